What follows belongs to an exercise in optimizing a design on an open flow for small area, a short achievable clock period and few clock cycles per item; a production flow would make more cautious choices. Where RTL was checked, it was by simulation tests only, not by an equivalence proof against the original. The runs stand in the order in which they began. Some may have run side by side, so a run need not build on the results above it, and the first need not be the original design. Some runs may be left out. An edit can pass the tests and still lose a function that they never use. For runs 2, 3, 13 and 20, only the layout was checked, not whether the RTL still works.

==> design.v <==
module hilo_muldiv_ctrl #(
  parameter int MUL_LAT = 4
) (
  input  logic        clk,
  input  logic        rst,
  input  logic        op_valid,
  input  logic [2:0]  op,
  input  logic [31:0] rs_data,
  input  logic [31:0] rt_data,
  input  logic        rd_req,
  input  logic        flush,
  output logic        op_ready,
  output logic        busy,
  output logic        stall,
  output logic        done,
  output logic [63:0] hilo_out
);
  typedef enum logic [1:0] {IDLE, MUL, DIV} state_t;
  state_t      r_state, w_next;
  logic [63:0] r_hilo;
  logic [31:0] r_a, r_b, r_quo, r_rem, r_dvs;
  logic [4:0]  r_cnt;
  logic        r_sgn, r_qneg, r_rneg, r_fix, r_done;
  logic        w_acc, w_is_mul, w_is_div, w_sgn_in, w_fin, w_wr, w_ge, w_msgn;
  logic [31:0] w_ma, w_mb, w_q, w_r;
  logic [32:0] w_sh, w_sub;
  logic [63:0] w_prod, w_dres, w_res;
  assign w_acc    = (r_state == IDLE) & op_valid & ~flush;
  assign w_is_mul = (op == 3'b001) | (op == 3'b010);
  assign w_is_div = (op == 3'b011) | (op == 3'b100);
  assign w_sgn_in = (op == 3'b001) | (op == 3'b011);
  assign w_fin    = ((r_state == MUL) & (r_cnt == 5'd0)) | ((r_state == DIV) & r_fix);
  assign w_wr     = w_fin & ~flush;
  assign w_ma   = (r_state == IDLE) ? rs_data : r_a;
  assign w_mb   = (r_state == IDLE) ? rt_data : r_b;
  assign w_msgn = (r_state == IDLE) ? w_sgn_in : r_sgn;
  assign w_prod = {{32{w_msgn & w_ma[31]}}, w_ma} * {{32{w_msgn & w_mb[31]}}, w_mb};
  assign w_sh   = {r_rem, r_quo[31]};
  assign w_sub  = w_sh - {1'b0, r_dvs};
  assign w_ge   = ~w_sub[32];
  assign w_q    = r_qneg ? -r_quo : r_quo;
  assign w_r    = r_rneg ? -r_rem : r_rem;
  assign w_dres = (r_b == 32'd0) ? {r_a, 32'hFFFF_FFFF} : {w_r, w_q};
  assign w_res  = (r_state == DIV) ? w_dres : w_prod;
  always_comb begin
    w_next = r_state;
    w_next = (r_state == IDLE) ? ((w_acc & w_is_div) ? DIV :
                                  (w_acc & w_is_mul & (MUL_LAT > 1)) ? MUL : IDLE) :
             (flush | w_fin) ? IDLE : r_state;
  end
  always_ff @(posedge clk) begin
    if (rst) r_state <= IDLE;
    else     r_state <= w_next;
  end
  always_ff @(posedge clk) begin
    if (rst) begin
      r_hilo <= '0;
      r_a    <= '0;
      r_b    <= '0;
      r_quo  <= '0;
      r_rem  <= '0;
      r_dvs  <= '0;
      r_cnt  <= '0;
      r_sgn  <= 1'b0;
      r_qneg <= 1'b0;
      r_rneg <= 1'b0;
      r_fix  <= 1'b0;
      r_done <= 1'b0;
    end else begin
      r_done <= 1'b0;
      if (w_acc) begin
        if (op == 3'b101) r_hilo[63:32] <= rs_data;
        if (op == 3'b110) r_hilo[31:0]  <= rs_data;
        if (w_is_mul && MUL_LAT == 1) begin
          r_hilo <= w_prod;
          r_done <= 1'b1;
        end
        r_a    <= rs_data;
        r_b    <= rt_data;
        r_sgn  <= w_sgn_in;
        r_cnt  <= w_is_div ? 5'd31 : 5'(MUL_LAT - 1);
        r_quo  <= (w_sgn_in & rs_data[31]) ? -rs_data : rs_data;
        r_dvs  <= (w_sgn_in & rt_data[31]) ? -rt_data : rt_data;
        r_rem  <= '0;
        r_qneg <= w_sgn_in & (rs_data[31] ^ rt_data[31]);
        r_rneg <= w_sgn_in & rs_data[31];
        r_fix  <= (rt_data == 32'd0);
      end else if (w_wr) begin
        r_hilo <= w_res;
        r_done <= 1'b1;
      end else if (r_state == MUL) begin
        r_cnt <= r_cnt - 5'd1;
      end else if (r_state == DIV) begin
        r_rem <= w_ge ? w_sub[31:0] : w_sh[31:0];
        r_quo <= {r_quo[30:0], w_ge};
        r_cnt <= r_cnt - 5'd1;
        if (r_cnt == 5'd0) r_fix <= 1'b1;
      end
    end
  end
  assign op_ready = (r_state == IDLE);
  assign busy     = (r_state != IDLE);
  assign done     = r_done;
  assign hilo_out = r_hilo;
  assign stall    = busy & (op_valid | rd_req);
endmodule
==> run.sh <==
#!/bin/bash
# synth_recipe.tcl (not shown) runs the flow's synth.tcl, then flattens the netlist and writes it again
# the make line also repeats each setting of config.mk as NAME=value (left out here)
make -C /OpenROAD-flow-scripts/flow DESIGN_CONFIG=/design/flow/config.mk WORK_HOME=/design/flow/orfs CLKGATE_MAP_FILE= SYNTH_SCRIPT=/design/flow/synth_recipe.tcl finish
==> config.mk <==
export PLATFORM = sky130hd
export DESIGN_NAME = hilo_muldiv_ctrl
export DESIGN_NICKNAME = hilo_muldiv_ctrl
export VERILOG_FILES = /design/flow/design.v
export SDC_FILE = /design/flow/constraint.sdc
export NUM_CORES = 4
export LEC_CHECK = 0
export CAP_MARGIN = 20
export CORE_MARGIN = 2
export CORE_UTILIZATION = 40
export SLEW_MARGIN = 20
==> constraint.sdc <==
create_clock -name core_clock -period 11.0 [get_ports {clk}]
set_input_delay 2.2000 -clock core_clock [delete_from_list [all_inputs] [get_ports {clk}]]
set_output_delay 2.2000 -clock core_clock [all_outputs]
set_load 0.01 [all_outputs]
==> load_flow_metrics.sql, run 1 <==
INSERT INTO impl_metrics (metric_group, metric, value, unit) VALUES
('global_route', 'number_of_global_route_vias_before_repair', '45866', ''),
('die', 'die_w', '366', 'um'),
('layout', 'multi_input_comb_area', '0.0420', 'mm^2'),
('timing', 'finalHoldWorstSlack', '457', 'ps'),
('setup_path', 'worstSetupPathDepth', '30', ''),
('routing', 'detail_route.wirelength', '194', 'mm'),
('timing', 'final.period_utilization', '0.981', ''),
('logic_synthesis', 'syn_area', '0.0524', 'mm^2'),
('timing', 'rsz0062_at_grt', 'false', ''),
('routing', 'antenna_violating_nets_post_route', '0', ''),
('placed_design', 'pre_cts_setup_slack', '-191', 'ps'),
('setup_path', 'cp-start-kind', 'primary input', ''),
('clock_network', 'tritoncts_clock_tree', 'done', ''),
('setup_path', 'cp_data_required_time', '11400', 'ps'),
('clock_network', 'clock_tree.buffer_depth', '3', ''),
('routing', 'route.top_layer_used', 'met5', ''),
('logic_synthesis', 'synth_commonest_cells', 'inv_1, fa_1, nand2_1', ''),
('placed_design', 'placement.io_buffers', '139', ''),
('logic_synthesis', 'average_footprint_of_a_synthesized_cell', '8.45', 'um^2'),
('die', 'die_area', '0.134', 'mm^2'),
('logic_synthesis', 'synthDominantCellAreaShare', '0.430', ''),
('setup_path', 'crit-reg2reg-launch', 'r_state[0]$_SDFFE_PP0P_', ''),
('routing', 'first_iter_violations', '4491', ''),
('setup_path', 'timing.critical_path.max_delay_family', 'adder cells', ''),
('clock_network', 'cts.htree.levels', '1', ''),
('setup_path', 'crit_path_frequent_cell', 'fa_1', ''),
('layout', 'finish.utilization', '0.460', ''),
('setup_path', 'worstSetupStartpoint', 'rs_data[18]', ''),
('die', 'ioPinCount', '140', ''),
('timing', 'setup_viol', '0', ''),
('logic_synthesis', 'synth_largest_area_cell', 'fa_1', ''),
('die', 'fp.coreArea', '0.130', 'mm^2'),
('routing', 'met2_length', '86.4', 'mm'),
('flow_run', 'timing.max_cap.violations', '0', ''),
('routing', 'route.met3.wl', '18.7', 'mm'),
('routing', 'met1_wirelength', '79.0', 'mm'),
('layout', 'synthToLayoutAreaGrowth', '14.0', '%'),
('logic_synthesis', 'yosys.cell_count.top_type', 'inv_1', ''),
('die', 'start_util', '0.404', ''),
('placed_design', 'routabilityCongestion', '1.01', ''),
('clock_network', 'clk_transition_reported_paths', '60', 'ps'),
('setup_path', 'critical_path_peak_fanout', '6', ''),
('timing', 'final_hold_viol_count', '0', ''),
('layout', 'layout-drive-gt1-share', '0.0940', ''),
('clock_network', 'clock_sinks', '235', ''),
('placed_design', 'placed_cells', '8191', ''),
('global_route', 'antenna_found_initial', '7', ''),
('setup_path', 'timing.reg2reg.worst_path_depth', '33', ''),
('global_route', 'gr-usage-all-layers', '0.288', ''),
('setup_path', 'cp.arrival', '11180', 'ps'),
('die', 'std_cell_rows', '132', ''),
('clock_network', 'cts-buffers-inserted', '29', ''),
('timing', 'worst_pin_slew', '1170', 'ps'),
('global_route', 'globalRouteOverflowTotal', '0', ''),
('routing', 'drc_errors', '0', ''),
('timing', 'finClkSkew', '38.8', 'ps'),
('routing', 'drt_pre_antenna_iters', '6', ''),
('logic_synthesis', 'synth.yosys.warnings', '1', ''),
('status', 'run_status', 'no timing/DRC/antenna violations', ''),
('setup_path', 'cp-end-kind', 'flip-flop', ''),
('placed_design', 'hpwlAfterDp', '160', 'mm'),
('die', 'die-height', '366', 'um'),
('timing', 'slew_headroom', '0.217', ''),
('routing', 'num_vias', '44882', ''),
('logic_synthesis', 'gate_count_of_the_mapped_netlist', '6196', ''),
('logic_synthesis', 'synthFlopType', 'dfxtp_1', ''),
('timing', 'fmax', '92.7', 'MHz'),
('hold_path', 'worstHoldPathType', 'reg -> reg', ''),
('clock_network', 'cts_root_buf', 'clkbuf_16', ''),
('setup_path', 'crit_path_top_delay_cell', 'a311oi_1', ''),
('logic_synthesis', 'postSynthRegisterBits', '235', '');
[state kept, by name, indices dropped and copies added (netlist names), 2 cells and up]
register	flops
r_cnt	5
r_b	32
r_dvs	31
r_a	32
r_hilo	64
r_state	2
r_quo	32
r_rem	32
[placed cells by master, fill, tap and decap left out, types with 22 or more instances in the layout]
cell,synthesis,final
a311oi_1,36,36
buf_12,0,45
nor4_1,22,22
nand3_1,34,34
ha_1,250,250
o21ai_0,146,144
xnor2_1,135,134
o31ai_1,27,27
mux2_2,56,56
nor3_1,43,43
a21o_1,47,47
a211oi_1,79,79
xor2_1,77,77
clkbuf_16,0,29
nand2_1,1026,1025
a21oi_1,292,292
clkdlybuf4s50_1,0,138
nand4_1,32,32
inv_1,1189,1188
o211ai_1,35,35
fa_1,1126,1126
nor2b_1,29,27
dfxtp_1,235,235
buf_4,1,409
and2_1,30,30
nor2_1,584,581
mux2i_1,68,61
[what timing repair did]
| item | CTS | global route |
|---|---|---|
| endpoints found under the setup margin | 0 | 2 |
| setup buffers | 0 | 1 |
| hold buffers | 0 | 0 |
| resized for setup | 0 | 3 |
| hold endpoints to repair | 0 | 0 |
[worst min-delay path: stages (launching register included)]
cell and delay [ps]:
dfxtp_1 310, nand2_1 50, a21oi_1 50
[worst min-delay path by stage]
| stage | start | to | cells past startpoint |
|---|---|---|---|
| after floorplan | r_dvs[22]$_SDFFE_PP0P_ | r_dvs[22]$_SDFFE_PP0P_ | 2 |
| after global placement | r_hilo[16]$_SDFFE_PP0P_ | r_hilo[16]$_SDFFE_PP0P_ | 2 |
| after detailed placement | r_sgn$_SDFFE_PP0P_ | r_sgn$_SDFFE_PP0P_ | 2 |
| after CTS | r_sgn$_SDFFE_PP0P_ | r_sgn$_SDFFE_PP0P_ | 2 |
| after global routing | r_hilo[31]$_SDFFE_PP0P_ | r_hilo[31]$_SDFFE_PP0P_ | 2 |
| final | r_hilo[28]$_SDFFE_PP0P_ | r_hilo[28]$_SDFFE_PP0P_ | 2 |
[area by class of cell]
type / instances / share of cell area
clock buffers: 39 / 0.0140
clock inverters: 14 / 0.00260
inverters: 1191 / 0.0750
multi-input cells: 4431 / 0.703
flip-flops and latches: 235 / 0.0788
well taps: 1742 / 0.0365
repair buffers: 593 / 0.0898
[through the flow]
stage          instance area [um^2]  TNS (ps)
6_report                      59700         0
5_1_grt                       59700         0
4_1_cts                       59700         0
3_5_place_dp                  58700     -1020
3_3_place_gp                  58700      -733
2_1_floorplan                 52400         0
[kinds of logic (layout without fill, tap and decap cells)]
family / after synthesis / count (layout) / share of synthesized area
xor gates and xnor gates: 212 / 212 / 0.0354
DFF: 235 / 235 / 0.0898
buffers and inverters: 1530 / 1837 / 0.110
and+or+nand+nor: 1897 / 1897 / 0.150
AOI/OAI and AO/OA: 822 / 822 / 0.0995
adders and majority gates: 1376 / 1376 / 0.490
muxes: 124 / 124 / 0.0250
[routing by layer]
layer  global-route usage  vias up
li1                     -    19631
met5                    0        -
met4                0.116        6
met3               0.0528      382
met1                0.393    22793
met2                0.453     2070
Testbench counts, summed over its fixed seeds: cycles 40,001, ops 3,200.
Power of run 1 is not shown: default switching activity piles up to over one toggle a cycle in this logic, so the estimate is an artifact.
==> run 2: changes to the inputs <==
==> design.v (replaced) <==
module hilo_muldiv_ctrl (
  input  logic        clk,
  input  logic        rst,
  input  logic        op_valid,
  input  logic [2:0]  op,
  input  logic [31:0] rs_data,
  input  logic [31:0] rt_data,
  input  logic        rd_req,
  input  logic        flush,
  output logic        op_ready,
  output logic        busy,
  output logic        stall,
  output logic        done,
  output logic [63:0] hilo_out
);
  logic [63:0] r_hilo;
  logic        r_busy, r_mul, r_prep, r_div, r_fix, r_done;
  logic [32:0] r_x;       
  logic [31:0] r_q;       
  logic [33:0] r_acc;     
  logic [4:0]  r_cnt;
  logic        r_last, r_bp, r_sgn, r_qneg, r_rneg;
  logic w_acc, w_is_mul, w_is_div, w_sgn_in;
  assign w_acc    = ~r_busy & op_valid & ~flush;
  assign w_is_mul = (op == 3'd1) | (op == 3'd2);
  assign w_is_div = (op == 3'd3) | (op == 3'd4);
  assign w_sgn_in = (op == 3'd1) | (op == 3'd3);
  logic [3:0] w_one, w_two, w_neg;
  logic [8:0] w_b;
  assign w_b = {r_q[7:0], r_bp};
  for (genvar m = 0; m < 4; m++) begin : g_dig
    logic h, l, p;
    assign h = w_b[2*m+2];
    assign l = w_b[2*m+1];
    assign p = w_b[2*m];
    if (m == 0) begin : g_d0
      assign w_one[m] = r_div | (l ^ p);
      assign w_neg[m] = r_div | (h & ~(l & p));
      assign w_two[m] = ~r_div & ((h & ~l & ~p) | (~h & l & p));
    end else begin : g_dn
      assign w_one[m] = ~r_div & (l ^ p);
      assign w_neg[m] = ~r_div & h & ~(l & p);
      assign w_two[m] = ~r_div & ((h & ~l & ~p) | (~h & l & p));
    end
  end
  logic [33:0] w_xe;
  assign w_xe = {r_x[32], r_x};
  logic [33:0] w_pp0, w_pp1, w_pp2, w_pp3;
  assign w_pp0 = ({34{w_one[0]}} & w_xe | {34{w_two[0]}} & {w_xe[32:0], 1'b0}) ^ {34{w_neg[0]}};
  assign w_pp1 = ({34{w_one[1]}} & w_xe | {34{w_two[1]}} & {w_xe[32:0], 1'b0}) ^ {34{w_neg[1]}};
  assign w_pp2 = ({34{w_one[2]}} & w_xe | {34{w_two[2]}} & {w_xe[32:0], 1'b0}) ^ {34{w_neg[2]}};
  assign w_pp3 = ({34{w_one[3]}} & w_xe | {34{w_two[3]}} & {w_xe[32:0], 1'b0}) ^ {34{w_neg[3]}};
  logic        w_u;
  logic [32:0] w_ur;
  assign w_u  = r_mul & r_last & ~r_sgn & r_q[7];
  assign w_ur = {33{w_u}} & r_x;
  logic [42-1:0] w_ta, w_tb, w_p;
  wire t0_s = r_acc[4] ^ w_pp0[4];
  wire t0_c = r_acc[4] & w_pp0[4];
  wire t1_s = r_acc[5] ^ w_pp0[5];
  wire t1_c = r_acc[5] & w_pp0[5];
  wire t2_s = r_acc[6] ^ w_pp0[6] ^ w_pp1[4];
  wire t2_c = (r_acc[6] & w_pp0[6]) | (w_pp1[4] & (r_acc[6] ^ w_pp0[6]));
  wire t3_s = w_pp2[2] ^ w_pp3[0];
  wire t3_c = w_pp2[2] & w_pp3[0];
  wire t4_s = r_acc[7] ^ w_pp0[7] ^ w_pp1[5];
  wire t4_c = (r_acc[7] & w_pp0[7]) | (w_pp1[5] & (r_acc[7] ^ w_pp0[7]));
  wire t5_s = w_pp2[3] ^ w_pp3[1];
  wire t5_c = w_pp2[3] & w_pp3[1];
  wire t6_s = r_acc[8] ^ w_pp0[8] ^ w_pp1[6];
  wire t6_c = (r_acc[8] & w_pp0[8]) | (w_pp1[6] & (r_acc[8] ^ w_pp0[8]));
  wire t7_s = w_pp2[4] ^ w_pp3[2] ^ w_ur[0];
  wire t7_c = (w_pp2[4] & w_pp3[2]) | (w_ur[0] & (w_pp2[4] ^ w_pp3[2]));
  wire t8_s = r_acc[9] ^ w_pp0[9] ^ w_pp1[7];
  wire t8_c = (r_acc[9] & w_pp0[9]) | (w_pp1[7] & (r_acc[9] ^ w_pp0[9]));
  wire t9_s = w_pp2[5] ^ w_pp3[3] ^ w_ur[1];
  wire t9_c = (w_pp2[5] & w_pp3[3]) | (w_ur[1] & (w_pp2[5] ^ w_pp3[3]));
  wire t10_s = r_acc[10] ^ w_pp0[10] ^ w_pp1[8];
  wire t10_c = (r_acc[10] & w_pp0[10]) | (w_pp1[8] & (r_acc[10] ^ w_pp0[10]));
  wire t11_s = w_pp2[6] ^ w_pp3[4] ^ w_ur[2];
  wire t11_c = (w_pp2[6] & w_pp3[4]) | (w_ur[2] & (w_pp2[6] ^ w_pp3[4]));
  wire t12_s = r_acc[11] ^ w_pp0[11] ^ w_pp1[9];
  wire t12_c = (r_acc[11] & w_pp0[11]) | (w_pp1[9] & (r_acc[11] ^ w_pp0[11]));
  wire t13_s = w_pp2[7] ^ w_pp3[5] ^ w_ur[3];
  wire t13_c = (w_pp2[7] & w_pp3[5]) | (w_ur[3] & (w_pp2[7] ^ w_pp3[5]));
  wire t14_s = r_acc[12] ^ w_pp0[12] ^ w_pp1[10];
  wire t14_c = (r_acc[12] & w_pp0[12]) | (w_pp1[10] & (r_acc[12] ^ w_pp0[12]));
  wire t15_s = w_pp2[8] ^ w_pp3[6] ^ w_ur[4];
  wire t15_c = (w_pp2[8] & w_pp3[6]) | (w_ur[4] & (w_pp2[8] ^ w_pp3[6]));
  wire t16_s = r_acc[13] ^ w_pp0[13] ^ w_pp1[11];
  wire t16_c = (r_acc[13] & w_pp0[13]) | (w_pp1[11] & (r_acc[13] ^ w_pp0[13]));
  wire t17_s = w_pp2[9] ^ w_pp3[7] ^ w_ur[5];
  wire t17_c = (w_pp2[9] & w_pp3[7]) | (w_ur[5] & (w_pp2[9] ^ w_pp3[7]));
  wire t18_s = r_acc[14] ^ w_pp0[14] ^ w_pp1[12];
  wire t18_c = (r_acc[14] & w_pp0[14]) | (w_pp1[12] & (r_acc[14] ^ w_pp0[14]));
  wire t19_s = w_pp2[10] ^ w_pp3[8] ^ w_ur[6];
  wire t19_c = (w_pp2[10] & w_pp3[8]) | (w_ur[6] & (w_pp2[10] ^ w_pp3[8]));
  wire t20_s = r_acc[15] ^ w_pp0[15] ^ w_pp1[13];
  wire t20_c = (r_acc[15] & w_pp0[15]) | (w_pp1[13] & (r_acc[15] ^ w_pp0[15]));
  wire t21_s = w_pp2[11] ^ w_pp3[9] ^ w_ur[7];
  wire t21_c = (w_pp2[11] & w_pp3[9]) | (w_ur[7] & (w_pp2[11] ^ w_pp3[9]));
  wire t22_s = r_acc[16] ^ w_pp0[16] ^ w_pp1[14];
  wire t22_c = (r_acc[16] & w_pp0[16]) | (w_pp1[14] & (r_acc[16] ^ w_pp0[16]));
  wire t23_s = w_pp2[12] ^ w_pp3[10] ^ w_ur[8];
  wire t23_c = (w_pp2[12] & w_pp3[10]) | (w_ur[8] & (w_pp2[12] ^ w_pp3[10]));
  wire t24_s = r_acc[17] ^ w_pp0[17] ^ w_pp1[15];
  wire t24_c = (r_acc[17] & w_pp0[17]) | (w_pp1[15] & (r_acc[17] ^ w_pp0[17]));
  wire t25_s = w_pp2[13] ^ w_pp3[11] ^ w_ur[9];
  wire t25_c = (w_pp2[13] & w_pp3[11]) | (w_ur[9] & (w_pp2[13] ^ w_pp3[11]));
  wire t26_s = r_acc[18] ^ w_pp0[18] ^ w_pp1[16];
  wire t26_c = (r_acc[18] & w_pp0[18]) | (w_pp1[16] & (r_acc[18] ^ w_pp0[18]));
  wire t27_s = w_pp2[14] ^ w_pp3[12] ^ w_ur[10];
  wire t27_c = (w_pp2[14] & w_pp3[12]) | (w_ur[10] & (w_pp2[14] ^ w_pp3[12]));
  wire t28_s = r_acc[19] ^ w_pp0[19] ^ w_pp1[17];
  wire t28_c = (r_acc[19] & w_pp0[19]) | (w_pp1[17] & (r_acc[19] ^ w_pp0[19]));
  wire t29_s = w_pp2[15] ^ w_pp3[13] ^ w_ur[11];
  wire t29_c = (w_pp2[15] & w_pp3[13]) | (w_ur[11] & (w_pp2[15] ^ w_pp3[13]));
  wire t30_s = r_acc[20] ^ w_pp0[20] ^ w_pp1[18];
  wire t30_c = (r_acc[20] & w_pp0[20]) | (w_pp1[18] & (r_acc[20] ^ w_pp0[20]));
  wire t31_s = w_pp2[16] ^ w_pp3[14] ^ w_ur[12];
  wire t31_c = (w_pp2[16] & w_pp3[14]) | (w_ur[12] & (w_pp2[16] ^ w_pp3[14]));
  wire t32_s = r_acc[21] ^ w_pp0[21] ^ w_pp1[19];
  wire t32_c = (r_acc[21] & w_pp0[21]) | (w_pp1[19] & (r_acc[21] ^ w_pp0[21]));
  wire t33_s = w_pp2[17] ^ w_pp3[15] ^ w_ur[13];
  wire t33_c = (w_pp2[17] & w_pp3[15]) | (w_ur[13] & (w_pp2[17] ^ w_pp3[15]));
  wire t34_s = r_acc[22] ^ w_pp0[22] ^ w_pp1[20];
  wire t34_c = (r_acc[22] & w_pp0[22]) | (w_pp1[20] & (r_acc[22] ^ w_pp0[22]));
  wire t35_s = w_pp2[18] ^ w_pp3[16] ^ w_ur[14];
  wire t35_c = (w_pp2[18] & w_pp3[16]) | (w_ur[14] & (w_pp2[18] ^ w_pp3[16]));
  wire t36_s = r_acc[23] ^ w_pp0[23] ^ w_pp1[21];
  wire t36_c = (r_acc[23] & w_pp0[23]) | (w_pp1[21] & (r_acc[23] ^ w_pp0[23]));
  wire t37_s = w_pp2[19] ^ w_pp3[17] ^ w_ur[15];
  wire t37_c = (w_pp2[19] & w_pp3[17]) | (w_ur[15] & (w_pp2[19] ^ w_pp3[17]));
  wire t38_s = r_acc[24] ^ w_pp0[24] ^ w_pp1[22];
  wire t38_c = (r_acc[24] & w_pp0[24]) | (w_pp1[22] & (r_acc[24] ^ w_pp0[24]));
  wire t39_s = w_pp2[20] ^ w_pp3[18] ^ w_ur[16];
  wire t39_c = (w_pp2[20] & w_pp3[18]) | (w_ur[16] & (w_pp2[20] ^ w_pp3[18]));
  wire t40_s = r_acc[25] ^ w_pp0[25] ^ w_pp1[23];
  wire t40_c = (r_acc[25] & w_pp0[25]) | (w_pp1[23] & (r_acc[25] ^ w_pp0[25]));
  wire t41_s = w_pp2[21] ^ w_pp3[19] ^ w_ur[17];
  wire t41_c = (w_pp2[21] & w_pp3[19]) | (w_ur[17] & (w_pp2[21] ^ w_pp3[19]));
  wire t42_s = r_acc[26] ^ w_pp0[26] ^ w_pp1[24];
  wire t42_c = (r_acc[26] & w_pp0[26]) | (w_pp1[24] & (r_acc[26] ^ w_pp0[26]));
  wire t43_s = w_pp2[22] ^ w_pp3[20] ^ w_ur[18];
  wire t43_c = (w_pp2[22] & w_pp3[20]) | (w_ur[18] & (w_pp2[22] ^ w_pp3[20]));
  wire t44_s = r_acc[27] ^ w_pp0[27] ^ w_pp1[25];
  wire t44_c = (r_acc[27] & w_pp0[27]) | (w_pp1[25] & (r_acc[27] ^ w_pp0[27]));
  wire t45_s = w_pp2[23] ^ w_pp3[21] ^ w_ur[19];
  wire t45_c = (w_pp2[23] & w_pp3[21]) | (w_ur[19] & (w_pp2[23] ^ w_pp3[21]));
  wire t46_s = r_acc[28] ^ w_pp0[28] ^ w_pp1[26];
  wire t46_c = (r_acc[28] & w_pp0[28]) | (w_pp1[26] & (r_acc[28] ^ w_pp0[28]));
  wire t47_s = w_pp2[24] ^ w_pp3[22] ^ w_ur[20];
  wire t47_c = (w_pp2[24] & w_pp3[22]) | (w_ur[20] & (w_pp2[24] ^ w_pp3[22]));
  wire t48_s = r_acc[29] ^ w_pp0[29] ^ w_pp1[27];
  wire t48_c = (r_acc[29] & w_pp0[29]) | (w_pp1[27] & (r_acc[29] ^ w_pp0[29]));
  wire t49_s = w_pp2[25] ^ w_pp3[23] ^ w_ur[21];
  wire t49_c = (w_pp2[25] & w_pp3[23]) | (w_ur[21] & (w_pp2[25] ^ w_pp3[23]));
  wire t50_s = r_acc[30] ^ w_pp0[30] ^ w_pp1[28];
  wire t50_c = (r_acc[30] & w_pp0[30]) | (w_pp1[28] & (r_acc[30] ^ w_pp0[30]));
  wire t51_s = w_pp2[26] ^ w_pp3[24] ^ w_ur[22];
  wire t51_c = (w_pp2[26] & w_pp3[24]) | (w_ur[22] & (w_pp2[26] ^ w_pp3[24]));
  wire t52_s = r_acc[31] ^ w_pp0[31] ^ w_pp1[29];
  wire t52_c = (r_acc[31] & w_pp0[31]) | (w_pp1[29] & (r_acc[31] ^ w_pp0[31]));
  wire t53_s = w_pp2[27] ^ w_pp3[25] ^ w_ur[23];
  wire t53_c = (w_pp2[27] & w_pp3[25]) | (w_ur[23] & (w_pp2[27] ^ w_pp3[25]));
  wire t54_s = r_acc[32] ^ w_pp0[32] ^ w_pp1[30];
  wire t54_c = (r_acc[32] & w_pp0[32]) | (w_pp1[30] & (r_acc[32] ^ w_pp0[32]));
  wire t55_s = w_pp2[28] ^ w_pp3[26] ^ w_ur[24];
  wire t55_c = (w_pp2[28] & w_pp3[26]) | (w_ur[24] & (w_pp2[28] ^ w_pp3[26]));
  wire t56_s = ~r_acc[33] ^ ~w_pp0[33] ^ w_pp1[31];
  wire t56_c = (~r_acc[33] & ~w_pp0[33]) | (w_pp1[31] & (~r_acc[33] ^ ~w_pp0[33]));
  wire t57_s = w_pp2[29] ^ w_pp3[27] ^ w_ur[25];
  wire t57_c = (w_pp2[29] & w_pp3[27]) | (w_ur[25] & (w_pp2[29] ^ w_pp3[27]));
  wire t58_s = w_pp1[32] ^ w_pp2[30] ^ w_pp3[28];
  wire t58_c = (w_pp1[32] & w_pp2[30]) | (w_pp3[28] & (w_pp1[32] ^ w_pp2[30]));
  wire t59_s = w_ur[26] ^ 1'b1;
  wire t59_c = w_ur[26] & 1'b1;
  wire t60_s = ~w_pp1[33] ^ w_pp2[31] ^ w_pp3[29];
  wire t60_c = (~w_pp1[33] & w_pp2[31]) | (w_pp3[29] & (~w_pp1[33] ^ w_pp2[31]));
  wire t61_s = w_pp2[32] ^ w_pp3[30];
  wire t61_c = w_pp2[32] & w_pp3[30];
  wire t62_s = r_acc[2] ^ w_pp0[2];
  wire t62_c = r_acc[2] & w_pp0[2];
  wire t63_s = r_acc[3] ^ w_pp0[3];
  wire t63_c = r_acc[3] & w_pp0[3];
  wire t64_s = t0_s ^ w_pp1[2] ^ w_pp2[0];
  wire t64_c = (t0_s & w_pp1[2]) | (w_pp2[0] & (t0_s ^ w_pp1[2]));
  wire t65_s = t0_c ^ t1_s ^ w_pp1[3];
  wire t65_c = (t0_c & t1_s) | (w_pp1[3] & (t0_c ^ t1_s));
  wire t66_s = t1_c ^ t2_s ^ t3_s;
  wire t66_c = (t1_c & t2_s) | (t3_s & (t1_c ^ t2_s));
  wire t67_s = t2_c ^ t3_c ^ t4_s;
  wire t67_c = (t2_c & t3_c) | (t4_s & (t2_c ^ t3_c));
  wire t68_s = t4_c ^ t5_c ^ t6_s;
  wire t68_c = (t4_c & t5_c) | (t6_s & (t4_c ^ t5_c));
  wire t69_s = t6_c ^ t7_c ^ t8_s;
  wire t69_c = (t6_c & t7_c) | (t8_s & (t6_c ^ t7_c));
  wire t70_s = t8_c ^ t9_c ^ t10_s;
  wire t70_c = (t8_c & t9_c) | (t10_s & (t8_c ^ t9_c));
  wire t71_s = t10_c ^ t11_c ^ t12_s;
  wire t71_c = (t10_c & t11_c) | (t12_s & (t10_c ^ t11_c));
  wire t72_s = t12_c ^ t13_c ^ t14_s;
  wire t72_c = (t12_c & t13_c) | (t14_s & (t12_c ^ t13_c));
  wire t73_s = t14_c ^ t15_c ^ t16_s;
  wire t73_c = (t14_c & t15_c) | (t16_s & (t14_c ^ t15_c));
  wire t74_s = t16_c ^ t17_c ^ t18_s;
  wire t74_c = (t16_c & t17_c) | (t18_s & (t16_c ^ t17_c));
  wire t75_s = t18_c ^ t19_c ^ t20_s;
  wire t75_c = (t18_c & t19_c) | (t20_s & (t18_c ^ t19_c));
  wire t76_s = t20_c ^ t21_c ^ t22_s;
  wire t76_c = (t20_c & t21_c) | (t22_s & (t20_c ^ t21_c));
  wire t77_s = t22_c ^ t23_c ^ t24_s;
  wire t77_c = (t22_c & t23_c) | (t24_s & (t22_c ^ t23_c));
  wire t78_s = t24_c ^ t25_c ^ t26_s;
  wire t78_c = (t24_c & t25_c) | (t26_s & (t24_c ^ t25_c));
  wire t79_s = t26_c ^ t27_c ^ t28_s;
  wire t79_c = (t26_c & t27_c) | (t28_s & (t26_c ^ t27_c));
  wire t80_s = t28_c ^ t29_c ^ t30_s;
  wire t80_c = (t28_c & t29_c) | (t30_s & (t28_c ^ t29_c));
  wire t81_s = t30_c ^ t31_c ^ t32_s;
  wire t81_c = (t30_c & t31_c) | (t32_s & (t30_c ^ t31_c));
  wire t82_s = t32_c ^ t33_c ^ t34_s;
  wire t82_c = (t32_c & t33_c) | (t34_s & (t32_c ^ t33_c));
  wire t83_s = t34_c ^ t35_c ^ t36_s;
  wire t83_c = (t34_c & t35_c) | (t36_s & (t34_c ^ t35_c));
  wire t84_s = t36_c ^ t37_c ^ t38_s;
  wire t84_c = (t36_c & t37_c) | (t38_s & (t36_c ^ t37_c));
  wire t85_s = t38_c ^ t39_c ^ t40_s;
  wire t85_c = (t38_c & t39_c) | (t40_s & (t38_c ^ t39_c));
  wire t86_s = t40_c ^ t41_c ^ t42_s;
  wire t86_c = (t40_c & t41_c) | (t42_s & (t40_c ^ t41_c));
  wire t87_s = t42_c ^ t43_c ^ t44_s;
  wire t87_c = (t42_c & t43_c) | (t44_s & (t42_c ^ t43_c));
  wire t88_s = t44_c ^ t45_c ^ t46_s;
  wire t88_c = (t44_c & t45_c) | (t46_s & (t44_c ^ t45_c));
  wire t89_s = t46_c ^ t47_c ^ t48_s;
  wire t89_c = (t46_c & t47_c) | (t48_s & (t46_c ^ t47_c));
  wire t90_s = t48_c ^ t49_c ^ t50_s;
  wire t90_c = (t48_c & t49_c) | (t50_s & (t48_c ^ t49_c));
  wire t91_s = t50_c ^ t51_c ^ t52_s;
  wire t91_c = (t50_c & t51_c) | (t52_s & (t50_c ^ t51_c));
  wire t92_s = t52_c ^ t53_c ^ t54_s;
  wire t92_c = (t52_c & t53_c) | (t54_s & (t52_c ^ t53_c));
  wire t93_s = t54_c ^ t55_c ^ t56_s;
  wire t93_c = (t54_c & t55_c) | (t56_s & (t54_c ^ t55_c));
  wire t94_s = t56_c ^ t57_c ^ t58_s;
  wire t94_c = (t56_c & t57_c) | (t58_s & (t56_c ^ t57_c));
  wire t95_s = t58_c ^ t59_c ^ t60_s;
  wire t95_c = (t58_c & t59_c) | (t60_s & (t58_c ^ t59_c));
  wire t96_s = t60_c ^ t61_s ^ w_ur[28];
  wire t96_c = (t60_c & t61_s) | (w_ur[28] & (t60_c ^ t61_s));
  wire t97_s = t61_c ^ ~w_pp2[33] ^ w_pp3[31];
  wire t97_c = (t61_c & ~w_pp2[33]) | (w_pp3[31] & (t61_c ^ ~w_pp2[33]));
  wire t98_s = w_pp3[32] ^ w_ur[30];
  wire t98_c = w_pp3[32] & w_ur[30];
  wire t99_s = r_acc[0] ^ w_pp0[0];
  wire t99_c = r_acc[0] & w_pp0[0];
  wire t100_s = r_acc[1] ^ w_pp0[1];
  wire t100_c = r_acc[1] & w_pp0[1];
  wire t101_s = t62_s ^ w_pp1[0] ^ w_neg[1];
  wire t101_c = (t62_s & w_pp1[0]) | (w_neg[1] & (t62_s ^ w_pp1[0]));
  wire t102_s = t62_c ^ t63_s ^ w_pp1[1];
  wire t102_c = (t62_c & t63_s) | (w_pp1[1] & (t62_c ^ t63_s));
  wire t103_s = t63_c ^ t64_s ^ w_neg[2];
  wire t103_c = (t63_c & t64_s) | (w_neg[2] & (t63_c ^ t64_s));
  wire t104_s = t64_c ^ t65_s ^ w_pp2[1];
  wire t104_c = (t64_c & t65_s) | (w_pp2[1] & (t64_c ^ t65_s));
  wire t105_s = t65_c ^ t66_s ^ w_neg[3];
  wire t105_c = (t65_c & t66_s) | (w_neg[3] & (t65_c ^ t66_s));
  wire t106_s = t66_c ^ t67_s ^ t5_s;
  wire t106_c = (t66_c & t67_s) | (t5_s & (t66_c ^ t67_s));
  wire t107_s = t67_c ^ t68_s ^ t7_s;
  wire t107_c = (t67_c & t68_s) | (t7_s & (t67_c ^ t68_s));
  wire t108_s = t68_c ^ t69_s ^ t9_s;
  wire t108_c = (t68_c & t69_s) | (t9_s & (t68_c ^ t69_s));
  wire t109_s = t69_c ^ t70_s ^ t11_s;
  wire t109_c = (t69_c & t70_s) | (t11_s & (t69_c ^ t70_s));
  wire t110_s = t70_c ^ t71_s ^ t13_s;
  wire t110_c = (t70_c & t71_s) | (t13_s & (t70_c ^ t71_s));
  wire t111_s = t71_c ^ t72_s ^ t15_s;
  wire t111_c = (t71_c & t72_s) | (t15_s & (t71_c ^ t72_s));
  wire t112_s = t72_c ^ t73_s ^ t17_s;
  wire t112_c = (t72_c & t73_s) | (t17_s & (t72_c ^ t73_s));
  wire t113_s = t73_c ^ t74_s ^ t19_s;
  wire t113_c = (t73_c & t74_s) | (t19_s & (t73_c ^ t74_s));
  wire t114_s = t74_c ^ t75_s ^ t21_s;
  wire t114_c = (t74_c & t75_s) | (t21_s & (t74_c ^ t75_s));
  wire t115_s = t75_c ^ t76_s ^ t23_s;
  wire t115_c = (t75_c & t76_s) | (t23_s & (t75_c ^ t76_s));
  wire t116_s = t76_c ^ t77_s ^ t25_s;
  wire t116_c = (t76_c & t77_s) | (t25_s & (t76_c ^ t77_s));
  wire t117_s = t77_c ^ t78_s ^ t27_s;
  wire t117_c = (t77_c & t78_s) | (t27_s & (t77_c ^ t78_s));
  wire t118_s = t78_c ^ t79_s ^ t29_s;
  wire t118_c = (t78_c & t79_s) | (t29_s & (t78_c ^ t79_s));
  wire t119_s = t79_c ^ t80_s ^ t31_s;
  wire t119_c = (t79_c & t80_s) | (t31_s & (t79_c ^ t80_s));
  wire t120_s = t80_c ^ t81_s ^ t33_s;
  wire t120_c = (t80_c & t81_s) | (t33_s & (t80_c ^ t81_s));
  wire t121_s = t81_c ^ t82_s ^ t35_s;
  wire t121_c = (t81_c & t82_s) | (t35_s & (t81_c ^ t82_s));
  wire t122_s = t82_c ^ t83_s ^ t37_s;
  wire t122_c = (t82_c & t83_s) | (t37_s & (t82_c ^ t83_s));
  wire t123_s = t83_c ^ t84_s ^ t39_s;
  wire t123_c = (t83_c & t84_s) | (t39_s & (t83_c ^ t84_s));
  wire t124_s = t84_c ^ t85_s ^ t41_s;
  wire t124_c = (t84_c & t85_s) | (t41_s & (t84_c ^ t85_s));
  wire t125_s = t85_c ^ t86_s ^ t43_s;
  wire t125_c = (t85_c & t86_s) | (t43_s & (t85_c ^ t86_s));
  wire t126_s = t86_c ^ t87_s ^ t45_s;
  wire t126_c = (t86_c & t87_s) | (t45_s & (t86_c ^ t87_s));
  wire t127_s = t87_c ^ t88_s ^ t47_s;
  wire t127_c = (t87_c & t88_s) | (t47_s & (t87_c ^ t88_s));
  wire t128_s = t88_c ^ t89_s ^ t49_s;
  wire t128_c = (t88_c & t89_s) | (t49_s & (t88_c ^ t89_s));
  wire t129_s = t89_c ^ t90_s ^ t51_s;
  wire t129_c = (t89_c & t90_s) | (t51_s & (t89_c ^ t90_s));
  wire t130_s = t90_c ^ t91_s ^ t53_s;
  wire t130_c = (t90_c & t91_s) | (t53_s & (t90_c ^ t91_s));
  wire t131_s = t91_c ^ t92_s ^ t55_s;
  wire t131_c = (t91_c & t92_s) | (t55_s & (t91_c ^ t92_s));
  wire t132_s = t92_c ^ t93_s ^ t57_s;
  wire t132_c = (t92_c & t93_s) | (t57_s & (t92_c ^ t93_s));
  wire t133_s = t93_c ^ t94_s ^ t59_s;
  wire t133_c = (t93_c & t94_s) | (t59_s & (t93_c ^ t94_s));
  wire t134_s = t94_c ^ t95_s ^ w_ur[27];
  wire t134_c = (t94_c & t95_s) | (w_ur[27] & (t94_c ^ t95_s));
  wire t135_s = t95_c ^ t96_s ^ 1'b1;
  wire t135_c = (t95_c & t96_s) | (1'b1 & (t95_c ^ t96_s));
  wire t136_s = t96_c ^ t97_s ^ w_ur[29];
  wire t136_c = (t96_c & t97_s) | (w_ur[29] & (t96_c ^ t97_s));
  wire t137_s = t97_c ^ t98_s ^ 1'b1;
  wire t137_c = (t97_c & t98_s) | (1'b1 & (t97_c ^ t98_s));
  wire t138_s = t98_c ^ ~w_pp3[33] ^ w_ur[31];
  wire t138_c = (t98_c & ~w_pp3[33]) | (w_ur[31] & (t98_c ^ ~w_pp3[33]));
  assign w_ta = {1'b1, t138_c, t137_c, t136_c, t135_c, t134_c, t133_c, t132_c, t131_c, t130_c, t129_c, t128_c, t127_c, t126_c, t125_c, t124_c, t123_c, t122_c, t121_c, t120_c, t119_c, t118_c, t117_c, t116_c, t115_c, t114_c, t113_c, t112_c, t111_c, t110_c, t109_c, t108_c, t107_c, t106_c, t105_c, t104_c, t103_c, t102_c, t101_c, t100_c, t99_c, t99_s};
  assign w_tb = {1'b0, ~w_ur[32], t138_s, t137_s, t136_s, t135_s, t134_s, t133_s, t132_s, t131_s, t130_s, t129_s, t128_s, t127_s, t126_s, t125_s, t124_s, t123_s, t122_s, t121_s, t120_s, t119_s, t118_s, t117_s, t116_s, t115_s, t114_s, t113_s, t112_s, t111_s, t110_s, t109_s, t108_s, t107_s, t106_s, t105_s, t104_s, t103_s, t102_s, t101_s, t100_s, w_neg[0]};
  assign w_p = w_ta + w_tb;
  logic [31:0] w_na_in, w_nb_in, w_na, w_nb;
  logic        w_na_n, w_nb_n, w_an, w_bn;
  assign w_an    = r_sgn & r_q[31];
  assign w_bn    = r_sgn & r_x[31];
  assign w_na_in = r_fix ? r_acc[31:0] : r_q;
  assign w_nb_in = r_fix ? r_q : r_x[31:0];
  assign w_na_n  = r_fix ? r_rneg : w_an;
  assign w_nb_n  = r_fix ? r_qneg : w_bn;
  assign w_na    = (w_na_in ^ {32{w_na_n}}) + {31'd0, w_na_n};
  assign w_nb    = (w_nb_in ^ {32{w_nb_n}}) + {31'd0, w_nb_n};
  function automatic logic [5:0] lzc(input logic [31:0] v);
    lzc = 6'd32;
    for (int i = 0; i < 32; i++) if (v[i]) lzc = 6'(31 - i);
  endfunction
  logic [5:0] w_za, w_zb;
  logic [4:0] w_sh;
  logic       w_bz, w_lt;
  assign w_za = lzc(w_na);
  assign w_zb = lzc(w_nb);
  assign w_bz = w_zb[5];
  assign w_lt = (w_za > w_zb);
  assign w_sh = w_zb[4:0] - w_za[4:0];
  logic w_ge;
  assign w_ge = ~w_p[33];
  logic w_mfin, w_pfin, w_dfin;
  assign w_mfin = r_mul & r_last;
  assign w_pfin = r_prep & (w_bz | w_lt);
  assign w_dfin = r_div & r_last;
  always_ff @(posedge clk) begin
    if (rst) begin
      r_busy <= 1'b0;
      r_mul  <= 1'b0;
      r_prep <= 1'b0;
      r_div  <= 1'b0;
      r_fix  <= 1'b0;
      r_done <= 1'b0;
      r_hilo <= '0;
    end else begin
      r_done <= ~flush & (w_mfin | w_pfin | r_fix);
      if (r_busy) begin
        if (flush | w_mfin | w_pfin | r_fix) begin
          r_busy <= 1'b0;
          r_mul  <= 1'b0;
          r_prep <= 1'b0;
          r_div  <= 1'b0;
          r_fix  <= 1'b0;
        end else begin
          if (r_prep) begin
            r_prep <= 1'b0;
            r_div  <= 1'b1;
          end
          if (w_dfin) begin
            r_div <= 1'b0;
            r_fix <= 1'b1;
          end
        end
      end else if (w_acc) begin
        r_busy <= w_is_mul | w_is_div;
        r_mul  <= w_is_mul;
        r_prep <= w_is_div;
      end
      if (~flush) begin
        if (w_acc & (op == 3'd5)) r_hilo[63:32] <= rs_data;
        if (w_acc & (op == 3'd6)) r_hilo[31:0]  <= rs_data;
        if (w_mfin) r_hilo <= {w_p[39:8], w_p[7:0], r_q[31:8]};
        if (w_pfin) r_hilo <= {r_q, {32{w_bz}}};
        if (r_fix)  r_hilo <= {w_na, w_nb};
      end
    end
  end
  always_ff @(posedge clk) begin
    if (~r_busy) begin
      r_x    <= {w_sgn_in & rt_data[31], rt_data};
      r_q    <= rs_data;
      r_acc  <= '0;
      r_bp   <= 1'b0;
      r_sgn  <= w_sgn_in;
      r_cnt  <= 5'd3;
      r_last <= 1'b0;
    end else if (r_mul) begin
      r_q    <= {w_p[7:0], r_q[31:8]};
      r_acc  <= w_p[41:8];
      r_bp   <= r_q[7];
      r_cnt  <= r_cnt - 5'd1;
      r_last <= (r_cnt == 5'd1);
    end else if (r_prep) begin
      r_x    <= {1'b0, w_nb << w_sh};
      r_acc  <= {2'b0, w_na};
      r_q    <= '0;
      r_cnt  <= w_sh;
      r_last <= (w_sh == 5'd0);
      r_qneg <= w_an ^ w_bn;
      r_rneg <= w_an;
    end else if (r_div) begin
      r_x    <= {1'b0, r_x[32:1]};
      if (w_ge) r_acc <= {2'b0, w_p[31:0]};
      r_q    <= {r_q[30:0], w_ge};
      r_cnt  <= r_cnt - 5'd1;
      r_last <= (r_cnt == 5'd1);
    end
  end
  assign op_ready = ~r_busy;
  assign busy     = r_busy;
  assign stall    = r_busy & (op_valid | rd_req);
  assign done     = r_done;
  assign hilo_out = r_hilo;
endmodule
--- a/config.mk
+++ b/config.mk
@@ -5,7 +5,9 @@
 export SDC_FILE = /design/flow/constraint.sdc
 export NUM_CORES = 4
 export LEC_CHECK = 0
+export ABC_AREA = 1
 export CAP_MARGIN = 20
 export CORE_MARGIN = 2
 export CORE_UTILIZATION = 40
+export SETUP_SLACK_MARGIN = 5
 export SLEW_MARGIN = 20
==> load_flow_metrics.sql, run 2 <==
INSERT INTO impl_metrics (metric_group, metric, value, unit) VALUES
('status', 'run_status', 'no timing/DRC/antenna violations', ''),
('layout', 'n_fill_cell', '5838', ''),
('clock_network', 'clk-insertion-delay-late', '510', 'ps'),
('clock_network', 'clock_tree.buffer_depth', '2', ''),
('timing', 'finClkSkew', '21.5', 'ps'),
('die', 'std_cell_rows', '88', ''),
('logic_synthesis', 'synth_largest_area_cell', 'nand2_1', ''),
('die', 'die-height', '246', 'um'),
('setup_path', 'worstSetupStartpoint', 'r_q[0]$_DFFE_PP_', ''),
('setup_path', 'cp_data_required_time', '11370', 'ps'),
('logic_synthesis', 'average_footprint_of_a_synthesized_cell', '6.57', 'um^2'),
('setup_path', 'cp-end-kind', 'flip-flop', ''),
('timing', 'rsz0062_at_grt', 'true', ''),
('clock_network', 'cts_root_buf', 'clkbuf_16', ''),
('logic_synthesis', 'synthFlopType', 'dfxtp_1', ''),
('routing', 'avgRoutedWirePerCell', '24.5', 'um'),
('hold_path', 'worstHoldPathType', 'reg -> reg', ''),
('placed_design', 'placement.io_buffers', '139', ''),
('clock_network', 'cts.htree.levels', '4', ''),
('die', 'die_area', '0.0607', 'mm^2'),
('placed_design', 'placed_cells', '4322', ''),
('setup_path', 'critical_path_peak_fanout', '5', ''),
('global_route', 'globalRouteOverflowTotal', '0', ''),
('die', 'die_w', '246', 'um'),
('die', 'fp.coreArea', '0.0579', 'mm^2'),
('timing', 'finalHoldWorstSlack', '502', 'ps'),
('routing', 'detail_route.wirelength', '112', 'mm'),
('hold_path', 'worstHoldStart', 'r_hilo[24]$_SDFFE_PP0P_', ''),
('clock_network', 'cts-buffers-inserted', '17', ''),
('timing', 'fin_tns_setup', '0', 'ps'),
('setup_path', 'max_stage_delay', '560', 'ps'),
('layout', 'final_cell_mix', 'nand2_1, inv_1, nor2_1', ''),
('flow_run', 'timing.max_cap.violations', '0', ''),
('logic_synthesis', 'synth.yosys.warnings', '1', ''),
('timing', 'fmax', '166', 'MHz'),
('die', 'ioPinCount', '140', ''),
('layout', 'layoutNonFillerInstCount', '4568', ''),
('logic_synthesis', 'post_synth_main_area_contributors', 'nand2_1, fa_1, dfxtp_1', ''),
('routing', 'first_iter_violations', '3496', ''),
('routing', 'vias_per_cell', '5.92', ''),
('logic_synthesis', 'ys_seq_area_frac', '0.182', ''),
('layout', 'largest_register', 'r_hilo', ''),
('setup_path', 'cp-start-kind', 'flip-flop', ''),
('timing', 'final.period_utilization', '0.546', ''),
('layout', 'synthToLayoutAreaGrowth', '27.5', '%'),
('timing', 'slew_headroom', '0.338', ''),
('setup_path', 'worst-setup-path-type', 'reg -> reg', ''),
('logic_synthesis', 'synthDominantCellAreaShare', '0.120', ''),
('clock_network', 'clk_transition_reported_paths', '80', 'ps'),
('setup_path', 'cp.arrival', '6380', 'ps'),
('global_route', 'gr-usage-all-layers', '0.350', ''),
('logic_synthesis', 'ys_async_sr_fraction', '0', ''),
('layout', 'fin_nets', '4059', ''),
('timing', 'worst_pin_slew', '992', 'ps'),
('global_route', 'grt_start_max_net_pins', '79', ''),
('timing', 'timing_max_transition_violations_final', '0', ''),
('layout', 'layout-drive-gt1-share', '0.172', ''),
('layout', 'biggestRegsByFlops', 'r_hilo: 64 flops, r_acc: 34 flops, r_x: 33 flops', ''),
('logic_synthesis', 'synth.distinct_cells', '67', ''),
('timing', 'final_hold_viol_count', '0', ''),
('routing', 'drc_errors', '0', ''),
('die', 'start_util', '0.406', ''),
('timing', 'setup_viol', '0', ''),
('logic_synthesis', 'mappedNetlistNets', '3846', ''),
('routing', 'antenna_violating_nets_post_route', '0', ''),
('logic_synthesis', 'synth_enable_flop_cells', '68', ''),
('layout', 'max_reg_flops', '64', ''),
('global_route', 'antenna_found_initial', '2', ''),
('setup_path', 'crit-reg2reg-launch', 'r_q[0]$_DFFE_PP_', ''),
('placed_design', 'hpwlAfterDp', '79.2', 'mm'),
('placed_design', 'routabilityCongestion', '1.04', ''),
('global_route', 'number_of_global_route_vias_before_repair', '23923', ''),
('clock_network', 'clock_sinks', '179', ''),
('routing', 'drt_pre_antenna_iters', '6', ''),
('routing', 'num_vias', '27052', ''),
('layout', 'mostFrequentLayoutCell', 'nand2_1', ''),
('timing', 'period_needed', '6010', 'ps'),
('logic_synthesis', 'gate_count_of_the_mapped_netlist', '3576', ''),
('logic_synthesis', 'synth_commonest_cells', 'nand2_1, inv_1, nor2_1', ''),
('global_route', 'global_route_wire_length_before_repair', '157', 'mm'),
('logic_synthesis', 'postSynthRegisterBits', '179', ''),
('logic_synthesis', 'syn_area', '0.0235', 'mm^2'),
('setup_path', 'crit_path_top_delay_cell', 'fa_1', ''),
('logic_synthesis', 'yosys.cell_count.top_type', 'nand2_1', ''),
('clock_network', 'tritoncts_clock_tree', 'done', '');
[run 2: changes by cell type after synthesis, sizes merged, moves of 80 or more]
cell	change
ha	-179
o22ai	+144
nor2	-153
nand2	-261
fa	-999
xor2	+103
a21oi	-118
o21ai	+286
nand3	+80
clkbuf	-155
inv	-745
dfxtp	-124
[run 2: stage by stage]
step	setup WS (ps)	cell area, um^2	util
after global placement	2870	25300	0.436
after detailed placement	2700	25300	0.436
final	4990	30000	0.517
after global routing	4850	30000	0.517
after floorplan	5020	23500	-
after CTS	4960	27500	0.475
[run 2: logic make-up after synthesis]
| group | Yosys count | synth area share |
|---|---|---|
| adders and majority gates | 198 | 0.146 |
| buffers and inverters | 668 | 0.115 |
| and+or+nand+nor | 1382 | 0.244 |
| DFF | 179 | 0.182 |
| muxes | 10 | 0.00453 |
| xor gates and xnor gates | 257 | 0.0990 |
| AOI/OAI and AO/OA | 882 | 0.210 |
[run 2: per-layer routing]
| metal | vias up | routed length, um | GRT usage |
|---|---|---|---|
| met3 | 314 | 14200 | 0.0908 |
| met4 | 0 | 5880 | 0.155 |
| met1 | 12832 | 46300 | 0.497 |
| li1 | 12106 | - | - |
| met5 | - | 0 | 0 |
| met2 | 1800 | 45200 | 0.493 |
[run 2: critical path, delay by kind of cell, from the launching register on]
family | cells | cell delay (ps)
buf+inv | 8 | 1150
simple gates | 3 | 230
compound gates | 12 | 1770
xor+xnor | 1 | 230
fa+ha+maj | 5 | 1930
flops | 1 | 550
[run 2: path summary, 6_finish.rpt]
path	to	slack (ps)	cells past startpoint
worst max-delay path	r_acc[24]$_SDFFE_PN0P_	4990	29
worst max register to register	r_acc[24]$_SDFFE_PN0P_	4990	29
worst min register to register	r_hilo[24]$_SDFFE_PP0P_	500	2
worst min-delay path	r_hilo[24]$_SDFFE_PP0P_	500	2
[run 2: timing repair]
| action | in CTS | in global routing |
|---|---|---|
| resized for setup | 158 | 364 |
| setup buffers | 78 | 108 |
| hold buffers | 0 | 0 |
| cloned | 15 | 12 |
| endpoints found under the setup margin | 141 | 140 |
| endpoints found under the hold margin | 0 | 0 |
| pin swaps | 33 | 112 |
[run 2: area by class of cell]
class,count,area (um^2),share of cell area
multi-input combinational,2737,18200,0.609
sequential,179,4270,0.143
timing repair buffer,383,3950,0.132
inverter,468,1900,0.0634
tap,765,957,0.0319
clock buffer,17,425,0.0142
clock inverter,15,194,0.00647
timing repair inverter,3,20.0,0.000668
antenna,1,2.50,0.0000835
Power of run 2 is left out for the same reason.
==> run 3: changes to the inputs <==
--- a/config.mk
+++ b/config.mk
@@ -9,5 +9,4 @@
 export CAP_MARGIN = 20
 export CORE_MARGIN = 2
 export CORE_UTILIZATION = 40
-export SETUP_SLACK_MARGIN = 5
 export SLEW_MARGIN = 20
==> load_flow_metrics.sql, run 3 <==
INSERT INTO impl_metrics (metric_group, metric, value, unit) VALUES
('timing', 'worst_pin_slew', '1030', 'ps'),
('logic_synthesis', 'largest_family_of_logic_cells_by_synthesized_area', 'simple AND/OR/NAND/NOR gates', ''),
('logic_synthesis', 'mappedNetlistNets', '3846', ''),
('setup_path', 'cp-start-kind', 'flip-flop', ''),
('die', 'die-height', '246', 'um'),
('global_route', 'grt_start_max_net_pins', '83', ''),
('routing', 'num_vias', '24859', ''),
('die', 'start_util', '0.406', ''),
('clock_network', 'cts.htree.levels', '4', ''),
('die', 'die_w', '246', 'um'),
('logic_synthesis', 'synth_commonest_cells', 'nand2_1, inv_1, nor2_1', ''),
('logic_synthesis', 'synth_compound_gate_area_share', '0.210', ''),
('logic_synthesis', 'yosys-mux-area-fraction', '0.00453', ''),
('timing', 'final.period_utilization', '0.748', ''),
('logic_synthesis', 'synth_largest_area_cell', 'nand2_1', ''),
('layout', 'biggestRegsByFlops', 'r_hilo: 64 flops, r_acc: 34 flops, r_x: 33 flops', ''),
('clock_network', 'clk_transition_reported_paths', '90', 'ps'),
('timing', 'final_hold_viol_count', '0', ''),
('clock_network', 'clk-insertion-delay-late', '520', 'ps'),
('placed_design', 'placement.io_buffers', '139', ''),
('global_route', 'gr-usage-all-layers', '0.330', ''),
('clock_network', 'post_cts_resize_count', '0', ''),
('die', 'std_cell_rows', '88', ''),
('logic_synthesis', 'yosys.cell_count.top_type', 'nand2_1', ''),
('routing', 'drc_errors', '0', ''),
('status', 'run_status', 'no timing/DRC/antenna violations', ''),
('setup_path', 'crit_path_frequent_cell', 'nand2_1', ''),
('logic_synthesis', 'syn_area', '0.0235', 'mm^2'),
('timing', 'fmax', '121', 'MHz'),
('clock_network', 'clock_tree.buffer_depth', '2', ''),
('timing', 'period_needed', '8230', 'ps'),
('timing', 'timing_max_transition_violations_final', '0', ''),
('layout', 'layout-drive-gt1-share', '0.0529', ''),
('hold_path', 'worstHoldPathType', 'reg -> reg', ''),
('timing', 'slew_headroom', '0.306', ''),
('global_route', 'globalRouteOverflowTotal', '0', ''),
('routing', 'avgRoutedWirePerCell', '23.2', 'um'),
('die', 'ioPinCount', '140', ''),
('setup_path', 'cp-end-kind', 'flip-flop', ''),
('logic_synthesis', 'gate_count_of_the_mapped_netlist', '3576', ''),
('logic_synthesis', 'synth.yosys.warnings', '1', ''),
('global_route', 'number_of_global_route_vias_before_repair', '22644', ''),
('routing', 'antenna_violating_nets_post_route', '0', ''),
('routing', 'first_iter_violations', '2994', ''),
('logic_synthesis', 'synth_enable_flop_cells', '68', ''),
('layout', 'final_cell_mix', 'nand2_1, inv_1, nor2_1', ''),
('placed_design', 'routabilityCongestion', '1.02', ''),
('clock_network', 'clock_sinks', '179', ''),
('timing', 'setup_viol', '0', ''),
('logic_synthesis', 'ys_async_sr_fraction', '0', ''),
('routing', 'vias_per_cell', '5.71', ''),
('global_route', 'antenna_found_initial', '4', ''),
('logic_synthesis', 'synthAdderAreaFrac', '0.146', ''),
('logic_synthesis', 'postSynthRegisterBits', '179', ''),
('layout', 'synthToLayoutAreaGrowth', '10.3', '%'),
('clock_network', 'cts_root_buf', 'clkbuf_16', ''),
('setup_path', 'cp.arrival', '8500', 'ps'),
('layout', 'n_fill_cell', '6270', ''),
('layout', 'mostFrequentLayoutCell', 'nand2_1', ''),
('layout', 'max_reg_flops', '64', ''),
('placed_design', 'hpwlAfterDp', '78.2', 'mm'),
('logic_synthesis', 'synthFlopType', 'dfxtp_1', ''),
('timing', 'finClkSkew', '26.9', 'ps'),
('flow_run', 'timing.max_cap.violations', '0', ''),
('setup_path', 'crit_path_top_delay_cell', 'fa_1', ''),
('die', 'fp.coreArea', '0.0579', 'mm^2'),
('die', 'die_area', '0.0607', 'mm^2'),
('routing', 'detail_route.wirelength', '101', 'mm'),
('setup_path', 'cp_data_required_time', '11270', 'ps'),
('setup_path', 'critical_path_peak_fanout', '80', ''),
('logic_synthesis', 'ys_seq_area_frac', '0.182', ''),
('layout', 'largest_register', 'r_hilo', ''),
('logic_synthesis', 'synth-xor-area-share', '0.0990', ''),
('clock_network', 'cts-buffers-inserted', '17', ''),
('logic_synthesis', 'synthSimpleGateAreaFrac', '0.244', ''),
('logic_synthesis', 'synthDominantCellAreaShare', '0.120', ''),
('timing', 'rsz0062_at_grt', 'false', ''),
('routing', 'drt_pre_antenna_iters', '6', ''),
('global_route', 'global_route_wire_length_before_repair', '148', 'mm'),
('setup_path', 'max_stage_delay', '1120', 'ps'),
('logic_synthesis', 'synth.distinct_cells', '67', ''),
('clock_network', 'tritoncts_clock_tree', 'done', ''),
('clock_network', 'post_cts_buffers', '0', ''),
('logic_synthesis', 'average_footprint_of_a_synthesized_cell', '6.57', 'um^2'),
('clock_network', 'holdBufCountCts', '0', ''),
('logic_synthesis', 'post_synth_main_area_contributors', 'nand2_1, fa_1, dfxtp_1', ''),
('layout', 'fin_nets', '3846', ''),
('setup_path', 'worst-setup-path-type', 'reg -> reg', ''),
('timing', 'fin_tns_setup', '0', 'ps');
run 3: cell types whose count changed in the layout (fill, tap and decap cells not counted), moves of 25 or more:
cell	previous run	this run
ha_1	44	71
buf_4	182	42
nor2_1	385	413
nand2_2	43	11
nand2_1	708	749
a21oi_1	149	174
o21ai_0	288	380
o21ai_1	117	58
run 3: cell type report:
cell class / instances / area, um^2 / area share
inverter: 468 / 1770 / 0.0682
clock buffer: 17 / 425 / 0.0164
multi-input combinational: 2729 / 16600 / 0.639
clock inverter: 15 / 211 / 0.00816
antenna: 2 / 5.00 / 0.000193
timing repair buffer: 181 / 1710 / 0.0659
tap: 765 / 957 / 0.0369
sequential: 179 / 4270 / 0.165
run 3: critical path: cells and delay by family (launching register included):
| family | cells | cell delay, ps |
|---|---|---|
| AND/OR/NAND/NOR | 37 | 3040 |
| adder cells (fa/ha/maj) | 3 | 1780 |
| buffers and inverters | 5 | 1620 |
| AO/OA/AOI/OAI | 4 | 980 |
| flip-flops | 1 | 530 |
run 3: through the flow:
stage / instances / instance area [um^2] / setup slack (ps) / hold WS, ps / utilization
after global routing: 4354 / 25900 / 1920 / 526 / 0.447
after global placement: 4321 / 25300 / 2990 / 477 / 0.436
after detailed placement: 4321 / 25300 / 2970 / 482 / 0.436
final: 4356 / 25900 / 2770 / 500 / 0.447
after floorplan: 3576 / 23500 / 4810 / 466 / -
after CTS: 4353 / 25900 / 2930 / 505 / 0.447
run 3: logic make-up after synthesis:
group                      count (synthesis)
DFF                                      179
xor gates and xnor gates                 257
and+or+nand+nor                         1382
AOI/OAI and AO/OA                        882
buffers and inverters                    668
adders and majority gates                198
muxes                                     10
run 3: metal layers:
metal	wire (um)	global-route usage	up-vias
li1	-	-	11683
met1	44400	0.478	11584
met2	40600	0.465	1394
met3	11300	0.0703	196
met4	4680	0.146	2
met5	13	0	-
run 3: final timing paths:
| kind | from | end | slack [ps] | cells after the start |
|---|---|---|---|---|
| worst min-delay path | r_hilo[25]$_SDFFE_PP0P_ | r_hilo[25]$_SDFFE_PP0P_ | 500 | 2 |
| worst max register to register | r_fix$_SDFFE_PP0P_ | r_x[31]$_DFFE_PP_ | 2770 | 49 |
| worst max-delay path | r_fix$_SDFFE_PP0P_ | r_x[31]$_DFFE_PP_ | 2770 | 49 |
| worst min register to register | r_hilo[25]$_SDFFE_PP0P_ | r_hilo[25]$_SDFFE_PP0P_ | 500 | 2 |
Power of run 3 is not shown: the default activity estimate is doubtful for this run.
==> run 4: changes to the inputs <==
--- a/design.v
+++ b/design.v
@@ -14,46 +14,41 @@
   output logic [63:0] hilo_out
 );
   logic [63:0] r_hilo;
-  logic        r_busy, r_mul, r_prep, r_div, r_fix, r_done;
+  logic        r_busy, r_mul, r_prep, r_div, r_corr, r_fix, r_done;
   logic [32:0] r_x;       
   logic [31:0] r_q;       
   logic [33:0] r_acc;     
-  logic [4:0]  r_cnt;
-  logic        r_last, r_bp, r_sgn, r_qneg, r_rneg;
-  logic w_acc, w_is_mul, w_is_div, w_sgn_in;
-  assign w_acc    = ~r_busy & op_valid & ~flush;
-  assign w_is_mul = (op == 3'd1) | (op == 3'd2);
-  assign w_is_div = (op == 3'd3) | (op == 3'd4);
-  assign w_sgn_in = (op == 3'd1) | (op == 3'd3);
-  logic [3:0] w_one, w_two, w_neg;
-  logic [8:0] w_b;
-  assign w_b = {r_q[7:0], r_bp};
-  for (genvar m = 0; m < 4; m++) begin : g_dig
-    logic h, l, p;
-    assign h = w_b[2*m+2];
-    assign l = w_b[2*m+1];
-    assign p = w_b[2*m];
-    if (m == 0) begin : g_d0
-      assign w_one[m] = r_div | (l ^ p);
-      assign w_neg[m] = r_div | (h & ~(l & p));
-      assign w_two[m] = ~r_div & ((h & ~l & ~p) | (~h & l & p));
-    end else begin : g_dn
-      assign w_one[m] = ~r_div & (l ^ p);
-      assign w_neg[m] = ~r_div & h & ~(l & p);
-      assign w_two[m] = ~r_div & ((h & ~l & ~p) | (~h & l & p));
+  logic [1:0]  r_cnt;     
+  logic [4:0]  r_dcnt;    
+  logic        r_last, r_sgn, r_qneg, r_rneg, r_u;
+  logic [3:0]  r_one, r_two, r_neg;   
+  logic w_acc, w_is_mul, w_is_div, w_sgn_in, w_na_in_n, w_nb_in_n;
+  assign w_acc     = ~r_busy & op_valid & ~flush;
+  assign w_is_mul  = (op == 3'd1) | (op == 3'd2);
+  assign w_is_div  = (op == 3'd3) | (op == 3'd4);
+  assign w_sgn_in  = (op == 3'd1) | (op == 3'd3);
+  assign w_na_in_n = (op == 3'd3) & rs_data[31];
+  assign w_nb_in_n = (op == 3'd3) & rt_data[31];
+  function automatic logic [11:0] benc(input logic [8:0] b);   
+    logic [3:0] one, two, neg;
+    for (int m = 0; m < 4; m++) begin
+      one[m] = b[2*m+1] ^ b[2*m];
+      two[m] = (b[2*m+2] & ~b[2*m+1] & ~b[2*m]) | (~b[2*m+2] & b[2*m+1] & b[2*m]);
+      neg[m] = b[2*m+2] & ~(b[2*m+1] & b[2*m]);
     end
-  end
+    benc = {neg, two, one};
+  endfunction
   logic [33:0] w_xe;
   assign w_xe = {r_x[32], r_x};
   logic [33:0] w_pp0, w_pp1, w_pp2, w_pp3;
-  assign w_pp0 = ({34{w_one[0]}} & w_xe | {34{w_two[0]}} & {w_xe[32:0], 1'b0}) ^ {34{w_neg[0]}};
-  assign w_pp1 = ({34{w_one[1]}} & w_xe | {34{w_two[1]}} & {w_xe[32:0], 1'b0}) ^ {34{w_neg[1]}};
-  assign w_pp2 = ({34{w_one[2]}} & w_xe | {34{w_two[2]}} & {w_xe[32:0], 1'b0}) ^ {34{w_neg[2]}};
-  assign w_pp3 = ({34{w_one[3]}} & w_xe | {34{w_two[3]}} & {w_xe[32:0], 1'b0}) ^ {34{w_neg[3]}};
-  logic        w_u;
+  assign w_pp0 = ({34{r_one[0]}} & w_xe | {34{r_two[0]}} & {w_xe[32:0], 1'b0}) ^ {34{r_neg[0]}};
+  assign w_pp1 = ({34{r_one[1]}} & w_xe | {34{r_two[1]}} & {w_xe[32:0], 1'b0}) ^ {34{r_neg[1]}};
+  assign w_pp2 = ({34{r_one[2]}} & w_xe | {34{r_two[2]}} & {w_xe[32:0], 1'b0}) ^ {34{r_neg[2]}};
+  assign w_pp3 = ({34{r_one[3]}} & w_xe | {34{r_two[3]}} & {w_xe[32:0], 1'b0}) ^ {34{r_neg[3]}};
+  logic [3:0]  w_neg;
+  assign w_neg = r_neg;
   logic [32:0] w_ur;
-  assign w_u  = r_mul & r_last & ~r_sgn & r_q[7];
-  assign w_ur = {33{w_u}} & r_x;
+  assign w_ur = {33{r_u}} & r_x;
   logic [42-1:0] w_ta, w_tb, w_p;
   wire t0_s = r_acc[4] ^ w_pp0[4];
   wire t0_c = r_acc[4] & w_pp0[4];
@@ -336,25 +331,45 @@
   assign w_ta = {1'b1, t138_c, t137_c, t136_c, t135_c, t134_c, t133_c, t132_c, t131_c, t130_c, t129_c, t128_c, t127_c, t126_c, t125_c, t124_c, t123_c, t122_c, t121_c, t120_c, t119_c, t118_c, t117_c, t116_c, t115_c, t114_c, t113_c, t112_c, t111_c, t110_c, t109_c, t108_c, t107_c, t106_c, t105_c, t104_c, t103_c, t102_c, t101_c, t100_c, t99_c, t99_s};
   assign w_tb = {1'b0, ~w_ur[32], t138_s, t137_s, t136_s, t135_s, t134_s, t133_s, t132_s, t131_s, t130_s, t129_s, t128_s, t127_s, t126_s, t125_s, t124_s, t123_s, t122_s, t121_s, t120_s, t119_s, t118_s, t117_s, t116_s, t115_s, t114_s, t113_s, t112_s, t111_s, t110_s, t109_s, t108_s, t107_s, t106_s, t105_s, t104_s, t103_s, t102_s, t101_s, t100_s, w_neg[0]};
   assign w_p = w_ta + w_tb;
-  logic [31:0] w_na_in, w_nb_in, w_na, w_nb;
-  logic        w_na_n, w_nb_n, w_an, w_bn;
-  assign w_an    = r_sgn & r_q[31];
-  assign w_bn    = r_sgn & r_x[31];
-  assign w_na_in = r_fix ? r_acc[31:0] : r_q;
-  assign w_nb_in = r_fix ? r_q : r_x[31:0];
-  assign w_na_n  = r_fix ? r_rneg : w_an;
-  assign w_nb_n  = r_fix ? r_qneg : w_bn;
-  assign w_na    = (w_na_in ^ {32{w_na_n}}) + {31'd0, w_na_n};
-  assign w_nb    = (w_nb_in ^ {32{w_nb_n}}) + {31'd0, w_nb_n};
+  function automatic logic [31:0] cneg(input logic [31:0] v, input logic n);
+    logic [31:0] o;
+    o = v;
+    for (int k = 1; k < 32; k = k * 2)
+      for (int i = 31; i >= 0; i--)
+        if ((i / k) % 2 == 1) o[i] = o[i] | o[(i / k) * k - 1];
+    cneg = v ^ ({32{n}} & {o[30:0], 1'b0});
+  endfunction
+  logic [31:0] w_na, w_nb;
+  assign w_na = cneg(r_busy ? r_acc[31:0] : rs_data, r_busy ? (r_fix & r_rneg) : w_na_in_n);
+  assign w_nb = cneg(r_busy ? r_q : rt_data, r_busy ? r_qneg : w_nb_in_n);
   function automatic logic [5:0] lzc(input logic [31:0] v);
-    lzc = 6'd32;
-    for (int i = 0; i < 32; i++) if (v[i]) lzc = 6'(31 - i);
+    logic [15:0] z1; logic [15:0] c1;
+    logic [7:0]  z2; logic [15:0] c2;
+    logic [3:0]  z3; logic [11:0] c3;
+    logic [1:0]  z4; logic [7:0]  c4;
+    for (int i = 0; i < 16; i++) begin
+      z1[i] = ~(v[2*i+1] | v[2*i]);
+      c1[i] = ~v[2*i+1];
+    end
+    for (int i = 0; i < 8; i++) begin
+      z2[i] = z1[2*i+1] & z1[2*i];
+      c2[2*i+:2] = z1[2*i+1] ? {1'b1, c1[2*i]} : {1'b0, c1[2*i+1]};
+    end
+    for (int i = 0; i < 4; i++) begin
+      z3[i] = z2[2*i+1] & z2[2*i];
+      c3[3*i+:3] = z2[2*i+1] ? {1'b1, c2[2*(2*i)+:2]} : {1'b0, c2[2*(2*i+1)+:2]};
+    end
+    for (int i = 0; i < 2; i++) begin
+      z4[i] = z3[2*i+1] & z3[2*i];
+      c4[4*i+:4] = z3[2*i+1] ? {1'b1, c3[3*(2*i)+:3]} : {1'b0, c3[3*(2*i+1)+:3]};
+    end
+    lzc = (z4[1] & z4[0]) ? 6'd32 : z4[1] ? {2'b01, c4[3:0]} : {2'b00, c4[7:4]};
   endfunction
   logic [5:0] w_za, w_zb;
   logic [4:0] w_sh;
   logic       w_bz, w_lt;
-  assign w_za = lzc(w_na);
-  assign w_zb = lzc(w_nb);
+  assign w_za = lzc(r_q);
+  assign w_zb = lzc(r_x[31:0]);
   assign w_bz = w_zb[5];
   assign w_lt = (w_za > w_zb);
   assign w_sh = w_zb[4:0] - w_za[4:0];
@@ -370,6 +385,7 @@
       r_mul  <= 1'b0;
       r_prep <= 1'b0;
       r_div  <= 1'b0;
+      r_corr <= 1'b0;
       r_fix  <= 1'b0;
       r_done <= 1'b0;
       r_hilo <= '0;
@@ -381,6 +397,7 @@
           r_mul  <= 1'b0;
           r_prep <= 1'b0;
           r_div  <= 1'b0;
+          r_corr <= 1'b0;
           r_fix  <= 1'b0;
         end else begin
           if (r_prep) begin
@@ -388,8 +405,13 @@
             r_div  <= 1'b1;
           end
           if (w_dfin) begin
-            r_div <= 1'b0;
-            r_fix <= 1'b1;
+            r_div  <= 1'b0;
+            r_corr <= ~w_ge;
+            r_fix  <= w_ge;
+          end
+          if (r_corr) begin
+            r_corr <= 1'b0;
+            r_fix  <= 1'b1;
           end
         end
       end else if (w_acc) begin
@@ -401,40 +423,45 @@
         if (w_acc & (op == 3'd5)) r_hilo[63:32] <= rs_data;
         if (w_acc & (op == 3'd6)) r_hilo[31:0]  <= rs_data;
         if (w_mfin) r_hilo <= {w_p[39:8], w_p[7:0], r_q[31:8]};
-        if (w_pfin) r_hilo <= {r_q, {32{w_bz}}};
-        if (r_fix)  r_hilo <= {w_na, w_nb};
+        if (w_pfin | r_fix) r_hilo <= {w_na, r_fix ? w_nb : {32{w_bz}}};
       end
     end
   end
   always_ff @(posedge clk) begin
     if (~r_busy) begin
-      r_x    <= {w_sgn_in & rt_data[31], rt_data};
-      r_q    <= rs_data;
-      r_acc  <= '0;
-      r_bp   <= 1'b0;
+      r_x    <= {w_is_mul & w_sgn_in & rt_data[31], w_nb};
+      r_q    <= w_na;
+      r_acc  <= {2'b0, {32{w_is_div}} & rs_data};
       r_sgn  <= w_sgn_in;
-      r_cnt  <= 5'd3;
+      r_rneg <= w_na_in_n;
+      r_qneg <= w_na_in_n ^ w_nb_in_n;
+      r_cnt  <= 2'd3;
       r_last <= 1'b0;
+      r_u    <= 1'b0;
+      {r_neg, r_two, r_one} <= benc({rs_data[7:0], 1'b0});
     end else if (r_mul) begin
       r_q    <= {w_p[7:0], r_q[31:8]};
       r_acc  <= w_p[41:8];
-      r_bp   <= r_q[7];
-      r_cnt  <= r_cnt - 5'd1;
-      r_last <= (r_cnt == 5'd1);
+      r_cnt  <= r_cnt - 2'd1;
+      r_last <= (r_cnt == 2'd1);
+      r_u    <= (r_cnt == 2'd1) & ~r_sgn & r_q[15];
+      {r_neg, r_two, r_one} <= benc(r_q[15:7]);
     end else if (r_prep) begin
-      r_x    <= {1'b0, w_nb << w_sh};
-      r_acc  <= {2'b0, w_na};
+      r_x    <= {1'b0, r_x[31:0] << w_sh};
+      r_acc  <= {2'b0, r_q};
       r_q    <= '0;
-      r_cnt  <= w_sh;
+      r_dcnt <= w_sh;
       r_last <= (w_sh == 5'd0);
-      r_qneg <= w_an ^ w_bn;
-      r_rneg <= w_an;
+      {r_neg, r_two, r_one} <= {4'b0001, 4'b0000, 4'b0001};
     end else if (r_div) begin
-      r_x    <= {1'b0, r_x[32:1]};
-      if (w_ge) r_acc <= {2'b0, w_p[31:0]};
-      r_q    <= {r_q[30:0], w_ge};
-      r_cnt  <= r_cnt - 5'd1;
-      r_last <= (r_cnt == 5'd1);
+      if (~r_last) r_x <= {1'b0, r_x[32:1]};
+      r_acc    <= w_p[33:0];
+      r_q      <= {r_q[30:0], w_ge};
+      r_dcnt   <= r_dcnt - 5'd1;
+      r_last   <= (r_dcnt == 5'd1);
+      r_neg[0] <= w_ge;
+    end else if (r_corr) begin
+      r_acc  <= w_p[33:0];
     end
   end
   assign op_ready = ~r_busy;
--- a/config.mk
+++ b/config.mk
@@ -5,7 +5,6 @@
 export SDC_FILE = /design/flow/constraint.sdc
 export NUM_CORES = 4
 export LEC_CHECK = 0
-export ABC_AREA = 1
 export CAP_MARGIN = 20
 export CORE_MARGIN = 2
 export CORE_UTILIZATION = 40
==> load_flow_metrics.sql, run 4 <==
INSERT INTO impl_metrics (metric_group, metric, value, unit) VALUES
('logic_synthesis', 'yosys-mux-area-fraction', '0.0614', ''),
('logic_synthesis', 'average_footprint_of_a_synthesized_cell', '8.23', 'um^2'),
('setup_path', 'critical_path.reg2reg.endpoint', 'r_q[0]$_DFFE_PP_', ''),
('logic_synthesis', 'synthAdderAreaFrac', '0.150', ''),
('logic_synthesis', 'synth_largest_area_cell', 'edfxtp_1', ''),
('timing', 'period_needed', '6360', 'ps'),
('timing', 'finalHoldWorstSlack', '465', 'ps'),
('logic_synthesis', 'synth_enable_flop_cells', '117', ''),
('logic_synthesis', 'ys_async_sr_fraction', '0', ''),
('layout', 'fin_nets', '3041', ''),
('timing', 'worst_pin_slew', '1190', 'ps'),
('global_route', 'gr-usage-all-layers', '0.331', ''),
('setup_path', 'max_stage_delay', '910', 'ps'),
('setup_path', 'crit-reg2reg-launch', 'r_x[9]$_DFFE_PP_', ''),
('logic_synthesis', 'syn_area', '0.0231', 'mm^2'),
('setup_path', 'endpoint', 'r_q[0]$_DFFE_PP_', ''),
('placed_design', 'hpwlAfterDp', '75.0', 'mm'),
('timing', 'fmax', '157', 'MHz'),
('logic_synthesis', 'yosys.cell_count.top_type', 'nand2_1', ''),
('timing', 'slew_headroom', '0.196', ''),
('flow_run', 'timing.max_cap.violations', '0', ''),
('logic_synthesis', 'synth-xor-area-share', '0.101', ''),
('layout', 'biggestRegsByFlops', 'r_hilo: 64 flops, r_acc: 34 flops, r_x: 33 flops', ''),
('clock_network', 'cts.htree.levels', '4', ''),
('logic_synthesis', 'synth.yosys.warnings', '1', ''),
('logic_synthesis', 'gate_count_of_the_mapped_netlist', '2807', ''),
('setup_path', 'crit_path_top_delay_cell', 'edfxtp_1', ''),
('global_route', 'grt.met2_usage', '0.473', ''),
('timing', 'rsz0062_at_grt', 'false', ''),
('hold_path', 'worstHoldPathType', 'reg -> reg', ''),
('layout', 'sequential_cell_area', '0.00506', 'mm^2'),
('clock_network', 'holdBufCountCts', '0', ''),
('global_route', 'number_of_global_route_vias_before_repair', '21839', ''),
('logic_synthesis', 'mappedNetlistNets', '3079', ''),
('layout', 'synthToLayoutAreaGrowth', '10.6', '%'),
('die', 'start_util', '0.403', ''),
('logic_synthesis', 'synth.distinct_cells', '101', ''),
('global_route', 'global_route_wire_length_before_repair', '147', 'mm'),
('logic_synthesis', 'synthFlopType', 'edfxtp_1', ''),
('setup_path', 'cp-start-kind', 'flip-flop', ''),
('clock_network', 'cts_root_buf', 'clkbuf_16', ''),
('routing', 'avgRoutedWirePerCell', '28.3', 'um'),
('routing', 'vias_per_cell', '6.49', ''),
('logic_synthesis', 'ys_seq_area_frac', '0.219', ''),
('setup_path', 'cp-end-kind', 'flip-flop', ''),
('layout', 'final_cell_mix', 'nand2_1, nor2_1, a21oi_1', ''),
('die', 'std_cell_rows', '88', ''),
('placed_design', 'routabilityCongestion', '1.02', ''),
('global_route', 'globalRouteOverflowTotal', '0', ''),
('timing', 'fin_tns_setup', '0', 'ps'),
('setup_path', 'regToRegSetupSlack', '4640', 'ps'),
('global_route', 'grt_start_max_net_pins', '69', ''),
('global_route', 'grt.met3_usage', '0.0590', ''),
('setup_path', 'cp.arrival', '6660', 'ps'),
('logic_synthesis', 'largest_family_of_logic_cells_by_synthesized_area', 'compound AO/OA/AOI/OAI gates', ''),
('routing', 'drt_pre_antenna_iters', '9', ''),
('layout', 'mostFrequentLayoutCell', 'nand2_1', ''),
('layout', 'insertedDiodeCount', '0', ''),
('die', 'die_w', '244', 'um'),
('logic_synthesis', 'postSynthRegisterBits', '194', ''),
('clock_network', 'clk_transition_reported_paths', '80', 'ps'),
('die', 'die-height', '244', 'um'),
('timing', 'setup_viol', '0', ''),
('routing', 'antenna_violating_nets_post_route', '0', ''),
('timing', 'timing_max_transition_violations_final', '0', ''),
('setup_path', 'worst-setup-path-type', 'reg -> reg', ''),
('setup_path', 'worstSetupStartpoint', 'r_x[9]$_DFFE_PP_', ''),
('layout', 'max_reg_flops', '64', ''),
('timing', 'final_hold_viol_count', '0', ''),
('routing', 'first_iter_violations', '3694', ''),
('layout', 'layout-drive-gt1-share', '0.0654', ''),
('routing', 'num_vias', '23019', ''),
('layout', 'multi_input_comb_area', '0.0164', 'mm^2'),
('logic_synthesis', 'synth_compound_gate_area_share', '0.237', ''),
('setup_path', 'cp_data_required_time', '11300', 'ps'),
('setup_path', 'critical_path_peak_fanout', '17', ''),
('layout', 'largest_register', 'r_hilo', ''),
('global_route', 'busiest_layer', 'met2', ''),
('clock_network', 'cts-buffers-inserted', '17', ''),
('layout', 'n_fill_cell', '5618', ''),
('die', 'die_area', '0.0597', 'mm^2'),
('die', 'ioPinCount', '140', ''),
('logic_synthesis', 'synthSimpleGateAreaFrac', '0.160', ''),
('clock_network', 'clock_sinks', '194', ''),
('die', 'fp.coreArea', '0.0574', 'mm^2'),
('global_route', 'use_met1', '0.468', ''),
('setup_path', 'timing.reg2reg.worst_path_depth', '15', ''),
('clock_network', 'post_cts_buffers', '0', ''),
('timing', 'finClkSkew', '15.7', 'ps'),
('routing', 'detail_route.wirelength', '100', 'mm'),
('setup_path', 'crit_path_frequent_cell', 'fa_1', ''),
('clock_network', 'clock_tree.buffer_depth', '2', ''),
('placed_design', 'placement.io_buffers', '139', ''),
('clock_network', 'tritoncts_clock_tree', 'done', ''),
('logic_synthesis', 'synth_commonest_cells', 'nand2_1, nor2_1, a21oi_1', ''),
('clock_network', 'post_cts_resize_count', '0', ''),
('status', 'run_status', 'no timing/DRC/antenna violations', ''),
('global_route', 'antenna_found_initial', '0', ''),
('setup_path', 'ordered_list_of_cells_on_the_worst_path', 'a22oi_1 > xnor2_1 > fa_1 > fa_1 > fa_1 > ha_1 > a21oi_1 > o21ai_0 > a221oi_1 > nand3_1 > a31oi_1 > o311ai_1 > xnor2_1 > inv_1 > o21ai_1', ''),
('logic_synthesis', 'post_synth_main_area_contributors', 'edfxtp_1, fa_1, dfxtp_1', ''),
('timing', 'final.period_utilization', '0.578', ''),
('logic_synthesis', 'synthDominantCellAreaShare', '0.152', ''),
('clock_network', 'clk-insertion-delay-late', '470', 'ps'),
('routing', 'drc_errors', '0', '');
==> run 4: final cells by class <==
| class | instances | area share |
|---|---|---|
| flip-flops and latches | 194 | 0.198 |
| well taps | 765 | 0.0375 |
| multi-input cells | 2190 | 0.644 |
| clock buffers | 20 | 0.0179 |
| inverters | 167 | 0.0246 |
| repair buffers | 199 | 0.0728 |
| clock inverters | 12 | 0.00539 |
==> run 4: logic make-up (layout without fill, tap and decap cells) <==
kind of cell,after synthesis,after routing
and+or+nand+nor,800,800
AOI/OAI and AO/OA,807,807
buffers and inverters,423,398
adders and majority gates,200,200
xor gates and xnor gates,265,265
muxes,118,118
DFF,194,194
==> run 4: worst min path at each step <==
stage                             from                 endpoint  slack (ps)  cells past startpoint
2_1_floorplan    r_cnt[0]$_SDFFE_PN1P_    r_cnt[0]$_SDFFE_PN1P_         460                      2
3_3_place_gp   r_hilo[61]$_SDFFE_PP0P_  r_hilo[61]$_SDFFE_PP0P_         450                      2
3_5_place_dp   r_hilo[33]$_SDFFE_PP0P_  r_hilo[33]$_SDFFE_PP0P_         450                      2
4_1_cts        r_hilo[33]$_SDFFE_PP0P_  r_hilo[33]$_SDFFE_PP0P_         460                      2
5_1_grt        r_hilo[61]$_SDFFE_PP0P_  r_hilo[61]$_SDFFE_PP0P_         480                      2
6_report       r_hilo[61]$_SDFFE_PP0P_  r_hilo[61]$_SDFFE_PP0P_         470                      2
==> run 4: per-layer routing <==
metal  vias to the layer above  share of wire
met5                         -              0
met2                      1577           0.41
met1                     11209           0.42
met4                         0          0.064
li1                       9954              -
met3                       279           0.11
==> run 4: critical path: cells and delay by family (launching register included) <==
kind                     cells  cell delay, ps
AND/OR/NAND/NOR              1             240
AO/OA/AOI/OAI                7            1750
adder cells (fa/ha/maj)      4            1890
XOR/XNOR                     2            1140
buffers and inverters        1             240
flip-flops                   1             910
==> run 4: per-stage QoR <==
step	cell area [um^2]	instances	setup WS [ps]	utilization
finish	25500	3547	4640	0.445
CTS	25500	3545	4560	0.445
global placement	24900	3512	4650	0.434
floorplan	23100	2807	5660	-
global route	25500	3547	4370	0.445
detailed placement	24900	3513	4610	0.434
Testbench counts for the RTL of run 4, summed over its fixed seeds: cycles 15,934, ops 3,200.
Power of run 4 is not shown: default switching activity piles up to over one toggle a cycle in this logic, so the estimate is an artifact.
==> run 5: changes to the inputs <==
--- a/config.mk
+++ b/config.mk
@@ -8,4 +8,5 @@
 export CAP_MARGIN = 20
 export CORE_MARGIN = 2
 export CORE_UTILIZATION = 40
+export SETUP_SLACK_MARGIN = 5
 export SLEW_MARGIN = 20
==> load_flow_metrics.sql, run 5 <==
INSERT INTO impl_metrics (metric_group, metric, value, unit) VALUES
('placed_design', 'routabilityCongestion', '1.02', ''),
('timing', 'fmax', '174', 'MHz'),
('die', 'start_util', '0.403', ''),
('hold_path', 'worstHoldPathType', 'reg -> reg', ''),
('timing', 'finClkSkew', '14.5', 'ps'),
('routing', 'first_iter_violations', '3572', ''),
('logic_synthesis', 'synthFlopType', 'edfxtp_1', ''),
('logic_synthesis', 'ys_seq_area_frac', '0.219', ''),
('setup_path', 'ordered_list_of_cells_on_the_worst_path', 'or4_1 > or4_1 > o21ai_0 > nand3_1 > a311oi_1 > ha_1 > inv_1 > fa_1 > buf_4 > mux4_2 > mux2i_1 > nor2_1 > o311ai_1 > o21ai_0 > a22o_1', ''),
('routing', 'avgRoutedWirePerCell', '28.2', 'um'),
('timing', 'final.period_utilization', '0.524', ''),
('logic_synthesis', 'post_synth_main_area_contributors', 'edfxtp_1, fa_1, dfxtp_1', ''),
('global_route', 'number_of_global_route_vias_before_repair', '21825', ''),
('global_route', 'gr-usage-all-layers', '0.332', ''),
('layout', 'fin_nets', '3071', ''),
('logic_synthesis', 'synth_enable_flop_cells', '117', ''),
('logic_synthesis', 'average_footprint_of_a_synthesized_cell', '8.23', 'um^2'),
('die', 'fp.coreArea', '0.0574', 'mm^2'),
('clock_network', 'clock_tree.buffer_depth', '2', ''),
('timing', 'fin_tns_setup', '0', 'ps'),
('logic_synthesis', 'synthDominantCellAreaShare', '0.152', ''),
('die', 'std_cell_rows', '88', ''),
('timing', 'timing_max_transition_violations_final', '0', ''),
('setup_path', 'worstSetupStartpoint', 'r_q[14]$_DFFE_PP_', ''),
('status', 'run_status', 'no timing/DRC/antenna violations', ''),
('routing', 'drc_errors', '0', ''),
('setup_path', 'crit-reg2reg-launch', 'r_q[14]$_DFFE_PP_', ''),
('logic_synthesis', 'synth_largest_area_cell', 'edfxtp_1', ''),
('setup_path', 'max_stage_delay', '680', 'ps'),
('timing', 'period_needed', '5760', 'ps'),
('timing', 'final_hold_viol_count', '0', ''),
('setup_path', 'cp.arrival', '5990', 'ps'),
('logic_synthesis', 'synth.distinct_cells', '101', ''),
('routing', 'num_vias', '23185', ''),
('logic_synthesis', 'syn_area', '0.0231', 'mm^2'),
('setup_path', 'cp-start-kind', 'flip-flop', ''),
('setup_path', 'cp-end-kind', 'flip-flop', ''),
('global_route', 'globalRouteOverflowTotal', '0', ''),
('logic_synthesis', 'postSynthRegisterBits', '194', ''),
('clock_network', 'tritoncts_clock_tree', 'done', ''),
('clock_network', 'clk-insertion-delay-late', '470', 'ps'),
('layout', 'insertedDiodeCount', '0', ''),
('logic_synthesis', 'synth_commonest_cells', 'nand2_1, nor2_1, a21oi_1', ''),
('logic_synthesis', 'mappedNetlistNets', '3079', ''),
('die', 'die-height', '244', 'um'),
('layout', 'final_cell_mix', 'nand2_1, nor2_1, a21oi_1', ''),
('setup_path', 'endpoint', 'r_x[31]$_DFFE_PP_', ''),
('layout', 'largest_register', 'r_hilo', ''),
('flow_run', 'timing.max_cap.violations', '0', ''),
('clock_network', 'holdBufCountCts', '0', ''),
('clock_network', 'cts_root_buf', 'clkbuf_16', ''),
('routing', 'antenna_violating_nets_post_route', '0', ''),
('layout', 'finish.utilization', '0.451', ''),
('timing', 'worst_pin_slew', '1060', 'ps'),
('routing', 'vias_per_cell', '6.48', ''),
('setup_path', 'timing.reg2reg.worst_path_depth', '15', ''),
('clock_network', 'clock_sinks', '194', ''),
('logic_synthesis', 'gate_count_of_the_mapped_netlist', '2807', ''),
('layout', 'mostFrequentLayoutCell', 'nand2_1', ''),
('routing', 'drt_pre_antenna_iters', '6', ''),
('timing', 'setup_viol', '0', ''),
('logic_synthesis', 'synth.yosys.warnings', '1', ''),
('global_route', 'global_route_wire_length_before_repair', '148', 'mm'),
('logic_synthesis', 'yosys.cell_count.top_type', 'nand2_1', ''),
('placed_design', 'hpwlAfterDp', '75.0', 'mm'),
('setup_path', 'critical_path_peak_fanout', '37', ''),
('clock_network', 'clk_transition_reported_paths', '80', 'ps'),
('routing', 'detail_route.wirelength', '101', 'mm'),
('layout', 'synthToLayoutAreaGrowth', '12.1', '%'),
('layout', 'biggestRegsByFlops', 'r_hilo: 64 flops, r_acc: 34 flops, r_x: 33 flops', ''),
('layout', 'max_reg_flops', '64', ''),
('die', 'die_area', '0.0597', 'mm^2'),
('layout', 'layout-drive-gt1-share', '0.0772', ''),
('logic_synthesis', 'ys_async_sr_fraction', '0', ''),
('setup_path', 'cp_data_required_time', '11230', 'ps'),
('placed_design', 'placement.io_buffers', '139', ''),
('setup_path', 'crit_path_top_delay_cell', 'edfxtp_1', ''),
('setup_path', 'regToRegSetupSlack', '5240', 'ps'),
('global_route', 'grt_start_max_net_pins', '69', ''),
('setup_path', 'critical_path.reg2reg.endpoint', 'r_x[31]$_DFFE_PP_', ''),
('setup_path', 'worst-setup-path-type', 'reg -> reg', ''),
('timing', 'slew_headroom', '0.297', ''),
('timing', 'rsz0062_at_grt', 'false', ''),
('die', 'die_w', '244', 'um'),
('global_route', 'antenna_found_initial', '0', ''),
('die', 'ioPinCount', '140', ''),
('clock_network', 'cts-buffers-inserted', '17', ''),
('clock_network', 'cts.htree.levels', '4', '');
==> run 5: kinds of logic after synthesis <==
group / after synthesis / synth area share
AO/OA/AOI/OAI: 807 / 0.237
XOR/XNOR: 265 / 0.101
adder cells (fa/ha/maj): 200 / 0.150
buffers and inverters: 423 / 0.0725
flip-flops: 194 / 0.219
multiplexers: 118 / 0.0614
AND/OR/NAND/NOR: 800 / 0.160
==> run 5: timing repair <==
item                                    in CTS  in global routing
cloned                                       0                  0
gates resized for setup                      1                  7
pin swaps                                    0                  1
endpoints found under the setup margin      12                 64
setup buffers                                2                 30
==> run 5: cell type report <==
cell class / count / area (um^2)
Clock inverter: 12 / 138
Clock buffer: 20 / 458
Multi-Input combinational cell: 2190 / 16500
Fill cell: 5594 / 31500
Timing Repair Buffer: 229 / 2160
Sequential cell: 194 / 5060
Inverter: 167 / 628
Tap cell: 765 / 957
==> run 5: how the worst min path moves through the flow <==
stage	start	endpoint	depth (start not counted)
finish	r_hilo[61]$_SDFFE_PP0P_	r_hilo[61]$_SDFFE_PP0P_	2
CTS	r_hilo[33]$_SDFFE_PP0P_	r_hilo[33]$_SDFFE_PP0P_	2
global placement	r_hilo[61]$_SDFFE_PP0P_	r_hilo[61]$_SDFFE_PP0P_	2
floorplan	r_cnt[0]$_SDFFE_PN1P_	r_cnt[0]$_SDFFE_PN1P_	2
global route	r_hilo[61]$_SDFFE_PP0P_	r_hilo[61]$_SDFFE_PP0P_	2
detailed placement	r_hilo[33]$_SDFFE_PP0P_	r_hilo[33]$_SDFFE_PP0P_	2
==> run 5: worst max-delay path: cells and delay by family, from the launching register on <==
| kind | cells | cell delay, ps |
|---|---|---|
| AOI/OAI and AO/OA | 5 | 1370 |
| adders and majority gates | 2 | 730 |
| buffers and inverters | 2 | 460 |
| DFF | 1 | 680 |
| muxes | 2 | 870 |
| and+or+nand+nor | 4 | 1390 |
==> run 5: layer usage <==
metal | track usage | part of all wire | vias to the layer above
li1 | - | - | 10015
met5 | 0 | 0 | -
met4 | 0.179 | 0.061 | 0
met1 | 0.469 | 0.41 | 11311
met3 | 0.0600 | 0.11 | 274
met2 | 0.476 | 0.42 | 1585
==> run 5: through the flow <==
| stage | hold slack [ps] | cell area (um^2) | worst slack [ps] | cells |
|---|---|---|---|---|
| 6_report | 466 | 25900 | 5240 | 3577 |
| 5_1_grt | 483 | 25900 | 5000 | 3577 |
| 4_1_cts | 465 | 25500 | 5050 | 3547 |
| 3_5_place_dp | 450 | 24900 | 4610 | 3513 |
| 3_3_place_gp | 447 | 24900 | 4650 | 3512 |
| 2_1_floorplan | 462 | 23100 | 5660 | 2807 |
Power of run 5 is left out for the same reason.
==> run 6: changes to the inputs <==
==> flow/run.sh (new file) <==
#!/bin/bash
set -euo pipefail
bash standard.sh SETUP_SLACK_MARGIN=6.1 finish > flow_make.log 2>&1
==> standard.sh (new file) <==
#!/bin/bash
# synth_recipe.tcl (not shown) runs the flow's synth.tcl, then flattens the netlist and writes it again
# the make line also repeats each setting of config.mk as NAME=value (left out here)
make -C /OpenROAD-flow-scripts/flow DESIGN_CONFIG=/design/flow/config.mk WORK_HOME=/design/flow/orfs CLKGATE_MAP_FILE= SYNTH_SCRIPT=/design/flow/synth_recipe.tcl "${@:-finish}"
--- a/config.mk
+++ b/config.mk
@@ -8,5 +8,4 @@
 export CAP_MARGIN = 20
 export CORE_MARGIN = 2
 export CORE_UTILIZATION = 40
-export SETUP_SLACK_MARGIN = 5
 export SLEW_MARGIN = 20
removed: run.sh
==> load_flow_metrics.sql, run 6 <==
INSERT INTO impl_metrics (metric_group, metric, value, unit) VALUES
('status', 'run_status', 'no timing/DRC/antenna violations', ''),
('routing', 'vias_per_cell', '6.53', ''),
('timing', 'finalHoldWorstSlack', '454', 'ps'),
('logic_synthesis', 'synth.yosys.warnings', '1', ''),
('logic_synthesis', 'synth_commonest_cells', 'nand2_1, nor2_1, a21oi_1', ''),
('die', 'die-height', '244', 'um'),
('layout', 'biggestRegsByFlops', 'r_hilo: 64 flops, r_acc: 34 flops, r_x: 33 flops', ''),
('clock_network', 'clock_sinks', '194', ''),
('logic_synthesis', 'yosys.cell_count.top_type', 'nand2_1', ''),
('placed_design', 'placement.io_buffers', '139', ''),
('logic_synthesis', 'syn_area', '0.0231', 'mm^2'),
('logic_synthesis', 'post_synth_main_area_contributors', 'edfxtp_1, fa_1, dfxtp_1', ''),
('logic_synthesis', 'mappedNetlistNets', '3079', ''),
('timing', 'setup_viol', '0', ''),
('flow_run', 'timing.max_cap.violations', '0', ''),
('clock_network', 'clk_transition_reported_paths', '80', 'ps'),
('routing', 'antenna_violating_nets_post_route', '0', ''),
('clock_network', 'holdBufCountCts', '0', ''),
('clock_network', 'cts.htree.levels', '4', ''),
('timing', 'rsz0062_at_grt', 'true', ''),
('timing', 'finClkSkew', '21.7', 'ps'),
('setup_path', 'crit-reg2reg-launch', 'r_x[9]$_DFFE_PP_', ''),
('setup_path', 'critical_path_peak_fanout', '5', ''),
('clock_network', 'clk-insertion-delay-late', '470', 'ps'),
('die', 'std_cell_rows', '88', ''),
('timing', 'worst_pin_slew', '1100', 'ps'),
('hold_path', 'worstHoldPathType', 'reg -> reg', ''),
('layout', 'mostFrequentLayoutCell', 'nand2_1', ''),
('timing', 'final.period_utilization', '0.458', ''),
('setup_path', 'regToRegSetupSlack', '5970', 'ps'),
('clock_network', 'clock_tree.buffer_depth', '2', ''),
('layout', 'max_reg_flops', '64', ''),
('layout', 'final_cell_mix', 'nand2_1, nor2_1, buf_4', ''),
('routing', 'detail_route.wirelength', '108', 'mm'),
('global_route', 'grt_start_max_net_pins', '69', ''),
('setup_path', 'cp-start-kind', 'flip-flop', ''),
('die', 'fp.coreArea', '0.0574', 'mm^2'),
('setup_path', 'worstSetupStartpoint', 'r_x[9]$_DFFE_PP_', ''),
('global_route', 'number_of_global_route_vias_before_repair', '22959', ''),
('timing', 'timing_max_transition_violations_final', '0', ''),
('setup_path', 'cp-end-kind', 'flip-flop', ''),
('timing', 'slew_headroom', '0.265', ''),
('routing', 'drt_pre_antenna_iters', '7', ''),
('logic_synthesis', 'synthDominantCellAreaShare', '0.152', ''),
('clock_network', 'cts_root_buf', 'clkbuf_16', ''),
('timing', 'final_hold_viol_count', '0', ''),
('setup_path', 'cp_data_required_time', '11180', 'ps'),
('setup_path', 'cp.arrival', '5220', 'ps'),
('die', 'die_w', '244', 'um'),
('logic_synthesis', 'gate_count_of_the_mapped_netlist', '2807', ''),
('logic_synthesis', 'synth.distinct_cells', '101', ''),
('placed_design', 'hpwlAfterDp', '74.5', 'mm'),
('layout', 'synthToLayoutAreaGrowth', '27.0', '%'),
('timing', 'fmax', '199', 'MHz'),
('placed_design', 'routabilityCongestion', '0.998', ''),
('logic_synthesis', 'ys_seq_area_frac', '0.219', ''),
('global_route', 'gr-usage-all-layers', '0.347', ''),
('layout', 'fin_nets', '3259', ''),
('die', 'start_util', '0.403', ''),
('logic_synthesis', 'synthFlopType', 'edfxtp_1', ''),
('global_route', 'globalRouteOverflowTotal', '0', ''),
('setup_path', 'endpoint', 'r_acc[26]$_DFFE_PP_', ''),
('layout', 'largest_register', 'r_hilo', ''),
('logic_synthesis', 'synth_largest_area_cell', 'edfxtp_1', ''),
('routing', 'avgRoutedWirePerCell', '28.7', 'um'),
('setup_path', 'worst-setup-path-type', 'reg -> reg', ''),
('layout', 'finish.utilization', '0.511', ''),
('clock_network', 'cts-buffers-inserted', '17', ''),
('routing', 'first_iter_violations', '3951', ''),
('die', 'die_area', '0.0597', 'mm^2'),
('global_route', 'antenna_found_initial', '2', ''),
('logic_synthesis', 'postSynthRegisterBits', '194', ''),
('logic_synthesis', 'ys_async_sr_fraction', '0', ''),
('setup_path', 'timing.reg2reg.worst_path_depth', '17', ''),
('die', 'ioPinCount', '140', ''),
('timing', 'fin_tns_setup', '0', 'ps'),
('logic_synthesis', 'average_footprint_of_a_synthesized_cell', '8.23', 'um^2'),
('layout', 'layout-drive-gt1-share', '0.210', ''),
('logic_synthesis', 'synth_enable_flop_cells', '117', ''),
('clock_network', 'tritoncts_clock_tree', 'done', ''),
('timing', 'period_needed', '5030', 'ps'),
('global_route', 'global_route_wire_length_before_repair', '155', 'mm'),
('routing', 'num_vias', '24583', ''),
('setup_path', 'critical_path.reg2reg.endpoint', 'r_acc[26]$_DFFE_PP_', ''),
('routing', 'drc_errors', '0', '');
[run 6: cell counts after synthesis]
No cell type changed its count.
[run 6: how the worst min path moves through the flow]
| stage | cells past startpoint | to | from |
|---|---|---|---|
| finish | 2 | r_hilo[61]$_SDFFE_PP0P_ | r_hilo[61]$_SDFFE_PP0P_ |
| global route | 2 | r_hilo[34]$_SDFFE_PP0P_ | r_hilo[34]$_SDFFE_PP0P_ |
| CTS | 2 | r_hilo[61]$_SDFFE_PP0P_ | r_hilo[61]$_SDFFE_PP0P_ |
| detailed placement | 2 | r_hilo[61]$_SDFFE_PP0P_ | r_hilo[61]$_SDFFE_PP0P_ |
| global placement | 2 | r_hilo[61]$_SDFFE_PP0P_ | r_hilo[61]$_SDFFE_PP0P_ |
| floorplan | 2 | r_cnt[0]$_SDFFE_PN1P_ | r_cnt[0]$_SDFFE_PN1P_ |
[run 6: kinds of logic (layout without fill, tap and decap cells)]
kind of cell,count (synthesis),in the layout,synth area share
multiplexers,118,118,0.0614
other,0,2,0
AO/OA/AOI/OAI,807,807,0.237
AND/OR/NAND/NOR,800,800,0.160
buffers and inverters,423,616,0.0725
XOR/XNOR,265,265,0.101
flip-flops,194,194,0.219
adder cells (fa/ha/maj),200,200,0.150
[run 6: layout make-up]
cell class                      instances  area, um^2
Timing Repair Buffer                  417        4020
Multi-Input combinational cell       2190       18100
Antenna cell                            2        5.00
Tap cell                              765         957
Inverter                              167         636
Clock buffer                           19         433
Clock inverter                         13         104
Sequential cell                       194        5060
Fill cell                            5296       28000
[run 6: what timing repair did]
action | 4_1_cts | 5_1_grt
endpoints found under the setup margin | 140 | 131
pin swaps | 69 | 100
setup buffers | 150 | 61
resized for setup | 171 | 200
cloned | 1 | 4
hold endpoints to repair | 0 | 0
[run 6: per-layer routing]
metal  wire, um  track usage
met1      42500        0.477
met2      45400        0.509
met3      12400       0.0647
met4       7790        0.202
met5          0            0
[run 6: critical path, stage by stage, from the launching register on]
cell and delay, ps:
edfxtp_1 520, buf_6 190, a22oi_2 200, xnor2_1 180, fa_1 480, fa_1 500
fa_1 560, ha_4 360, and3_4 230, buf_4 120, a41oi_4 150, o21a_4 260
o31ai_4 220, buf_12 160, buf_12 100, xor2_4 70, a222oi_1 340, o21ai_1 130
[run 6: through the flow]
step / instance area, um^2 / std cells / setup slack (ps)
after CTS: 27800 / 3700 / 6020
after global routing: 29300 / 3765 / 5830
after detailed placement: 24900 / 3517 / 4700
after global placement: 24900 / 3516 / 4860
after floorplan: 23100 / 2807 / 6100
final: 29300 / 3767 / 5970
Power of run 6 is left out for the same reason.
==> run 7: changes to the inputs <==
==> design.v (replaced) <==
module hilo_muldiv_ctrl (
  input  logic        clk,
  input  logic        rst,
  input  logic        op_valid,
  input  logic [2:0]  op,
  input  logic [31:0] rs_data,
  input  logic [31:0] rt_data,
  input  logic        rd_req,
  input  logic        flush,
  output logic        op_ready,
  output logic        busy,
  output logic        stall,
  output logic        done,
  output logic [63:0] hilo_out
);
  logic [63:0] r_hilo;
  logic        r_busy, r_mul, r_prep, r_div, r_fix, r_done;
  logic [32:0] r_x;       
  logic [31:0] r_q;       
  logic [33:0] r_acc;     
  logic [1:0]  r_cnt;     
  logic [4:0]  r_dcnt;    
  logic        r_last, r_sgn, r_qneg, r_rneg, r_u;
  logic [3:0]  r_one, r_two, r_neg;   
  logic w_acc, w_is_mul, w_is_div, w_sgn_in, w_na_in_n, w_nb_in_n;
  assign w_acc     = ~r_busy & op_valid & ~flush;
  assign w_is_mul  = (op == 3'd1) | (op == 3'd2);
  assign w_is_div  = (op == 3'd3) | (op == 3'd4);
  assign w_sgn_in  = (op == 3'd1) | (op == 3'd3);
  assign w_na_in_n = (op == 3'd3) & rs_data[31];
  assign w_nb_in_n = (op == 3'd3) & rt_data[31];
  function automatic logic [11:0] benc(input logic [8:0] b);   
    logic [3:0] one, two, neg;
    for (int m = 0; m < 4; m++) begin
      one[m] = b[2*m+1] ^ b[2*m];
      two[m] = (b[2*m+2] & ~b[2*m+1] & ~b[2*m]) | (~b[2*m+2] & b[2*m+1] & b[2*m]);
      neg[m] = b[2*m+2] & ~(b[2*m+1] & b[2*m]);
    end
    benc = {neg, two, one};
  endfunction
  logic [33:0] w_xe;
  assign w_xe = {r_x[32], r_x};
  logic [33:0] w_pp0, w_pp1, w_pp2, w_pp3;
  assign w_pp0 = ({34{r_one[0]}} & w_xe | {34{r_two[0]}} & {w_xe[32:0], 1'b0}) ^ {34{r_neg[0]}};
  assign w_pp1 = ({34{r_one[1]}} & w_xe | {34{r_two[1]}} & {w_xe[32:0], 1'b0}) ^ {34{r_neg[1]}};
  assign w_pp2 = ({34{r_one[2]}} & w_xe | {34{r_two[2]}} & {w_xe[32:0], 1'b0}) ^ {34{r_neg[2]}};
  assign w_pp3 = ({34{r_one[3]}} & w_xe | {34{r_two[3]}} & {w_xe[32:0], 1'b0}) ^ {34{r_neg[3]}};
  logic [3:0]  w_neg;
  assign w_neg = r_neg;
  logic        w_rinc;
  logic [33:0] w_acc_in;
  assign w_rinc   = (r_fix | r_prep) & r_rneg;
  assign w_acc_in = r_acc ^ {34{w_rinc}};
  logic [32:0] w_ur;
  assign w_ur = {33{r_u}} & r_x;
  logic [42-1:0] w_ta, w_tb, w_p;
  wire t0_s = w_acc_in[4] ^ w_pp0[4];
  wire t0_c = w_acc_in[4] & w_pp0[4];
  wire t1_s = w_acc_in[5] ^ w_pp0[5];
  wire t1_c = w_acc_in[5] & w_pp0[5];
  wire t2_s = w_acc_in[6] ^ w_pp0[6] ^ w_pp1[4];
  wire t2_c = (w_acc_in[6] & w_pp0[6]) | (w_pp1[4] & (w_acc_in[6] ^ w_pp0[6]));
  wire t3_s = w_pp2[2] ^ w_pp3[0];
  wire t3_c = w_pp2[2] & w_pp3[0];
  wire t4_s = w_acc_in[7] ^ w_pp0[7] ^ w_pp1[5];
  wire t4_c = (w_acc_in[7] & w_pp0[7]) | (w_pp1[5] & (w_acc_in[7] ^ w_pp0[7]));
  wire t5_s = w_pp2[3] ^ w_pp3[1];
  wire t5_c = w_pp2[3] & w_pp3[1];
  wire t6_s = w_acc_in[8] ^ w_pp0[8] ^ w_pp1[6];
  wire t6_c = (w_acc_in[8] & w_pp0[8]) | (w_pp1[6] & (w_acc_in[8] ^ w_pp0[8]));
  wire t7_s = w_pp2[4] ^ w_pp3[2] ^ w_ur[0];
  wire t7_c = (w_pp2[4] & w_pp3[2]) | (w_ur[0] & (w_pp2[4] ^ w_pp3[2]));
  wire t8_s = w_acc_in[9] ^ w_pp0[9] ^ w_pp1[7];
  wire t8_c = (w_acc_in[9] & w_pp0[9]) | (w_pp1[7] & (w_acc_in[9] ^ w_pp0[9]));
  wire t9_s = w_pp2[5] ^ w_pp3[3] ^ w_ur[1];
  wire t9_c = (w_pp2[5] & w_pp3[3]) | (w_ur[1] & (w_pp2[5] ^ w_pp3[3]));
  wire t10_s = w_acc_in[10] ^ w_pp0[10] ^ w_pp1[8];
  wire t10_c = (w_acc_in[10] & w_pp0[10]) | (w_pp1[8] & (w_acc_in[10] ^ w_pp0[10]));
  wire t11_s = w_pp2[6] ^ w_pp3[4] ^ w_ur[2];
  wire t11_c = (w_pp2[6] & w_pp3[4]) | (w_ur[2] & (w_pp2[6] ^ w_pp3[4]));
  wire t12_s = w_acc_in[11] ^ w_pp0[11] ^ w_pp1[9];
  wire t12_c = (w_acc_in[11] & w_pp0[11]) | (w_pp1[9] & (w_acc_in[11] ^ w_pp0[11]));
  wire t13_s = w_pp2[7] ^ w_pp3[5] ^ w_ur[3];
  wire t13_c = (w_pp2[7] & w_pp3[5]) | (w_ur[3] & (w_pp2[7] ^ w_pp3[5]));
  wire t14_s = w_acc_in[12] ^ w_pp0[12] ^ w_pp1[10];
  wire t14_c = (w_acc_in[12] & w_pp0[12]) | (w_pp1[10] & (w_acc_in[12] ^ w_pp0[12]));
  wire t15_s = w_pp2[8] ^ w_pp3[6] ^ w_ur[4];
  wire t15_c = (w_pp2[8] & w_pp3[6]) | (w_ur[4] & (w_pp2[8] ^ w_pp3[6]));
  wire t16_s = w_acc_in[13] ^ w_pp0[13] ^ w_pp1[11];
  wire t16_c = (w_acc_in[13] & w_pp0[13]) | (w_pp1[11] & (w_acc_in[13] ^ w_pp0[13]));
  wire t17_s = w_pp2[9] ^ w_pp3[7] ^ w_ur[5];
  wire t17_c = (w_pp2[9] & w_pp3[7]) | (w_ur[5] & (w_pp2[9] ^ w_pp3[7]));
  wire t18_s = w_acc_in[14] ^ w_pp0[14] ^ w_pp1[12];
  wire t18_c = (w_acc_in[14] & w_pp0[14]) | (w_pp1[12] & (w_acc_in[14] ^ w_pp0[14]));
  wire t19_s = w_pp2[10] ^ w_pp3[8] ^ w_ur[6];
  wire t19_c = (w_pp2[10] & w_pp3[8]) | (w_ur[6] & (w_pp2[10] ^ w_pp3[8]));
  wire t20_s = w_acc_in[15] ^ w_pp0[15] ^ w_pp1[13];
  wire t20_c = (w_acc_in[15] & w_pp0[15]) | (w_pp1[13] & (w_acc_in[15] ^ w_pp0[15]));
  wire t21_s = w_pp2[11] ^ w_pp3[9] ^ w_ur[7];
  wire t21_c = (w_pp2[11] & w_pp3[9]) | (w_ur[7] & (w_pp2[11] ^ w_pp3[9]));
  wire t22_s = w_acc_in[16] ^ w_pp0[16] ^ w_pp1[14];
  wire t22_c = (w_acc_in[16] & w_pp0[16]) | (w_pp1[14] & (w_acc_in[16] ^ w_pp0[16]));
  wire t23_s = w_pp2[12] ^ w_pp3[10] ^ w_ur[8];
  wire t23_c = (w_pp2[12] & w_pp3[10]) | (w_ur[8] & (w_pp2[12] ^ w_pp3[10]));
  wire t24_s = w_acc_in[17] ^ w_pp0[17] ^ w_pp1[15];
  wire t24_c = (w_acc_in[17] & w_pp0[17]) | (w_pp1[15] & (w_acc_in[17] ^ w_pp0[17]));
  wire t25_s = w_pp2[13] ^ w_pp3[11] ^ w_ur[9];
  wire t25_c = (w_pp2[13] & w_pp3[11]) | (w_ur[9] & (w_pp2[13] ^ w_pp3[11]));
  wire t26_s = w_acc_in[18] ^ w_pp0[18] ^ w_pp1[16];
  wire t26_c = (w_acc_in[18] & w_pp0[18]) | (w_pp1[16] & (w_acc_in[18] ^ w_pp0[18]));
  wire t27_s = w_pp2[14] ^ w_pp3[12] ^ w_ur[10];
  wire t27_c = (w_pp2[14] & w_pp3[12]) | (w_ur[10] & (w_pp2[14] ^ w_pp3[12]));
  wire t28_s = w_acc_in[19] ^ w_pp0[19] ^ w_pp1[17];
  wire t28_c = (w_acc_in[19] & w_pp0[19]) | (w_pp1[17] & (w_acc_in[19] ^ w_pp0[19]));
  wire t29_s = w_pp2[15] ^ w_pp3[13] ^ w_ur[11];
  wire t29_c = (w_pp2[15] & w_pp3[13]) | (w_ur[11] & (w_pp2[15] ^ w_pp3[13]));
  wire t30_s = w_acc_in[20] ^ w_pp0[20] ^ w_pp1[18];
  wire t30_c = (w_acc_in[20] & w_pp0[20]) | (w_pp1[18] & (w_acc_in[20] ^ w_pp0[20]));
  wire t31_s = w_pp2[16] ^ w_pp3[14] ^ w_ur[12];
  wire t31_c = (w_pp2[16] & w_pp3[14]) | (w_ur[12] & (w_pp2[16] ^ w_pp3[14]));
  wire t32_s = w_acc_in[21] ^ w_pp0[21] ^ w_pp1[19];
  wire t32_c = (w_acc_in[21] & w_pp0[21]) | (w_pp1[19] & (w_acc_in[21] ^ w_pp0[21]));
  wire t33_s = w_pp2[17] ^ w_pp3[15] ^ w_ur[13];
  wire t33_c = (w_pp2[17] & w_pp3[15]) | (w_ur[13] & (w_pp2[17] ^ w_pp3[15]));
  wire t34_s = w_acc_in[22] ^ w_pp0[22] ^ w_pp1[20];
  wire t34_c = (w_acc_in[22] & w_pp0[22]) | (w_pp1[20] & (w_acc_in[22] ^ w_pp0[22]));
  wire t35_s = w_pp2[18] ^ w_pp3[16] ^ w_ur[14];
  wire t35_c = (w_pp2[18] & w_pp3[16]) | (w_ur[14] & (w_pp2[18] ^ w_pp3[16]));
  wire t36_s = w_acc_in[23] ^ w_pp0[23] ^ w_pp1[21];
  wire t36_c = (w_acc_in[23] & w_pp0[23]) | (w_pp1[21] & (w_acc_in[23] ^ w_pp0[23]));
  wire t37_s = w_pp2[19] ^ w_pp3[17] ^ w_ur[15];
  wire t37_c = (w_pp2[19] & w_pp3[17]) | (w_ur[15] & (w_pp2[19] ^ w_pp3[17]));
  wire t38_s = w_acc_in[24] ^ w_pp0[24] ^ w_pp1[22];
  wire t38_c = (w_acc_in[24] & w_pp0[24]) | (w_pp1[22] & (w_acc_in[24] ^ w_pp0[24]));
  wire t39_s = w_pp2[20] ^ w_pp3[18] ^ w_ur[16];
  wire t39_c = (w_pp2[20] & w_pp3[18]) | (w_ur[16] & (w_pp2[20] ^ w_pp3[18]));
  wire t40_s = w_acc_in[25] ^ w_pp0[25] ^ w_pp1[23];
  wire t40_c = (w_acc_in[25] & w_pp0[25]) | (w_pp1[23] & (w_acc_in[25] ^ w_pp0[25]));
  wire t41_s = w_pp2[21] ^ w_pp3[19] ^ w_ur[17];
  wire t41_c = (w_pp2[21] & w_pp3[19]) | (w_ur[17] & (w_pp2[21] ^ w_pp3[19]));
  wire t42_s = w_acc_in[26] ^ w_pp0[26] ^ w_pp1[24];
  wire t42_c = (w_acc_in[26] & w_pp0[26]) | (w_pp1[24] & (w_acc_in[26] ^ w_pp0[26]));
  wire t43_s = w_pp2[22] ^ w_pp3[20] ^ w_ur[18];
  wire t43_c = (w_pp2[22] & w_pp3[20]) | (w_ur[18] & (w_pp2[22] ^ w_pp3[20]));
  wire t44_s = w_acc_in[27] ^ w_pp0[27] ^ w_pp1[25];
  wire t44_c = (w_acc_in[27] & w_pp0[27]) | (w_pp1[25] & (w_acc_in[27] ^ w_pp0[27]));
  wire t45_s = w_pp2[23] ^ w_pp3[21] ^ w_ur[19];
  wire t45_c = (w_pp2[23] & w_pp3[21]) | (w_ur[19] & (w_pp2[23] ^ w_pp3[21]));
  wire t46_s = w_acc_in[28] ^ w_pp0[28] ^ w_pp1[26];
  wire t46_c = (w_acc_in[28] & w_pp0[28]) | (w_pp1[26] & (w_acc_in[28] ^ w_pp0[28]));
  wire t47_s = w_pp2[24] ^ w_pp3[22] ^ w_ur[20];
  wire t47_c = (w_pp2[24] & w_pp3[22]) | (w_ur[20] & (w_pp2[24] ^ w_pp3[22]));
  wire t48_s = w_acc_in[29] ^ w_pp0[29] ^ w_pp1[27];
  wire t48_c = (w_acc_in[29] & w_pp0[29]) | (w_pp1[27] & (w_acc_in[29] ^ w_pp0[29]));
  wire t49_s = w_pp2[25] ^ w_pp3[23] ^ w_ur[21];
  wire t49_c = (w_pp2[25] & w_pp3[23]) | (w_ur[21] & (w_pp2[25] ^ w_pp3[23]));
  wire t50_s = w_acc_in[30] ^ w_pp0[30] ^ w_pp1[28];
  wire t50_c = (w_acc_in[30] & w_pp0[30]) | (w_pp1[28] & (w_acc_in[30] ^ w_pp0[30]));
  wire t51_s = w_pp2[26] ^ w_pp3[24] ^ w_ur[22];
  wire t51_c = (w_pp2[26] & w_pp3[24]) | (w_ur[22] & (w_pp2[26] ^ w_pp3[24]));
  wire t52_s = w_acc_in[31] ^ w_pp0[31] ^ w_pp1[29];
  wire t52_c = (w_acc_in[31] & w_pp0[31]) | (w_pp1[29] & (w_acc_in[31] ^ w_pp0[31]));
  wire t53_s = w_pp2[27] ^ w_pp3[25] ^ w_ur[23];
  wire t53_c = (w_pp2[27] & w_pp3[25]) | (w_ur[23] & (w_pp2[27] ^ w_pp3[25]));
  wire t54_s = w_acc_in[32] ^ w_pp0[32] ^ w_pp1[30];
  wire t54_c = (w_acc_in[32] & w_pp0[32]) | (w_pp1[30] & (w_acc_in[32] ^ w_pp0[32]));
  wire t55_s = w_pp2[28] ^ w_pp3[26] ^ w_ur[24];
  wire t55_c = (w_pp2[28] & w_pp3[26]) | (w_ur[24] & (w_pp2[28] ^ w_pp3[26]));
  wire t56_s = ~w_acc_in[33] ^ ~w_pp0[33] ^ w_pp1[31];
  wire t56_c = (~w_acc_in[33] & ~w_pp0[33]) | (w_pp1[31] & (~w_acc_in[33] ^ ~w_pp0[33]));
  wire t57_s = w_pp2[29] ^ w_pp3[27] ^ w_ur[25];
  wire t57_c = (w_pp2[29] & w_pp3[27]) | (w_ur[25] & (w_pp2[29] ^ w_pp3[27]));
  wire t58_s = w_pp1[32] ^ w_pp2[30] ^ w_pp3[28];
  wire t58_c = (w_pp1[32] & w_pp2[30]) | (w_pp3[28] & (w_pp1[32] ^ w_pp2[30]));
  wire t59_s = w_ur[26] ^ 1'b1;
  wire t59_c = w_ur[26] & 1'b1;
  wire t60_s = ~w_pp1[33] ^ w_pp2[31] ^ w_pp3[29];
  wire t60_c = (~w_pp1[33] & w_pp2[31]) | (w_pp3[29] & (~w_pp1[33] ^ w_pp2[31]));
  wire t61_s = w_pp2[32] ^ w_pp3[30];
  wire t61_c = w_pp2[32] & w_pp3[30];
  wire t62_s = w_acc_in[0] ^ w_pp0[0];
  wire t62_c = w_acc_in[0] & w_pp0[0];
  wire t63_s = w_acc_in[2] ^ w_pp0[2];
  wire t63_c = w_acc_in[2] & w_pp0[2];
  wire t64_s = w_acc_in[3] ^ w_pp0[3];
  wire t64_c = w_acc_in[3] & w_pp0[3];
  wire t65_s = t0_s ^ w_pp1[2] ^ w_pp2[0];
  wire t65_c = (t0_s & w_pp1[2]) | (w_pp2[0] & (t0_s ^ w_pp1[2]));
  wire t66_s = t0_c ^ t1_s ^ w_pp1[3];
  wire t66_c = (t0_c & t1_s) | (w_pp1[3] & (t0_c ^ t1_s));
  wire t67_s = t1_c ^ t2_s ^ t3_s;
  wire t67_c = (t1_c & t2_s) | (t3_s & (t1_c ^ t2_s));
  wire t68_s = t2_c ^ t3_c ^ t4_s;
  wire t68_c = (t2_c & t3_c) | (t4_s & (t2_c ^ t3_c));
  wire t69_s = t4_c ^ t5_c ^ t6_s;
  wire t69_c = (t4_c & t5_c) | (t6_s & (t4_c ^ t5_c));
  wire t70_s = t6_c ^ t7_c ^ t8_s;
  wire t70_c = (t6_c & t7_c) | (t8_s & (t6_c ^ t7_c));
  wire t71_s = t8_c ^ t9_c ^ t10_s;
  wire t71_c = (t8_c & t9_c) | (t10_s & (t8_c ^ t9_c));
  wire t72_s = t10_c ^ t11_c ^ t12_s;
  wire t72_c = (t10_c & t11_c) | (t12_s & (t10_c ^ t11_c));
  wire t73_s = t12_c ^ t13_c ^ t14_s;
  wire t73_c = (t12_c & t13_c) | (t14_s & (t12_c ^ t13_c));
  wire t74_s = t14_c ^ t15_c ^ t16_s;
  wire t74_c = (t14_c & t15_c) | (t16_s & (t14_c ^ t15_c));
  wire t75_s = t16_c ^ t17_c ^ t18_s;
  wire t75_c = (t16_c & t17_c) | (t18_s & (t16_c ^ t17_c));
  wire t76_s = t18_c ^ t19_c ^ t20_s;
  wire t76_c = (t18_c & t19_c) | (t20_s & (t18_c ^ t19_c));
  wire t77_s = t20_c ^ t21_c ^ t22_s;
  wire t77_c = (t20_c & t21_c) | (t22_s & (t20_c ^ t21_c));
  wire t78_s = t22_c ^ t23_c ^ t24_s;
  wire t78_c = (t22_c & t23_c) | (t24_s & (t22_c ^ t23_c));
  wire t79_s = t24_c ^ t25_c ^ t26_s;
  wire t79_c = (t24_c & t25_c) | (t26_s & (t24_c ^ t25_c));
  wire t80_s = t26_c ^ t27_c ^ t28_s;
  wire t80_c = (t26_c & t27_c) | (t28_s & (t26_c ^ t27_c));
  wire t81_s = t28_c ^ t29_c ^ t30_s;
  wire t81_c = (t28_c & t29_c) | (t30_s & (t28_c ^ t29_c));
  wire t82_s = t30_c ^ t31_c ^ t32_s;
  wire t82_c = (t30_c & t31_c) | (t32_s & (t30_c ^ t31_c));
  wire t83_s = t32_c ^ t33_c ^ t34_s;
  wire t83_c = (t32_c & t33_c) | (t34_s & (t32_c ^ t33_c));
  wire t84_s = t34_c ^ t35_c ^ t36_s;
  wire t84_c = (t34_c & t35_c) | (t36_s & (t34_c ^ t35_c));
  wire t85_s = t36_c ^ t37_c ^ t38_s;
  wire t85_c = (t36_c & t37_c) | (t38_s & (t36_c ^ t37_c));
  wire t86_s = t38_c ^ t39_c ^ t40_s;
  wire t86_c = (t38_c & t39_c) | (t40_s & (t38_c ^ t39_c));
  wire t87_s = t40_c ^ t41_c ^ t42_s;
  wire t87_c = (t40_c & t41_c) | (t42_s & (t40_c ^ t41_c));
  wire t88_s = t42_c ^ t43_c ^ t44_s;
  wire t88_c = (t42_c & t43_c) | (t44_s & (t42_c ^ t43_c));
  wire t89_s = t44_c ^ t45_c ^ t46_s;
  wire t89_c = (t44_c & t45_c) | (t46_s & (t44_c ^ t45_c));
  wire t90_s = t46_c ^ t47_c ^ t48_s;
  wire t90_c = (t46_c & t47_c) | (t48_s & (t46_c ^ t47_c));
  wire t91_s = t48_c ^ t49_c ^ t50_s;
  wire t91_c = (t48_c & t49_c) | (t50_s & (t48_c ^ t49_c));
  wire t92_s = t50_c ^ t51_c ^ t52_s;
  wire t92_c = (t50_c & t51_c) | (t52_s & (t50_c ^ t51_c));
  wire t93_s = t52_c ^ t53_c ^ t54_s;
  wire t93_c = (t52_c & t53_c) | (t54_s & (t52_c ^ t53_c));
  wire t94_s = t54_c ^ t55_c ^ t56_s;
  wire t94_c = (t54_c & t55_c) | (t56_s & (t54_c ^ t55_c));
  wire t95_s = t56_c ^ t57_c ^ t58_s;
  wire t95_c = (t56_c & t57_c) | (t58_s & (t56_c ^ t57_c));
  wire t96_s = t58_c ^ t59_c ^ t60_s;
  wire t96_c = (t58_c & t59_c) | (t60_s & (t58_c ^ t59_c));
  wire t97_s = t60_c ^ t61_s ^ w_ur[28];
  wire t97_c = (t60_c & t61_s) | (w_ur[28] & (t60_c ^ t61_s));
  wire t98_s = t61_c ^ ~w_pp2[33] ^ w_pp3[31];
  wire t98_c = (t61_c & ~w_pp2[33]) | (w_pp3[31] & (t61_c ^ ~w_pp2[33]));
  wire t99_s = w_pp3[32] ^ w_ur[30];
  wire t99_c = w_pp3[32] & w_ur[30];
  wire t100_s = t62_s ^ w_neg[0];
  wire t100_c = t62_s & w_neg[0];
  wire t101_s = t62_c ^ w_acc_in[1] ^ w_pp0[1];
  wire t101_c = (t62_c & w_acc_in[1]) | (w_pp0[1] & (t62_c ^ w_acc_in[1]));
  wire t102_s = t63_s ^ w_pp1[0] ^ w_neg[1];
  wire t102_c = (t63_s & w_pp1[0]) | (w_neg[1] & (t63_s ^ w_pp1[0]));
  wire t103_s = t63_c ^ t64_s ^ w_pp1[1];
  wire t103_c = (t63_c & t64_s) | (w_pp1[1] & (t63_c ^ t64_s));
  wire t104_s = t64_c ^ t65_s ^ w_neg[2];
  wire t104_c = (t64_c & t65_s) | (w_neg[2] & (t64_c ^ t65_s));
  wire t105_s = t65_c ^ t66_s ^ w_pp2[1];
  wire t105_c = (t65_c & t66_s) | (w_pp2[1] & (t65_c ^ t66_s));
  wire t106_s = t66_c ^ t67_s ^ w_neg[3];
  wire t106_c = (t66_c & t67_s) | (w_neg[3] & (t66_c ^ t67_s));
  wire t107_s = t67_c ^ t68_s ^ t5_s;
  wire t107_c = (t67_c & t68_s) | (t5_s & (t67_c ^ t68_s));
  wire t108_s = t68_c ^ t69_s ^ t7_s;
  wire t108_c = (t68_c & t69_s) | (t7_s & (t68_c ^ t69_s));
  wire t109_s = t69_c ^ t70_s ^ t9_s;
  wire t109_c = (t69_c & t70_s) | (t9_s & (t69_c ^ t70_s));
  wire t110_s = t70_c ^ t71_s ^ t11_s;
  wire t110_c = (t70_c & t71_s) | (t11_s & (t70_c ^ t71_s));
  wire t111_s = t71_c ^ t72_s ^ t13_s;
  wire t111_c = (t71_c & t72_s) | (t13_s & (t71_c ^ t72_s));
  wire t112_s = t72_c ^ t73_s ^ t15_s;
  wire t112_c = (t72_c & t73_s) | (t15_s & (t72_c ^ t73_s));
  wire t113_s = t73_c ^ t74_s ^ t17_s;
  wire t113_c = (t73_c & t74_s) | (t17_s & (t73_c ^ t74_s));
  wire t114_s = t74_c ^ t75_s ^ t19_s;
  wire t114_c = (t74_c & t75_s) | (t19_s & (t74_c ^ t75_s));
  wire t115_s = t75_c ^ t76_s ^ t21_s;
  wire t115_c = (t75_c & t76_s) | (t21_s & (t75_c ^ t76_s));
  wire t116_s = t76_c ^ t77_s ^ t23_s;
  wire t116_c = (t76_c & t77_s) | (t23_s & (t76_c ^ t77_s));
  wire t117_s = t77_c ^ t78_s ^ t25_s;
  wire t117_c = (t77_c & t78_s) | (t25_s & (t77_c ^ t78_s));
  wire t118_s = t78_c ^ t79_s ^ t27_s;
  wire t118_c = (t78_c & t79_s) | (t27_s & (t78_c ^ t79_s));
  wire t119_s = t79_c ^ t80_s ^ t29_s;
  wire t119_c = (t79_c & t80_s) | (t29_s & (t79_c ^ t80_s));
  wire t120_s = t80_c ^ t81_s ^ t31_s;
  wire t120_c = (t80_c & t81_s) | (t31_s & (t80_c ^ t81_s));
  wire t121_s = t81_c ^ t82_s ^ t33_s;
  wire t121_c = (t81_c & t82_s) | (t33_s & (t81_c ^ t82_s));
  wire t122_s = t82_c ^ t83_s ^ t35_s;
  wire t122_c = (t82_c & t83_s) | (t35_s & (t82_c ^ t83_s));
  wire t123_s = t83_c ^ t84_s ^ t37_s;
  wire t123_c = (t83_c & t84_s) | (t37_s & (t83_c ^ t84_s));
  wire t124_s = t84_c ^ t85_s ^ t39_s;
  wire t124_c = (t84_c & t85_s) | (t39_s & (t84_c ^ t85_s));
  wire t125_s = t85_c ^ t86_s ^ t41_s;
  wire t125_c = (t85_c & t86_s) | (t41_s & (t85_c ^ t86_s));
  wire t126_s = t86_c ^ t87_s ^ t43_s;
  wire t126_c = (t86_c & t87_s) | (t43_s & (t86_c ^ t87_s));
  wire t127_s = t87_c ^ t88_s ^ t45_s;
  wire t127_c = (t87_c & t88_s) | (t45_s & (t87_c ^ t88_s));
  wire t128_s = t88_c ^ t89_s ^ t47_s;
  wire t128_c = (t88_c & t89_s) | (t47_s & (t88_c ^ t89_s));
  wire t129_s = t89_c ^ t90_s ^ t49_s;
  wire t129_c = (t89_c & t90_s) | (t49_s & (t89_c ^ t90_s));
  wire t130_s = t90_c ^ t91_s ^ t51_s;
  wire t130_c = (t90_c & t91_s) | (t51_s & (t90_c ^ t91_s));
  wire t131_s = t91_c ^ t92_s ^ t53_s;
  wire t131_c = (t91_c & t92_s) | (t53_s & (t91_c ^ t92_s));
  wire t132_s = t92_c ^ t93_s ^ t55_s;
  wire t132_c = (t92_c & t93_s) | (t55_s & (t92_c ^ t93_s));
  wire t133_s = t93_c ^ t94_s ^ t57_s;
  wire t133_c = (t93_c & t94_s) | (t57_s & (t93_c ^ t94_s));
  wire t134_s = t94_c ^ t95_s ^ t59_s;
  wire t134_c = (t94_c & t95_s) | (t59_s & (t94_c ^ t95_s));
  wire t135_s = t95_c ^ t96_s ^ w_ur[27];
  wire t135_c = (t95_c & t96_s) | (w_ur[27] & (t95_c ^ t96_s));
  wire t136_s = t96_c ^ t97_s ^ 1'b1;
  wire t136_c = (t96_c & t97_s) | (1'b1 & (t96_c ^ t97_s));
  wire t137_s = t97_c ^ t98_s ^ w_ur[29];
  wire t137_c = (t97_c & t98_s) | (w_ur[29] & (t97_c ^ t98_s));
  wire t138_s = t98_c ^ t99_s ^ 1'b1;
  wire t138_c = (t98_c & t99_s) | (1'b1 & (t98_c ^ t99_s));
  wire t139_s = t99_c ^ ~w_pp3[33] ^ w_ur[31];
  wire t139_c = (t99_c & ~w_pp3[33]) | (w_ur[31] & (t99_c ^ ~w_pp3[33]));
  assign w_ta = {1'b1, t139_c, t138_c, t137_c, t136_c, t135_c, t134_c, t133_c, t132_c, t131_c, t130_c, t129_c, t128_c, t127_c, t126_c, t125_c, t124_c, t123_c, t122_c, t121_c, t120_c, t119_c, t118_c, t117_c, t116_c, t115_c, t114_c, t113_c, t112_c, t111_c, t110_c, t109_c, t108_c, t107_c, t106_c, t105_c, t104_c, t103_c, t102_c, t101_c, t100_c, t100_s};
  assign w_tb = {1'b0, ~w_ur[32], t139_s, t138_s, t137_s, t136_s, t135_s, t134_s, t133_s, t132_s, t131_s, t130_s, t129_s, t128_s, t127_s, t126_s, t125_s, t124_s, t123_s, t122_s, t121_s, t120_s, t119_s, t118_s, t117_s, t116_s, t115_s, t114_s, t113_s, t112_s, t111_s, t110_s, t109_s, t108_s, t107_s, t106_s, t105_s, t104_s, t103_s, t102_s, t101_s, w_rinc};
  assign w_p = w_ta + w_tb;
  function automatic logic [31:0] cneg(input logic [31:0] v, input logic n);
    logic [31:0] o;
    o = v;
    for (int k = 1; k < 32; k = k * 2)
      for (int i = 31; i >= 0; i--)
        if ((i / k) % 2 == 1) o[i] = o[i] | o[(i / k) * k - 1];
    cneg = v ^ ({32{n}} & {o[30:0], 1'b0});
  endfunction
  logic [31:0] w_na, w_nb;
  assign w_na = cneg(rs_data, w_na_in_n);
  assign w_nb = cneg(r_busy ? r_q : rt_data, r_busy ? r_qneg : w_nb_in_n);
  function automatic logic [5:0] lzc(input logic [31:0] v);
    logic [15:0] z1; logic [15:0] c1;
    logic [7:0]  z2; logic [15:0] c2;
    logic [3:0]  z3; logic [11:0] c3;
    logic [1:0]  z4; logic [7:0]  c4;
    for (int i = 0; i < 16; i++) begin
      z1[i] = ~(v[2*i+1] | v[2*i]);
      c1[i] = ~v[2*i+1];
    end
    for (int i = 0; i < 8; i++) begin
      z2[i] = z1[2*i+1] & z1[2*i];
      c2[2*i+:2] = z1[2*i+1] ? {1'b1, c1[2*i]} : {1'b0, c1[2*i+1]};
    end
    for (int i = 0; i < 4; i++) begin
      z3[i] = z2[2*i+1] & z2[2*i];
      c3[3*i+:3] = z2[2*i+1] ? {1'b1, c2[2*(2*i)+:2]} : {1'b0, c2[2*(2*i+1)+:2]};
    end
    for (int i = 0; i < 2; i++) begin
      z4[i] = z3[2*i+1] & z3[2*i];
      c4[4*i+:4] = z3[2*i+1] ? {1'b1, c3[3*(2*i)+:3]} : {1'b0, c3[3*(2*i+1)+:3]};
    end
    lzc = (z4[1] & z4[0]) ? 6'd32 : z4[1] ? {2'b01, c4[3:0]} : {2'b00, c4[7:4]};
  endfunction
  logic [5:0] w_za, w_zb;
  logic [4:0] w_sh;
  logic       w_bz, w_lt;
  assign w_za = lzc(r_acc[31:0]);
  assign w_zb = lzc(r_x[31:0]);
  assign w_bz = w_zb[5];
  assign w_lt = (w_za > w_zb);
  assign w_sh = w_zb[4:0] - w_za[4:0];
  logic w_ge;
  assign w_ge = ~w_p[33];
  logic w_mfin, w_pfin, w_dfin;
  assign w_mfin = r_mul & r_last;
  assign w_pfin = r_prep & (w_bz | w_lt);
  assign w_dfin = r_div & r_last;
  always_ff @(posedge clk) begin
    if (rst) begin
      r_busy <= 1'b0;
      r_mul  <= 1'b0;
      r_prep <= 1'b0;
      r_div  <= 1'b0;
      r_fix  <= 1'b0;
      r_done <= 1'b0;
      r_hilo <= '0;
    end else begin
      r_done <= ~flush & (w_mfin | w_pfin | r_fix);
      if (r_busy) begin
        if (flush | w_mfin | w_pfin | r_fix) begin
          r_busy <= 1'b0;
          r_mul  <= 1'b0;
          r_prep <= 1'b0;
          r_div  <= 1'b0;
          r_fix  <= 1'b0;
        end else begin
          if (r_prep) begin
            r_prep <= 1'b0;
            r_div  <= 1'b1;
          end
          if (w_dfin) begin
            r_div  <= 1'b0;
            r_fix  <= 1'b1;
          end
        end
      end else if (w_acc) begin
        r_busy <= w_is_mul | w_is_div;
        r_mul  <= w_is_mul;
        r_prep <= w_is_div;
      end
      if (~flush) begin
        if (w_acc & (op == 3'd5)) r_hilo[63:32] <= rs_data;
        if (w_acc & (op == 3'd6)) r_hilo[31:0]  <= rs_data;
        if (w_mfin) r_hilo <= {w_p[39:8], w_p[7:0], r_q[31:8]};
        if (w_pfin | r_fix) r_hilo <= {w_p[31:0], r_fix ? w_nb : {32{w_bz}}};
      end
    end
  end
  always_ff @(posedge clk) begin
    if (~r_busy) begin
      r_x    <= {w_is_mul & w_sgn_in & rt_data[31], w_nb};
      r_q    <= rs_data;
      r_acc  <= {2'b0, {32{w_is_div}} & w_na};
      r_sgn  <= w_sgn_in;
      r_rneg <= w_na_in_n;
      r_qneg <= w_na_in_n ^ w_nb_in_n;
      r_cnt  <= 2'd3;
      r_last <= 1'b0;
      r_u    <= 1'b0;
      {r_neg, r_two, r_one} <= {12{w_is_mul}} & benc({rs_data[7:0], 1'b0});
    end else if (r_mul) begin
      r_q    <= {w_p[7:0], r_q[31:8]};
      r_acc  <= w_p[41:8];
      r_cnt  <= r_cnt - 2'd1;
      r_last <= (r_cnt == 2'd1);
      r_u    <= (r_cnt == 2'd1) & ~r_sgn & r_q[15];
      {r_neg, r_two, r_one} <= benc(r_q[15:7]);
    end else if (r_prep) begin
      r_x    <= {1'b0, r_x[31:0] << w_sh};
      r_q    <= '0;
      r_dcnt <= w_sh;
      r_last <= (w_sh == 5'd0);
      {r_neg, r_two, r_one} <= {4'b0001, 4'b0000, 4'b0001};
    end else if (r_div) begin
      if (~r_last) r_x <= {1'b0, r_x[32:1]};
      r_acc    <= w_p[33:0];
      r_q      <= {r_q[30:0], w_ge};
      r_dcnt   <= r_dcnt - 5'd1;
      r_last   <= (r_dcnt == 5'd1);
      r_one[0] <= ~r_last | ~w_ge;
      r_neg[0] <= r_last ? r_rneg : w_ge;
    end
  end
  assign op_ready = ~r_busy;
  assign busy     = r_busy;
  assign stall    = r_busy & (op_valid | rd_req);
  assign done     = r_done;
  assign hilo_out = r_hilo;
endmodule
==> run.sh (new file) <==
#!/bin/bash
# synth_recipe.tcl (not shown) runs the flow's synth.tcl, then flattens the netlist and writes it again
# the make line also repeats each setting of config.mk as NAME=value (left out here)
make -C /OpenROAD-flow-scripts/flow DESIGN_CONFIG=/design/flow/config.mk WORK_HOME=/design/flow/orfs CLKGATE_MAP_FILE= SYNTH_SCRIPT=/design/flow/synth_recipe.tcl finish
--- a/config.mk
+++ b/config.mk
@@ -8,4 +8,5 @@
 export CAP_MARGIN = 20
 export CORE_MARGIN = 2
 export CORE_UTILIZATION = 40
+export SETUP_SLACK_MARGIN = 5
 export SLEW_MARGIN = 20
removed: flow/run.sh
removed: standard.sh
==> load_flow_metrics.sql, run 7 <==
INSERT INTO impl_metrics (metric_group, metric, value, unit) VALUES
('hold_path', 'whs_path_depth', '2', ''),
('clock_network', 'clock_sinks', '193', ''),
('timing', 'fin_tns_setup', '0', 'ps'),
('routing', 'antenna_violating_nets_post_route', '0', ''),
('clock_network', 'clock_tree.buffer_depth', '2', ''),
('logic_synthesis', 'synth.distinct_cells', '78', ''),
('global_route', 'number_of_global_route_vias_before_repair', '20556', ''),
('routing', 'drt_pre_antenna_iters', '7', ''),
('timing', 'finClkSkew', '16.6', 'ps'),
('logic_synthesis', 'synth_largest_area_cell', 'edfxtp_1', ''),
('setup_path', 'crit-reg2reg-launch', 'r_rneg$_DFFE_PN_', ''),
('setup_path', 'critical_path.reg2reg.endpoint', 'r_hilo[53]$_SDFFE_PP0P_', ''),
('global_route', 'gr-usage-all-layers', '0.316', ''),
('placed_design', 'pre_cts_setup_slack', '4690', 'ps'),
('logic_synthesis', 'ys_async_sr_fraction', '0', ''),
('logic_synthesis', 'postSynthRegisterBits', '193', ''),
('setup_path', 'crit_path_top_delay_cell', 'fa_1', ''),
('logic_synthesis', 'post_synth_main_area_contributors', 'edfxtp_1, fa_1, dfxtp_1', ''),
('die', 'std_cell_rows', '86', ''),
('setup_path', 'timing.critical_path.max_delay_family', 'compound AO/OA/AOI/OAI gates', ''),
('logic_synthesis', 'synth_enable_flop_cells', '117', ''),
('clock_network', 'clk_transition_reported_paths', '80', 'ps'),
('logic_synthesis', 'average_footprint_of_a_synthesized_cell', '8.17', 'um^2'),
('layout', 'mostFrequentLayoutCell', 'nand2_1', ''),
('routing', 'first_iter_violations', '3223', ''),
('hold_path', 'worstHoldEndpoint', 'r_hilo[33]$_SDFFE_PP0P_', ''),
('logic_synthesis', 'gate_count_of_the_mapped_netlist', '2720', ''),
('logic_synthesis', 'synth.yosys.warnings', '1', ''),
('global_route', 'antenna_found_initial', '1', ''),
('setup_path', 'timing.reg2reg.worst_path_depth', '18', ''),
('clock_network', 'clk-insertion-delay-late', '470', 'ps'),
('timing', 'final_hold_viol_count', '0', ''),
('setup_path', 'critical_path_peak_fanout', '35', ''),
('layout', 'multi_input_comb_area', '0.0158', 'mm^2'),
('die', 'die_w', '240', 'um'),
('die', 'die-height', '240', 'um'),
('timing', 'final.period_utilization', '0.520', ''),
('logic_synthesis', 'synth_commonest_cells', 'nand2_1, nor2_1, clkbuf_1', ''),
('die', 'start_util', '0.404', ''),
('timing', 'rsz0062_at_grt', 'false', ''),
('hold_path', 'worstHoldStart', 'r_hilo[33]$_SDFFE_PP0P_', ''),
('global_route', 'global_route_wire_length_before_repair', '136', 'mm'),
('setup_path', 'cp-end-kind', 'flip-flop', ''),
('global_route', 'grt_start_max_net_pins', '77', ''),
('layout', 'n_fill_cell', '5450', ''),
('placed_design', 'hpwlAfterDp', '67.3', 'mm'),
('die', 'fp.coreArea', '0.0550', 'mm^2'),
('clock_network', 'cts_root_buf', 'clkbuf_16', ''),
('setup_path', 'cp-start-kind', 'flip-flop', ''),
('logic_synthesis', 'ys_seq_area_frac', '0.227', ''),
('flow_run', 'timing.max_cap.violations', '0', ''),
('die', 'die_area', '0.0575', 'mm^2'),
('timing', 'timing_max_transition_violations_final', '0', ''),
('logic_synthesis', 'synthDominantCellAreaShare', '0.158', ''),
('layout', 'largest_register', 'r_hilo', ''),
('layout', 'synthToLayoutAreaGrowth', '13.2', '%'),
('logic_synthesis', 'yosys.cell_count.top_type', 'nand2_1', ''),
('timing', 'period_needed', '5720', 'ps'),
('setup_path', 'worst_path_buffer_plus_inverter_count', '3', ''),
('die', 'ioPinCount', '140', ''),
('layout', 'layout-drive-gt1-share', '0.0664', ''),
('global_route', 'globalRouteOverflowTotal', '0', ''),
('layout', 'max_reg_flops', '64', ''),
('clock_network', 'tritoncts_clock_tree', 'done', ''),
('routing', 'num_vias', '21882', ''),
('logic_synthesis', 'synthFlopType', 'edfxtp_1', ''),
('layout', 'sequential_cell_area', '0.00504', 'mm^2'),
('layout', 'final_cell_mix', 'nand2_1, nor2_1, a21oi_1', ''),
('logic_synthesis', 'mappedNetlistNets', '2993', ''),
('timing', 'fmax', '175', 'MHz'),
('placed_design', 'routabilityCongestion', '1.01', ''),
('setup_path', 'ordered_list_of_cells_on_the_worst_path', 'o21ai_4 > clkbuf_8 > xnor2_1 > fa_1 > fa_1 > inv_1 > fa_1 > inv_1 > ha_1 > nand2_1 > a221oi_1 > a21boi_0 > o41a_1 > o31a_1 > o221ai_1 > xnor2_1 > a211o_1 > a211oi_1', ''),
('setup_path', 'cp.arrival', '6100', 'ps'),
('hold_path', 'worstHoldPathType', 'reg -> reg', ''),
('routing', 'vias_per_cell', '6.27', ''),
('placed_design', 'placement.io_buffers', '139', ''),
('setup_path', 'crit_path_frequent_cell', 'fa_1', ''),
('timing', 'worst_pin_slew', '1100', 'ps'),
('timing', 'worst_slack', '5280', 'ps'),
('routing', 'avgRoutedWirePerCell', '26.1', 'um'),
('layout', 'fin_nets', '3003', ''),
('setup_path', 'max_stage_delay', '550', 'ps'),
('timing', 'setup_viol', '0', ''),
('clock_network', 'cts.htree.levels', '4', ''),
('clock_network', 'holdBufCountCts', '0', ''),
('timing', 'slew_headroom', '0.262', ''),
('setup_path', 'worst-setup-path-type', 'reg -> reg', ''),
('setup_path', 'cp_data_required_time', '11380', 'ps'),
('setup_path', 'regToRegSetupSlack', '5280', 'ps'),
('logic_synthesis', 'syn_area', '0.0222', 'mm^2'),
('routing', 'detail_route.wirelength', '91.2', 'mm'),
('layout', 'insertedDiodeCount', '0', ''),
('routing', 'drc_errors', '0', ''),
('layout', 'biggestRegsByFlops', 'r_hilo: 64 flops, r_acc: 34 flops, r_x: 33 flops', ''),
('clock_network', 'cts-buffers-inserted', '17', ''),
('status', 'run_status', 'no timing/DRC/antenna violations', '');
-- run 7: changes by cell type after synthesis, moves of 15 or more --
cell / before / now
o21ai_0: 92 / 150
a211oi_1: 45 / 29
buf_2: 36 / 10
mux2i_1: 87 / 69
xor2_1: 90 / 127
nor3_1: 74 / 91
a21oi_1: 214 / 199
nand2_1: 310 / 268
o21ai_1: 25 / 3
-- run 7: repair_timing --
item / CTS / global route
gates resized for setup: 0 / 7
setup endpoints to repair: 38 / 43
setup buffers: 8 / 24
-- run 7: kinds of logic (layout without fill, tap and decap cells) --
kind of cell / after synthesis / after routing / share of synthesized area
buffers and inverters: 400 / 423 / 0.0681
adder cells (fa/ha/maj): 201 / 201 / 0.156
AO/OA/AOI/OAI: 776 / 776 / 0.228
multiplexers: 95 / 95 / 0.0508
AND/OR/NAND/NOR: 759 / 759 / 0.154
XOR/XNOR: 296 / 296 / 0.117
flip-flops: 193 / 193 / 0.227
-- run 7: per-stage QoR --
stage                      util  instances  instance area [um^2]  hold WS (ps)
after floorplan               -       2720                 22200           459
after global routing      0.458       3491                 25200           487
after global placement    0.439       3426                 24100           452
final                     0.458       3491                 25200           476
after CTS                 0.452       3467                 24800           471
after detailed placement  0.439       3427                 24200           450
-- run 7: final cells by class --
cell class              instances  area share
clock buffers                  17      0.0169
clock inverters                15     0.00716
inverters                     162      0.0243
multi-input cells            2127       0.626
flip-flops and latches        193       0.200
well taps                     748      0.0372
repair buffers                229      0.0881
-- run 7: layer usage --
| metal | track usage | vias up | share of wire |
|---|---|---|---|
| met4 | 0.148 | 0 | 0.055 |
| li1 | - | 9651 | - |
| met5 | 0 | - | 0 |
| met2 | 0.451 | 1405 | 0.42 |
| met1 | 0.470 | 10615 | 0.44 |
| met3 | 0.0390 | 211 | 0.092 |
-- run 7: tightest hold or removal path, cell delays in order, from the launching register on --
cell and delay [ps]:
dfxtp_1 330, nand2_1 60, a21oi_1 50
-- run 7: how the worst max path moves through the flow --
stage,start,endpoint,slack (ps),cells after the start
global route,r_acc[21]$_DFFE_PP_,r_last$_SDFFE_PN0P_,5000,19
floorplan,r_prep$_SDFFE_PP0P_,r_acc[30]$_DFFE_PP_,5270,19
finish,r_rneg$_DFFE_PN_,r_hilo[53]$_SDFFE_PP0P_,5280,18
global placement,r_two[0]$_DFFE_PP_,r_acc[30]$_DFFE_PP_,4700,16
detailed placement,r_one[1]$_DFFE_PP_,r_one[0]$_DFFE_PP_,4690,18
CTS,r_x[5]$_DFFE_PP_,r_one[0]$_DFFE_PP_,5010,18
Testbench counts for the RTL of run 7, summed over its fixed seeds: cycles 15,693, ops 3,200.
Power of run 7 is left out for the same reason.
==> run 8: changes to the inputs <==
==> flow/run.sh (new file) <==
#!/bin/bash
# The standard layout (standard.sh: ORFS synthesis through finish, unchanged), with
# timing repair aimed 6.1 ns below the clock period and at the worst endpoints only.
set -euo pipefail
bash standard.sh SETUP_SLACK_MARGIN=6.1 TNS_END_PERCENT=10 finish > flow_make.log 2>&1
==> standard.sh (new file) <==
#!/bin/bash
# synth_recipe.tcl (not shown) runs the flow's synth.tcl, then flattens the netlist and writes it again
# the make line also repeats each setting of config.mk as NAME=value (left out here)
make -C /OpenROAD-flow-scripts/flow DESIGN_CONFIG=/design/flow/config.mk WORK_HOME=/design/flow/orfs CLKGATE_MAP_FILE= SYNTH_SCRIPT=/design/flow/synth_recipe.tcl "${@:-finish}"
--- a/config.mk
+++ b/config.mk
@@ -8,5 +8,4 @@
 export CAP_MARGIN = 20
 export CORE_MARGIN = 2
 export CORE_UTILIZATION = 40
-export SETUP_SLACK_MARGIN = 5
 export SLEW_MARGIN = 20
removed: run.sh
==> load_flow_metrics.sql, run 8 <==
INSERT INTO impl_metrics (metric_group, metric, value, unit) VALUES
('status', 'run_status', 'no timing/DRC/antenna violations', ''),
('layout', 'largest_register', 'r_hilo', ''),
('die', 'fp.coreArea', '0.0550', 'mm^2'),
('routing', 'vias_per_cell', '6.28', ''),
('logic_synthesis', 'ys_async_sr_fraction', '0', ''),
('timing', 'setup_viol', '0', ''),
('logic_synthesis', 'synthDominantCellAreaShare', '0.158', ''),
('setup_path', 'critical_path.reg2reg.endpoint', 'r_acc[30]$_DFFE_PP_', ''),
('layout', 'synthToLayoutAreaGrowth', '23.9', '%'),
('clock_network', 'clk-insertion-delay-late', '470', 'ps'),
('routing', 'drc_errors', '0', ''),
('timing', 'final.period_utilization', '0.477', ''),
('global_route', 'globalRouteOverflowTotal', '0', ''),
('setup_path', 'cp_data_required_time', '11220', 'ps'),
('logic_synthesis', 'mappedNetlistNets', '2993', ''),
('logic_synthesis', 'synth.yosys.warnings', '1', ''),
('layout', 'final_cell_mix', 'nand2_1, nor2_1, a21oi_1', ''),
('logic_synthesis', 'average_footprint_of_a_synthesized_cell', '8.17', 'um^2'),
('layout', 'fin_nets', '3121', ''),
('die', 'start_util', '0.404', ''),
('timing', 'slew_headroom', '0.338', ''),
('die', 'die_area', '0.0575', 'mm^2'),
('logic_synthesis', 'gate_count_of_the_mapped_netlist', '2720', ''),
('routing', 'drt_pre_antenna_iters', '8', ''),
('setup_path', 'timing.reg2reg.worst_path_depth', '15', ''),
('setup_path', 'cp-end-kind', 'flip-flop', ''),
('logic_synthesis', 'synth.distinct_cells', '78', ''),
('die', 'die-height', '240', 'um'),
('die', 'die_w', '240', 'um'),
('hold_path', 'whs_path_depth', '2', ''),
('logic_synthesis', 'synth_commonest_cells', 'nand2_1, nor2_1, clkbuf_1', ''),
('global_route', 'global_route_wire_length_before_repair', '142', 'mm'),
('layout', 'layout-drive-gt1-share', '0.163', ''),
('hold_path', 'worstHoldStart', 'r_hilo[33]$_SDFFE_PP0P_', ''),
('timing', 'period_needed', '5250', 'ps'),
('logic_synthesis', 'post_synth_main_area_contributors', 'edfxtp_1, fa_1, dfxtp_1', ''),
('setup_path', 'ordered_list_of_cells_on_the_worst_path', 'buf_12 > a22oi_2 > xnor2_1 > fa_1 > fa_1 > fa_2 > ha_4 > a21oi_1 > o21a_1 > o21ai_4 > o211ai_1 > or3b_4 > o31ai_4 > o211ai_1 > a221o_1', ''),
('layout', 'insertedDiodeCount', '0', ''),
('clock_network', 'clock_sinks', '193', ''),
('clock_network', 'cts-buffers-inserted', '17', ''),
('logic_synthesis', 'postSynthRegisterBits', '193', ''),
('routing', 'avgRoutedWirePerCell', '26.5', 'um'),
('routing', 'first_iter_violations', '3091', ''),
('flow_run', 'timing.max_cap.violations', '0', ''),
('setup_path', 'crit_path_top_delay_cell', 'fa_2', ''),
('logic_synthesis', 'syn_area', '0.0222', 'mm^2'),
('setup_path', 'critical_path_peak_fanout', '7', ''),
('timing', 'finClkSkew', '22.2', 'ps'),
('placed_design', 'pre_cts_setup_slack', '4970', 'ps'),
('hold_path', 'worstHoldEndpoint', 'r_hilo[33]$_SDFFE_PP0P_', ''),
('setup_path', 'timing.critical_path.max_delay_family', 'adder cells', ''),
('setup_path', 'regToRegSetupSlack', '5750', 'ps'),
('layout', 'max_reg_flops', '64', ''),
('logic_synthesis', 'synth_enable_flop_cells', '117', ''),
('timing', 'fin_tns_setup', '0', 'ps'),
('placed_design', 'hpwlAfterDp', '67.8', 'mm'),
('layout', 'n_fill_cell', '5138', ''),
('setup_path', 'max_stage_delay', '660', 'ps'),
('logic_synthesis', 'synthFlopType', 'edfxtp_1', ''),
('layout', 'biggestRegsByFlops', 'r_hilo: 64 flops, r_acc: 34 flops, r_x: 33 flops', ''),
('layout', 'post-route-cell-area', '0.0275', 'mm^2'),
('die', 'ioPinCount', '140', ''),
('routing', 'num_vias', '22677', ''),
('global_route', 'number_of_global_route_vias_before_repair', '21610', ''),
('die', 'std_cell_rows', '86', ''),
('timing', 'worst_slack', '5750', 'ps'),
('setup_path', 'cp.arrival', '5470', 'ps'),
('setup_path', 'worst-setup-path-type', 'reg -> reg', ''),
('timing', 'fmax', '190', 'MHz'),
('timing', 'final_hold_viol_count', '0', ''),
('global_route', 'antenna_found_initial', '1', ''),
('logic_synthesis', 'synth_largest_area_cell', 'edfxtp_1', ''),
('placed_design', 'placement.io_buffers', '139', ''),
('clock_network', 'cts_root_buf', 'clkbuf_16', ''),
('timing', 'timing_max_transition_violations_final', '0', ''),
('clock_network', 'clk_transition_reported_paths', '90', 'ps'),
('clock_network', 'tritoncts_clock_tree', 'done', ''),
('global_route', 'grt_start_max_net_pins', '85', ''),
('timing', 'rsz0062_at_grt', 'true', ''),
('logic_synthesis', 'ys_seq_area_frac', '0.227', ''),
('clock_network', 'cts.htree.levels', '4', ''),
('global_route', 'gr-usage-all-layers', '0.330', ''),
('logic_synthesis', 'yosys.cell_count.top_type', 'nand2_1', ''),
('placed_design', 'place_area', '0.0241', 'mm^2'),
('routing', 'detail_route.wirelength', '95.7', 'mm'),
('routing', 'antenna_violating_nets_post_route', '0', ''),
('setup_path', 'worst_path_buffer_plus_inverter_count', '1', ''),
('placed_design', 'routabilityCongestion', '0.970', ''),
('timing', 'worst_pin_slew', '991', 'ps'),
('layout', 'mostFrequentLayoutCell', 'nand2_1', ''),
('clock_network', 'clock_tree.buffer_depth', '2', ''),
('setup_path', 'crit-reg2reg-launch', 'r_x[7]$_DFFE_PP_', ''),
('hold_path', 'worstHoldPathType', 'reg -> reg', ''),
('setup_path', 'cp-start-kind', 'flip-flop', '');
## run 8: cell counts after synthesis
Identical to the previous run, type by type.
## run 8: metrics by stage
step	hold slack [ps]	utilization	cells
floorplan	459	-	2720
global placement	452	0.438	3412
detailed placement	450	0.439	3416
CTS	467	0.486	3576
global route	493	0.501	3609
finish	465	0.501	3609
## run 8: worst max path at each step
stage,from,end,slack [ps],cells past startpoint
finish,r_x[7]$_DFFE_PP_,r_acc[30]$_DFFE_PP_,5750,15
CTS,r_x[3]$_DFFE_PP_,r_acc[30]$_DFFE_PP_,5810,16
global route,r_two[0]$_DFFE_PP_,r_acc[30]$_DFFE_PP_,5560,17
global placement,r_one[1]$_DFFE_PP_,r_one[0]$_DFFE_PP_,4910,18
detailed placement,r_two[0]$_DFFE_PP_,r_one[0]$_DFFE_PP_,4970,16
floorplan,r_x[4]$_DFFE_PP_,r_hilo[53]$_SDFFE_PP0P_,6100,19
## run 8: worst min-delay path, cell delays in order, from the launching register on
cell and delay (ps):
dfxtp_1 320, nand2_1 50, a21oi_1 50
## run 8: logic make-up (layout without fill, tap and decap cells)
group,Yosys count,count (layout),synth area share
and+or+nand+nor,759,759,0.154
xor gates and xnor gates,296,296,0.117
DFF,193,193,0.227
AOI/OAI and AO/OA,776,776,0.228
buffers and inverters,400,541,0.0681
adders and majority gates,201,201,0.156
muxes,95,95,0.0508
## run 8: cell type report
type | count | area (um^2) | area share
Tap cell | 748 | 936 | 0.0340
Clock inverter | 15 | 201 | 0.00732
Timing Repair Buffer | 347 | 3360 | 0.122
Sequential cell | 193 | 5040 | 0.183
Inverter | 162 | 614 | 0.0223
Clock buffer | 17 | 425 | 0.0154
Multi-Input combinational cell | 2127 | 17000 | 0.616
## run 8: repair_timing
action	CTS	global route
gates resized for setup	137	109
pin swaps	57	34
hold buffers	0	0
setup buffers	127	32
endpoints found under the setup margin	139	134
gates cloned	1	1
## run 8: per-layer routing
layer / part of all wire / wire, um / track usage / up-vias
met1: 0.41 / 39400 / 0.468 / 11092
li1: - / - / - / 9876
met2: 0.43 / 41000 / 0.484 / 1472
met4: 0.059 / 5680 / 0.174 / 2
met3: 0.10 / 9600 / 0.0464 / 235
met5: 0.00016 / 15 / 0 / -
Power of run 8 is left out for the same reason.
==> run 9: changes to the inputs <==
==> run.sh (new file) <==
#!/bin/bash
# synth_recipe.tcl (not shown) runs the flow's synth.tcl, then flattens the netlist and writes it again
# the make line also repeats each setting of config.mk as NAME=value (left out here)
make -C /OpenROAD-flow-scripts/flow DESIGN_CONFIG=/design/flow/config.mk WORK_HOME=/design/flow/orfs CLKGATE_MAP_FILE= SYNTH_SCRIPT=/design/flow/synth_recipe.tcl finish
--- a/config.mk
+++ b/config.mk
@@ -7,5 +7,6 @@
 export LEC_CHECK = 0
 export CAP_MARGIN = 20
 export CORE_MARGIN = 2
-export CORE_UTILIZATION = 40
+export CORE_UTILIZATION = 60
+export SETUP_SLACK_MARGIN = 5
 export SLEW_MARGIN = 20
removed: flow/run.sh
removed: standard.sh
==> load_flow_metrics.sql, run 9 <==
INSERT INTO impl_metrics (metric_group, metric, value, unit) VALUES
('placed_design', 'placement.io_buffers', '139', ''),
('logic_synthesis', 'postSynthRegisterBits', '193', ''),
('setup_path', 'worst-setup-path-type', 'reg -> reg', ''),
('timing', 'rsz0062_at_grt', 'false', ''),
('timing', 'slew_headroom', '0.243', ''),
('logic_synthesis', 'synthFlopType', 'edfxtp_1', ''),
('global_route', 'number_of_global_route_vias_before_repair', '21354', ''),
('global_route', 'antenna_found_initial', '3', ''),
('logic_synthesis', 'synth.yosys.warnings', '1', ''),
('timing', 'fmax', '170', 'MHz'),
('global_route', 'globalRouteOverflowTotal', '0', ''),
('timing', 'period_needed', '5870', 'ps'),
('clock_network', 'cts_root_buf', 'clkbuf_16', ''),
('layout', 'n_fill_cell', '3034', ''),
('setup_path', 'cp-start-kind', 'flip-flop', ''),
('logic_synthesis', 'synth_enable_flop_cells', '117', ''),
('clock_network', 'cts.htree.levels', '4', ''),
('logic_synthesis', 'gate_count_of_the_mapped_netlist', '2720', ''),
('routing', 'avgRoutedWirePerCell', '27.1', 'um'),
('clock_network', 'holdBufCountCts', '0', ''),
('timing', 'finalHoldWorstSlack', '474', 'ps'),
('logic_synthesis', 'yosys.cell_count.top_type', 'nand2_1', ''),
('layout', 'mostFrequentLayoutCell', 'nand2_1', ''),
('clock_network', 'clk-insertion-delay-late', '460', 'ps'),
('logic_synthesis', 'synthDominantCellAreaShare', '0.158', ''),
('layout', 'fin_nets', '3022', ''),
('timing', 'worst_pin_slew', '1140', 'ps'),
('timing', 'finClkSkew', '19.6', 'ps'),
('setup_path', 'cp_data_required_time', '11220', 'ps'),
('layout', 'largest_register', 'r_hilo', ''),
('routing', 'first_iter_violations', '3955', ''),
('logic_synthesis', 'synth_largest_area_cell', 'edfxtp_1', ''),
('logic_synthesis', 'synth_commonest_cells', 'nand2_1, nor2_1, clkbuf_1', ''),
('routing', 'antenna_violating_nets_post_route', '0', ''),
('global_route', 'gr-usage-all-layers', '0.452', ''),
('routing', 'vias_per_cell', '7.08', ''),
('clock_network', 'clock_sinks', '193', ''),
('routing', 'detail_route.wirelength', '87.4', 'mm'),
('die', 'die_area', '0.0386', 'mm^2'),
('layout', 'layout-drive-gt1-share', '0.0760', ''),
('flow_run', 'timing.max_cap.violations', '0', ''),
('clock_network', 'clk_transition_reported_paths', '90', 'ps'),
('routing', 'drc_errors', '0', ''),
('layout', 'synthToLayoutAreaGrowth', '12.8', '%'),
('logic_synthesis', 'syn_area', '0.0222', 'mm^2'),
('placed_design', 'placed_cells', '3139', ''),
('placed_design', 'hpwlAfterDp', '63.5', 'mm'),
('clock_network', 'cts-buffers-inserted', '17', ''),
('placed_design', 'routabilityCongestion', '1.07', ''),
('timing', 'timing_max_transition_violations_final', '0', ''),
('global_route', 'grt_start_max_net_pins', '82', ''),
('setup_path', 'critical_path_peak_fanout', '15', ''),
('logic_synthesis', 'average_footprint_of_a_synthesized_cell', '8.17', 'um^2'),
('setup_path', 'cp.arrival', '6090', 'ps'),
('routing', 'drt_pre_antenna_iters', '7', ''),
('global_route', 'global_route_wire_length_before_repair', '132', 'mm'),
('layout', 'layoutNonFillerInstCount', '3231', ''),
('timing', 'final.period_utilization', '0.533', ''),
('clock_network', 'tritoncts_clock_tree', 'done', ''),
('logic_synthesis', 'post_synth_main_area_contributors', 'edfxtp_1, fa_1, dfxtp_1', ''),
('die', 'ioPinCount', '140', ''),
('status', 'run_status', 'no timing/DRC/antenna violations', ''),
('layout', 'final_cell_mix', 'nand2_1, nor2_1, a21oi_1', ''),
('logic_synthesis', 'ys_async_sr_fraction', '0', ''),
('layout', 'max_reg_flops', '64', ''),
('layout', 'biggestRegsByFlops', 'r_hilo: 64 flops, r_acc: 34 flops, r_x: 33 flops', ''),
('timing', 'fin_tns_setup', '0', 'ps'),
('logic_synthesis', 'ys_seq_area_frac', '0.227', ''),
('die', 'std_cell_rows', '70', ''),
('clock_network', 'clock_tree.buffer_depth', '2', ''),
('die', 'fp.coreArea', '0.0365', 'mm^2'),
('die', 'die_w', '196', 'um'),
('die', 'die-height', '196', 'um'),
('hold_path', 'worstHoldPathType', 'reg -> reg', ''),
('logic_synthesis', 'synth.distinct_cells', '78', ''),
('setup_path', 'cp-end-kind', 'flip-flop', ''),
('timing', 'setup_viol', '0', ''),
('die', 'start_util', '0.609', ''),
('logic_synthesis', 'mappedNetlistNets', '2993', ''),
('timing', 'final_hold_viol_count', '0', ''),
('routing', 'num_vias', '22862', '');
==> run 9: area by class of cell <==
type                       instances  area, um^2  area share
clock buffer                      17         425      0.0170
tap                              468         586      0.0233
antenna                            1        2.50   0.0000998
sequential                       193        5040       0.201
inverter                         162         611      0.0243
timing repair buffer             248        2400      0.0956
multi-input combinational       2127       15800       0.631
clock inverter                    15         190     0.00758
==> run 9: worst max-delay path, cell delays in order, from the launching register on <==
cell      delay (ps)
edfxtp_1         910
a22oi_1          220
xor2_1           200
fa_1             570
inv_1             60
fa_1             650
fa_1             480
ha_1             430
and3_1           280
nand4_1          150
nor3_1            70
o211ai_1          90
or3b_2           550
o31ai_2          410
o211ai_1         200
a221o_1          350
==> run 9: repair_timing <==
action,in CTS,in global routing
setup buffers,5,54
gates resized for setup,4,19
cloned,0,0
pin swaps,0,0
setup endpoints to repair,43,55
==> run 9: path summary, 6_finish.rpt <==
path / start / end / slack, ps / cells after the start
hold reg to reg: r_hilo[32]$_SDFFE_PP0P_ / r_hilo[32]$_SDFFE_PP0P_ / 470 / 2
setup / recovery: r_x[25]$_DFFE_PP_ / r_acc[30]$_DFFE_PP_ / 5130 / 15
setup reg to reg: r_x[25]$_DFFE_PP_ / r_acc[30]$_DFFE_PP_ / 5130 / 15
hold / removal: r_hilo[32]$_SDFFE_PP0P_ / r_hilo[32]$_SDFFE_PP0P_ / 470 / 2
==> run 9: per-layer routing <==
layer  global-route usage  routed length, um  up-vias
li1                     -                  -     9686
met1                0.644              33300    10786
met4                0.184               4830        4
met3                0.121              13500      356
met5                    0                 23        -
met2                0.649              35800     2030
==> run 9: logic make-up after synthesis <==
logic type	Yosys count	share of synthesized area
muxes	95	0.0508
AOI/OAI and AO/OA	776	0.228
xor gates and xnor gates	296	0.117
buffers and inverters	400	0.0681
adders and majority gates	201	0.156
DFF	193	0.227
and+or+nand+nor	759	0.154
==> run 9: metrics by stage <==
stage | util | setup slack [ps] | area (um^2)
5_1_grt | 0.687 | 5010 | 25100
4_1_cts | 0.669 | 5020 | 24400
2_1_floorplan | - | 5270 | 22200
3_5_place_dp | 0.650 | 4660 | 23700
6_report | 0.687 | 5130 | 25100
3_3_place_gp | 0.650 | 4750 | 23700
Power of run 9 is left out for the same reason.
==> run 10: changes to the inputs <==
==> flow/run.sh (new file) <==
#!/bin/bash
# The standard layout (standard.sh: ORFS synthesis through finish, unchanged), with
# the ports buffered by buf_2 cells and timing repair aimed 6.1 ns below the clock period.
set -euo pipefail
bash standard.sh SETUP_SLACK_MARGIN=6.1 "BUFFER_PORTS_ARGS=-buffer_cell sky130_fd_sc_hd__buf_2" finish > flow_make.log 2>&1
==> standard.sh (new file) <==
#!/bin/bash
# synth_recipe.tcl (not shown) runs the flow's synth.tcl, then flattens the netlist and writes it again
# the make line also repeats each setting of config.mk as NAME=value (left out here)
make -C /OpenROAD-flow-scripts/flow DESIGN_CONFIG=/design/flow/config.mk WORK_HOME=/design/flow/orfs CLKGATE_MAP_FILE= SYNTH_SCRIPT=/design/flow/synth_recipe.tcl "${@:-finish}"
--- a/config.mk
+++ b/config.mk
@@ -7,6 +7,5 @@
 export LEC_CHECK = 0
 export CAP_MARGIN = 20
 export CORE_MARGIN = 2
-export CORE_UTILIZATION = 60
-export SETUP_SLACK_MARGIN = 5
+export CORE_UTILIZATION = 40
 export SLEW_MARGIN = 20
removed: run.sh
==> load_flow_metrics.sql, run 10 <==
INSERT INTO impl_metrics (metric_group, metric, value, unit) VALUES
('timing', 'timing_max_transition_violations_final', '0', ''),
('placed_design', 'placement.io_buffers', '139', ''),
('global_route', 'grt_start_max_net_pins', '80', ''),
('routing', 'first_iter_violations', '3055', ''),
('global_route', 'global_route_wire_length_before_repair', '145', 'mm'),
('status', 'run_status', 'no timing/DRC/antenna violations', ''),
('global_route', 'number_of_global_route_vias_before_repair', '22127', ''),
('clock_network', 'cts_root_buf', 'clkbuf_16', ''),
('placed_design', 'routabilityCongestion', '0.979', ''),
('routing', 'drc_errors', '0', ''),
('global_route', 'antenna_found_initial', '3', ''),
('clock_network', 'clk_transition_reported_paths', '90', 'ps'),
('setup_path', 'critical_path_peak_fanout', '22', ''),
('global_route', 'gr-usage-all-layers', '0.337', ''),
('clock_network', 'clock_sinks', '193', ''),
('logic_synthesis', 'synth.yosys.warnings', '1', ''),
('logic_synthesis', 'synthDominantCellAreaShare', '0.158', ''),
('clock_network', 'clock_tree.buffer_depth', '2', ''),
('setup_path', 'cp-start-kind', 'flip-flop', ''),
('global_route', 'globalRouteOverflowTotal', '0', ''),
('timing', 'fin_tns_setup', '0', 'ps'),
('layout', 'largest_register', 'r_hilo', ''),
('logic_synthesis', 'ys_async_sr_fraction', '0', ''),
('layout', 'mostFrequentLayoutCell', 'nand2_1', ''),
('die', 'die_area', '0.0575', 'mm^2'),
('clock_network', 'holdBufCountCts', '0', ''),
('setup_path', 'cp-end-kind', 'flip-flop', ''),
('timing', 'setup_viol', '0', ''),
('setup_path', 'worst-setup-path-type', 'reg -> reg', ''),
('routing', 'vias_per_cell', '6.33', ''),
('die', 'start_util', '0.404', ''),
('routing', 'avgRoutedWirePerCell', '27.1', 'um'),
('clock_network', 'cts-buffers-inserted', '17', ''),
('timing', 'rsz0062_at_grt', 'true', ''),
('logic_synthesis', 'synthFlopType', 'edfxtp_1', ''),
('logic_synthesis', 'average_footprint_of_a_synthesized_cell', '8.17', 'um^2'),
('layout', 'biggestRegsByFlops', 'r_hilo: 64 flops, r_acc: 34 flops, r_x: 33 flops', ''),
('logic_synthesis', 'postSynthRegisterBits', '193', ''),
('routing', 'detail_route.wirelength', '100', 'mm'),
('layout', 'synthToLayoutAreaGrowth', '28.9', '%'),
('logic_synthesis', 'synth_commonest_cells', 'nand2_1, nor2_1, clkbuf_1', ''),
('clock_network', 'clk-insertion-delay-late', '480', 'ps'),
('logic_synthesis', 'yosys.cell_count.top_type', 'nand2_1', ''),
('die', 'std_cell_rows', '86', ''),
('global_route', 'grt.met2_usage', '0.509', ''),
('global_route', 'use_met1', '0.455', ''),
('timing', 'slew_headroom', '0.302', ''),
('flow_run', 'timing.max_cap.violations', '0', ''),
('routing', 'num_vias', '23489', ''),
('setup_path', 'cp_data_required_time', '11230', 'ps'),
('layout', 'final_cell_mix', 'nand2_1, buf_4, nor2_1', ''),
('timing', 'final_hold_viol_count', '0', ''),
('die', 'die-height', '240', 'um'),
('setup_path', 'cp.arrival', '5420', 'ps'),
('timing', 'fmax', '193', 'MHz'),
('timing', 'finClkSkew', '20.8', 'ps'),
('logic_synthesis', 'synth_enable_flop_cells', '117', ''),
('timing', 'final.period_utilization', '0.472', ''),
('die', 'ioPinCount', '140', ''),
('layout', 'layout-drive-gt1-share', '0.265', ''),
('global_route', 'busiest_layer', 'met2', ''),
('timing', 'worst_pin_slew', '1050', 'ps'),
('routing', 'antenna_violating_nets_post_route', '0', ''),
('logic_synthesis', 'post_synth_main_area_contributors', 'edfxtp_1, fa_1, dfxtp_1', ''),
('clock_network', 'tritoncts_clock_tree', 'done', ''),
('logic_synthesis', 'synth_largest_area_cell', 'edfxtp_1', ''),
('logic_synthesis', 'synth.distinct_cells', '78', ''),
('routing', 'drt_pre_antenna_iters', '5', ''),
('logic_synthesis', 'ys_seq_area_frac', '0.227', ''),
('logic_synthesis', 'syn_area', '0.0222', 'mm^2'),
('die', 'fp.coreArea', '0.0550', 'mm^2'),
('timing', 'finalHoldWorstSlack', '467', 'ps'),
('layout', 'max_reg_flops', '64', ''),
('timing', 'period_needed', '5190', 'ps'),
('layout', 'fin_nets', '3219', ''),
('hold_path', 'worstHoldPathType', 'reg -> reg', ''),
('die', 'die_w', '240', 'um'),
('global_route', 'grt.met3_usage', '0.0630', ''),
('placed_design', 'hpwlAfterDp', '67.8', 'mm'),
('logic_synthesis', 'mappedNetlistNets', '2993', ''),
('logic_synthesis', 'gate_count_of_the_mapped_netlist', '2720', ''),
('clock_network', 'cts.htree.levels', '4', '');
[run 10: cell types whose count changed in the layout (fill, tap and decap cells not counted), moves of 21 or more]
cell,before,now
buf_4,91,234
buf_2,1,139
clkdlybuf4s50_1,138,0
a22oi_1,137,95
a22oi_2,0,42
ha_1,72,43
ha_4,1,27
o21ai_0,147,121
buf_6,3,26
a21oi_1,198,176
xnor2_1,162,141
[run 10: timing repair]
action,CTS,global route
setup endpoints to repair,126,133
gates cloned,3,6
gates resized for setup,250,158
setup buffers,188,64
pin swaps,135,71
[run 10: path summary, 6_finish.rpt]
path                                         startpoint                       to  cells past startpoint  slack (ps)
worst max-delay path                 r_two[1]$_DFFE_PP_      r_acc[30]$_DFFE_PP_                     16        5810
worst min-delay path            r_hilo[34]$_SDFFE_PP0P_  r_hilo[34]$_SDFFE_PP0P_                      2         470
worst max register to register       r_two[1]$_DFFE_PP_      r_acc[30]$_DFFE_PP_                     16        5810
worst min register to register  r_hilo[34]$_SDFFE_PP0P_  r_hilo[34]$_SDFFE_PP0P_                      2         470
[run 10: metrics by stage]
step                cell area, um^2  setup WS [ps]   util  cells
finish                        28700           5810  0.521   3709
global route                  28700           5700  0.521   3708
CTS                           27200           5900  0.495   3637
detailed placement            23500           4900  0.427   3414
global placement              23400           4850  0.425   3409
floorplan                     22400           6100      -   2720
[run 10: area by class of cell]
type                    instances  area [um^2]
diodes                          2         5.00
clock buffers                  17          425
clock inverters                15          224
fillers                      4965        26300
inverters                     162          619
multi-input cells            2128        17700
flip-flops and latches        193         5040
well taps                     748          936
repair buffers                444         3700
[run 10: routing by layer]
| layer | routed length, um | vias to the layer above |
|---|---|---|
| li1 | - | 10079 |
| met1 | 39500 | 11525 |
| met2 | 43800 | 1581 |
| met3 | 10200 | 302 |
| met4 | 6920 | 2 |
| met5 | 12 | - |
[run 10: kinds of logic after synthesis]
logic type / count (synthesis) / synth area share
AO/OA/AOI/OAI: 776 / 0.228
XOR/XNOR: 296 / 0.117
adder cells (fa/ha/maj): 201 / 0.156
buffers and inverters: 400 / 0.0681
flip-flops: 193 / 0.227
multiplexers: 95 / 0.0508
AND/OR/NAND/NOR: 759 / 0.154
[run 10: worst max-delay path, stage by stage (launching register included)]
cell      delay [ps]
edfxtp_1         440
buf_12           170
buf_12           160
a22oi_1          220
xnor2_1          210
fa_1             480
fa_1             510
fa_1             590
ha_4             250
a21oi_2          210
o21bai_1         110
a21oi_2          200
o21ai_0          100
or3b_4           440
o31ai_4          310
o211ai_1         170
a221o_1          350
Power of run 10 is left out for the same reason.
==> run 11: changes to the inputs <==
==> flow/run.sh (replaced) <==
#!/bin/bash
# The standard layout (standard.sh: ORFS synthesis through finish, unchanged), with
# the ports buffered by buf_2 cells and timing repair aimed 5 ns below the clock period.
set -euo pipefail
bash standard.sh SETUP_SLACK_MARGIN=5 "BUFFER_PORTS_ARGS=-buffer_cell sky130_fd_sc_hd__buf_2" finish > flow_make.log 2>&1
==> load_flow_metrics.sql, run 11 <==
INSERT INTO impl_metrics (metric_group, metric, value, unit) VALUES
('status', 'run_status', 'no timing/DRC/antenna violations', ''),
('layout', 'sequential_cell_area', '0.00504', 'mm^2'),
('routing', 'detail_route.wirelength', '88.8', 'mm'),
('setup_path', 'worst_path_buffer_plus_inverter_count', '0', ''),
('die', 'std_cell_rows', '86', ''),
('timing', 'fin_tns_setup', '0', 'ps'),
('logic_synthesis', 'postSynthRegisterBits', '193', ''),
('setup_path', 'cp-start-kind', 'flip-flop', ''),
('layout', 'multi_input_comb_area', '0.0158', 'mm^2'),
('die', 'die-height', '240', 'um'),
('clock_network', 'cts-buffers-inserted', '17', ''),
('layout', 'layoutNonFillerInstCount', '3513', ''),
('routing', 'drt_pre_antenna_iters', '6', ''),
('logic_synthesis', 'mappedNetlistNets', '2993', ''),
('clock_network', 'clock_tree.buffer_depth', '2', ''),
('placed_design', 'placed_cells', '3413', ''),
('global_route', 'global_route_wire_length_before_repair', '133', 'mm'),
('routing', 'vias_per_cell', '6.33', ''),
('timing', 'finClkSkew', '23.9', 'ps'),
('global_route', 'use_met1', '0.437', ''),
('logic_synthesis', 'ys_seq_area_frac', '0.227', ''),
('hold_path', 'worstHoldEndpoint', 'r_hilo[63]$_SDFFE_PP0P_', ''),
('clock_network', 'clk_transition_reported_paths', '80', 'ps'),
('logic_synthesis', 'synthDominantCellAreaShare', '0.158', ''),
('logic_synthesis', 'post_synth_main_area_contributors', 'edfxtp_1, fa_1, dfxtp_1', ''),
('timing', 'final_hold_viol_count', '0', ''),
('hold_path', 'worstHoldPathType', 'reg -> reg', ''),
('setup_path', 'regToRegSetupSlack', '5220', 'ps'),
('clock_network', 'cts.htree.levels', '4', ''),
('global_route', 'grt_start_max_net_pins', '85', ''),
('layout', 'finish.utilization', '0.449', ''),
('logic_synthesis', 'yosys.cell_count.top_type', 'nand2_1', ''),
('logic_synthesis', 'synthFlopType', 'edfxtp_1', ''),
('die', 'fp.coreArea', '0.0550', 'mm^2'),
('layout', 'max_reg_flops', '64', ''),
('clock_network', 'clock_sinks', '193', ''),
('clock_network', 'cts_root_buf', 'clkbuf_16', ''),
('global_route', 'grt.met2_usage', '0.460', ''),
('setup_path', 'crit_path_frequent_cell', 'fa_1', ''),
('layout', 'fin_nets', '3024', ''),
('global_route', 'gr-usage-all-layers', '0.308', ''),
('routing', 'drc_errors', '0', ''),
('layout', 'mostFrequentLayoutCell', 'nand2_1', ''),
('global_route', 'antenna_found_initial', '2', ''),
('setup_path', 'max_stage_delay', '900', 'ps'),
('layout', 'post-route-cell-area', '0.0247', 'mm^2'),
('setup_path', 'crit-reg2reg-launch', 'r_x[18]$_DFFE_PP_', ''),
('setup_path', 'timing.reg2reg.worst_path_depth', '14', ''),
('timing', 'rsz0062_at_grt', 'false', ''),
('setup_path', 'crit_path_top_delay_cell', 'edfxtp_1', ''),
('logic_synthesis', 'synth.distinct_cells', '78', ''),
('setup_path', 'cp-end-kind', 'flip-flop', ''),
('timing', 'fmax', '173', 'MHz'),
('placed_design', 'routabilityCongestion', '0.987', ''),
('timing', 'setup_viol', '0', ''),
('logic_synthesis', 'average_footprint_of_a_synthesized_cell', '8.17', 'um^2'),
('logic_synthesis', 'synth_commonest_cells', 'nand2_1, nor2_1, clkbuf_1', ''),
('timing', 'slew_headroom', '0.315', ''),
('setup_path', 'critical_path.reg2reg.endpoint', 'r_acc[30]$_DFFE_PP_', ''),
('setup_path', 'ordered_list_of_cells_on_the_worst_path', 'a22oi_1 > xnor2_1 > fa_1 > fa_1 > fa_1 > ha_1 > a21oi_1 > o21bai_1 > a21oi_1 > o21ai_0 > or3b_2 > o31ai_2 > o211ai_1 > a221o_1', ''),
('setup_path', 'cp.arrival', '6000', 'ps'),
('logic_synthesis', 'syn_area', '0.0222', 'mm^2'),
('logic_synthesis', 'synth_largest_area_cell', 'edfxtp_1', ''),
('routing', 'first_iter_violations', '3261', ''),
('routing', 'avgRoutedWirePerCell', '25.3', 'um'),
('global_route', 'number_of_global_route_vias_before_repair', '20803', ''),
('global_route', 'busiest_layer', 'met2', ''),
('hold_path', 'whs_path_depth', '2', ''),
('timing', 'worst_pin_slew', '1030', 'ps'),
('flow_run', 'timing.max_cap.violations', '0', ''),
('die', 'ioPinCount', '140', ''),
('placed_design', 'placement.io_buffers', '139', ''),
('routing', 'num_vias', '22224', ''),
('timing', 'timing_max_transition_violations_final', '0', ''),
('die', 'start_util', '0.404', ''),
('layout', 'n_fill_cell', '5490', ''),
('timing', 'final.period_utilization', '0.526', ''),
('logic_synthesis', 'synth_enable_flop_cells', '117', ''),
('layout', 'synthToLayoutAreaGrowth', '11.1', '%'),
('global_route', 'grt.met3_usage', '0.0490', ''),
('global_route', 'globalRouteOverflowTotal', '0', ''),
('hold_path', 'worstHoldStart', 'r_hilo[63]$_SDFFE_PP0P_', ''),
('die', 'die_w', '240', 'um'),
('layout', 'layout-drive-gt1-share', '0.124', ''),
('setup_path', 'worst-setup-path-type', 'reg -> reg', ''),
('setup_path', 'worstSetupStartpoint', 'r_x[18]$_DFFE_PP_', ''),
('timing', 'period_needed', '5780', 'ps'),
('setup_path', 'cp_data_required_time', '11220', 'ps'),
('layout', 'biggestRegsByFlops', 'r_hilo: 64 flops, r_acc: 34 flops, r_x: 33 flops', ''),
('clock_network', 'tritoncts_clock_tree', 'done', ''),
('placed_design', 'place_area', '0.0234', 'mm^2'),
('logic_synthesis', 'ys_async_sr_fraction', '0', ''),
('layout', 'final_cell_mix', 'nand2_1, nor2_1, a21oi_1', ''),
('clock_network', 'clk-insertion-delay-late', '480', 'ps'),
('layout', 'largest_register', 'r_hilo', ''),
('setup_path', 'critical_path_peak_fanout', '16', ''),
('clock_network', 'holdBufCountCts', '0', ''),
('die', 'die_area', '0.0575', 'mm^2'),
('routing', 'antenna_violating_nets_post_route', '0', ''),
('placed_design', 'hpwlAfterDp', '66.2', 'mm'),
('logic_synthesis', 'synth.yosys.warnings', '1', ''),
('logic_synthesis', 'gate_count_of_the_mapped_netlist', '2720', ''),
('setup_path', 'timing.critical_path.max_delay_family', 'adder cells', '');
==> run 11: area by class of cell <==
type,instances,area share
inverter,162,0.0247
clock buffer,18,0.0174
sequential,193,0.204
antenna,1,0.000101
timing repair buffer,250,0.0710
tap,748,0.0379
multi-input combinational,2127,0.639
clock inverter,14,0.00583
==> run 11: kinds of logic after synthesis <==
logic type | after synthesis | share of synthesized area
flip-flops | 193 | 0.227
adder cells (fa/ha/maj) | 201 | 0.156
buffers and inverters | 400 | 0.0681
AND/OR/NAND/NOR | 759 | 0.154
XOR/XNOR | 296 | 0.117
AO/OA/AOI/OAI | 776 | 0.228
multiplexers | 95 | 0.0508
==> run 11: per-layer routing <==
metal | routed length, um | part of all wire
met4 | 4380 | 0.049
met3 | 9040 | 0.10
met1 | 36800 | 0.41
met2 | 38500 | 0.43
met5 | 23 | 0.00026
==> run 11: worst reg2reg max path, delay by kind of cell (launching register included) <==
kind            cells  cell delay [ps]
compound gates      8             1850
simple gates        1              540
flops               1              900
xor+xnor            1              260
fa+ha+maj           4             1970
==> run 11: worst max-delay path by stage <==
stage,slack (ps),end,cells after the start
final,5220,r_acc[30]$_DFFE_PP_,14
after global placement,4790,r_one[0]$_DFFE_PP_,18
after floorplan,5270,r_acc[30]$_DFFE_PP_,19
after detailed placement,4610,r_acc[30]$_DFFE_PP_,16
after global routing,4950,r_acc[27]$_DFFE_PP_,15
after CTS,5000,r_acc[30]$_DFFE_PP_,16
==> run 11: timing repair <==
item / 4_1_cts / 5_1_grt
endpoints found under the setup margin: 46 / 50
pin swaps: 0 / 0
gates cloned: 0 / 0
gates resized for setup: 0 / 12
setup buffers: 3 / 64
==> run 11: per-stage QoR <==
stage,setup slack [ps],hold WS [ps]
after floorplan,5270,459
after global placement,4790,443
after detailed placement,4610,441
after CTS,5000,457
after global routing,4950,469
final,5220,455
Power of run 11 is left out for the same reason.
==> run 12: changes to the inputs <==
==> flow/run.sh (replaced) <==
#!/bin/bash
# The standard layout (standard.sh: ORFS synthesis through finish, unchanged), with
# the ports buffered by buf_1 cells and timing repair aimed 5 ns below the clock period.
set -euo pipefail
bash standard.sh SETUP_SLACK_MARGIN=5 "BUFFER_PORTS_ARGS=-buffer_cell sky130_fd_sc_hd__buf_1" finish > flow_make.log 2>&1
==> load_flow_metrics.sql, run 12 <==
INSERT INTO impl_metrics (metric_group, metric, value, unit) VALUES
('status', 'run_status', 'no timing/DRC/antenna violations', ''),
('placed_design', 'routabilityCongestion', '0.982', ''),
('global_route', 'busiest_layer', 'met2', ''),
('logic_synthesis', 'gate_count_of_the_mapped_netlist', '2720', ''),
('layout', 'biggestRegsByFlops', 'r_hilo: 64 flops, r_acc: 34 flops, r_x: 33 flops', ''),
('setup_path', 'worst-setup-path-type', 'reg -> reg', ''),
('logic_synthesis', 'synth.distinct_cells', '78', ''),
('routing', 'avgRoutedWirePerCell', '25.3', 'um'),
('layout', 'final_cell_mix', 'nand2_1, nor2_1, a21oi_1', ''),
('setup_path', 'cp_data_required_time', '11380', 'ps'),
('logic_synthesis', 'postSynthRegisterBits', '193', ''),
('logic_synthesis', 'synthDominantCellAreaShare', '0.158', ''),
('hold_path', 'worstHoldStart', 'r_hilo[34]$_SDFFE_PP0P_', ''),
('logic_synthesis', 'synth_largest_area_cell', 'edfxtp_1', ''),
('global_route', 'grt.met2_usage', '0.448', ''),
('setup_path', 'crit-reg2reg-launch', 'r_x[15]$_DFFE_PP_', ''),
('global_route', 'use_met1', '0.434', ''),
('die', 'die-height', '240', 'um'),
('hold_path', 'worstHoldEndpoint', 'r_hilo[34]$_SDFFE_PP0P_', ''),
('global_route', 'globalRouteOverflowTotal', '0', ''),
('global_route', 'gr-usage-all-layers', '0.306', ''),
('die', 'ioPinCount', '140', ''),
('global_route', 'antenna_found_initial', '1', ''),
('global_route', 'global_route_wire_length_before_repair', '132', 'mm'),
('layout', 'synthToLayoutAreaGrowth', '9.45', '%'),
('layout', 'n_fill_cell', '5501', ''),
('setup_path', 'regToRegSetupSlack', '5250', 'ps'),
('setup_path', 'timing.critical_path.max_delay_family', 'adder cells', ''),
('setup_path', 'critical_path_peak_fanout', '16', ''),
('global_route', 'grt_start_max_net_pins', '78', ''),
('die', 'std_cell_rows', '86', ''),
('logic_synthesis', 'syn_area', '0.0222', 'mm^2'),
('logic_synthesis', 'synth.yosys.warnings', '1', ''),
('setup_path', 'ordered_list_of_cells_on_the_worst_path', 'a22oi_1 > xnor2_1 > fa_1 > fa_1 > fa_1 > ha_1 > nand4_1 > nor3_1 > nand3_1 > a31oi_1 > nor2b_1 > o21ai_0 > xor2_1 > nand2_1 > a311oi_1', ''),
('routing', 'drt_pre_antenna_iters', '6', ''),
('hold_path', 'whs_path_depth', '2', ''),
('die', 'start_util', '0.404', ''),
('routing', 'drc_errors', '0', ''),
('clock_network', 'tritoncts_clock_tree', 'done', ''),
('setup_path', 'crit_path_frequent_cell', 'fa_1', ''),
('layout', 'layout-drive-gt1-share', '0.0711', ''),
('logic_synthesis', 'average_footprint_of_a_synthesized_cell', '8.17', 'um^2'),
('logic_synthesis', 'post_synth_main_area_contributors', 'edfxtp_1, fa_1, dfxtp_1', ''),
('layout', 'multi_input_comb_area', '0.0158', 'mm^2'),
('clock_network', 'cts_root_buf', 'clkbuf_16', ''),
('clock_network', 'cts.htree.levels', '4', ''),
('timing', 'fmax', '174', 'MHz'),
('logic_synthesis', 'synthFlopType', 'edfxtp_1', ''),
('timing', 'finClkSkew', '20.1', 'ps'),
('logic_synthesis', 'synth_enable_flop_cells', '117', ''),
('timing', 'final_hold_viol_count', '0', ''),
('die', 'die_area', '0.0575', 'mm^2'),
('setup_path', 'max_stage_delay', '920', 'ps'),
('logic_synthesis', 'synth_commonest_cells', 'nand2_1, nor2_1, clkbuf_1', ''),
('logic_synthesis', 'mappedNetlistNets', '2993', ''),
('logic_synthesis', 'yosys.cell_count.top_type', 'nand2_1', ''),
('routing', 'antenna_violating_nets_post_route', '0', ''),
('timing', 'fin_tns_setup', '0', 'ps'),
('layout', 'largest_register', 'r_hilo', ''),
('setup_path', 'critical_path.reg2reg.endpoint', 'r_hilo[51]$_SDFFE_PP0P_', ''),
('timing', 'period_needed', '5750', 'ps'),
('routing', 'vias_per_cell', '6.24', ''),
('setup_path', 'worst_path_buffer_plus_inverter_count', '0', ''),
('setup_path', 'cp-start-kind', 'flip-flop', ''),
('global_route', 'number_of_global_route_vias_before_repair', '20459', ''),
('hold_path', 'worstHoldPathType', 'reg -> reg', ''),
('layout', 'mostFrequentLayoutCell', 'nand2_1', ''),
('layout', 'sequential_cell_area', '0.00504', 'mm^2'),
('timing', 'rsz0062_at_grt', 'false', ''),
('die', 'fp.coreArea', '0.0550', 'mm^2'),
('placed_design', 'placement.io_buffers', '139', ''),
('setup_path', 'cp-end-kind', 'flip-flop', ''),
('layout', 'fin_nets', '3015', ''),
('placed_design', 'hpwlAfterDp', '66.2', 'mm'),
('clock_network', 'holdBufCountCts', '0', ''),
('die', 'die_w', '240', 'um'),
('global_route', 'grt.met3_usage', '0.0522', ''),
('clock_network', 'clk_transition_reported_paths', '90', 'ps'),
('setup_path', 'cp.arrival', '6130', 'ps'),
('placed_design', 'place_area', '0.0233', 'mm^2'),
('clock_network', 'clock_tree.buffer_depth', '2', ''),
('logic_synthesis', 'ys_async_sr_fraction', '0', ''),
('timing', 'slew_headroom', '0.294', ''),
('layout', 'post-route-cell-area', '0.0243', 'mm^2'),
('flow_run', 'timing.max_cap.violations', '0', ''),
('timing', 'final.period_utilization', '0.523', ''),
('routing', 'num_vias', '21875', ''),
('timing', 'worst_pin_slew', '1040', 'ps'),
('routing', 'detail_route.wirelength', '88.6', 'mm'),
('setup_path', 'timing.reg2reg.worst_path_depth', '15', ''),
('timing', 'setup_viol', '0', ''),
('timing', 'timing_max_transition_violations_final', '0', ''),
('setup_path', 'crit_path_top_delay_cell', 'edfxtp_1', ''),
('logic_synthesis', 'ys_seq_area_frac', '0.227', ''),
('clock_network', 'clk-insertion-delay-late', '470', 'ps'),
('clock_network', 'clock_sinks', '193', ''),
('clock_network', 'cts-buffers-inserted', '17', ''),
('routing', 'first_iter_violations', '2695', ''),
('layout', 'max_reg_flops', '64', '');
[run 12: cell type report]
type / instances / share of cell area
clock inverters: 14 / 0.00751
repair buffers: 241 / 0.0560
multi-input cells: 2127 / 0.648
clock buffers: 18 / 0.0176
diodes: 1 / 0.000103
well taps: 748 / 0.0385
inverters: 162 / 0.0251
flip-flops and latches: 193 / 0.207
[run 12: repair_timing]
item	CTS	global route
gates resized for setup	0	11
endpoints found under the setup margin	46	54
setup buffers	3	45
[run 12: through the flow]
step	hold slack (ps)	worst slack, ps	util	std cells
2_1_floorplan	459	5270	-	2720
3_3_place_gp	442	4750	0.423	3422
3_5_place_dp	448	4630	0.423	3423
6_report	461	5250	0.442	3504
5_1_grt	486	5030	0.442	3503
4_1_cts	462	4970	0.435	3458
[run 12: cell families after synthesis]
kind of cell | after synthesis | share of synthesized area
AO/OA/AOI/OAI | 776 | 0.228
XOR/XNOR | 296 | 0.117
adder cells (fa/ha/maj) | 201 | 0.156
buffers and inverters | 400 | 0.0681
flip-flops | 193 | 0.227
multiplexers | 95 | 0.0508
AND/OR/NAND/NOR | 759 | 0.154
[run 12: worst max-delay path by stage]
stage | startpoint | end | slack [ps] | cells after the start
final | r_x[15]$_DFFE_PP_ | r_hilo[51]$_SDFFE_PP0P_ | 5250 | 15
after global routing | r_rneg$_DFFE_PN_ | r_acc[30]$_DFFE_PP_ | 5030 | 17
after CTS | r_two[0]$_DFFE_PP_ | r_acc[30]$_DFFE_PP_ | 4970 | 16
after detailed placement | r_two[0]$_DFFE_PP_ | r_acc[30]$_DFFE_PP_ | 4630 | 16
after global placement | r_two[0]$_DFFE_PP_ | r_acc[30]$_DFFE_PP_ | 4750 | 16
after floorplan | r_prep$_SDFFE_PP0P_ | r_acc[30]$_DFFE_PP_ | 5270 | 19
[run 12: metal layers]
| metal | vias to the layer above | part of all wire |
|---|---|---|
| met5 | - | 0.00015 |
| met4 | 2 | 0.057 |
| met3 | 230 | 0.11 |
| met2 | 1457 | 0.42 |
| met1 | 10520 | 0.42 |
| li1 | 9666 | - |
[run 12: worst reg2reg max path: stages (launching register included)]
cell and delay (ps):
edfxtp_1 920, a22oi_1 250, xnor2_1 210, fa_1 520, fa_1 610, fa_1 480, ha_1 450, nand4_1 190
nor3_1 190, nand3_1 160, a31oi_1 430, nor2b_1 140, o21ai_0 230, xor2_1 480, nand2_1 110, a311oi_1 300
Power of run 12 is left out for the same reason.
==> run 13: changes to the inputs <==
--- a/design.v
+++ b/design.v
@@ -19,6 +19,7 @@
   logic [31:0] r_q;       
   logic [33:0] r_acc;     
   logic [1:0]  r_cnt;     
+  logic        r_short;   
   logic [4:0]  r_dcnt;    
   logic        r_last, r_sgn, r_qneg, r_rneg, r_u;
   logic [3:0]  r_one, r_two, r_neg;   
@@ -29,6 +30,12 @@
   assign w_sgn_in  = (op == 3'd1) | (op == 3'd3);
   assign w_na_in_n = (op == 3'd3) & rs_data[31];
   assign w_nb_in_n = (op == 3'd3) & rt_data[31];
+  logic w_fa, w_fb, w_swap;
+  logic [31:0] w_mq;
+  assign w_fa   = w_sgn_in ? ((&rs_data[31:15]) | ~(|rs_data[31:15])) : ~(|rs_data[31:16]);
+  assign w_fb   = w_sgn_in ? ((&rt_data[31:15]) | ~(|rt_data[31:15])) : ~(|rt_data[31:16]);
+  assign w_swap = w_is_mul & ~w_fa & w_fb;
+  assign w_mq   = w_swap ? rt_data : rs_data;
   function automatic logic [11:0] benc(input logic [8:0] b);   
     logic [3:0] one, two, neg;
     for (int m = 0; m < 4; m++) begin
@@ -421,23 +428,26 @@
       if (~flush) begin
         if (w_acc & (op == 3'd5)) r_hilo[63:32] <= rs_data;
         if (w_acc & (op == 3'd6)) r_hilo[31:0]  <= rs_data;
-        if (w_mfin) r_hilo <= {w_p[39:8], w_p[7:0], r_q[31:8]};
+        if (w_mfin) r_hilo <= r_short ? {{14{w_p[41]}}, w_p[41:0], r_q[31:24]}
+                                       : {w_p[39:8], w_p[7:0], r_q[31:8]};
         if (w_pfin | r_fix) r_hilo <= {w_p[31:0], r_fix ? w_nb : {32{w_bz}}};
       end
     end
   end
   always_ff @(posedge clk) begin
     if (~r_busy) begin
-      r_x    <= {w_is_mul & w_sgn_in & rt_data[31], w_nb};
-      r_q    <= rs_data;
+      r_x    <= w_swap ? {w_sgn_in & rs_data[31], rs_data}
+                       : {w_is_mul & w_sgn_in & rt_data[31], w_nb};
+      r_q    <= w_mq;
       r_acc  <= {2'b0, {32{w_is_div}} & w_na};
       r_sgn  <= w_sgn_in;
       r_rneg <= w_na_in_n;
       r_qneg <= w_na_in_n ^ w_nb_in_n;
-      r_cnt  <= 2'd3;
+      r_cnt  <= (w_fa | w_fb) ? 2'd1 : 2'd3;
+      r_short <= w_fa | w_fb;
       r_last <= 1'b0;
       r_u    <= 1'b0;
-      {r_neg, r_two, r_one} <= {12{w_is_mul}} & benc({rs_data[7:0], 1'b0});
+      {r_neg, r_two, r_one} <= {12{w_is_mul}} & benc({w_mq[7:0], 1'b0});
     end else if (r_mul) begin
       r_q    <= {w_p[7:0], r_q[31:8]};
       r_acc  <= w_p[41:8];
==> flow/run.sh (replaced) <==
#!/bin/bash
# The standard layout (standard.sh: ORFS synthesis through finish, unchanged), with
# the ports buffered by buf_2 cells and timing repair aimed 5.6 ns below the clock period, at the worst endpoints only.
set -euo pipefail
bash standard.sh SETUP_SLACK_MARGIN=5.6 TNS_END_PERCENT=10 "BUFFER_PORTS_ARGS=-buffer_cell sky130_fd_sc_hd__buf_2" finish > flow_make.log 2>&1
==> load_flow_metrics.sql, run 13 <==
INSERT INTO impl_metrics (metric_group, metric, value, unit) VALUES
('layout', 'max_reg_flops', '64', ''),
('logic_synthesis', 'synth_commonest_cells', 'nor2_1, nand2_1, clkbuf_1', ''),
('hold_path', 'worstHoldPathType', 'reg -> reg', ''),
('logic_synthesis', 'yosys.cell_count.top_type', 'nor2_1', ''),
('setup_path', 'crit_path_top_delay_cell', 'xnor2_1', ''),
('routing', 'num_vias', '25597', ''),
('logic_synthesis', 'gate_count_of_the_mapped_netlist', '3020', ''),
('logic_synthesis', 'synth.distinct_cells', '94', ''),
('placed_design', 'hpwlAfterDp', '80.5', 'mm'),
('timing', 'worst_pin_slew', '1130', 'ps'),
('logic_synthesis', 'ys_async_sr_fraction', '0', ''),
('setup_path', 'worst-setup-path-type', 'reg -> reg', ''),
('global_route', 'gr-usage-all-layers', '0.352', ''),
('clock_network', 'clock_tree.buffer_depth', '2', ''),
('layout', 'fin_nets', '3359', ''),
('setup_path', 'worst_path_buffer_plus_inverter_count', '6', ''),
('placed_design', 'place_area', '0.0255', 'mm^2'),
('logic_synthesis', 'synth_largest_area_cell', 'edfxtp_1', ''),
('logic_synthesis', 'average_footprint_of_a_synthesized_cell', '8.05', 'um^2'),
('clock_network', 'clk-insertion-delay-late', '490', 'ps'),
('logic_synthesis', 'synthFlopType', 'edfxtp_1', ''),
('logic_synthesis', 'synth_enable_flop_cells', '120', ''),
('timing', 'setup_viol', '0', ''),
('timing', 'timing_max_transition_violations_final', '0', ''),
('clock_network', 'cts_root_buf', 'clkbuf_16', ''),
('die', 'fp.coreArea', '0.0602', 'mm^2'),
('die', 'start_util', '0.404', ''),
('timing', 'finClkSkew', '19.9', 'ps'),
('layout', 'largest_register', 'r_hilo', ''),
('setup_path', 'cp-start-kind', 'flip-flop', ''),
('clock_network', 'cts.htree.levels', '4', ''),
('global_route', 'grt_start_max_net_pins', '81', ''),
('routing', 'drc_errors', '0', ''),
('layout', 'mostFrequentLayoutCell', 'nor2_1', ''),
('timing', 'fin_tns_setup', '0', 'ps'),
('global_route', 'number_of_global_route_vias_before_repair', '24149', ''),
('timing', 'rsz0062_at_grt', 'true', ''),
('layout', 'post-route-cell-area', '0.0281', 'mm^2'),
('setup_path', 'cp-end-kind', 'flip-flop', ''),
('timing', 'final_hold_viol_count', '0', ''),
('setup_path', 'cp.arrival', '6000', 'ps'),
('timing', 'final.period_utilization', '0.516', ''),
('clock_network', 'tritoncts_clock_tree', 'done', ''),
('global_route', 'antenna_found_initial', '2', ''),
('setup_path', 'critical_path_peak_fanout', '16', ''),
('logic_synthesis', 'syn_area', '0.0243', 'mm^2'),
('timing', 'fmax', '176', 'MHz'),
('placed_design', 'placed_cells', '3728', ''),
('die', 'die_area', '0.0628', 'mm^2'),
('global_route', 'global_route_wire_length_before_repair', '165', 'mm'),
('layout', 'n_fill_cell', '5851', ''),
('layout', 'synthToLayoutAreaGrowth', '15.4', '%'),
('clock_network', 'cts-buffers-inserted', '17', ''),
('die', 'ioPinCount', '140', ''),
('routing', 'drt_pre_antenna_iters', '7', ''),
('global_route', 'globalRouteOverflowTotal', '0', ''),
('logic_synthesis', 'synthDominantCellAreaShare', '0.148', ''),
('logic_synthesis', 'synth.yosys.warnings', '1', ''),
('routing', 'vias_per_cell', '6.59', ''),
('layout', 'layout-drive-gt1-share', '0.173', ''),
('setup_path', 'max_stage_delay', '880', 'ps'),
('layout', 'biggestRegsByFlops', 'r_hilo: 64 flops, r_acc: 34 flops, r_x: 33 flops', ''),
('logic_synthesis', 'mappedNetlistNets', '3293', ''),
('clock_network', 'clk_transition_reported_paths', '80', 'ps'),
('logic_synthesis', 'ys_seq_area_frac', '0.209', ''),
('setup_path', 'cp_data_required_time', '11330', 'ps'),
('routing', 'avgRoutedWirePerCell', '29.0', 'um'),
('die', 'std_cell_rows', '90', ''),
('placed_design', 'placement.io_buffers', '139', ''),
('setup_path', 'timing.critical_path.max_delay_family', 'adder cells', ''),
('setup_path', 'ordered_list_of_cells_on_the_worst_path', 'buf_12 > o21ai_4 > buf_6 > buf_16 > xor2_1 > fa_1 > inv_1 > fa_1 > inv_1 > fa_1 > inv_1 > ha_1 > a21oi_1 > o21ai_0 > a31oi_1 > o21bai_1 > xnor2_1 > mux2i_1 > mux2i_1 > a211o_1 > a31oi_1', ''),
('flow_run', 'timing.max_cap.violations', '0', ''),
('clock_network', 'clock_sinks', '194', ''),
('layout', 'final_cell_mix', 'nor2_1, nand2_1, a21oi_1', ''),
('die', 'die_w', '251', 'um'),
('die', 'die-height', '251', 'um'),
('timing', 'slew_headroom', '0.242', ''),
('routing', 'detail_route.wirelength', '113', 'mm'),
('placed_design', 'routabilityCongestion', '1.01', ''),
('routing', 'first_iter_violations', '3390', ''),
('timing', 'period_needed', '5670', 'ps'),
('status', 'run_status', 'no timing/DRC/antenna violations', ''),
('routing', 'antenna_violating_nets_post_route', '0', ''),
('logic_synthesis', 'postSynthRegisterBits', '194', ''),
('layout', 'layoutNonFillerInstCount', '3882', ''),
('logic_synthesis', 'post_synth_main_area_contributors', 'edfxtp_1, fa_1, xnor2_1', '');
## run 13: cell count changes in the layout (fill, tap and decap cells not counted), moves of 19 or more
cell      before  now
nand2_1      268  231
a211oi_1      29   57
nor2_1       237  263
ha_1          72   53
buf_1        138    0
a21oi_1      198  217
buf_2          0  139
buf_4         91  149
xor2_1       126  100
mux2i_1       69   96
## run 13: metrics by stage
stage                     worst slack (ps)  utilization  hold slack [ps]
final                                 5330        0.466              459
after global routing                  5190        0.466              477
after CTS                             5410        0.457              462
after detailed placement              4450        0.422              443
after global placement                4450        0.422              439
after floorplan                       5620            -              476
## run 13: cells by family (layout without fill, tap and decap cells)
logic type | Yosys count | after routing | share of synthesized area
buffers and inverters | 457 | 536 | 0.0722
AND/OR/NAND/NOR | 827 | 827 | 0.159
XOR/XNOR | 290 | 290 | 0.104
other | 0 | 1 | 0
adder cells (fa/ha/maj) | 201 | 201 | 0.143
AO/OA/AOI/OAI | 921 | 921 | 0.249
multiplexers | 130 | 130 | 0.0631
flip-flops | 194 | 194 | 0.209
## run 13: path summary, 6_finish.rpt
path                                start                      end  slack [ps]  depth (start not counted)
setup / recovery      r_prep$_SDFFE_PP0P_  r_hilo[46]$_SDFFE_PP0P_        5330                         21
hold reg to reg   r_hilo[15]$_SDFFE_PP0P_  r_hilo[15]$_SDFFE_PP0P_         460                          2
setup reg to reg      r_prep$_SDFFE_PP0P_  r_hilo[46]$_SDFFE_PP0P_        5330                         21
hold / removal    r_hilo[15]$_SDFFE_PP0P_  r_hilo[15]$_SDFFE_PP0P_         460                          2
## run 13: layout make-up
type	count	area (um^2)	share of cell area
clock inverters	14	168	0.00598
clock buffers	18	429	0.0153
flip-flops and latches	194	5090	0.182
well taps	782	978	0.0349
inverters	184	691	0.0246
diodes	1	2.50	0.0000892
repair buffers	320	2380	0.0848
multi-input cells	2369	18300	0.653
## run 13: timing repair
action | in CTS | in global routing
setup buffers | 96 | 21
gates cloned | 3 | 1
hold buffers | 0 | 0
gates resized for setup | 132 | 56
pin swaps | 24 | 9
setup endpoints to repair | 114 | 129
## run 13: worst reg2reg max path, stage by stage (launching register included)
cell and delay [ps]:
dfxtp_4 360, buf_12 150, o21ai_4 280, buf_6 170, buf_16 140, xor2_1 90
fa_1 500, inv_1 60, fa_1 540, inv_1 60, fa_1 510, inv_1 50
ha_1 320, a21oi_1 190, o21ai_0 150, a31oi_1 290, o21bai_1 120, xnor2_1 880
mux2i_1 270, mux2i_1 230, a211o_1 120, a31oi_1 40
## run 13: metal layers
metal	up-vias	wire [um]	global-route usage
met5	-	13	0
met4	2	7300	0.196
met3	331	11500	0.0689
met2	1739	47800	0.514
met1	12538	46000	0.486
li1	10987	-	-
Power of run 13 is left out for the same reason.
==> run 14: changes to the inputs <==
--- a/design.v
+++ b/design.v
@@ -19,7 +19,6 @@
   logic [31:0] r_q;       
   logic [33:0] r_acc;     
   logic [1:0]  r_cnt;     
-  logic        r_short;   
   logic [4:0]  r_dcnt;    
   logic        r_last, r_sgn, r_qneg, r_rneg, r_u;
   logic [3:0]  r_one, r_two, r_neg;   
@@ -30,12 +29,6 @@
   assign w_sgn_in  = (op == 3'd1) | (op == 3'd3);
   assign w_na_in_n = (op == 3'd3) & rs_data[31];
   assign w_nb_in_n = (op == 3'd3) & rt_data[31];
-  logic w_fa, w_fb, w_swap;
-  logic [31:0] w_mq;
-  assign w_fa   = w_sgn_in ? ((&rs_data[31:15]) | ~(|rs_data[31:15])) : ~(|rs_data[31:16]);
-  assign w_fb   = w_sgn_in ? ((&rt_data[31:15]) | ~(|rt_data[31:15])) : ~(|rt_data[31:16]);
-  assign w_swap = w_is_mul & ~w_fa & w_fb;
-  assign w_mq   = w_swap ? rt_data : rs_data;
   function automatic logic [11:0] benc(input logic [8:0] b);   
     logic [3:0] one, two, neg;
     for (int m = 0; m < 4; m++) begin
@@ -428,26 +421,23 @@
       if (~flush) begin
         if (w_acc & (op == 3'd5)) r_hilo[63:32] <= rs_data;
         if (w_acc & (op == 3'd6)) r_hilo[31:0]  <= rs_data;
-        if (w_mfin) r_hilo <= r_short ? {{14{w_p[41]}}, w_p[41:0], r_q[31:24]}
-                                       : {w_p[39:8], w_p[7:0], r_q[31:8]};
+        if (w_mfin) r_hilo <= {w_p[39:8], w_p[7:0], r_q[31:8]};
         if (w_pfin | r_fix) r_hilo <= {w_p[31:0], r_fix ? w_nb : {32{w_bz}}};
       end
     end
   end
   always_ff @(posedge clk) begin
     if (~r_busy) begin
-      r_x    <= w_swap ? {w_sgn_in & rs_data[31], rs_data}
-                       : {w_is_mul & w_sgn_in & rt_data[31], w_nb};
-      r_q    <= w_mq;
+      r_x    <= {w_is_mul & w_sgn_in & rt_data[31], w_nb};
+      r_q    <= rs_data;
       r_acc  <= {2'b0, {32{w_is_div}} & w_na};
       r_sgn  <= w_sgn_in;
       r_rneg <= w_na_in_n;
       r_qneg <= w_na_in_n ^ w_nb_in_n;
-      r_cnt  <= (w_fa | w_fb) ? 2'd1 : 2'd3;
-      r_short <= w_fa | w_fb;
+      r_cnt  <= 2'd3;
       r_last <= 1'b0;
       r_u    <= 1'b0;
-      {r_neg, r_two, r_one} <= {12{w_is_mul}} & benc({w_mq[7:0], 1'b0});
+      {r_neg, r_two, r_one} <= {12{w_is_mul}} & benc({rs_data[7:0], 1'b0});
     end else if (r_mul) begin
       r_q    <= {w_p[7:0], r_q[31:8]};
       r_acc  <= w_p[41:8];
==> load_flow_metrics.sql, run 14 <==
INSERT INTO impl_metrics (metric_group, metric, value, unit) VALUES
('status', 'run_status', 'no timing/DRC/antenna violations', ''),
('layout', 'n_fill_cell', '5441', ''),
('global_route', 'grt_start_max_net_pins', '71', ''),
('setup_path', 'worst-setup-path-type', 'reg -> reg', ''),
('routing', 'detail_route.wirelength', '92.2', 'mm'),
('timing', 'rsz0062_at_grt', 'true', ''),
('global_route', 'antenna_found_initial', '2', ''),
('routing', 'avgRoutedWirePerCell', '26.1', 'um'),
('timing', 'period_needed', '5390', 'ps'),
('placed_design', 'placed_cells', '3422', ''),
('logic_synthesis', 'synthDominantCellAreaShare', '0.158', ''),
('setup_path', 'critical_path_peak_fanout', '35', ''),
('setup_path', 'max_stage_delay', '560', 'ps'),
('clock_network', 'cts_root_buf', 'clkbuf_16', ''),
('layout', 'post-route-cell-area', '0.0253', 'mm^2'),
('layout', 'layoutNonFillerInstCount', '3530', ''),
('logic_synthesis', 'synthFlopType', 'edfxtp_1', ''),
('setup_path', 'crit-reg2reg-launch', 'r_acc[31]$_DFFE_PP_', ''),
('timing', 'slew_headroom', '0.267', ''),
('timing', 'finClkSkew', '21.0', 'ps'),
('routing', 'first_iter_violations', '3074', ''),
('placed_design', 'routabilityCongestion', '0.969', ''),
('routing', 'antenna_violating_nets_post_route', '0', ''),
('logic_synthesis', 'ys_seq_area_frac', '0.227', ''),
('global_route', 'gr-usage-all-layers', '0.319', ''),
('logic_synthesis', 'yosys.cell_count.top_type', 'nand2_1', ''),
('routing', 'drt_pre_antenna_iters', '6', ''),
('logic_synthesis', 'mappedNetlistNets', '2993', ''),
('timing', 'timing_max_transition_violations_final', '0', ''),
('setup_path', 'crit_path_top_delay_cell', 'edfxtp_1', ''),
('flow_run', 'timing.max_cap.violations', '0', ''),
('logic_synthesis', 'gate_count_of_the_mapped_netlist', '2720', ''),
('timing', 'setup_viol', '0', ''),
('logic_synthesis', 'postSynthRegisterBits', '193', ''),
('logic_synthesis', 'syn_area', '0.0222', 'mm^2'),
('layout', 'fin_nets', '3041', ''),
('setup_path', 'timing.reg2reg.worst_path_depth', '19', ''),
('logic_synthesis', 'synth.distinct_cells', '78', ''),
('die', 'ioPinCount', '140', ''),
('timing', 'final.period_utilization', '0.490', ''),
('global_route', 'globalRouteOverflowTotal', '0', ''),
('clock_network', 'clock_tree.buffer_depth', '2', ''),
('setup_path', 'cp_data_required_time', '11190', 'ps'),
('clock_network', 'clk-insertion-delay-late', '460', 'ps'),
('layout', 'max_reg_flops', '64', ''),
('placed_design', 'place_area', '0.0234', 'mm^2'),
('die', 'fp.coreArea', '0.0550', 'mm^2'),
('routing', 'vias_per_cell', '6.29', ''),
('logic_synthesis', 'post_synth_main_area_contributors', 'edfxtp_1, fa_1, dfxtp_1', ''),
('die', 'die-height', '240', 'um'),
('clock_network', 'cts-buffers-inserted', '17', ''),
('global_route', 'number_of_global_route_vias_before_repair', '21197', ''),
('setup_path', 'ordered_list_of_cells_on_the_worst_path', 'nor4_2 > nand3_1 > or2_2 > nand2b_1 > o31a_1 > inv_1 > ha_1 > inv_1 > fa_1 > buf_4 > clkinvlp_4 > buf_4 > mux2i_1 > mux2i_1 > nor2_1 > a21oi_1 > o22ai_1 > a21oi_1 > mux2i_1', ''),
('layout', 'finish.utilization', '0.460', ''),
('setup_path', 'cp-start-kind', 'flip-flop', ''),
('placed_design', 'hpwlAfterDp', '67.1', 'mm'),
('global_route', 'global_route_wire_length_before_repair', '137', 'mm'),
('die', 'std_cell_rows', '86', ''),
('routing', 'drc_errors', '0', ''),
('setup_path', 'crit_path_frequent_cell', 'mux2i_1', ''),
('layout', 'multi_input_comb_area', '0.0162', 'mm^2'),
('hold_path', 'worstHoldPathType', 'reg -> reg', ''),
('timing', 'fin_tns_setup', '0', 'ps'),
('layout', 'sequential_cell_area', '0.00504', 'mm^2'),
('setup_path', 'cp-end-kind', 'flip-flop', ''),
('logic_synthesis', 'average_footprint_of_a_synthesized_cell', '8.17', 'um^2'),
('timing', 'fmax', '186', 'MHz'),
('layout', 'layout-drive-gt1-share', '0.150', ''),
('layout', 'synthToLayoutAreaGrowth', '13.8', '%'),
('layout', 'biggestRegsByFlops', 'r_hilo: 64 flops, r_acc: 34 flops, r_x: 33 flops', ''),
('timing', 'worst_pin_slew', '1090', 'ps'),
('clock_network', 'clock_sinks', '193', ''),
('logic_synthesis', 'synth.yosys.warnings', '1', ''),
('routing', 'num_vias', '22212', ''),
('die', 'start_util', '0.404', ''),
('clock_network', 'clk_transition_reported_paths', '90', 'ps'),
('layout', 'largest_register', 'r_hilo', ''),
('layout', 'mostFrequentLayoutCell', 'nand2_1', ''),
('layout', 'final_cell_mix', 'nand2_1, nor2_1, a21oi_1', ''),
('setup_path', 'cp.arrival', '5580', 'ps'),
('setup_path', 'critical_path.reg2reg.endpoint', 'r_x[19]$_DFFE_PP_', ''),
('die', 'die_area', '0.0575', 'mm^2'),
('timing', 'final_hold_viol_count', '0', ''),
('die', 'die_w', '240', 'um'),
('placed_design', 'placement.io_buffers', '139', ''),
('logic_synthesis', 'synth_largest_area_cell', 'edfxtp_1', ''),
('setup_path', 'endpoint', 'r_x[19]$_DFFE_PP_', ''),
('setup_path', 'worstSetupStartpoint', 'r_acc[31]$_DFFE_PP_', ''),
('setup_path', 'regToRegSetupSlack', '5610', 'ps'),
('clock_network', 'cts.htree.levels', '4', ''),
('logic_synthesis', 'ys_async_sr_fraction', '0', ''),
('logic_synthesis', 'synth_enable_flop_cells', '117', ''),
('clock_network', 'tritoncts_clock_tree', 'done', ''),
('logic_synthesis', 'synth_commonest_cells', 'nand2_1, nor2_1, clkbuf_1', '');
-- run 14: logic make-up (layout without fill, tap and decap cells) --
kind of cell | Yosys count | in the layout | share of synthesized area
AOI/OAI and AO/OA | 776 | 776 | 0.228
buffers and inverters | 400 | 461 | 0.0681
other | 0 | 1 | 0
and+or+nand+nor | 759 | 759 | 0.154
muxes | 95 | 95 | 0.0508
adders and majority gates | 201 | 201 | 0.156
xor gates and xnor gates | 296 | 296 | 0.117
DFF | 193 | 193 | 0.227
-- run 14: worst min-delay path by stage --
stage          cells past startpoint                       to               startpoint  slack, ps
2_1_floorplan                      2    r_cnt[1]$_SDFFE_PN1P_    r_cnt[1]$_SDFFE_PN1P_        460
3_3_place_gp                       2  r_hilo[32]$_SDFFE_PP0P_  r_hilo[32]$_SDFFE_PP0P_        440
3_5_place_dp                       2  r_hilo[33]$_SDFFE_PP0P_  r_hilo[33]$_SDFFE_PP0P_        440
4_1_cts                            2  r_hilo[33]$_SDFFE_PP0P_  r_hilo[33]$_SDFFE_PP0P_        460
5_1_grt                            2  r_hilo[33]$_SDFFE_PP0P_  r_hilo[33]$_SDFFE_PP0P_        480
6_report                           2  r_hilo[40]$_SDFFE_PP0P_  r_hilo[40]$_SDFFE_PP0P_        470
-- run 14: layout make-up --
type | count | area share
inverters | 162 | 0.0244
diodes | 1 | 0.0000990
clock buffers | 17 | 0.0168
well taps | 748 | 0.0370
clock inverters | 15 | 0.00851
repair buffers | 267 | 0.0736
flip-flops and latches | 193 | 0.199
multi-input cells | 2127 | 0.640
-- run 14: per-layer routing --
| metal | vias to the layer above | track usage | part of all wire |
|---|---|---|---|
| li1 | 9724 | - | - |
| met3 | 263 | 0.0511 | 0.096 |
| met1 | 10808 | 0.443 | 0.41 |
| met5 | - | 0 | 0.00017 |
| met2 | 1415 | 0.471 | 0.42 |
| met4 | 2 | 0.179 | 0.067 |
-- run 14: what timing repair did --
| item | in CTS | in global routing |
|---|---|---|
| resized for setup | 20 | 79 |
| setup buffers | 62 | 12 |
| gates cloned | 0 | 1 |
| endpoints found under the hold margin | 0 | 0 |
| endpoints found under the setup margin | 67 | 107 |
| pin swaps | 3 | 12 |
| hold buffers | 0 | 0 |
-- run 14: stage by stage --
step           setup WS (ps)  hold WS [ps]
3_5_place_dp            4940           444
6_report                5610           466
3_3_place_gp            4710           443
5_1_grt                 5440           479
4_1_cts                 5490           463
2_1_floorplan           5610           459
-- run 14: critical path, delay by kind of cell, from the launching register on --
kind            cells  cell delay, ps
flops               1             560
buf+inv             5            1100
fa+ha+maj           2             710
simple gates        5            1270
mux                 3             450
compound gates      4             980
Testbench counts for the RTL of run 14, summed over its fixed seeds: cycles 15,693, ops 3,200.
Power of run 14 is left out for the same reason.
==> run 15: changes to the inputs <==
==> flow/run.sh (replaced) <==
#!/bin/bash
# The standard layout (standard.sh: ORFS synthesis through finish, unchanged), with
# the ports buffered by buf_1 cells and timing repair aimed 5.6 ns below the clock period, at the worst endpoints only.
set -euo pipefail
bash standard.sh SETUP_SLACK_MARGIN=5.6 TNS_END_PERCENT=3 "BUFFER_PORTS_ARGS=-buffer_cell sky130_fd_sc_hd__buf_1" finish > flow_make.log 2>&1
==> load_flow_metrics.sql, run 15 <==
INSERT INTO impl_metrics (metric_group, metric, value, unit) VALUES
('die', 'fp.coreArea', '0.0550', 'mm^2'),
('global_route', 'global_route_wire_length_before_repair', '136', 'mm'),
('die', 'die_w', '240', 'um'),
('layout', 'fin_nets', '3042', ''),
('clock_network', 'clock_sinks', '193', ''),
('logic_synthesis', 'synth.distinct_cells', '78', ''),
('global_route', 'gr-usage-all-layers', '0.314', ''),
('layout', 'largest_register', 'r_hilo', ''),
('die', 'die-height', '240', 'um'),
('logic_synthesis', 'synthSimpleGateAreaFrac', '0.154', ''),
('routing', 'antenna_violating_nets_post_route', '0', ''),
('global_route', 'busiest_layer', 'met2', ''),
('setup_path', 'cp_data_required_time', '11420', 'ps'),
('timing', 'setup_viol', '0', ''),
('timing', 'final.period_utilization', '0.491', ''),
('die', 'std_cell_rows', '86', ''),
('placed_design', 'placement.io_buffers', '139', ''),
('timing', 'period_needed', '5400', 'ps'),
('setup_path', 'endpoint', 'r_hilo[55]$_SDFFE_PP0P_', ''),
('logic_synthesis', 'synth_commonest_cells', 'nand2_1, nor2_1, clkbuf_1', ''),
('logic_synthesis', 'average_footprint_of_a_synthesized_cell', '8.17', 'um^2'),
('layout', 'sequential_cell_area', '0.00504', 'mm^2'),
('setup_path', 'worstSetupStartpoint', 'r_acc[31]$_DFFE_PP_', ''),
('logic_synthesis', 'postSynthRegisterBits', '193', ''),
('setup_path', 'worst-setup-path-type', 'reg -> reg', ''),
('timing', 'rsz0062_at_grt', 'true', ''),
('routing', 'drt_pre_antenna_iters', '6', ''),
('routing', 'detail_route.wirelength', '91.2', 'mm'),
('layout', 'biggestRegsByFlops', 'r_hilo: 64 flops, r_acc: 34 flops, r_x: 33 flops', ''),
('placed_design', 'routabilityCongestion', '0.990', ''),
('timing', 'fmax', '185', 'MHz'),
('logic_synthesis', 'largest_family_of_logic_cells_by_synthesized_area', 'compound AO/OA/AOI/OAI gates', ''),
('clock_network', 'clock_tree.buffer_depth', '2', ''),
('die', 'start_util', '0.404', ''),
('layout', 'n_fill_cell', '5454', ''),
('setup_path', 'regToRegSetupSlack', '5600', 'ps'),
('setup_path', 'crit-reg2reg-launch', 'r_acc[31]$_DFFE_PP_', ''),
('logic_synthesis', 'synth_largest_area_cell', 'edfxtp_1', ''),
('logic_synthesis', 'gate_count_of_the_mapped_netlist', '2720', ''),
('routing', 'avgRoutedWirePerCell', '25.8', 'um'),
('global_route', 'antenna_found_initial', '1', ''),
('logic_synthesis', 'ys_async_sr_fraction', '0', ''),
('setup_path', 'ordered_list_of_cells_on_the_worst_path', 'nor4_2 > nand3_1 > or2_2 > nand2b_1 > inv_1 > nand2_1 > o41a_1 > ha_1 > nor2b_1 > o21ai_0 > nand3b_1 > a211oi_2 > buf_4 > o21ai_1 > buf_4 > a21boi_4 > buf_4 > nor2_1 > a31oi_1 > o221a_2', ''),
('logic_synthesis', 'synth_enable_flop_cells', '117', ''),
('logic_synthesis', 'synthDominantCellAreaShare', '0.158', ''),
('clock_network', 'cts.htree.levels', '4', ''),
('routing', 'vias_per_cell', '6.24', ''),
('flow_run', 'timing.max_cap.violations', '0', ''),
('global_route', 'grt.met2_usage', '0.468', ''),
('clock_network', 'clk_transition_reported_paths', '80', 'ps'),
('clock_network', 'tritoncts_clock_tree', 'done', ''),
('routing', 'drc_errors', '0', ''),
('setup_path', 'max_stage_delay', '540', 'ps'),
('die', 'ioPinCount', '140', ''),
('logic_synthesis', 'synth-xor-area-share', '0.117', ''),
('setup_path', 'worst_path_buffer_plus_inverter_count', '4', ''),
('logic_synthesis', 'synth.yosys.warnings', '1', ''),
('logic_synthesis', 'post_synth_main_area_contributors', 'edfxtp_1, fa_1, dfxtp_1', ''),
('layout', 'final_cell_mix', 'nand2_1, nor2_1, a21oi_1', ''),
('logic_synthesis', 'yosys-mux-area-fraction', '0.0508', ''),
('logic_synthesis', 'ys_seq_area_frac', '0.227', ''),
('routing', 'num_vias', '22056', ''),
('layout', 'mostFrequentLayoutCell', 'nand2_1', ''),
('logic_synthesis', 'mappedNetlistNets', '2993', ''),
('clock_network', 'cts_root_buf', 'clkbuf_16', ''),
('timing', 'finClkSkew', '19.4', 'ps'),
('hold_path', 'worstHoldPathType', 'reg -> reg', ''),
('setup_path', 'cp.arrival', '5820', 'ps'),
('setup_path', 'timing.critical_path.max_delay_family', 'simple AND/OR/NAND/NOR gates', ''),
('timing', 'final_hold_viol_count', '0', ''),
('timing', 'timing_max_transition_violations_final', '0', ''),
('setup_path', 'cp-end-kind', 'flip-flop', ''),
('clock_network', 'holdBufCountCts', '0', ''),
('logic_synthesis', 'synthFlopType', 'edfxtp_1', ''),
('setup_path', 'critical_path.reg2reg.endpoint', 'r_hilo[55]$_SDFFE_PP0P_', ''),
('timing', 'worst_pin_slew', '1000', 'ps'),
('global_route', 'grt_start_max_net_pins', '83', ''),
('setup_path', 'cp-start-kind', 'flip-flop', ''),
('logic_synthesis', 'syn_area', '0.0222', 'mm^2'),
('setup_path', 'worstSetupPathDepth', '20', ''),
('setup_path', 'critical_path_peak_fanout', '16', ''),
('layout', 'max_reg_flops', '64', ''),
('setup_path', 'timing.reg2reg.worst_path_depth', '20', ''),
('logic_synthesis', 'synthAdderAreaFrac', '0.156', ''),
('logic_synthesis', 'synth_compound_gate_area_share', '0.228', ''),
('timing', 'fin_tns_setup', '0', 'ps'),
('placed_design', 'hpwlAfterDp', '66.3', 'mm'),
('timing', 'slew_headroom', '0.330', ''),
('global_route', 'globalRouteOverflowTotal', '0', ''),
('global_route', 'use_met1', '0.443', ''),
('layout', 'multi_input_comb_area', '0.0162', 'mm^2'),
('global_route', 'grt.met3_usage', '0.0469', ''),
('logic_synthesis', 'yosys.cell_count.top_type', 'nand2_1', ''),
('layout', 'synthToLayoutAreaGrowth', '12.5', '%'),
('status', 'run_status', 'no timing/DRC/antenna violations', ''),
('layout', 'layout-drive-gt1-share', '0.100', ''),
('die', 'die_area', '0.0575', 'mm^2'),
('setup_path', 'crit_path_top_delay_cell', 'edfxtp_1', ''),
('global_route', 'number_of_global_route_vias_before_repair', '20871', ''),
('clock_network', 'clk-insertion-delay-late', '470', 'ps'),
('setup_path', 'crit_path_frequent_cell', 'buf_4', ''),
('routing', 'first_iter_violations', '2715', ''),
('clock_network', 'cts-buffers-inserted', '17', '');
[run 15: cell count changes in the layout (fill, tap and decap cells not counted), sizes merged]
cell	delta
bufinv	-1
diode	+1
a21boi	+1
inv	+1
nor2	+1
buf	-1
[run 15: metrics by stage]
step | worst slack (ps) | cell area (um^2) | hold slack (ps) | std cells | util
after floorplan | 5610 | 22200 | 459 | 2720 | -
after global placement | 4700 | 23300 | 441 | 3425 | 0.423
after detailed placement | 4610 | 23300 | 447 | 3426 | 0.424
after CTS | 5500 | 24600 | 465 | 3522 | 0.447
after global routing | 5390 | 25000 | 485 | 3531 | 0.455
final | 5600 | 25000 | 463 | 3532 | 0.455
[run 15: cells by family (layout without fill, tap and decap cells)]
group	count (synthesis)	count (layout)
other	0	2
adder cells (fa/ha/maj)	201	201
buffers and inverters	400	460
flip-flops	193	193
multiplexers	95	95
XOR/XNOR	296	296
AND/OR/NAND/NOR	759	760
AO/OA/AOI/OAI	776	777
[run 15: area by class of cell]
class | instances | area share
Clock buffer | 17 | 0.0170
Antenna cell | 2 | 0.000200
Tap cell | 748 | 0.0374
Timing Repair Buffer | 266 | 0.0654
Sequential cell | 193 | 0.202
Inverter | 162 | 0.0246
Multi-Input combinational cell | 2129 | 0.647
Clock inverter | 15 | 0.00716
[run 15: per-layer routing]
metal / up-vias / share of wire
met1: 10662 / 0.41
met5: - / 0
met3: 227 / 0.10
li1: 9728 / -
met4: 0 / 0.056
met2: 1439 / 0.43
[run 15: worst min-delay path by stage]
stage	start	end	slack (ps)	depth (start not counted)
after floorplan	r_cnt[1]$_SDFFE_PN1P_	r_cnt[1]$_SDFFE_PN1P_	460	2
after global placement	r_hilo[37]$_SDFFE_PP0P_	r_hilo[37]$_SDFFE_PP0P_	440	2
after detailed placement	r_hilo[40]$_SDFFE_PP0P_	r_hilo[40]$_SDFFE_PP0P_	450	2
after CTS	r_hilo[32]$_SDFFE_PP0P_	r_hilo[32]$_SDFFE_PP0P_	460	2
after global routing	r_hilo[32]$_SDFFE_PP0P_	r_hilo[32]$_SDFFE_PP0P_	480	2
final	r_hilo[40]$_SDFFE_PP0P_	r_hilo[40]$_SDFFE_PP0P_	460	2
[run 15: worst min-delay path: stages (launching register included)]
cell     delay [ps]
dfxtp_1         320
nand2_1          50
a21oi_1          50
[run 15: what timing repair did]
item	4_1_cts	5_1_grt
setup buffers	63	7
pin swaps	2	5
endpoints found under the setup margin	69	105
gates resized for setup	21	68
cloned	1	1
Power of run 15 is left out for the same reason.
==> run 16: changes to the inputs <==
==> flow/run.sh (replaced) <==
#!/bin/bash
# The standard layout (standard.sh: ORFS synthesis through finish, unchanged), with
# the ports buffered by buf_1 cells and timing repair aimed 5.6 ns below the clock period, at the worst endpoints only.
set -euo pipefail
bash standard.sh SETUP_SLACK_MARGIN=5.6 TNS_END_PERCENT=10 "BUFFER_PORTS_ARGS=-buffer_cell sky130_fd_sc_hd__buf_1" finish > flow_make.log 2>&1
==> load_flow_metrics.sql, run 16 <==
INSERT INTO impl_metrics (metric_group, metric, value, unit) VALUES
('status', 'run_status', 'no timing/DRC/antenna violations', ''),
('timing', 'timing_max_transition_violations_final', '0', ''),
('layout', 'fin_nets', '3044', ''),
('timing', 'slew_headroom', '0.325', ''),
('placed_design', 'hpwlAfterDp', '66.3', 'mm'),
('hold_path', 'worstHoldPathType', 'reg -> reg', ''),
('clock_network', 'cts_root_buf', 'clkbuf_16', ''),
('routing', 'avgRoutedWirePerCell', '25.8', 'um'),
('timing', 'fin_tns_setup', '0', 'ps'),
('logic_synthesis', 'yosys.cell_count.top_type', 'nand2_1', ''),
('setup_path', 'cp.arrival', '5640', 'ps'),
('logic_synthesis', 'synth-xor-area-share', '0.117', ''),
('global_route', 'gr-usage-all-layers', '0.314', ''),
('die', 'die-height', '240', 'um'),
('logic_synthesis', 'postSynthRegisterBits', '193', ''),
('clock_network', 'clk_transition_reported_paths', '80', 'ps'),
('setup_path', 'cp-end-kind', 'flip-flop', ''),
('clock_network', 'tritoncts_clock_tree', 'done', ''),
('routing', 'num_vias', '22114', ''),
('clock_network', 'cts.htree.levels', '4', ''),
('global_route', 'number_of_global_route_vias_before_repair', '20874', ''),
('layout', 'finish.utilization', '0.456', ''),
('timing', 'final_hold_viol_count', '0', ''),
('setup_path', 'critical_path_peak_fanout', '16', ''),
('logic_synthesis', 'synthAdderAreaFrac', '0.156', ''),
('layout', 'sequential_cell_area', '0.00504', 'mm^2'),
('global_route', 'antenna_found_initial', '1', ''),
('die', 'fp.coreArea', '0.0550', 'mm^2'),
('routing', 'detail_route.wirelength', '91.3', 'mm'),
('logic_synthesis', 'yosys-mux-area-fraction', '0.0508', ''),
('logic_synthesis', 'synth_enable_flop_cells', '117', ''),
('logic_synthesis', 'ys_async_sr_fraction', '0', ''),
('die', 'std_cell_rows', '86', ''),
('routing', 'antenna_violating_nets_post_route', '0', ''),
('logic_synthesis', 'gate_count_of_the_mapped_netlist', '2720', ''),
('timing', 'rsz0062_at_grt', 'true', ''),
('timing', 'fmax', '185', 'MHz'),
('routing', 'vias_per_cell', '6.26', ''),
('layout', 'multi_input_comb_area', '0.0162', 'mm^2'),
('layout', 'final_cell_mix', 'nand2_1, nor2_1, a21oi_1', ''),
('placed_design', 'placed_cells', '3426', ''),
('logic_synthesis', 'synthSimpleGateAreaFrac', '0.154', ''),
('placed_design', 'routabilityCongestion', '0.990', ''),
('logic_synthesis', 'syn_area', '0.0222', 'mm^2'),
('timing', 'period_needed', '5410', 'ps'),
('setup_path', 'cp-start-kind', 'flip-flop', ''),
('logic_synthesis', 'mappedNetlistNets', '2993', ''),
('layout', 'biggestRegsByFlops', 'r_hilo: 64 flops, r_acc: 34 flops, r_x: 33 flops', ''),
('placed_design', 'placement.io_buffers', '139', ''),
('timing', 'worst_pin_slew', '1010', 'ps'),
('routing', 'first_iter_violations', '2885', ''),
('setup_path', 'worst-setup-path-type', 'reg -> reg', ''),
('clock_network', 'cts-buffers-inserted', '17', ''),
('clock_network', 'clk-insertion-delay-late', '470', 'ps'),
('logic_synthesis', 'average_footprint_of_a_synthesized_cell', '8.17', 'um^2'),
('timing', 'setup_viol', '0', ''),
('logic_synthesis', 'synth.distinct_cells', '78', ''),
('layout', 'max_reg_flops', '64', ''),
('clock_network', 'clock_tree.buffer_depth', '2', ''),
('layout', 'n_fill_cell', '5445', ''),
('layout', 'layoutNonFillerInstCount', '3533', ''),
('routing', 'drc_errors', '0', ''),
('logic_synthesis', 'largest_family_of_logic_cells_by_synthesized_area', 'compound AO/OA/AOI/OAI gates', ''),
('routing', 'drt_pre_antenna_iters', '6', ''),
('logic_synthesis', 'post_synth_main_area_contributors', 'edfxtp_1, fa_1, dfxtp_1', ''),
('timing', 'final.period_utilization', '0.492', ''),
('die', 'die_w', '240', 'um'),
('layout', 'largest_register', 'r_hilo', ''),
('logic_synthesis', 'ys_seq_area_frac', '0.227', ''),
('die', 'die_area', '0.0575', 'mm^2'),
('global_route', 'globalRouteOverflowTotal', '0', ''),
('logic_synthesis', 'synth_compound_gate_area_share', '0.228', ''),
('logic_synthesis', 'synth_largest_area_cell', 'edfxtp_1', ''),
('logic_synthesis', 'synth_commonest_cells', 'nand2_1, nor2_1, clkbuf_1', ''),
('die', 'ioPinCount', '140', ''),
('layout', 'layout-drive-gt1-share', '0.102', ''),
('clock_network', 'clock_sinks', '193', ''),
('global_route', 'grt_start_max_net_pins', '83', ''),
('layout', 'synthToLayoutAreaGrowth', '12.8', '%'),
('die', 'start_util', '0.404', ''),
('logic_synthesis', 'synth.yosys.warnings', '1', ''),
('global_route', 'global_route_wire_length_before_repair', '136', 'mm'),
('flow_run', 'timing.max_cap.violations', '0', ''),
('layout', 'mostFrequentLayoutCell', 'nand2_1', ''),
('logic_synthesis', 'synthDominantCellAreaShare', '0.158', ''),
('logic_synthesis', 'synthFlopType', 'edfxtp_1', ''),
('timing', 'finClkSkew', '18.1', 'ps'),
('setup_path', 'cp_data_required_time', '11220', 'ps');
[run 16: cell count changes in the layout (fill, tap and decap cells not counted), sizes merged]
cell / delta
buf: +2
diode: -1
[run 16: cell families after synthesis]
group / Yosys count
AND/OR/NAND/NOR: 759
buffers and inverters: 400
adder cells (fa/ha/maj): 201
flip-flops: 193
XOR/XNOR: 296
AO/OA/AOI/OAI: 776
multiplexers: 95
[run 16: worst max-delay path, cell delays in order, from the launching register on]
cell	delay, ps
edfxtp_1	480
buf_4	190
buf_6	160
a22oi_1	190
xor2_1	120
fa_1	560
inv_1	60
fa_1	500
fa_1	630
ha_2	370
and3_1	220
nand4_1	140
or3_1	120
o21ai_0	100
or3b_4	440
o31ai_4	350
o211ai_1	200
a221o_1	350
[run 16: cell type report]
| class | instances | area share |
|---|---|---|
| diodes | 1 | 0.0000998 |
| clock inverters | 15 | 0.00714 |
| clock buffers | 17 | 0.0170 |
| repair buffers | 268 | 0.0658 |
| inverters | 162 | 0.0245 |
| multi-input cells | 2129 | 0.647 |
| flip-flops and latches | 193 | 0.201 |
| well taps | 748 | 0.0373 |
[run 16: worst paths after layout]
path                           startpoint  slack (ps)  cells past startpoint                 endpoint
hold reg to reg   r_hilo[40]$_SDFFE_PP0P_         460                      2  r_hilo[40]$_SDFFE_PP0P_
hold / removal    r_hilo[40]$_SDFFE_PP0P_         460                      2  r_hilo[40]$_SDFFE_PP0P_
setup / recovery       r_two[1]$_DFFE_PP_        5590                     17      r_acc[30]$_DFFE_PP_
setup reg to reg       r_two[1]$_DFFE_PP_        5590                     17      r_acc[30]$_DFFE_PP_
[run 16: stage by stage]
step	worst slack, ps	hold WS [ps]	instance area [um^2]
floorplan	5610	459	22200
global placement	4700	441	23300
detailed placement	4610	447	23300
CTS	5500	465	24600
global route	5380	485	25100
finish	5590	463	25100
[run 16: metal layers]
layer | part of all wire | wire, um | up-vias | track usage
li1 | - | - | 9740 | -
met1 | 0.41 | 37500 | 10688 | 0.443
met2 | 0.43 | 39400 | 1452 | 0.468
met3 | 0.10 | 9140 | 234 | 0.0464
met4 | 0.057 | 5210 | 0 | 0.155
met5 | 0 | 0 | - | 0
[run 16: repair_timing]
| item | in CTS | in global routing |
|---|---|---|
| pin swaps | 2 | 8 |
| gates cloned | 1 | 1 |
| hold buffers | 0 | 0 |
| resized for setup | 22 | 79 |
| setup buffers | 64 | 8 |
| endpoints found under the setup margin | 69 | 105 |
Power of run 16 is left out for the same reason.
==> run 17: changes to the inputs <==
==> flow/run.sh (replaced) <==
#!/bin/bash
# The standard layout (standard.sh: ORFS synthesis through finish, unchanged), with
# the ports buffered by buf_1 cells and timing repair aimed 5.8 ns below the clock period, at the worst endpoints only.
set -euo pipefail
bash standard.sh SETUP_SLACK_MARGIN=5.8 TNS_END_PERCENT=10 "BUFFER_PORTS_ARGS=-buffer_cell sky130_fd_sc_hd__buf_1" finish > flow_make.log 2>&1
==> load_flow_metrics.sql, run 17 <==
INSERT INTO impl_metrics (metric_group, metric, value, unit) VALUES
('logic_synthesis', 'yosys-mux-area-fraction', '0.0508', ''),
('die', 'fp.coreArea', '0.0550', 'mm^2'),
('logic_synthesis', 'synthAdderAreaFrac', '0.156', ''),
('routing', 'avgRoutedWirePerCell', '26.7', 'um'),
('logic_synthesis', 'synth_commonest_cells', 'nand2_1, nor2_1, clkbuf_1', ''),
('global_route', 'antenna_found_initial', '1', ''),
('logic_synthesis', 'mappedNetlistNets', '2993', ''),
('clock_network', 'clock_sinks', '193', ''),
('timing', 'worst_pin_slew', '1070', 'ps'),
('timing', 'setup_viol', '0', ''),
('placed_design', 'hpwlAfterDp', '67.0', 'mm'),
('routing', 'antenna_violating_nets_post_route', '0', ''),
('logic_synthesis', 'synth.distinct_cells', '78', ''),
('routing', 'vias_per_cell', '6.31', ''),
('layout', 'finish.utilization', '0.476', ''),
('timing', 'period_needed', '5330', 'ps'),
('global_route', 'grt_start_max_net_pins', '90', ''),
('placed_design', 'routabilityCongestion', '0.949', ''),
('layout', 'biggestRegsByFlops', 'r_hilo: 64 flops, r_acc: 34 flops, r_x: 33 flops', ''),
('die', 'start_util', '0.404', ''),
('global_route', 'globalRouteOverflowTotal', '0', ''),
('layout', 'mostFrequentLayoutCell', 'nand2_1', ''),
('timing', 'slew_headroom', '0.282', ''),
('clock_network', 'clk-insertion-delay-late', '470', 'ps'),
('logic_synthesis', 'synthDominantCellAreaShare', '0.158', ''),
('setup_path', 'ordered_list_of_cells_on_the_worst_path', 'nor4_2 > nand3_1 > or2_2 > nand2b_1 > inv_1 > nand2_1 > o41a_1 > buf_4 > fa_1 > clkbuf_8 > clkinvlp_4 > buf_4 > nor2_1 > a21oi_1 > a21oi_1 > mux2_2 > o221ai_1 > o211ai_1 > o21ai_0', ''),
('logic_synthesis', 'syn_area', '0.0222', 'mm^2'),
('timing', 'fin_tns_setup', '0', 'ps'),
('status', 'run_status', 'no timing/DRC/antenna violations', ''),
('logic_synthesis', 'yosys.cell_count.top_type', 'nand2_1', ''),
('setup_path', 'cp-end-kind', 'flip-flop', ''),
('flow_run', 'timing.max_cap.violations', '0', ''),
('logic_synthesis', 'synth_largest_area_cell', 'edfxtp_1', ''),
('logic_synthesis', 'largest_family_of_logic_cells_by_synthesized_area', 'compound AO/OA/AOI/OAI gates', ''),
('layout', 'synthToLayoutAreaGrowth', '17.9', '%'),
('die', 'die_w', '240', 'um'),
('die', 'die_area', '0.0575', 'mm^2'),
('setup_path', 'cp-start-kind', 'flip-flop', ''),
('routing', 'num_vias', '22690', ''),
('setup_path', 'timing.critical_path.max_delay_family', 'simple AND/OR/NAND/NOR gates', ''),
('logic_synthesis', 'post_synth_main_area_contributors', 'edfxtp_1, fa_1, dfxtp_1', ''),
('clock_network', 'holdBufCountCts', '0', ''),
('die', 'ioPinCount', '140', ''),
('layout', 'layout-drive-gt1-share', '0.146', ''),
('layout', 'largest_register', 'r_hilo', ''),
('die', 'die-height', '240', 'um'),
('hold_path', 'worstHoldPathType', 'reg -> reg', ''),
('logic_synthesis', 'synthSimpleGateAreaFrac', '0.154', ''),
('logic_synthesis', 'ys_seq_area_frac', '0.227', ''),
('routing', 'drt_pre_antenna_iters', '6', ''),
('clock_network', 'cts-buffers-inserted', '17', ''),
('layout', 'max_reg_flops', '64', ''),
('timing', 'final_hold_viol_count', '0', ''),
('setup_path', 'cp_data_required_time', '11170', 'ps'),
('timing', 'rsz0062_at_grt', 'true', ''),
('layout', 'fin_nets', '3107', ''),
('clock_network', 'cts.htree.levels', '4', ''),
('routing', 'detail_route.wirelength', '95.8', 'mm'),
('clock_network', 'clock_tree.buffer_depth', '2', ''),
('die', 'std_cell_rows', '86', ''),
('logic_synthesis', 'synth-xor-area-share', '0.117', ''),
('global_route', 'number_of_global_route_vias_before_repair', '21187', ''),
('setup_path', 'max_stage_delay', '540', 'ps'),
('routing', 'drc_errors', '0', ''),
('timing', 'fmax', '188', 'MHz'),
('logic_synthesis', 'ys_async_sr_fraction', '0', ''),
('setup_path', 'cp.arrival', '5510', 'ps'),
('clock_network', 'tritoncts_clock_tree', 'done', ''),
('routing', 'first_iter_violations', '2798', ''),
('timing', 'finClkSkew', '22.6', 'ps'),
('timing', 'final.period_utilization', '0.485', ''),
('global_route', 'gr-usage-all-layers', '0.322', ''),
('global_route', 'global_route_wire_length_before_repair', '139', 'mm'),
('logic_synthesis', 'synth_enable_flop_cells', '117', ''),
('layout', 'final_cell_mix', 'nand2_1, nor2_1, a21oi_1', ''),
('logic_synthesis', 'gate_count_of_the_mapped_netlist', '2720', ''),
('clock_network', 'cts_root_buf', 'clkbuf_16', ''),
('placed_design', 'placement.io_buffers', '139', ''),
('logic_synthesis', 'average_footprint_of_a_synthesized_cell', '8.17', 'um^2'),
('logic_synthesis', 'postSynthRegisterBits', '193', ''),
('timing', 'timing_max_transition_violations_final', '0', ''),
('setup_path', 'worst-setup-path-type', 'reg -> reg', ''),
('clock_network', 'clk_transition_reported_paths', '80', 'ps'),
('setup_path', 'worst_path_buffer_plus_inverter_count', '5', ''),
('logic_synthesis', 'synthFlopType', 'edfxtp_1', ''),
('logic_synthesis', 'synth.yosys.warnings', '1', ''),
('logic_synthesis', 'synth_compound_gate_area_share', '0.228', ''),
('layout', 'insertedDiodeCount', '0', ''),
('setup_path', 'crit_path_top_delay_cell', 'edfxtp_1', ''),
('setup_path', 'critical_path_peak_fanout', '35', '');
run 17: path summary, 6_finish.rpt:
| kind | to | depth (start not counted) | slack, ps | startpoint |
|---|---|---|---|---|
| setup / recovery | r_x[21]$_DFFE_PP_ | 19 | 5670 | r_acc[31]$_DFFE_PP_ |
| setup reg to reg | r_x[21]$_DFFE_PP_ | 19 | 5670 | r_acc[31]$_DFFE_PP_ |
| hold reg to reg | r_hilo[34]$_SDFFE_PP0P_ | 2 | 460 | r_hilo[34]$_SDFFE_PP0P_ |
| hold / removal | r_hilo[34]$_SDFFE_PP0P_ | 2 | 460 | r_hilo[34]$_SDFFE_PP0P_ |
run 17: logic make-up after synthesis:
| group | after synthesis |
|---|---|
| buffers and inverters | 400 |
| AND/OR/NAND/NOR | 759 |
| flip-flops | 193 |
| multiplexers | 95 |
| AO/OA/AOI/OAI | 776 |
| adder cells (fa/ha/maj) | 201 |
| XOR/XNOR | 296 |
run 17: area by class of cell:
type | count | area [um^2]
tap | 748 | 936
fill | 5364 | 28800
timing repair buffer | 332 | 2270
clock inverter | 14 | 178
sequential | 193 | 5040
clock buffer | 18 | 429
multi-input combinational | 2128 | 16700
inverter | 162 | 617
run 17: layer usage:
layer / track usage / share of wire / wire [um]
met2: 0.487 / 0.44 / 42000
met5: 0 / 0.00014 / 13
met4: 0.167 / 0.060 / 5800
met1: 0.436 / 0.39 / 37600
met3: 0.0643 / 0.11 / 10400
run 17: worst register-to-register path: cells and delay by family (launching register included):
kind | cells | cell delay (ps)
and+or+nand+nor | 6 | 1470
DFF | 1 | 540
adders and majority gates | 1 | 530
buffers and inverters | 5 | 1060
muxes | 1 | 240
AOI/OAI and AO/OA | 6 | 1220
run 17: what timing repair did:
| action | CTS | global route |
|---|---|---|
| setup buffers | 52 | 74 |
| pin swaps | 9 | 78 |
| gates resized for setup | 49 | 161 |
| setup endpoints to repair | 74 | 99 |
| gates cloned | 1 | 5 |
run 17: stage by stage:
| step | hold slack [ps] | instances | area [um^2] | worst slack [ps] |
|---|---|---|---|---|
| after floorplan | 459 | 2720 | 22300 | 5790 |
| after global placement | 441 | 3430 | 23300 | 5030 |
| after detailed placement | 447 | 3431 | 23300 | 5060 |
| after CTS | 461 | 3516 | 24700 | 5600 |
| after global routing | 492 | 3595 | 26200 | 5540 |
| final | 464 | 3595 | 26200 | 5670 |
Power of run 17 is left out for the same reason.
==> run 18: changes to the inputs <==
==> flow/run.sh (replaced) <==
#!/bin/bash
# The standard layout (standard.sh: ORFS synthesis through finish, unchanged), with
# the ports buffered by buf_1 cells and timing repair aimed 5.4 ns below the clock period, at the worst endpoints only.
set -euo pipefail
bash standard.sh SETUP_SLACK_MARGIN=5.4 TNS_END_PERCENT=10 "BUFFER_PORTS_ARGS=-buffer_cell sky130_fd_sc_hd__buf_1" finish > flow_make.log 2>&1
==> load_flow_metrics.sql, run 18 <==
INSERT INTO impl_metrics (metric_group, metric, value, unit) VALUES
('logic_synthesis', 'syn_area', '0.0222', 'mm^2'),
('setup_path', 'critical_path_peak_fanout', '17', ''),
('routing', 'vias_per_cell', '6.23', ''),
('global_route', 'gr-usage-all-layers', '0.316', ''),
('layout', 'final_cell_mix', 'nand2_1, nor2_1, a21oi_1', ''),
('logic_synthesis', 'synthFlopType', 'edfxtp_1', ''),
('die', 'die_area', '0.0575', 'mm^2'),
('logic_synthesis', 'synth.distinct_cells', '78', ''),
('layout', 'fin_nets', '3049', ''),
('clock_network', 'clock_tree.buffer_depth', '2', ''),
('timing', 'rsz0062_at_grt', 'true', ''),
('global_route', 'grt_start_max_net_pins', '84', ''),
('routing', 'drt_pre_antenna_iters', '8', ''),
('layout', 'biggestRegsByFlops', 'r_hilo: 64 flops, r_acc: 34 flops, r_x: 33 flops', ''),
('clock_network', 'clk_transition_reported_paths', '80', 'ps'),
('layout', 'n_fill_cell', '5509', ''),
('status', 'run_status', 'no timing/DRC/antenna violations', ''),
('setup_path', 'cp-start-kind', 'flip-flop', ''),
('timing', 'fin_tns_setup', '0', 'ps'),
('logic_synthesis', 'postSynthRegisterBits', '193', ''),
('placed_design', 'placed_cells', '3419', ''),
('timing', 'finalHoldWorstSlack', '465', 'ps'),
('flow_run', 'timing.max_cap.violations', '0', ''),
('layout', 'mostFrequentLayoutCell', 'nand2_1', ''),
('logic_synthesis', 'mappedNetlistNets', '2993', ''),
('layout', 'largest_register', 'r_hilo', ''),
('timing', 'final.period_utilization', '0.502', ''),
('placed_design', 'place_area', '0.0232', 'mm^2'),
('layout', 'post-route-cell-area', '0.0249', 'mm^2'),
('timing', 'finClkSkew', '14.7', 'ps'),
('logic_synthesis', 'post_synth_main_area_contributors', 'edfxtp_1, fa_1, dfxtp_1', ''),
('clock_network', 'cts-buffers-inserted', '17', ''),
('die', 'fp.coreArea', '0.0550', 'mm^2'),
('routing', 'antenna_violating_nets_post_route', '0', ''),
('global_route', 'globalRouteOverflowTotal', '0', ''),
('global_route', 'global_route_wire_length_before_repair', '135', 'mm'),
('clock_network', 'cts_root_buf', 'clkbuf_16', ''),
('clock_network', 'clk-insertion-delay-late', '470', 'ps'),
('hold_path', 'worstHoldEndpoint', 'r_hilo[33]$_SDFFE_PP0P_', ''),
('global_route', 'antenna_found_initial', '2', ''),
('clock_network', 'clock_sinks', '193', ''),
('layout', 'max_reg_flops', '64', ''),
('clock_network', 'tritoncts_clock_tree', 'done', ''),
('timing', 'period_needed', '5520', 'ps'),
('logic_synthesis', 'ys_async_sr_fraction', '0', ''),
('hold_path', 'whs_path_depth', '2', ''),
('die', 'die_w', '240', 'um'),
('clock_network', 'cts.htree.levels', '4', ''),
('setup_path', 'worst-setup-path-type', 'reg -> reg', ''),
('layout', 'layoutNonFillerInstCount', '3539', ''),
('setup_path', 'timing.reg2reg.worst_path_depth', '18', ''),
('logic_synthesis', 'gate_count_of_the_mapped_netlist', '2720', ''),
('hold_path', 'worstHoldStart', 'r_hilo[33]$_SDFFE_PP0P_', ''),
('setup_path', 'cp-end-kind', 'flip-flop', ''),
('setup_path', 'crit-reg2reg-launch', 'r_one[1]$_DFFE_PP_', ''),
('logic_synthesis', 'synth.yosys.warnings', '1', ''),
('logic_synthesis', 'yosys.cell_count.top_type', 'nand2_1', ''),
('global_route', 'number_of_global_route_vias_before_repair', '20820', ''),
('die', 'start_util', '0.404', ''),
('timing', 'setup_viol', '0', ''),
('timing', 'worst_pin_slew', '1030', 'ps'),
('logic_synthesis', 'average_footprint_of_a_synthesized_cell', '8.17', 'um^2'),
('routing', 'first_iter_violations', '3030', ''),
('placed_design', 'placement.io_buffers', '139', ''),
('routing', 'drc_errors', '0', ''),
('layout', 'synthToLayoutAreaGrowth', '12.0', '%'),
('timing', 'slew_headroom', '0.304', ''),
('hold_path', 'worstHoldPathType', 'reg -> reg', ''),
('placed_design', 'routabilityCongestion', '0.971', ''),
('logic_synthesis', 'synth_commonest_cells', 'nand2_1, nor2_1, clkbuf_1', ''),
('logic_synthesis', 'synth_enable_flop_cells', '117', ''),
('placed_design', 'hpwlAfterDp', '66.4', 'mm'),
('timing', 'fmax', '181', 'MHz'),
('clock_network', 'holdBufCountCts', '0', ''),
('setup_path', 'cp.arrival', '5720', 'ps'),
('timing', 'timing_max_transition_violations_final', '0', ''),
('routing', 'detail_route.wirelength', '91.3', 'mm'),
('die', 'die-height', '240', 'um'),
('die', 'std_cell_rows', '86', ''),
('routing', 'avgRoutedWirePerCell', '25.8', 'um'),
('logic_synthesis', 'ys_seq_area_frac', '0.227', ''),
('setup_path', 'critical_path.reg2reg.endpoint', 'r_acc[27]$_DFFE_PP_', ''),
('logic_synthesis', 'synth_largest_area_cell', 'edfxtp_1', ''),
('setup_path', 'cp_data_required_time', '11190', 'ps'),
('logic_synthesis', 'synthDominantCellAreaShare', '0.158', ''),
('timing', 'final_hold_viol_count', '0', ''),
('die', 'ioPinCount', '140', ''),
('setup_path', 'regToRegSetupSlack', '5480', 'ps'),
('routing', 'num_vias', '22052', ''),
('layout', 'layout-drive-gt1-share', '0.0939', '');
==> run 18: timing repair <==
item                                    CTS  global route
gates cloned                              0             0
pin swaps                                 0             3
resized for setup                        10            44
endpoints found under the setup margin   66            68
setup buffers                            65            21
==> run 18: logic make-up (layout without fill, tap and decap cells) <==
family / after synthesis / after routing / share of synthesized area
and+or+nand+nor: 759 / 759 / 0.154
muxes: 95 / 95 / 0.0508
xor gates and xnor gates: 296 / 296 / 0.117
adders and majority gates: 201 / 201 / 0.156
buffers and inverters: 400 / 469 / 0.0681
DFF: 193 / 193 / 0.227
other: 0 / 2 / 0
AOI/OAI and AO/OA: 776 / 776 / 0.228
==> run 18: cell type report <==
| class | instances | area [um^2] | area share |
|---|---|---|---|
| timing repair buffer | 275 | 1760 | 0.0707 |
| tap | 748 | 936 | 0.0376 |
| sequential | 193 | 5040 | 0.203 |
| multi-input combinational | 2127 | 15900 | 0.641 |
| antenna | 2 | 5.00 | 0.000201 |
| inverter | 162 | 617 | 0.0248 |
| clock inverter | 14 | 139 | 0.00558 |
| clock buffer | 18 | 450 | 0.0181 |
==> run 18: critical path: stages (launching register included) <==
cell      delay, ps
edfxtp_1        480
buf_4           190
buf_6           160
a22oi_1         190
xor2_1          130
fa_1            560
inv_1            60
fa_1            560
fa_1            490
ha_1            430
a21o_1          230
a31oi_1         220
o21ai_0         160
a221oi_1        360
a21boi_0        380
o21bai_1        140
xor2_1          190
a22oi_1         200
o21ai_0         100
==> run 18: worst max path at each step <==
stage | from | endpoint | cells past startpoint
after floorplan | r_prep$_SDFFE_PP0P_ | r_acc[30]$_DFFE_PP_ | 19
after global placement | r_one[1]$_DFFE_PP_ | r_one[0]$_DFFE_PP_ | 18
after detailed placement | r_two[1]$_DFFE_PP_ | r_one[0]$_DFFE_PP_ | 16
after CTS | r_neg[1]$_DFFE_PP_ | r_hilo[53]$_SDFFE_PP0P_ | 16
after global routing | r_x[6]$_DFFE_PP_ | r_acc[19]$_DFFE_PP_ | 16
final | r_one[1]$_DFFE_PP_ | r_acc[27]$_DFFE_PP_ | 18
==> run 18: layer usage <==
| metal | part of all wire | vias up | routed length [um] | GRT usage |
|---|---|---|---|---|
| met5 | 0 | - | 0 | 0 |
| met4 | 0.054 | 0 | 4920 | 0.157 |
| met3 | 0.096 | 196 | 8800 | 0.0470 |
| met2 | 0.43 | 1370 | 39500 | 0.468 |
| met1 | 0.42 | 10749 | 38100 | 0.446 |
| li1 | - | 9737 | - | - |
==> run 18: through the flow <==
step                      setup slack [ps]   util
final                                 5480  0.453
after floorplan                       5430      -
after detailed placement              4710  0.422
after CTS                             5360  0.445
after global routing                  5360  0.453
after global placement                4750  0.422
Power of run 18 is left out for the same reason.
==> run 19: changes to the inputs <==
==> flow/run.sh (replaced) <==
#!/bin/bash
# The standard layout (standard.sh: ORFS synthesis through finish, unchanged), with
# the ports buffered by buf_1 cells and timing repair aimed 5.6 ns below the clock period, at the worst endpoints only.
set -euo pipefail
bash standard.sh SETUP_SLACK_MARGIN=5.6 TNS_END_PERCENT=10 "BUFFER_PORTS_ARGS=-buffer_cell sky130_fd_sc_hd__buf_1" finish > flow_make.log 2>&1
--- a/config.mk
+++ b/config.mk
@@ -7,5 +7,5 @@
 export LEC_CHECK = 0
 export CAP_MARGIN = 20
 export CORE_MARGIN = 2
-export CORE_UTILIZATION = 40
+export CORE_UTILIZATION = 50
 export SLEW_MARGIN = 20
==> load_flow_metrics.sql, run 19 <==
INSERT INTO impl_metrics (metric_group, metric, value, unit) VALUES
('logic_synthesis', 'mappedNetlistNets', '2993', ''),
('timing', 'worst_pin_slew', '1010', 'ps'),
('logic_synthesis', 'synth.distinct_cells', '78', ''),
('routing', 'drt_pre_antenna_iters', '6', ''),
('hold_path', 'worstHoldEndpoint', 'r_hilo[32]$_SDFFE_PP0P_', ''),
('clock_network', 'clock_sinks', '193', ''),
('logic_synthesis', 'average_footprint_of_a_synthesized_cell', '8.17', 'um^2'),
('die', 'fp.coreArea', '0.0440', 'mm^2'),
('placed_design', 'placement.io_buffers', '139', ''),
('flow_run', 'timing.max_cap.violations', '0', ''),
('layout', 'layout-drive-gt1-share', '0.122', ''),
('logic_synthesis', 'synth_largest_area_cell', 'edfxtp_1', ''),
('routing', 'vias_per_cell', '6.54', ''),
('clock_network', 'clk-insertion-delay-late', '470', 'ps'),
('clock_network', 'clock_tree.buffer_depth', '2', ''),
('die', 'ioPinCount', '140', ''),
('clock_network', 'clk_transition_reported_paths', '80', 'ps'),
('logic_synthesis', 'ys_seq_area_frac', '0.227', ''),
('timing', 'final.period_utilization', '0.492', ''),
('setup_path', 'critical_path_peak_fanout', '9', ''),
('logic_synthesis', 'postSynthRegisterBits', '193', ''),
('clock_network', 'tritoncts_clock_tree', 'done', ''),
('setup_path', 'regToRegSetupSlack', '5590', 'ps'),
('placed_design', 'routabilityCongestion', '0.982', ''),
('timing', 'timing_max_transition_violations_final', '0', ''),
('logic_synthesis', 'synthDominantCellAreaShare', '0.158', ''),
('timing', 'fmax', '185', 'MHz'),
('logic_synthesis', 'synthFlopType', 'edfxtp_1', ''),
('routing', 'antenna_violating_nets_post_route', '0', ''),
('placed_design', 'placed_cells', '3261', ''),
('layout', 'max_reg_flops', '64', ''),
('logic_synthesis', 'syn_area', '0.0222', 'mm^2'),
('die', 'std_cell_rows', '77', ''),
('setup_path', 'crit-reg2reg-launch', 'r_fix$_SDFFE_PP0P_', ''),
('routing', 'avgRoutedWirePerCell', '26.9', 'um'),
('global_route', 'globalRouteOverflowTotal', '0', ''),
('setup_path', 'cp_data_required_time', '11220', 'ps'),
('timing', 'fin_tns_setup', '0', 'ps'),
('layout', 'fin_nets', '3069', ''),
('global_route', 'gr-usage-all-layers', '0.391', ''),
('logic_synthesis', 'synth_commonest_cells', 'nand2_1, nor2_1, clkbuf_1', ''),
('die', 'die_w', '215', 'um'),
('die', 'start_util', '0.505', ''),
('logic_synthesis', 'synth_enable_flop_cells', '117', ''),
('timing', 'worst_slack', '5590', 'ps'),
('global_route', 'number_of_global_route_vias_before_repair', '21113', ''),
('clock_network', 'cts.htree.levels', '4', ''),
('logic_synthesis', 'post_synth_main_area_contributors', 'edfxtp_1, fa_1, dfxtp_1', ''),
('setup_path', 'worst-setup-path-type', 'reg -> reg', ''),
('routing', 'detail_route.wirelength', '91.7', 'mm'),
('layout', 'layoutNonFillerInstCount', '3403', ''),
('layout', 'synthToLayoutAreaGrowth', '14.2', '%'),
('routing', 'drc_errors', '0', ''),
('layout', 'n_fill_cell', '4137', ''),
('timing', 'period_needed', '5410', 'ps'),
('timing', 'rsz0062_at_grt', 'true', ''),
('logic_synthesis', 'synth.yosys.warnings', '1', ''),
('layout', 'mostFrequentLayoutCell', 'nand2_1', ''),
('hold_path', 'whs_path_depth', '2', ''),
('logic_synthesis', 'gate_count_of_the_mapped_netlist', '2720', ''),
('timing', 'finClkSkew', '19.1', 'ps'),
('die', 'die_area', '0.0462', 'mm^2'),
('placed_design', 'place_area', '0.0230', 'mm^2'),
('clock_network', 'holdBufCountCts', '0', ''),
('layout', 'largest_register', 'r_hilo', ''),
('setup_path', 'critical_path.reg2reg.endpoint', 'r_acc[26]$_DFFE_PP_', ''),
('layout', 'biggestRegsByFlops', 'r_hilo: 64 flops, r_acc: 34 flops, r_x: 33 flops', ''),
('global_route', 'antenna_found_initial', '2', ''),
('setup_path', 'timing.reg2reg.worst_path_depth', '18', ''),
('routing', 'num_vias', '22267', ''),
('timing', 'final_hold_viol_count', '0', ''),
('logic_synthesis', 'ys_async_sr_fraction', '0', ''),
('setup_path', 'cp-end-kind', 'flip-flop', ''),
('status', 'run_status', 'no timing/DRC/antenna violations', ''),
('setup_path', 'cp-start-kind', 'flip-flop', ''),
('layout', 'final_cell_mix', 'nand2_1, nor2_1, a21oi_1', ''),
('layout', 'post-route-cell-area', '0.0254', 'mm^2'),
('clock_network', 'cts_root_buf', 'clkbuf_16', ''),
('global_route', 'grt_start_max_net_pins', '71', ''),
('hold_path', 'worstHoldPathType', 'reg -> reg', ''),
('routing', 'first_iter_violations', '3326', ''),
('timing', 'setup_viol', '0', ''),
('placed_design', 'hpwlAfterDp', '65.3', 'mm'),
('hold_path', 'worstHoldStart', 'r_hilo[32]$_SDFFE_PP0P_', ''),
('logic_synthesis', 'yosys.cell_count.top_type', 'nand2_1', ''),
('setup_path', 'cp.arrival', '5630', 'ps'),
('placed_design', 'pre_cts_setup_slack', '4700', 'ps'),
('die', 'die-height', '215', 'um'),
('global_route', 'global_route_wire_length_before_repair', '137', 'mm'),
('clock_network', 'cts-buffers-inserted', '17', ''),
('timing', 'slew_headroom', '0.329', '');
-- run 19: cell counts after synthesis --
Identical to the previous run, type by type.
-- run 19: worst max path at each step --
stage               slack [ps]                 endpoint  depth (start not counted)                start
finish                    5590      r_acc[26]$_DFFE_PP_                         18   r_fix$_SDFFE_PP0P_
global route              5410  r_hilo[53]$_SDFFE_PP0P_                         18   r_neg[0]$_DFFE_PP_
CTS                       5540      r_acc[27]$_DFFE_PP_                         18   r_one[1]$_DFFE_PP_
detailed placement        4700       r_one[0]$_DFFE_PP_                         16   r_two[0]$_DFFE_PP_
global placement          4790       r_one[0]$_DFFE_PP_                         18   r_two[0]$_DFFE_PP_
floorplan                 5610      r_acc[30]$_DFFE_PP_                         19  r_prep$_SDFFE_PP0P_
-- run 19: kinds of logic (layout without fill, tap and decap cells) --
logic type      count (synthesis)  in the layout  synth area share
compound gates                776            776             0.228
simple gates                  759            760             0.154
buf+inv                       400            488            0.0681
xor+xnor                      296            296             0.117
fa+ha+maj                     201            201             0.156
flops                         193            193             0.227
mux                            95             95            0.0508
other cells                     0              2                 0
-- run 19: metrics by stage --
step | utilization | hold slack [ps]
floorplan | - | 459
global placement | 0.523 | 443
detailed placement | 0.523 | 446
CTS | 0.560 | 460
global route | 0.576 | 476
finish | 0.577 | 461
-- run 19: area by class of cell --
class                           count  area [um^2]  area share
Inverter                          162          614      0.0242
Multi-Input combinational cell   2128        16400       0.648
Timing Repair Buffer              294         1930      0.0760
Tap cell                          592          741      0.0292
Sequential cell                   193         5040       0.199
Clock buffer                       17          425      0.0168
Clock inverter                     15          181     0.00715
Antenna cell                        2         5.00    0.000197
-- run 19: critical path: stages, from the launching register on --
cell,delay (ps)
dfxtp_2,410
buf_12,140
o21ai_4,70
buf_12,150
buf_12,150
xnor2_1,290
fa_1,520
fa_1,580
fa_1,500
ha_1,440
a21o_1,230
a21o_1,200
nand3_1,80
a21oi_1,80
or3b_4,440
buf_4,160
a31oi_2,220
xnor2_2,130
a221o_1,360
-- run 19: repair_timing --
| action | CTS | global route |
|---|---|---|
| pin swaps | 3 | 21 |
| setup buffers | 85 | 20 |
| gates resized for setup | 45 | 95 |
| setup endpoints to repair | 93 | 116 |
| cloned | 2 | 1 |
-- run 19: routing by layer --
layer / GRT usage / vias up / share of wire
met3: 0.0801 / 254 / 0.11
li1: - / 9786 / -
met4: 0.181 / 0 / 0.058
met1: 0.560 / 10716 / 0.41
met5: 0 / - / 0
met2: 0.563 / 1511 / 0.42
Power of run 19 is left out for the same reason.
==> run 20: changes to the inputs <==
--- a/design.v
+++ b/design.v
@@ -19,6 +19,7 @@
   logic [31:0] r_q;       
   logic [33:0] r_acc;     
   logic [1:0]  r_cnt;     
+  logic        r_short;   
   logic [4:0]  r_dcnt;    
   logic        r_last, r_sgn, r_qneg, r_rneg, r_u;
   logic [3:0]  r_one, r_two, r_neg;   
@@ -29,6 +30,8 @@
   assign w_sgn_in  = (op == 3'd1) | (op == 3'd3);
   assign w_na_in_n = (op == 3'd3) & rs_data[31];
   assign w_nb_in_n = (op == 3'd3) & rt_data[31];
+  logic w_fa;
+  assign w_fa   = w_sgn_in ? ((&rs_data[31:15]) | ~(|rs_data[31:15])) : ~(|rs_data[31:16]);
   function automatic logic [11:0] benc(input logic [8:0] b);   
     logic [3:0] one, two, neg;
     for (int m = 0; m < 4; m++) begin
@@ -421,7 +424,8 @@
       if (~flush) begin
         if (w_acc & (op == 3'd5)) r_hilo[63:32] <= rs_data;
         if (w_acc & (op == 3'd6)) r_hilo[31:0]  <= rs_data;
-        if (w_mfin) r_hilo <= {w_p[39:8], w_p[7:0], r_q[31:8]};
+        if (w_mfin) r_hilo <= r_short ? {{14{w_p[41]}}, w_p[41:0], r_q[31:24]}
+                                       : {w_p[39:8], w_p[7:0], r_q[31:8]};
         if (w_pfin | r_fix) r_hilo <= {w_p[31:0], r_fix ? w_nb : {32{w_bz}}};
       end
     end
@@ -434,7 +438,8 @@
       r_sgn  <= w_sgn_in;
       r_rneg <= w_na_in_n;
       r_qneg <= w_na_in_n ^ w_nb_in_n;
-      r_cnt  <= 2'd3;
+      r_cnt  <= w_fa ? 2'd1 : 2'd3;
+      r_short <= w_fa;
       r_last <= 1'b0;
       r_u    <= 1'b0;
       {r_neg, r_two, r_one} <= {12{w_is_mul}} & benc({rs_data[7:0], 1'b0});
--- a/config.mk
+++ b/config.mk
@@ -7,5 +7,5 @@
 export LEC_CHECK = 0
 export CAP_MARGIN = 20
 export CORE_MARGIN = 2
-export CORE_UTILIZATION = 50
+export CORE_UTILIZATION = 40
 export SLEW_MARGIN = 20
==> load_flow_metrics.sql, run 20 <==
INSERT INTO impl_metrics (metric_group, metric, value, unit) VALUES
('status', 'run_status', 'no timing/DRC/antenna violations', ''),
('setup_path', 'worst-setup-path-type', 'reg -> reg', ''),
('logic_synthesis', 'gate_count_of_the_mapped_netlist', '2936', ''),
('die', 'start_util', '0.403', ''),
('layout', 'fin_nets', '3325', ''),
('die', 'std_cell_rows', '89', ''),
('routing', 'vias_per_cell', '6.56', ''),
('clock_network', 'tritoncts_clock_tree', 'done', ''),
('setup_path', 'ordered_list_of_cells_on_the_worst_path', 'buf_12 > a22oi_2 > xnor2_2 > fa_1 > fa_1 > inv_1 > fa_1 > inv_1 > ha_4 > a21oi_1 > and2_4 > a211o_4 > a211oi_4 > or2_4 > a31oi_4 > xnor2_4 > or4b_1 > a32o_1', ''),
('timing', 'worst_pin_slew', '1220', 'ps'),
('die', 'fp.coreArea', '0.0588', 'mm^2'),
('die', 'ioPinCount', '140', ''),
('layout', 'n_fill_cell', '5767', ''),
('global_route', 'busiest_layer', 'met2', ''),
('timing', 'final_hold_viol_count', '0', ''),
('layout', 'max_reg_flops', '64', ''),
('placed_design', 'routabilityCongestion', '1.02', ''),
('logic_synthesis', 'syn_area', '0.0237', 'mm^2'),
('logic_synthesis', 'synth_enable_flop_cells', '120', ''),
('setup_path', 'cp_data_required_time', '11230', 'ps'),
('placed_design', 'hpwlAfterDp', '75.5', 'mm'),
('clock_network', 'clock_sinks', '194', ''),
('setup_path', 'cp.arrival', '5700', 'ps'),
('global_route', 'gr-usage-all-layers', '0.350', ''),
('logic_synthesis', 'synthDominantCellAreaShare', '0.152', ''),
('layout', 'sequential_cell_area', '0.00509', 'mm^2'),
('timing', 'period_needed', '5470', 'ps'),
('placed_design', 'placement.io_buffers', '139', ''),
('global_route', 'global_route_wire_length_before_repair', '159', 'mm'),
('clock_network', 'clk_transition_reported_paths', '90', 'ps'),
('clock_network', 'clk-insertion-delay-late', '480', 'ps'),
('flow_run', 'timing.max_cap.violations', '0', ''),
('global_route', 'grt.met3_usage', '0.0546', ''),
('layout', 'biggestRegsByFlops', 'r_hilo: 64 flops, r_acc: 34 flops, r_x: 33 flops', ''),
('setup_path', 'cp-end-kind', 'flip-flop', ''),
('setup_path', 'regToRegSetupSlack', '5530', 'ps'),
('logic_synthesis', 'post_synth_main_area_contributors', 'edfxtp_1, fa_1, xnor2_1', ''),
('setup_path', 'cp-start-kind', 'flip-flop', ''),
('clock_network', 'clock_tree.buffer_depth', '2', ''),
('logic_synthesis', 'synthFlopType', 'edfxtp_1', ''),
('logic_synthesis', 'synth_commonest_cells', 'nor2_1, nand2_1, clkbuf_1', ''),
('placed_design', 'place_area', '0.0247', 'mm^2'),
('logic_synthesis', 'yosys.cell_count.top_type', 'nor2_1', ''),
('logic_synthesis', 'synthAdderAreaFrac', '0.147', ''),
('logic_synthesis', 'yosys-mux-area-fraction', '0.0539', ''),
('timing', 'fin_tns_setup', '0', 'ps'),
('logic_synthesis', 'synthSimpleGateAreaFrac', '0.157', ''),
('setup_path', 'crit_path_top_delay_cell', 'fa_1', ''),
('logic_synthesis', 'synth.distinct_cells', '90', ''),
('hold_path', 'worstHoldEndpoint', 'r_u$_SDFFE_PN0P_', ''),
('logic_synthesis', 'synth_largest_area_cell', 'edfxtp_1', ''),
('global_route', 'antenna_found_initial', '3', ''),
('global_route', 'globalRouteOverflowTotal', '0', ''),
('global_route', 'number_of_global_route_vias_before_repair', '24007', ''),
('logic_synthesis', 'largest_family_of_logic_cells_by_synthesized_area', 'compound AO/OA/AOI/OAI gates', ''),
('routing', 'num_vias', '25180', ''),
('logic_synthesis', 'postSynthRegisterBits', '194', ''),
('setup_path', 'crit_path_frequent_cell', 'fa_1', ''),
('hold_path', 'whs_path_depth', '2', ''),
('setup_path', 'timing.reg2reg.worst_path_depth', '18', ''),
('layout', 'largest_register', 'r_hilo', ''),
('layout', 'layout-drive-gt1-share', '0.156', ''),
('routing', 'drc_errors', '0', ''),
('clock_network', 'cts-buffers-inserted', '17', ''),
('layout', 'mostFrequentLayoutCell', 'nor2_1', ''),
('timing', 'rsz0062_at_grt', 'true', ''),
('logic_synthesis', 'ys_seq_area_frac', '0.215', ''),
('die', 'die-height', '247', 'um'),
('timing', 'final.period_utilization', '0.497', ''),
('routing', 'avgRoutedWirePerCell', '28.3', 'um'),
('setup_path', 'crit-reg2reg-launch', 'r_one[0]$_DFFE_PP_', ''),
('global_route', 'use_met1', '0.476', ''),
('timing', 'timing_max_transition_violations_final', '0', ''),
('timing', 'fmax', '183', 'MHz'),
('global_route', 'grt_start_max_net_pins', '84', ''),
('clock_network', 'cts_root_buf', 'clkbuf_16', ''),
('timing', 'setup_viol', '0', ''),
('layout', 'synthToLayoutAreaGrowth', '18.6', '%'),
('setup_path', 'critical_path.reg2reg.endpoint', 'r_one[0]$_DFFE_PP_', ''),
('layout', 'post-route-cell-area', '0.0281', 'mm^2'),
('global_route', 'grt.met2_usage', '0.517', ''),
('routing', 'drt_pre_antenna_iters', '6', ''),
('layout', 'multi_input_comb_area', '0.0181', 'mm^2'),
('hold_path', 'worstHoldPathType', 'reg -> reg', ''),
('timing', 'finClkSkew', '18.1', 'ps'),
('routing', 'detail_route.wirelength', '108', 'mm'),
('layout', 'final_cell_mix', 'nor2_1, nand2_1, a21oi_1', ''),
('logic_synthesis', 'mappedNetlistNets', '3209', ''),
('clock_network', 'cts.htree.levels', '4', ''),
('timing', 'slew_headroom', '0.181', ''),
('setup_path', 'max_stage_delay', '550', 'ps'),
('logic_synthesis', 'synth_compound_gate_area_share', '0.247', ''),
('die', 'die_w', '247', 'um'),
('logic_synthesis', 'average_footprint_of_a_synthesized_cell', '8.07', 'um^2'),
('logic_synthesis', 'ys_async_sr_fraction', '0', ''),
('routing', 'antenna_violating_nets_post_route', '0', ''),
('logic_synthesis', 'synth-xor-area-share', '0.108', ''),
('clock_network', 'holdBufCountCts', '0', ''),
('die', 'die_area', '0.0612', 'mm^2'),
('logic_synthesis', 'synth.yosys.warnings', '1', ''),
('setup_path', 'critical_path_peak_fanout', '7', ''),
('routing', 'first_iter_violations', '3745', ''),
('hold_path', 'worstHoldStart', 'r_u$_SDFFE_PN0P_', '');
[run 20: changes by cell type after synthesis, sizes merged, moves of 14 or more]
cell | previous run | this run
nor2 | 240 | 300
nand2 | 268 | 226
xor2 | 127 | 103
inv | 162 | 183
xnor2 | 169 | 187
buf | 29 | 44
a211oi | 29 | 43
a21oi | 199 | 213
clkbuf | 209 | 223
nand4 | 15 | 29
o31ai | 10 | 24
[run 20: area by class of cell]
cell class	count	share of cell area
Clock inverter	15	0.00699
Tap cell	773	0.0344
Antenna cell	1	0.0000891
Clock buffer	17	0.0151
Multi-Input combinational cell	2290	0.644
Timing Repair Buffer	364	0.0930
Sequential cell	194	0.181
Inverter	185	0.0248
[run 20: cells by family after synthesis]
logic type / Yosys count
AO/OA/AOI/OAI: 874
XOR/XNOR: 290
adder cells (fa/ha/maj): 201
buffers and inverters: 452
flip-flops: 194
multiplexers: 109
AND/OR/NAND/NOR: 816
[run 20: how the worst max path moves through the flow]
stage,start,to,slack [ps]
global placement,r_fix$_SDFFE_PP0P_,r_hilo[51]$_SDFFE_PP0P_,4610
finish,r_one[0]$_DFFE_PP_,r_one[0]$_DFFE_PP_,5530
floorplan,r_fix$_SDFFE_PP0P_,r_one[0]$_DFFE_PP_,5620
CTS,r_one[0]$_DFFE_PP_,r_hilo[30]$_SDFFE_PP0P_,5560
detailed placement,r_fix$_SDFFE_PP0P_,r_hilo[51]$_SDFFE_PP0P_,4470
global route,r_two[1]$_DFFE_PP_,r_one[0]$_DFFE_PP_,5430
[run 20: per-stage QoR]
| step | setup WS, ps | util | hold WS [ps] | cells |
|---|---|---|---|---|
| 2_1_floorplan | 5620 | - | 460 | 2936 |
| 6_report | 5530 | 0.478 | 477 | 3839 |
| 3_5_place_dp | 4470 | 0.420 | 456 | 3645 |
| 5_1_grt | 5430 | 0.478 | 492 | 3839 |
| 4_1_cts | 5560 | 0.464 | 476 | 3815 |
| 3_3_place_gp | 4610 | 0.420 | 455 | 3645 |
[run 20: routing by layer]
metal  vias to the layer above  part of all wire
li1                      10738                 -
met4                         0             0.076
met3                       329              0.11
met1                     12357              0.39
met2                      1756              0.43
met5                         -                 0
[run 20: timing repair]
item / CTS / global route
endpoints found under the hold margin: 0 / 0
gates cloned: 6 / 0
pin swaps: 44 / 60
resized for setup: 140 / 121
endpoints found under the setup margin: 112 / 116
setup buffers: 132 / 23
[run 20: critical path, delay by kind of cell (launching register included)]
| kind | cells | cell delay [ps] |
|---|---|---|
| compound gates | 6 | 1410 |
| xor+xnor | 2 | 290 |
| fa+ha+maj | 4 | 1870 |
| buf+inv | 3 | 320 |
| flops | 1 | 450 |
| simple gates | 3 | 880 |
Power of run 20 is left out for the same reason.

==> re-timing with driven ports <==
The flow's constraints put no driver on any port. The routed layouts listed below were extracted and timed again, unchanged, in two steps. Step 1: set_driving_cell puts a clkbuf_16 on clk and a buf_2 on each other input, an assumption about the parent block. Step 2 adds t to the input delays and takes it off the output delays; t is the mean of the earliest and latest rising clock arrival at the registers after step 1. Input paths then give back, and output paths get back, about the clock's delay inside the block. Slacks: ideal ports / drivers / drivers and shift; pairs: ideal ports / drivers.
run | shift t [ns] | slack for setup (ns) | hold slack, ns | worst setup path at the end | slew at the worst register clock pin (ns)
run 1 | 0.631 | 0.214 / 0.247 / -0.385 | 0.457 / 0.457 / 0.457 | input to register | 0.07 / 0.07
run 2 | 0.567 | 4.993 / 4.993 / 4.993 | 0.502 / 0.502 / 0.502 | register to register | 0.09 / 0.09
run 3 | 0.577 | 2.768 / 2.768 / 2.768 | 0.500 / 0.500 / 0.500 | register to register | 0.10 / 0.10
run 4 | 0.517 | 4.640 / 4.640 / 4.640 | 0.465 / 0.465 / 0.465 | register to register | 0.08 / 0.08
run 5 | 0.514 | 5.239 / 5.239 / 5.239 | 0.466 / 0.466 / 0.466 | register to register | 0.08 / 0.08
run 6 | 0.513 | 5.966 / 5.966 / 5.641 | 0.454 / 0.454 / 0.454 | input to register | 0.09 / 0.09
run 7 | 0.512 | 5.277 / 5.277 / 4.919 | 0.476 / 0.476 / 0.476 | input to register | 0.09 / 0.09
run 8 | 0.514 | 5.748 / 5.748 / 5.404 | 0.465 / 0.465 / 0.465 | input to register | 0.09 / 0.09
run 9 | 0.506 | 5.132 / 5.132 / 4.781 | 0.474 / 0.474 / 0.474 | input to register | 0.09 / 0.09
run 10 | 0.524 | 5.810 / 5.810 / 5.631 | 0.467 / 0.467 / 0.467 | input to register | 0.09 / 0.09
run 11 | 0.524 | 5.218 / 5.218 / 5.218 | 0.455 / 0.455 / 0.455 | register to register | 0.09 / 0.09
run 12 | 0.514 | 5.248 / 5.248 / 5.248 | 0.461 / 0.461 / 0.461 | register to register | 0.09 / 0.09
run 13 | 0.539 | 5.329 / 5.329 / 4.859 | 0.459 / 0.459 / 0.459 | input to register | 0.09 / 0.09
run 14 | 0.508 | 5.612 / 5.612 / 5.511 | 0.466 / 0.466 / 0.466 | input to register | 0.09 / 0.09
run 15 | 0.516 | 5.602 / 5.602 / 5.420 | 0.463 / 0.463 / 0.463 | input to register | 0.09 / 0.09
run 16 | 0.511 | 5.588 / 5.588 / 5.413 | 0.463 / 0.463 / 0.463 | input to register | 0.09 / 0.09
run 17 | 0.508 | 5.668 / 5.668 / 5.512 | 0.464 / 0.464 / 0.464 | input to register | 0.09 / 0.09
run 18 | 0.522 | 5.476 / 5.476 / 5.227 | 0.465 / 0.465 / 0.465 | input to register | 0.08 / 0.08
run 19 | 0.516 | 5.592 / 5.592 / 5.445 | 0.461 / 0.461 / 0.461 | input to register | 0.09 / 0.09
run 20 | 0.526 | 5.531 / 5.531 / 5.390 | 0.477 / 0.477 / 0.477 | input to register | 0.09 / 0.09
With both steps, setup timing fails in run 1, where it was met with ideal ports. The setup slack of run 1, which loses most, moves by +0.033 ns with the drivers and by -0.599 ns with both steps.
